Background: an optimization exercise with open tools, aiming at small area, a short achievable clock period and few clock cycles per item. Do not read the settings as production practice. Where RTL was checked, it was by simulation tests only, not by an equivalence proof against the original. Runs are listed by start time; runs that overlapped did not see each other's results, and the first one shown may already differ from the original design. Not every run is shown, and edits may drop behaviour that the tests do not exercise. Only the layout flow was run in runs 1 to 3, 6, 8, 9 and 12; the RTL was not checked for function there. No activity file was given, so power comes from the tool's default toggle rates.

<file path="flow/config.mk">
export PLATFORM = sky130hd
export DESIGN_NAME = moving_average_filter
export DESIGN_NICKNAME = moving_average_filter
export VERILOG_FILES = /design/flow/design.v
export SDC_FILE = /design/flow/constraint.sdc
export NUM_CORES = 4
export LEC_CHECK = 0
export CAP_MARGIN = 20
export CORE_MARGIN = 2
export CORE_UTILIZATION = 45
export SLEW_MARGIN = 20
export SYNTH_MEMORY_MAX_BITS = 8192
</file>
<file path="flow/constraint.sdc">
create_clock -name core_clock -period 10.0 [get_ports {clk}]
set_input_delay 2.0000 -clock core_clock [delete_from_list [all_inputs] [get_ports {clk}]]
set_output_delay 2.0000 -clock core_clock [all_outputs]
set_load 0.01 [all_outputs]
</file>
<file path="flow/design.v">
`default_nettype none
package maf_pkg;
	localparam int WINDOW_MAX_DEF  = 256;
	localparam int SAMPLE_BITS_DEF = 24;
	localparam int WIN_W = 9;
	localparam logic [WIN_W-1:0] WIN_RESET = WIN_W'(1);
	typedef struct packed {
		logic busy;
		logic done;
	} div_status_t;
endpackage
`default_nettype wire
`default_nettype none
module maf_divider #(
	parameter int NUM_W = 32,
	parameter int DEN_W = 9,
	parameter int QUO_W = 24,
	parameter int STEPS = 3
) (
	input  logic                 clk,
	input  logic                 arst_n,
	input  logic                 en,
	input  logic                 in_valid,
	input  logic [NUM_W-1:0]     dividend,
	input  logic [DEN_W-1:0]     divisor,
	output logic                 out_valid,
	output logic [QUO_W-1:0]     quotient
);
	localparam int REM_W = NUM_W - QUO_W;
	localparam int NSTG  = QUO_W / STEPS;
	localparam int NREG  = NSTG - 1;
	localparam int DF_W  = REM_W + 2;
	logic [NREG*REM_W-1:0] rem_q;
	logic [NREG*QUO_W-1:0] qb_q;
	logic [NREG*DEN_W-1:0] den_q;
	logic [NREG-1:0]       v_q;
	logic [NSTG*REM_W-1:0] rem_i;
	logic [NSTG*QUO_W-1:0] qb_i;
	logic [NSTG*DEN_W-1:0] den_i;
	logic [NSTG-1:0]       v_i;
	logic [NSTG*REM_W-1:0] rem_o;
	logic [NSTG*QUO_W-1:0] qb_o;
	function automatic logic [REM_W+QUO_W-1:0] steps_f(
		input logic [REM_W-1:0] rem,
		input logic [QUO_W-1:0] qb,
		input logic [DEN_W-1:0] den
	);
		logic [REM_W-1:0] r;
		logic [QUO_W-1:0] q;
		logic [REM_W:0]   sh;
		logic [REM_W+1:0] df;
		r = rem;
		q = qb;
		for (int i = 0; i < STEPS; i++) begin
			sh = {r, q[QUO_W-1]};
			df = {1'b0, sh} - DF_W'(den);
			q  = {q[QUO_W-2:0], ~df[REM_W+1]};
			r  = df[REM_W+1] ? sh[REM_W-1:0] : df[REM_W-1:0];
		end
		steps_f = {r, q};
	endfunction
	assign rem_i[0 +: REM_W] = dividend[NUM_W-1:QUO_W];
	assign qb_i[0 +: QUO_W]  = dividend[QUO_W-1:0];
	assign den_i[0 +: DEN_W] = divisor;
	assign v_i[0]            = in_valid;
	assign rem_i[REM_W +: NREG*REM_W] = rem_q;
	assign qb_i[QUO_W +: NREG*QUO_W]  = qb_q;
	assign den_i[DEN_W +: NREG*DEN_W] = den_q;
	assign v_i[NSTG-1:1]              = v_q;
	for (genvar s = 0; s < NSTG; s++) begin : g_stg
		assign {rem_o[s*REM_W +: REM_W], qb_o[s*QUO_W +: QUO_W]} =
			steps_f(rem_i[s*REM_W +: REM_W], qb_i[s*QUO_W +: QUO_W], den_i[s*DEN_W +: DEN_W]);
	end
	always_ff @(posedge clk or negedge arst_n) begin
		if (!arst_n) begin
			v_q <= '0;
		end else if (en) begin
			v_q <= v_i[NREG-1:0];
		end
	end
	always_ff @(posedge clk) begin
		if (en) begin
			rem_q <= rem_o[NREG*REM_W-1:0];
			qb_q  <= qb_o[NREG*QUO_W-1:0];
			den_q <= den_i[NREG*DEN_W-1:0];
		end
	end
	assign out_valid = v_i[NSTG-1];
	assign quotient  = (den_i[(NSTG-1)*DEN_W +: DEN_W] == '0) ? '0 : qb_o[(NSTG-1)*QUO_W +: QUO_W];
endmodule
`default_nettype wire
`default_nettype none
module maf_ring #(
	parameter int DEPTH   = 256,
	parameter int DATA_W  = 24,
	parameter int WP_STEP = 16
) (
	input  logic                               clk,
	input  logic                               wr_en,
	input  logic [$clog2(DEPTH/WP_STEP)-1:0]   wr_pt,
	input  logic [DATA_W-1:0]                  wr_data,
	input  logic [$clog2(2*WP_STEP)-1:0]       rd_sel,
	output logic [DATA_W-1:0]                  rd_data
);
	localparam int NWP  = DEPTH / WP_STEP;
	localparam int NTAP = 2 * WP_STEP;
	localparam int TW   = $clog2(NTAP);
	logic [DEPTH*DATA_W-1:0] ent;
	always_ff @(posedge clk) begin
		for (int i = 0; i < DEPTH; i++) begin
			if ((i % WP_STEP) == 0 && wr_en && wr_pt == ($clog2(NWP))'(i / WP_STEP)) begin
				ent[i*DATA_W +: DATA_W] <= wr_data;
			end else begin
				ent[i*DATA_W +: DATA_W] <= ent[((i + DEPTH - 1) % DEPTH)*DATA_W +: DATA_W];
			end
		end
	end
	logic [2*NTAP*DATA_W-1:0] node;
	for (genvar t = 0; t < NTAP; t++) begin : g_tap
		localparam int POS = (t < WP_STEP) ? t : (DEPTH / 2 + t - WP_STEP);
		assign node[(NTAP + t)*DATA_W +: DATA_W] = ent[POS*DATA_W +: DATA_W];
	end
	for (genvar d = 0; d < TW; d++) begin : g_lvl
		for (genvar j = 0; j < (1 << d); j++) begin : g_node
			localparam int K = (1 << d) + j;
			assign node[K*DATA_W +: DATA_W] = rd_sel[TW-1-d] ?
				node[(2*K+1)*DATA_W +: DATA_W] : node[(2*K)*DATA_W +: DATA_W];
		end
	end
	assign node[DATA_W-1:0] = '0;
	assign rd_data = node[DATA_W +: DATA_W];
endmodule
`default_nettype wire
`default_nettype none
module moving_average_filter #(
	parameter int WINDOW_MAX  = maf_pkg::WINDOW_MAX_DEF,
	parameter int SAMPLE_BITS = maf_pkg::SAMPLE_BITS_DEF
) (
	input  logic                      clk,
	input  logic                      arst_n,
	input  logic                      cfg_we,
	input  logic [maf_pkg::WIN_W-1:0] cfg_wdata,
	input  logic                      in_valid,
	output logic                      in_ready,
	input  logic [SAMPLE_BITS-1:0]    sample,
	input  logic                      new_series,
	output logic                      out_valid,
	input  logic                      out_ready,
	output logic [SAMPLE_BITS-1:0]    average
);
	localparam int ADDR_W  = $clog2(WINDOW_MAX);
	localparam int CNT_W   = $clog2(WINDOW_MAX + 1);
	localparam int SUM_W   = SAMPLE_BITS + ADDR_W;
	localparam int WP_STEP = 16;
	localparam int WP_W    = $clog2(WP_STEP);
	localparam int PT_W    = ADDR_W - WP_W;
	logic [maf_pkg::WIN_W-1:0] window_q;
	logic [CNT_W-1:0]          span;
	logic [ADDR_W-1:0]         span_m1;
	logic                      span_nz;
	logic [PT_W-1:0]           base_pt;
	always_comb begin
		span    = (window_q > maf_pkg::WIN_W'(WINDOW_MAX)) ? CNT_W'(WINDOW_MAX) : CNT_W'(window_q);
		span_m1 = ADDR_W'(span - CNT_W'(1));
		span_nz = (window_q != '0);
		base_pt = PT_W'(0) - span_m1[ADDR_W-1:WP_W];
	end
	logic                   in_ready_q;
	logic                   s0_v;
	logic [SAMPLE_BITS-1:0] s0_x;
	logic                   s0_ns;
	logic [ADDR_W-1:0]      h_q;       
	logic [ADDR_W-1:0]      raddr_q;   
	logic [CNT_W-1:0]       cnt_q;     
	logic                   en;
	logic                   accept;
	logic                   fresh;
	logic                   aligned;
	logic                   write_now;
	logic [PT_W-1:0]        wr_pt;
	logic [ADDR_W-1:0]      h_next;
	logic [ADDR_W-1:0]      raddr_next;
	logic [CNT_W-1:0]       cnt_eff;
	logic [CNT_W-1:0]       cnt_inc;
	logic [CNT_W-1:0]       n_now;
	logic                   sub_now;
	logic [SAMPLE_BITS-1:0] rd_data;
	assign accept  = in_valid && in_ready_q;
	assign fresh   = s0_ns || (cnt_q == '0);
	assign aligned = (h_q[WP_W-1:0] == '0) && (raddr_q[ADDR_W-2:WP_W] == '0);
	assign write_now = s0_v && en && (aligned || fresh);
	assign wr_pt   = fresh ? base_pt : h_q[ADDR_W-1:WP_W];
	always_comb begin
		if (write_now) begin
			h_next = fresh ? {base_pt, WP_W'(0)} : h_q;
		end else begin
			h_next = h_q + ADDR_W'(1);
		end
		raddr_next = h_next + span_m1;
		cnt_eff = s0_ns ? '0 : cnt_q;
		cnt_inc = cnt_eff[CNT_W-1] ? cnt_eff : cnt_eff + CNT_W'(1);
		n_now   = (cnt_inc < span) ? cnt_inc : span;
		sub_now = span_nz && (cnt_eff >= span);
	end
	maf_ring #(
		.DEPTH   (WINDOW_MAX),
		.DATA_W  (SAMPLE_BITS),
		.WP_STEP (WP_STEP)
	) u_ring (
		.clk     (clk),
		.wr_en   (write_now),
		.wr_pt   (wr_pt),
		.wr_data (s0_x),
		.rd_sel  ({raddr_q[ADDR_W-1], raddr_q[WP_W-1:0]}),
		.rd_data (rd_data)
	);
	logic                   out_v_q;
	logic [SAMPLE_BITS-1:0] out_q;
	logic                   skid_v_q;
	logic [SAMPLE_BITS-1:0] skid_q;
	logic                   div_v;
	logic [SAMPLE_BITS-1:0] div_q;
	logic                   arrive;
	logic                   pop;
	assign en     = !skid_v_q;
	assign arrive = div_v && en;
	assign pop    = out_v_q && out_ready;
	logic s0_v_next;
	logic s0_ns_next;
	logic cnt0_next;
	logic skid_v_next;
	logic in_ready_d;
	always_comb begin
		s0_v_next   = accept || (s0_v && !write_now);
		s0_ns_next  = accept ? new_series : s0_ns;
		cnt0_next   = cfg_we || ((cnt_q == '0) && !write_now);
		skid_v_next = skid_v_q ? !pop : (arrive && out_v_q && !pop);
		in_ready_d  = !s0_v_next || (!skid_v_next &&
			(((h_next[WP_W-1:0] == '0) && (raddr_next[ADDR_W-2:WP_W] == '0)) ||
			 s0_ns_next || cnt0_next));
	end
	always_ff @(posedge clk or negedge arst_n) begin
		if (!arst_n) begin
			window_q   <= maf_pkg::WIN_RESET;
			in_ready_q <= 1'b1;
			s0_v       <= 1'b0;
			h_q        <= '0;
			raddr_q    <= '0;
			cnt_q      <= '0;
		end else begin
			in_ready_q <= in_ready_d;
			s0_v       <= s0_v_next;
			h_q        <= h_next;
			raddr_q    <= raddr_next;
			if (cfg_we) begin
				window_q <= cfg_wdata;
				cnt_q    <= '0;
			end else if (write_now) begin
				cnt_q    <= cnt_inc;
			end
		end
	end
	always_ff @(posedge clk) begin
		if (accept) begin
			s0_x  <= sample;
			s0_ns <= new_series;
		end
	end
	logic                   v1;
	logic [SAMPLE_BITS-1:0] x1;
	logic [SAMPLE_BITS-1:0] o1;
	logic                   sub1;
	logic                   clr1;
	logic [CNT_W-1:0]       n1;
	always_ff @(posedge clk or negedge arst_n) begin
		if (!arst_n) begin
			v1 <= 1'b0;
		end else if (en) begin
			v1 <= write_now;
		end
	end
	always_ff @(posedge clk) begin
		if (en) begin
			x1   <= s0_x;
			o1   <= rd_data;
			sub1 <= sub_now;
			clr1 <= fresh;
			n1   <= n_now;
		end
	end
	logic                   v2;
	logic [SUM_W-1:0]       sum_q;
	logic [CNT_W-1:0]       n2;
	always_ff @(posedge clk or negedge arst_n) begin
		if (!arst_n) begin
			v2 <= 1'b0;
		end else if (en) begin
			v2 <= v1;
		end
	end
	always_ff @(posedge clk) begin
		if (en) begin
			n2 <= n1;
			if (v1) begin
				sum_q <= (clr1 ? SUM_W'(0) : sum_q) + SUM_W'(x1) -
					(sub1 ? SUM_W'(o1) : SUM_W'(0));
			end
		end
	end
	maf_divider #(
		.NUM_W (SUM_W),
		.DEN_W (CNT_W),
		.QUO_W (SAMPLE_BITS),
		.STEPS (3)
	) u_div (
		.clk       (clk),
		.arst_n    (arst_n),
		.en        (en),
		.in_valid  (v2),
		.dividend  (sum_q),
		.divisor   (n2),
		.out_valid (div_v),
		.quotient  (div_q)
	);
	always_ff @(posedge clk or negedge arst_n) begin
		if (!arst_n) begin
			out_v_q  <= 1'b0;
			skid_v_q <= 1'b0;
		end else begin
			skid_v_q <= skid_v_next;
			if (skid_v_q || arrive) begin
				out_v_q <= 1'b1;
			end else if (pop) begin
				out_v_q <= 1'b0;
			end
		end
	end
	always_ff @(posedge clk) begin
		if (skid_v_q) begin
			if (pop) begin
				out_q <= skid_q;
			end
		end else if (arrive) begin
			if (!out_v_q || pop) begin
				out_q <= div_q;
			end else begin
				skid_q <= div_q;
			end
		end
	end
	assign in_ready  = in_ready_q;
	assign out_valid = out_v_q;
	assign average   = out_q;
endmodule
`default_nettype wire
</file>
<file path="flow/run.sh">
#!/bin/bash
# synth_recipe.tcl (not shown) runs the flow's synth.tcl, then flattens the netlist and writes it again
# the make line also repeats each setting of config.mk as NAME=value (left out here)
make -C /OpenROAD-flow-scripts/flow DESIGN_CONFIG=/design/flow/config.mk WORK_HOME=/design/flow/orfs CLKGATE_MAP_FILE= SYNTH_SCRIPT=/design/flow/synth_recipe.tcl finish
</file>
==> flow_results.org, run 1 <==
** Setup path
- The number of cells on the worst reg-to-reg path is 29.
- Worst Path Buf+Inv :: 4
- STA classifies the critical path endpoint as a register.
- Largest fanout on the critical path :: 15
- Worst path max stage delay :: 0.74 ns
- On the critical path, the stage with the largest delay is an instance of a211oi_1.
- For the worst setup path, the data arrival time is approximately 9 ns.
- The startpoint identified for the worst register-to-register timing path is u_div.den_q[10].
- The worst register-to-register path ends at u_div.rem_q[22].
- Launching element type of the critical path :: register
- Among the stages of the critical path, the cell type that occurs most often is o21ai_0.
- CP Data Required Time :: 10.78 ns
- On the critical path the largest part of the delay comes from compound AO/OA/AOI/OAI gates.
- Setup slack on the worst flop-to-flop path :: 1.72 ns
- The worst setup path is of the reg2reg kind.

** Placement
- Estimated wirelength of the detail-placed design :: between 150000 and 200000 um
- Global placement routability congestion :: between 0.7 and 0.8
- Including well taps, the total number of placed cells is ~14000.
- Total cell area at the placement stage :: 171000 um2
- I/O Buffers :: 64

** Routing
- Detailed-routing iteration count for the pre-antenna-repair pass :: 5
- Post-DR vias/cell :: around 4.4
- In the routed design, unresolved DRC markers number 0.
- Number of nets still failing antenna checks after routing :: 0
- Overall via count from detail_route :: approximately 68000
- Wire length after detailed routing :: roughly 270000 um
- The first routing iteration left about 3600 violations.
- Dividing the detail-routed wire length by the instance count gives 17.3 um.

** Die
- The initialized floorplan defines roughly 220 standard-cell rows.
- Measured along the y axis, the die boundary spans approximately 600 um.
- The region available for standard cell placement spans around 360000 um2.
- The die covers ~370000 um2.
- In this run the horizontal extent of the chip is 608 um.
- Starting Density :: roughly 45%
- Number of top-level pins :: between 60 and 70

** Finish
- Fraction of layout instances using a drive strength above 1 :: 16.5%
- At the end of the flow, the number of nets in the layout was around 11000.
- After routing the design area is about 190000 um2.
- From synthesis to final layout, the design area changed by 16.7%.
- Final cell count without fillers :: between 15000 and 20000

** Clock network
- Clock latency on the worst-skew pair :: 1.00 ns
- TritonCTS built the clock tree.
- Clock transition at the registers of the reported paths :: about 0.060 ns
- CTS built an H-tree with a depth of 6.
- Hold-fix buffer count after cts :: 0
- Library cell used as clock root buffer :: clkbuf_16
- CTS buffer count :: just over 600
- Post-CTS setup buffer count :: 0
- Counting every sink on the clock net gives around 6700.
- Buffer levels on the longest clock path :: 4
- The number of gates resized after CTS was 0.

** Yosys
- Warning count from the yosys run :: 3
- In the synthesized netlist the async set-or-reset flop fraction comes to less than 1%.
- Most common library cells after synthesis :: dfxtp_1, edfxtp_1, mux2_2
- By area the synthesized netlist is led by dfxtp_1, edfxtp_1, mux4_2.
- Average cell area after synthesis :: around 17 um2
- Of all cell types, the one taking the most synthesized area is dfxtp_1.
- Net Count, Synth :: around 10000
- The synthesized netlist contains 81 unique library cells.
- Most instantiated flip-flop cell in the synthesis netlist :: dfxtp_1
- After synthesis the netlist holds a flip-flop and latch count of between 6000 and 7000.
- Share of the synthesized area in the top cell type :: approximately three quarters
- Number of instances in the synthesized netlist :: roughly 9600
- Sequential element share of the synthesized area :: about 84%
- After synthesis the cells add up to between 150000 and 200000 um2.
- Library cell with the highest instance count after synthesis :: dfxtp_1
- The synthesized design contains 459 enable-type register cells.

** STA
- Maximum clock rate :: approximately 120 MHz
- The worst path in the final design needs a cycle of just over 8 ns, including I/O delays and setup.
- Summed over all failing endpoints, the final setup total negative slack is 0 ns.
- Measured against its own limit, the worst slew margin works out to between 20% and 30%.
- Setup repair after global routing left no endpoint under its margin.
- Final-report setup violation count :: 0
- Final cycle utilization of the critical path :: ~83%
- Clock skew on the completed layout was measured at approximately 0.055 ns.
- The number of endpoints with negative hold slack in the final report was 0.
- The max-slew violation count is 0.
- For the pin with the worst max-slew slack, the measured transition is about 1.1 ns.

** Global route
- The first global-routing pass estimated 417000 um of wire.
- Global route total overflow :: 0
- In the global route stage, overall resource usage came out at ~14%.
- The number of global-route vias before repair is approximately 71000.
- The initial antenna violation count came to 26.
- Pin count of the biggest net entering global routing :: 97

** Min path
- Worst min-delay path endpoint :: u_ring.ent[797]
- In this run the most critical hold path is launched from u_ring.ent[773].
- Cells on Worst Hold Path :: 0
- In this run the worst hold path is classified as reg2reg.

** Flow run
- Number of max-cap violations :: 0

** Outcome
- The flow ran to the end and the layout has no timing, DRC or antenna violations.
## worst max-delay path by stage
stage | slack, ns | end | start | depth (start not counted)
6_report | 1.72 | u_div.rem_q[22] | u_div.den_q[10] | 29
5_1_grt | 0.79 | u_div.rem_q[38] | u_div.den_q[28] | 29
4_1_cts | 1.63 | u_div.rem_q[13] | u_div.den_q[1] | 29
3_5_place_dp | 1.68 | u_div.rem_q[13] | u_div.den_q[1] | 29
3_3_place_gp | 1.69 | u_div.rem_q[10] | u_div.den_q[1] | 29
2_1_floorplan | 3.29 | u_div.rem_q[34] | u_div.den_q[28] | 29
## per-stage QoR
stage,utilization [%],hold slack [ns],setup WS (ns)
2_1_floorplan,-,0.310,3.29
3_3_place_gp,47.0,0.309,1.69
3_5_place_dp,47.1,0.312,1.68
4_1_cts,52.8,0.270,1.63
5_1_grt,52.8,0.285,0.791
6_report,52.8,0.280,1.72
## cells by family (layout without fill, tap and decap cells)
family / count (synthesis) / in the layout / synth area share, %
xor gates and xnor gates: 141 / 141 / 0.752
muxes: 803 / 803 / 7.09
other: 0 / 11 / 0
adders and majority gates: 324 / 324 / 2.69
buffers and inverters: 484 / 1578 / 1.19
DFF: 6651 / 6651 / 84.1
AOI/OAI and AO/OA: 559 / 559 / 2.25
and+or+nand+nor: 633 / 633 / 1.95
## layer usage
layer  part of all wire, %  vias to the layer above  track usage [%]  wire (um)
met2                    44                     1046             22.2     117000
met5                     0                        -                0          0
li1                      -                    33300                -          -
met3                   4.0                      522             2.51      10700
met4                   3.2                        0             5.20       8460
met1                    49                    32800             20.5     132000
## sequential cells by signal (all words and copies together) (netlist names), 7 cells and up
register and count:
out_q 24, n2 9, window_q 9, n1 9
o1 24, sum_q 32, u_div.rem_q 56, u_ring.ent 6144
u_div.den_q 63, cnt_q 9, u_div.v_q 7, s0_x 24
skid_q 24, u_div.qb_q 168, x1 24, h_q 8
raddr_q 8
## layout make-up
| type | count | area (um2) |
|---|---|---|
| multi-input cells | 2460 | 24200 |
| fillers | 28800 | 171000 |
| flip-flops and latches | 6651 | 138000 |
| diodes | 11 | 27.5 |
| clock buffers | 873 | 17700 |
| inverters | 339 | 1280 |
| well taps | 4794 | 6000 |
| repair buffers | 136 | 1270 |
| clock inverters | 230 | 2990 |
## placed cells by master (no fill, tap or decap), types with 121 or more instances in the layout
master,netlist,layout
clkbuf_1,85,136
clkbuf_16,0,623
dfxtp_1,6145,6145
edfxtp_1,459,459
ha_1,276,276
inv_1,330,330
mux2_2,446,446
mux4_2,240,240
nand2_1,169,167
nor2_1,122,122
o21ai_0,121,121
Power of run 1 is left out: the tool's default activity adds up to more than one toggle a clock period on the data nets, which glitch-free logic cannot reach.
==> run 2: changes to the inputs <==
--- a/flow/config.mk
+++ b/flow/config.mk
@@ -8,5 +8,6 @@
 export CAP_MARGIN = 20
 export CORE_MARGIN = 2
 export CORE_UTILIZATION = 45
+export SETUP_SLACK_MARGIN = 5
 export SLEW_MARGIN = 20
 export SYNTH_MEMORY_MAX_BITS = 8192
==> flow_results.org, run 2 <==
** Finish
- The final design instance area without fill was 195000 um2 (+1.9%).
- The flip-flop count of the largest register after layout is 6144 (unchanged).
- Fraction of layout instances using a drive strength above 1 :: 21.0% (+4.4 points)
- Footprint of the multi-input gates :: 26300 um2 (+8.5%)
- Counting flops per register, the top entry is u_ring.ent.
- Finished Core Util :: 53.8% (+0.98 points)
- Leaving out fill and tap cells, the most frequent cell in the layout is dfxtp_1.
- Number of filler cells placed in the layout :: 28500 (-1.0%)
- The register cell area after layout was 138000 um2 (unchanged).
- Net count, final :: 10800 (+2.0%)
- Leaving out fill and tap cells, the most frequent cells in the layout are dfxtp_1, clkbuf_16, edfxtp_1, mux2_2, inv_1.
- The largest registers in the layout are u_ring.ent (6144), u_div.qb_q (168), u_div.den_q (63).
- Relative to the synthesized area, the layout overhead comes to 18.8%.

** Setup path
- The endpoint identified for the worst register-to-register timing path is u_div.rem_q[35].
- Capturing element of the worst setup path :: u_div.rem_q[35]
- The delay of the slowest critical-path stage was 0.48 ns (-0.26 ns).
- CP Data Required Time :: 10.82 ns (+0.04 ns)
- The most numerous cell type found on the critical path is o21ai_2.
- The maximum fanout along the worst path was 5 (-10).
- Crit. path cell count :: 31 (+6.9%)
- In this run the worst setup path begins at u_div.den_q[28].
- The worst setup path is launched from a register.
- Cell depth of the worst flop-to-flop path :: 31 (+6.9%)
- Arrival time at the worst endpoint :: 6.57 ns (-2.49 ns)
- Critical path's top delay family :: compound AO/OA/AOI/OAI gates
- Setup slack on the worst flop-to-flop path :: 4.25 ns (+2.53 ns)
- WS Path Type :: reg2reg
- Reg2Reg Launch Point :: u_div.den_q[28]
- The slowest stage of the critical path is the edfxtp_1 cell.
- Nature of the critical path endpoint :: register
- The number of buffer and inverter instances along the worst setup path is 6 (+2).

** Clock network
- The clock insertion delay at the later pin of the skew report is 1.00 ns (about the same).
- CTS buffer count :: 609 (+0.50%)
- CTS tree :: built
- The maximum root-to-sink buffer count came to 4 (unchanged).
- The clock transition time at the flip-flop clock pins of the worst setup and hold paths was 0.06 ns (about the same).
- The depth of the CTS H-tree is 6 (unchanged).
- The root buffer cell chosen for the clock tree is clkbuf_16.
- The total number of clock tree sinks came to 6651 (unchanged).

** Die
- Height of the die :: 608 um (unchanged)
- Number of cell rows :: 221 (unchanged)
- The starting density of the core came to 45.2% (unchanged).
- The I/O pin total is 65 (unchanged).
- Floorplan core area :: 363000 um2 (unchanged)
- The overall die area is 370000 um2 (unchanged).
- X dimension of the die :: 608 um (unchanged)

** Yosys
- Of all cell types, the one taking the most synthesized area is dfxtp_1.
- Warning count from the yosys run :: 3 (unchanged)
- The share of synthesized area occupied by flip-flops and latches was 84.1% (unchanged).
- Top cells by area, synth :: dfxtp_1, edfxtp_1, mux4_2
- In the post-synthesis netlist, the cell with the most instances is dfxtp_1.
- Most common library cells after synthesis :: dfxtp_1, edfxtp_1, mux2_2
- #FFs+latches synth :: 6651 (unchanged)
- Most instantiated flip-flop cell in the synthesis netlist :: dfxtp_1
- The synthesized area was 164000 um2 (unchanged).
- The post-synthesis instance total came to 9595 (unchanged).
- The number of enable-type register cells in the synthesized netlist is 459 (unchanged).
- Average cell area after synthesis :: 17.1 um2 (unchanged)
- Share of the synthesized area in the top cell type :: 75.0% (unchanged)
- Share of synthesized registers carrying an async set or reset :: 0.707% (unchanged)
- Number of library cell types mapped by synthesis :: 81 (unchanged)
- Net Count, Synth :: 9958 (unchanged)

** STA
- Setup repair after global routing could not meet its margin everywhere.
- Final-report setup violation count :: 0 (unchanged)
- Final Skew :: 0.0461 ns (-0.00902 ns)
- Final hold vios :: 0 (unchanged)
- Hold slack final :: 0.297 ns (+0.0171 ns)
- The max-slew headroom at the worst pin was 28.8% (-1.1 points).
- Worst Max-Slew Pin Slew :: 1.06 ns (+0.00949 ns)
- The minimum clock period is 5.75 ns (-2.53 ns).
- Final cycle utilization of the critical path :: 57.5% (-25 points)
- The max-slew violation count is 0 (unchanged).
- Maximum clock rate :: 174 MHz (+44%)
- The final total negative setup slack came to 0 ns (unchanged).

** Min path
- The depth of the worst hold-timing path is 0 (unchanged).
- Worst min path class :: reg2reg
- Hold Startpoint :: u_ring.ent[1712]

** Placement
- The cell area after placement came to 171000 um2 (+0.30%).
- Global placement routability congestion :: 0.782 (+2.2%)
- The post-detailed-placement half-perimeter wirelength came to 155000 um (-0.68%).
- The port buffer count was 64 (unchanged).

** Routing
- The first-pass iteration count of the detailed router was 5 (unchanged).
- Post-DR vias/cell :: 4.39 (+0.52%)
- The wire length per cell came to 17.3 um (+0.16%).
- Number of nets still failing antenna checks after routing :: 0 (unchanged)
- Post-detailed-route DRC marker count :: 0 (unchanged)
- The sum of routed wire length over all layers was 272000 um (+1.5%).
- The number of vias after detailed routing is 68900 (+1.9%).
- The number of DRC violations after detailed-routing iteration 0 is 3378 (-5.5%).

** Global route
- The leftover overflow at the end of global routing came to 0 (unchanged).
- Number of global-route vias before repair :: 72300 (+2.2%)
- Initial antenna violation count :: 37 (+42%)
- The global-route total usage across every layer is 14.6% (+0.16 points).
- The first-pass GRT wire length was 424000 um (+1.5%).
- The pin count of the biggest net entering global routing was 169 (+74%).

** Flow run
- The max-capacitance violation count was 0 (unchanged).

** Outcome
- Result of the run :: finished clean
[run 2: cell counts after synthesis]
Identical to the previous run, type by type.
[run 2: repair_timing]
action                     4_1_cts  5_1_grt
cloned                           7        0
setup buffers                  167       56
gates resized for setup        259       93
hold buffers                     0        0
pin swaps                      196      115
setup endpoints to repair       95      103
[run 2: worst min-delay path by stage]
stage | endpoint | slack (ns)
after floorplan | u_ring.ent[1000] | 0.31
after global placement | u_ring.ent[1786] | 0.31
after detailed placement | u_ring.ent[1013] | 0.31
after CTS | u_ring.ent[4854] | 0.30
after global routing | u_ring.ent[3622] | 0.31
final | u_ring.ent[1736] | 0.30
[run 2: cells by family after synthesis]
| family | Yosys count | synth area share [%] |
|---|---|---|
| buffers and inverters | 484 | 1.19 |
| and+or+nand+nor | 633 | 1.95 |
| xor gates and xnor gates | 141 | 0.752 |
| adders and majority gates | 324 | 2.69 |
| AOI/OAI and AO/OA | 559 | 2.25 |
| DFF | 6651 | 84.1 |
| muxes | 803 | 7.09 |
[run 2: stage by stage]
step,std cells,setup slack (ns)
after global placement,14400,3.45
after floorplan,9595,4.48
after detailed placement,14400,3.38
after CTS,15600,4.33
final,15700,4.25
after global routing,15700,3.97
[run 2: routing by layer]
metal  up-vias  global-route usage (%)  routed length, um  share of wire, %
li1      33700                       -                  -                 -
met4         0                    4.75               7280               2.7
met5         -                       0                  0                 0
met2      1143                    22.6             121000                45
met1     33600                    20.9             132000                49
met3       493                    2.43              11500               4.2
[run 2: final cells by class]
type | instances | share of cell area, %
Clock inverter | 208 | 1.33
Sequential cell | 6651 | 70.8
Inverter | 339 | 0.687
Antenna cell | 14 | 0.0180
Timing Repair inverter | 6 | 0.0225
Timing Repair Buffer | 342 | 1.58
Tap cell | 4794 | 3.08
Multi-Input combinational cell | 2461 | 13.5
Clock buffer | 885 | 9.04
Power of run 2 is left out for the same reason.
==> run 3: changes to the inputs <==
--- a/flow/design.v
+++ b/flow/design.v
@@ -15,7 +15,7 @@
 	parameter int NUM_W = 32,
 	parameter int DEN_W = 9,
 	parameter int QUO_W = 24,
-	parameter int STEPS = 3
+	parameter int STEPS = 2
 ) (
 	input  logic                 clk,
 	input  logic                 arst_n,
@@ -23,53 +23,77 @@
 	input  logic                 in_valid,
 	input  logic [NUM_W-1:0]     dividend,
 	input  logic [DEN_W-1:0]     divisor,
+	input  logic [DEN_W:0]       divisor3,
 	output logic                 out_valid,
 	output logic [QUO_W-1:0]     quotient
 );
 	localparam int REM_W = NUM_W - QUO_W;
-	localparam int NSTG  = QUO_W / STEPS;
+	localparam int NSTG  = QUO_W / (2 * STEPS);
 	localparam int NREG  = NSTG - 1;
-	localparam int DF_W  = REM_W + 2;
+	localparam int D3_W  = DEN_W + 1;
+	localparam int X_W   = REM_W + 2;
+	localparam int DF_W  = REM_W + 4;
 	logic [NREG*REM_W-1:0] rem_q;
 	logic [NREG*QUO_W-1:0] qb_q;
 	logic [NREG*DEN_W-1:0] den_q;
+	logic [NREG*D3_W-1:0]  den3_q;
 	logic [NREG-1:0]       v_q;
 	logic [NSTG*REM_W-1:0] rem_i;
 	logic [NSTG*QUO_W-1:0] qb_i;
 	logic [NSTG*DEN_W-1:0] den_i;
+	logic [NSTG*D3_W-1:0]  den3_i;
 	logic [NSTG-1:0]       v_i;
 	logic [NSTG*REM_W-1:0] rem_o;
 	logic [NSTG*QUO_W-1:0] qb_o;
 	function automatic logic [REM_W+QUO_W-1:0] steps_f(
 		input logic [REM_W-1:0] rem,
 		input logic [QUO_W-1:0] qb,
-		input logic [DEN_W-1:0] den
+		input logic [DEN_W-1:0] den,
+		input logic [D3_W-1:0]  den3
 	);
 		logic [REM_W-1:0] r;
 		logic [QUO_W-1:0] q;
-		logic [REM_W:0]   sh;
-		logic [REM_W+1:0] df;
+		logic [X_W-1:0]   x;
+		logic [DF_W-1:0]  d1;
+		logic [DF_W-1:0]  d2;
+		logic [DF_W-1:0]  d3;
 		r = rem;
 		q = qb;
 		for (int i = 0; i < STEPS; i++) begin
-			sh = {r, q[QUO_W-1]};
-			df = {1'b0, sh} - DF_W'(den);
-			q  = {q[QUO_W-2:0], ~df[REM_W+1]};
-			r  = df[REM_W+1] ? sh[REM_W-1:0] : df[REM_W-1:0];
+			x  = {r, q[QUO_W-1:QUO_W-2]};
+			d1 = DF_W'(x) - DF_W'(den);
+			d2 = DF_W'(x) - DF_W'({den, 1'b0});
+			d3 = DF_W'(x) - DF_W'(den3);
+			if (!d3[DF_W-1]) begin
+				q = {q[QUO_W-3:0], 2'd3};
+				r = d3[REM_W-1:0];
+			end else if (!d2[DF_W-1]) begin
+				q = {q[QUO_W-3:0], 2'd2};
+				r = d2[REM_W-1:0];
+			end else if (!d1[DF_W-1]) begin
+				q = {q[QUO_W-3:0], 2'd1};
+				r = d1[REM_W-1:0];
+			end else begin
+				q = {q[QUO_W-3:0], 2'd0};
+				r = x[REM_W-1:0];
+			end
 		end
 		steps_f = {r, q};
 	endfunction
 	assign rem_i[0 +: REM_W] = dividend[NUM_W-1:QUO_W];
 	assign qb_i[0 +: QUO_W]  = dividend[QUO_W-1:0];
 	assign den_i[0 +: DEN_W] = divisor;
+	assign den3_i[0 +: D3_W] = divisor3;
 	assign v_i[0]            = in_valid;
 	assign rem_i[REM_W +: NREG*REM_W] = rem_q;
 	assign qb_i[QUO_W +: NREG*QUO_W]  = qb_q;
 	assign den_i[DEN_W +: NREG*DEN_W] = den_q;
+	assign den3_i[D3_W +: NREG*D3_W]  = den3_q;
 	assign v_i[NSTG-1:1]              = v_q;
 	for (genvar s = 0; s < NSTG; s++) begin : g_stg
 		assign {rem_o[s*REM_W +: REM_W], qb_o[s*QUO_W +: QUO_W]} =
-			steps_f(rem_i[s*REM_W +: REM_W], qb_i[s*QUO_W +: QUO_W], den_i[s*DEN_W +: DEN_W]);
+			steps_f(rem_i[s*REM_W +: REM_W], qb_i[s*QUO_W +: QUO_W],
+				den_i[s*DEN_W +: DEN_W], den3_i[s*D3_W +: D3_W]);
 	end
 	always_ff @(posedge clk or negedge arst_n) begin
 		if (!arst_n) begin
@@ -80,9 +104,10 @@
 	end
 	always_ff @(posedge clk) begin
 		if (en) begin
-			rem_q <= rem_o[NREG*REM_W-1:0];
-			qb_q  <= qb_o[NREG*QUO_W-1:0];
-			den_q <= den_i[NREG*DEN_W-1:0];
+			rem_q  <= rem_o[NREG*REM_W-1:0];
+			qb_q   <= qb_o[NREG*QUO_W-1:0];
+			den_q  <= den_i[NREG*DEN_W-1:0];
+			den3_q <= den3_i[NREG*D3_W-1:0];
 		end
 	end
 	assign out_valid = v_i[NSTG-1];
@@ -196,7 +221,11 @@
 		end else begin
 			h_next = h_q + ADDR_W'(1);
 		end
-		raddr_next = h_next + span_m1;
+		if (write_now) begin
+			raddr_next = fresh ? {{(ADDR_W-WP_W){1'b0}}, span_m1[WP_W-1:0]} : raddr_q;
+		end else begin
+			raddr_next = raddr_q + ADDR_W'(1);
+		end
 		cnt_eff = s0_ns ? '0 : cnt_q;
 		cnt_inc = cnt_eff[CNT_W-1] ? cnt_eff : cnt_eff + CNT_W'(1);
 		n_now   = (cnt_inc < span) ? cnt_inc : span;
@@ -291,6 +320,7 @@
 	logic                   v2;
 	logic [SUM_W-1:0]       sum_q;
 	logic [CNT_W-1:0]       n2;
+	logic [CNT_W:0]         n3_2;
 	always_ff @(posedge clk or negedge arst_n) begin
 		if (!arst_n) begin
 			v2 <= 1'b0;
@@ -300,7 +330,8 @@
 	end
 	always_ff @(posedge clk) begin
 		if (en) begin
-			n2 <= n1;
+			n2   <= n1;
+			n3_2 <= {1'b0, n1} + {n1, 1'b0};
 			if (v1) begin
 				sum_q <= (clr1 ? SUM_W'(0) : sum_q) + SUM_W'(x1) -
 					(sub1 ? SUM_W'(o1) : SUM_W'(0));
@@ -311,7 +342,7 @@
 		.NUM_W (SUM_W),
 		.DEN_W (CNT_W),
 		.QUO_W (SAMPLE_BITS),
-		.STEPS (3)
+		.STEPS (2)
 	) u_div (
 		.clk       (clk),
 		.arst_n    (arst_n),
@@ -319,6 +350,7 @@
 		.in_valid  (v2),
 		.dividend  (sum_q),
 		.divisor   (n2),
+		.divisor3  (n3_2),
 		.out_valid (div_v),
 		.quotient  (div_q)
 	);
==> flow_results.org, run 3 <==
** Yosys
- Share of the synthesized area in the top cell type :: 73.7% (-1.2 points)
- Number of instances in the synthesized netlist :: 10000 (+4.5%)
- Average cell area after synthesis :: 16.6 um2 (-2.7%)
- By count the netlist is led by dfxtp_1, mux2_2, edfxtp_1.
- Most instantiated flip-flop cell in the synthesis netlist :: dfxtp_1
- Top cells by area, synth :: dfxtp_1, edfxtp_1, mux4_2
- EDFF count, synth :: 431 (-6.1%)
- The share of synthesized area occupied by flip-flops and latches was 82.2% (-1.9 points).
- The register bit total from synthesis is 6621 (-0.45%).
- The total number of yosys warnings is 3 (unchanged).
- The synthesized design spends more area on one cell type than any other, namely dfxtp_1.
- Share of synthesized registers carrying an async set or reset :: 0.680% (-0.027 points)
- Net Count, Synth :: 10500 (+5.6%)
- The number of distinct standard cells referenced by the synthesized netlist is 84 (+3.7%).
- Cell area after synthesis :: 167000 um2 (+1.7%)
- Library cell with the highest instance count after synthesis :: dfxtp_1

** STA
- The worst clock skew on the final layout was 0.0549 ns (+0.00888 ns).
- Final cycle utilization of the critical path :: 48.3% (-9.2 points)
- Max-slew violations :: 0 (unchanged)
- Unrepaired setup endpoints after global routing :: no
- The max-slew headroom at the worst pin is 30.1% (+1.2 points).
- The slew of the pin with the lowest slew margin was 1.05 ns (-0.0116 ns).
- The number of setup violations in the final report was 0 (unchanged).
- The number of endpoints with negative hold slack in the final report came to 0 (unchanged).
- The minimum clock period was 4.83 ns (-0.917 ns).
- Total Negative Setup Slacks :: 0 ns (unchanged)
- The maximum clock frequency came to 207 MHz (+19%).

** Placement
- Global placement routability congestion :: 0.799 (+2.2%)
- Estimated wirelength of the detail-placed design :: 182000 um (+18%)
- The port buffer count came to 64 (unchanged).

** Setup path
- The maximum fanout along the worst path was 32 (+27).
- CP Data Required Time :: 10.69 ns (-0.13 ns)
- Worst Path Buf+Inv :: 3 (-3)
- WS Path Type :: reg2reg
- Worst path max stage delay :: 0.54 ns (+0.06 ns)
- Launching element type of the critical path :: register
- Worst-path cell with the longest stage delay :: o21ai_1
- The signal arrival time at the worst endpoint came to 5.53 ns (-1.04 ns).
- STA classifies the critical path endpoint as a register.
- Worst-path cell chain :: buf_4, nand2b_1, ha_1, inv_1, ha_1, inv_1, fa_1, nor2b_1, o21ai_0, a21oi_1, a41oi_1, o21ai_1, a21oi_2, o21ai_1, a311oi_1, xnor2_1
- Broken down by cell family, the worst path's largest delay share belongs to compound AO/OA/AOI/OAI gates.

** Routing
- The number of DRC violations after detailed-routing iteration 0 is 3112 (-7.9%).
- Detailed-routing iteration count for the pre-antenna-repair pass :: 5 (unchanged)
- Wirelength per Cell :: 18.9 um (+8.7%)
- Post-DR vias/cell :: 4.46 (+1.5%)
- The number of remaining DRC errors is 0 (unchanged).
- The post-route antenna net violation count was 0 (unchanged).
- The number of vias after detailed routing came to 71800 (+4.2%).
- Wire length after detailed routing :: 304000 um (+12%)

** Global route
- Wire length of the first global-routing pass :: 463000 um (+9.4%)
- The global-route total usage across every layer is 16.1% (+1.5 points).
- The number of global-route vias before repair is 75500 (+4.5%).
- The pin count of the biggest net entering global routing was 159 (-5.9%).
- The initial antenna violation count is 29 (-22%).
- The leftover overflow at the end of global routing came to 0 (unchanged).

** Finish
- Footprint of the multi-input gates :: 28300 um2 (+7.7%)
- Number of filler cells placed in the layout :: 29400 (+3.1%)
- The library cells used most frequently in the layout, excluding fill and tap cells, are dfxtp_1, clkbuf_16, mux2_2, edfxtp_1, ha_1.
- Register cell area after layout :: 137000 um2 (-0.65%)
- More flip-flops sit in one register than any other, and that register is u_ring.ent.
- The fraction of layout cells with a size suffix above 1 is 17.4% (-3.6 points).
- Compared with the post-synthesis result, the final layout area differs by 17.0%.
- Net count, final :: 11200 (+3.5%)
- The library cell used most frequently in the layout, excluding fill and tap cells, is dfxtp_1.
- The largest registers in the layout are u_ring.ent (6144), u_div.qb_q (120).
- Number of flip-flops under the largest register name :: 6144 (unchanged)

** Die
- The horizontal die dimension was 613 um (+0.83%).
- Height of the die :: 613 um (+0.83%)
- Area of the die :: 376000 um2 (+1.7%)
- The starting density of the core is 45.2% (about the same).
- The row count came to 223 (+0.90%).
- The core area is 369000 um2 (+1.8%).
- Number of top-level pins :: 65 (unchanged)

** Clock network
- Maximum level of the CTS H-tree :: 6 (unchanged)
- The total number of clock tree sinks is 6621 (-0.45%).
- The clock buffer count from CTS was 599 (-1.6%).
- Clock latency on the worst-skew pair :: 1.00 ns (about the same)
- CTS tree :: built
- The tree is rooted in a clkbuf_16.
- Clock transition at the registers of the reported paths :: 0.06 ns (about the same)
- The maximum root-to-sink buffer count came to 4 (unchanged).

** Min path
- In this run the worst hold path is classified as reg2reg.

** Flow run
- The max-capacitance violation count came to 0 (unchanged).

** Outcome
- The run finished with no timing, DRC or antenna violations.
## run 3: changes by cell type in the layout (fill, tap and decap cells not counted), sizes merged, moves of 31 or more
cell | previous run | this run
buf | 279 | 150
o21ai | 131 | 170
a21oi | 116 | 189
a21o | 41 | 96
ha | 276 | 385
o21a | 25 | 60
xor2 | 42 | 73
nor2 | 132 | 177
## run 3: timing repair
action	CTS	global route
setup buffers	46	31
pin swaps	13	17
endpoints found under the setup margin	58	74
hold buffers	0	0
endpoints found under the hold margin	0	0
cloned	0	0
resized for setup	82	77
## run 3: layer usage
layer  share of wire, %  global-route usage (%)  wire (um)
met1                 48                    22.7     147000
met2                 45                    25.6     138000
met3                3.7                    2.44      11300
met4                2.7                    5.15       8260
met5                  0                       0          0
## run 3: cell type report
type	instances	area share [%]
antenna	6	0.00769
tap	4950	3.17
timing repair buffer	213	0.946
multi-input combinational	2923	14.5
sequential	6621	70.2
inverter	310	0.605
clock inverter	230	1.57
clock buffer	865	8.99
## run 3: through the flow
stage / setup WS [ns] / util (%) / instances / cell area (um2) / hold slack, ns
floorplan: 5.01 / - / 10000 / 167000 / 0.310
global placement: 3.81 / 47.0 / 14900 / 174000 / 0.309
detailed placement: 3.76 / 47.0 / 14900 / 174000 / 0.312
CTS: 4.99 / 52.8 / 16100 / 195000 / 0.282
global route: 4.98 / 52.9 / 16100 / 195000 / 0.291
finish: 5.17 / 52.9 / 16100 / 195000 / 0.288
## run 3: path summary, 6_finish.rpt
path | from | endpoint | slack (ns) | depth (start not counted)
max | clr1 | sum_q[30] | 5.17 | 16
min | u_ring.ent[3613] | u_ring.ent[3637] | 0.29 | 0
max reg2reg | clr1 | sum_q[30] | 5.17 | 16
min reg2reg | u_ring.ent[3613] | u_ring.ent[3637] | 0.29 | 0
max in group asynchronous | arst_n | raddr_q[0] | 8.35 | 2
min in group asynchronous | arst_n | u_div.v_q[2] | 1.13 | 2
## run 3: cell families (layout without fill, tap and decap cells)
| logic type | count (synthesis) | in the layout | synth area share [%] |
|---|---|---|---|
| adder cells (fa/ha/maj) | 443 | 443 | 3.58 |
| flip-flops | 6621 | 6621 | 82.2 |
| AND/OR/NAND/NOR | 742 | 742 | 2.28 |
| XOR/XNOR | 181 | 181 | 0.950 |
| buffers and inverters | 487 | 1618 | 1.19 |
| other | 0 | 6 | 0 |
| multiplexers | 770 | 770 | 6.76 |
| AO/OA/AOI/OAI | 787 | 787 | 3.09 |
Power of run 3 is left out for the same reason.
==> run 4: changes to the inputs <==
--- a/flow/design.v
+++ b/flow/design.v
@@ -295,28 +295,6 @@
 			s0_ns <= new_series;
 		end
 	end
-	logic                   v1;
-	logic [SAMPLE_BITS-1:0] x1;
-	logic [SAMPLE_BITS-1:0] o1;
-	logic                   sub1;
-	logic                   clr1;
-	logic [CNT_W-1:0]       n1;
-	always_ff @(posedge clk or negedge arst_n) begin
-		if (!arst_n) begin
-			v1 <= 1'b0;
-		end else if (en) begin
-			v1 <= write_now;
-		end
-	end
-	always_ff @(posedge clk) begin
-		if (en) begin
-			x1   <= s0_x;
-			o1   <= rd_data;
-			sub1 <= sub_now;
-			clr1 <= fresh;
-			n1   <= n_now;
-		end
-	end
 	logic                   v2;
 	logic [SUM_W-1:0]       sum_q;
 	logic [CNT_W-1:0]       n2;
@@ -325,17 +303,17 @@
 		if (!arst_n) begin
 			v2 <= 1'b0;
 		end else if (en) begin
-			v2 <= v1;
+			v2 <= write_now;
 		end
 	end
 	always_ff @(posedge clk) begin
 		if (en) begin
-			n2   <= n1;
-			n3_2 <= {1'b0, n1} + {n1, 1'b0};
-			if (v1) begin
-				sum_q <= (clr1 ? SUM_W'(0) : sum_q) + SUM_W'(x1) -
-					(sub1 ? SUM_W'(o1) : SUM_W'(0));
-			end
+			n2   <= n_now;
+			n3_2 <= {1'b0, n_now} + {n_now, 1'b0};
+		end
+		if (write_now) begin
+			sum_q <= (fresh ? SUM_W'(0) : sum_q) + SUM_W'(s0_x) -
+				(sub_now ? SUM_W'(rd_data) : SUM_W'(0));
 		end
 	end
 	maf_divider #(
==> flow/flow/run.sh (new file) <==
#!/bin/bash
# The standard layout (standard.sh: standard synthesis, floorplan,
# placement, CTS, routing, finish) with the design's clock period and
# constraints; only the timing repair steps aim further below the period.
set -euo pipefail
bash standard.sh SETUP_SLACK_MARGIN=6.0 finish > standard_flow.log 2>&1
==> flow/standard.sh (new file) <==
#!/bin/bash
# synth_recipe.tcl (not shown) runs the flow's synth.tcl, then flattens the netlist and writes it again
# the make line also repeats each setting of config.mk as NAME=value (left out here)
make -C /OpenROAD-flow-scripts/flow DESIGN_CONFIG=/design/flow/config.mk WORK_HOME=/design/flow/orfs CLKGATE_MAP_FILE= SYNTH_SCRIPT=/design/flow/synth_recipe.tcl "${@:-finish}"
--- a/flow/config.mk
+++ b/flow/config.mk
@@ -5,9 +5,11 @@
 export SDC_FILE = /design/flow/constraint.sdc
 export NUM_CORES = 4
 export LEC_CHECK = 0
+export ABC_CLOCK_PERIOD_IN_PS = 2000
 export CAP_MARGIN = 20
 export CORE_MARGIN = 2
 export CORE_UTILIZATION = 45
-export SETUP_SLACK_MARGIN = 5
+export CTS_CLUSTER_DIAMETER = 80
+export CTS_CLUSTER_SIZE = 30
 export SLEW_MARGIN = 20
 export SYNTH_MEMORY_MAX_BITS = 8192
removed: flow/run.sh
==> flow_results.org, run 4 <==
** Outcome
- The flow ran to the end and the layout has no timing, DRC or antenna violations.

** Setup path
- Largest fanout on the critical path :: 14 (-56%)
- Following the worst setup path forward leads to its endpoint at sum_q[30].
- Worst path max stage delay :: 0.49 ns (-0.05 ns)
- The worst endpoint required time is 10.64 ns (-0.05 ns).
- Launching element type of the critical path :: register
- By instance count, the cell type seen most on the critical path is a21oi_2.
- The critical path starts at window_q[8].
- Nature of the critical path endpoint :: register
- Setup slack on the worst flop-to-flop path :: 4.80 ns (-0.36 ns)
- In this run the critical register-to-register path is captured at sum_q[30].
- The worst register-to-register path begins at window_q[8].
- The number of cell instances on the worst register-to-register path is 25 (+9).
- Among cell families on the critical path, the largest total delay comes from compound AO/OA/AOI/OAI gates.
- The slowest stage of the critical path belongs to the cell fa_1.
- The signal arrival time at the worst endpoint is 5.84 ns (+0.31 ns).
- Crit. path cell count :: 25 (+9)
- Worst Path Buf+Inv :: 5 (+2)
- WS Path Type :: reg2reg

** STA
- Final-report setup violation count :: 0 (unchanged)
- The number of endpoints with negative hold slack in the final report came to 0 (unchanged).
- The slew of the pin with the lowest slew margin came to 0.869 ns (-0.180 ns).
- The maximum clock frequency came to 192 MHz (-7.0%).
- The final total negative setup slack is 0 ns (unchanged).
- Max-slew violations :: 0 (unchanged)
- The fraction of the cycle the final worst path needs came to 52.0% (+3.6 points).
- Slew headroom :: 42.0% (+12 points)
- Unrepaired setup endpoints after global routing :: yes
- Final Skew :: 0.0668 ns (+0.0118 ns)
- The minimum clock period came to 5.20 ns (+0.365 ns).

** Finish
- Number of flip-flops under the largest register name :: 6144 (unchanged)
- The filler cell count came to 29800 (+1.6%).
- u_ring.ent holds more flip-flops than any other register.
- Register cell area after layout :: 135000 um2 (-1.3%)
- Fraction of layout instances using a drive strength above 1 :: 17.5% (+0.094 points)
- The area of combinational cells with multiple inputs came to 30800 um2 (+8.6%).
- From synthesis to final layout, the design area changed by 12.9%.
- Registers with the highest flip-flop counts :: u_ring.ent (6144), u_div.qb_q (120)
- Most common cell after layout, fill and taps aside :: dfxtp_1
- Commonest non-fill, non-tap cells in the layout :: dfxtp_1, edfxtp_1, mux2_2, buf_4, ha_1
- The number of nets in the final layout was 11100 (-0.24%).
- Final cell count without fillers :: 15500 (-3.6%)

** Yosys
- Share of the synthesized area in the top cell type :: 74.7% (+0.97 points)
- Net Count, Synth :: 10500 (+0.13%)
- Top cells by area, synth :: dfxtp_1, edfxtp_1, mux4_2
- The async set or reset register ratio after synthesis came to 0.671% (-0.0090 points).
- EDFF count, synth :: 372 (-14%)
- Warning count from the yosys run :: 3 (unchanged)
- Cell area after synthesis :: 165000 um2 (-1.3%)
- For this run, the leading register cell type out of synthesis is dfxtp_1.
- dfxtp_1 takes more of the synthesized area than any other cell.
- The post-synthesis area per instance was 16.4 um2 (-1.4%).
- #FFs+latches synth :: 6561 (-0.91%)
- Number of instances in the synthesized netlist :: 10000 (+0.14%)
- Library cell with the highest instance count after synthesis :: dfxtp_1
- The commonest cells after synthesis are dfxtp_1, ha_1, edfxtp_1.
- The share of synthesized area occupied by flip-flops and latches was 82.1% (about the same).
- The number of distinct standard cells referenced by the synthesized netlist is 96 (+14%).

** Global route
- Global route total overflow :: 0 (unchanged)
- GRT Total Usage :: 15.4% (-0.76 points)
- Pin count of the biggest net entering global routing :: 103 (-35%)
- The initial antenna violation count is 21 (-28%).
- The number of global-route vias before repair came to 72300 (-4.3%).
- Wire length of the first global-routing pass :: 442000 um (-4.6%)

** Clock network
- CTS buffer count :: 274 (-54%)
- The tree is rooted in a clkbuf_16.
- Hold-fix buffer count after cts :: 0 (unchanged)
- The clock insertion delay at the later pin of the skew report came to 0.94 ns (-0.06 ns).
- Clock transition at the registers of the reported paths :: 0.11 ns (+0.05 ns)
- The total number of clock tree sinks was 6561 (-0.91%).
- The maximum root-to-sink buffer count came to 4 (unchanged).
- CTS tree :: built
- The depth of the CTS H-tree came to 5 (-1).

** Routing
- The number of remaining DRC errors was 0 (unchanged).
- Post-DR vias/cell :: 4.54 (+1.9%)
- Number of nets still failing antenna checks after routing :: 0 (unchanged)
- The sum of routed wire length over all layers was 292000 um (-4.1%).
- The number of vias after detailed routing was 70600 (-1.7%).
- Initial DRC Count :: 3756 (+21%)
- Wirelength per Cell :: 18.8 um (-0.53%)
- The first-pass iteration count of the detailed router is 7 (+2).

** Die
- Number of cell rows :: 222 (-0.45%)
- X dimension of the die :: 609 um (-0.65%)
- Area of the die :: 371000 um2 (-1.3%)
- The core area was 365000 um2 (-1.1%).
- The starting density of the core is 45.1% (-0.078 points).
- Number of top-level pins :: 65 (unchanged)
- The overall die height came to 609 um (-0.65%).

** Flow run
- Number of max-cap violations :: 0 (unchanged)

** Placement
- Global placement routability congestion :: 0.811 (+1.5%)
- Estimated wirelength of the detail-placed design :: 177000 um (-2.5%)
- The port buffer count was 64 (unchanged).
- The placed instance count came to 14800 (-0.85%).

** Min path
- Worst min path class :: reg2reg
## run 4: changes by cell type after synthesis, sizes merged, moves of 24 or more
| cell | change |
|---|---|
| o21ai | +179 |
| mux2 | -103 |
| edfxtp | -59 |
| inv | -30 |
| nor2 | +29 |
| nand2b | -24 |
## run 4: kinds of logic (layout without fill, tap and decap cells)
| logic type | Yosys count | after routing | share of synthesized area (%) |
|---|---|---|---|
| AOI/OAI and AO/OA | 951 | 953 | 3.61 |
| xor gates and xnor gates | 191 | 191 | 1.02 |
| adders and majority gates | 443 | 443 | 3.63 |
| buffers and inverters | 462 | 1131 | 1.10 |
| DFF | 6561 | 6561 | 82.1 |
| muxes | 682 | 682 | 6.24 |
| other | 0 | 9 | 0 |
| and+or+nand+nor | 755 | 758 | 2.27 |
## run 4: final cells by class
| cell class | count | area share (%) |
|---|---|---|
| clock inverter | 47 | 0.415 |
| sequential | 6561 | 72.7 |
| clock buffer | 307 | 3.88 |
| timing repair buffer | 497 | 2.55 |
| antenna | 9 | 0.0121 |
| inverter | 280 | 0.618 |
| tap | 4816 | 3.24 |
| multi-input combinational | 3027 | 16.5 |
## run 4: how the worst min path moves through the flow
stage	startpoint	to	depth (start not counted)
2_1_floorplan	u_ring.ent[976]	u_ring.ent[1000]	0
3_3_place_gp	u_ring.ent[5660]	u_ring.ent[5684]	0
3_5_place_dp	u_ring.ent[2602]	u_ring.ent[2626]	0
4_1_cts	u_ring.ent[501]	u_ring.ent[525]	0
5_1_grt	u_ring.ent[501]	u_ring.ent[525]	0
6_report	u_ring.ent[4864]	u_ring.ent[4888]	0
## run 4: stage by stage
stage          hold WS (ns)  utilization, %  setup WS (ns)  area [um2]
6_report              0.288            51.0           4.80      186000
5_1_grt               0.282            51.0           4.57      186000
2_1_floorplan         0.310               -           4.78      165000
3_5_place_dp          0.312            47.1           3.39      172000
3_3_place_gp          0.310            47.1           3.45      172000
4_1_cts               0.288            50.4           4.75      184000
## run 4: per-layer routing
| layer | track usage, % | part of all wire [%] | vias to the layer above |
|---|---|---|---|
| li1 | - | - | 34700 |
| met1 | 21.6 | 48 | 34600 |
| met2 | 24.9 | 45 | 835 |
| met3 | 1.94 | 3.3 | 446 |
| met4 | 4.48 | 3.4 | 2 |
| met5 | 0 | 0.0045 | - |
## run 4: what timing repair did
| action | in CTS | in global routing |
|---|---|---|
| gates cloned | 10 | 4 |
| endpoints found under the setup margin | 492 | 167 |
| resized for setup | 406 | 203 |
| setup buffers | 235 | 119 |
| pin swaps | 173 | 160 |
## run 4: worst register-to-register path, stage by stage, from the launching register on
cell and delay, ns:
dfrtp_2 0.45, buf_12 0.15, inv_16 0.08, nand2_4 0.09, ha_4 0.25, a21o_1 0.17
a21o_1 0.16, a21oi_2 0.13, nor2b_1 0.05, o21ai_1 0.15, a21oi_2 0.09, o31ai_4 0.30
buf_6 0.21, buf_16 0.15, nor2_1 0.06, fa_1 0.49, inv_1 0.06, ha_4 0.23
or2_2 0.30, a21oi_2 0.14, a21oi_2 0.06, a21o_1 0.20, a221oi_4 0.39, o31ai_4 0.09
nor4b_2 0.17, or3_1 0.35
Testbench counts for the RTL of run 4, summed over its fixed seeds: cycles 6,256, items 6,000.
Power of run 4 is left out for the same reason.
==> run 5: changes to the inputs <==
==> flow/run.sh (new file) <==
#!/bin/bash
# synth_recipe.tcl (not shown) runs the flow's synth.tcl, then flattens the netlist and writes it again
# the make line also repeats each setting of config.mk as NAME=value (left out here)
make -C /OpenROAD-flow-scripts/flow DESIGN_CONFIG=/design/flow/config.mk WORK_HOME=/design/flow/orfs CLKGATE_MAP_FILE= SYNTH_SCRIPT=/design/flow/synth_recipe.tcl finish
--- a/flow/config.mk
+++ b/flow/config.mk
@@ -11,5 +11,6 @@
 export CORE_UTILIZATION = 45
 export CTS_CLUSTER_DIAMETER = 80
 export CTS_CLUSTER_SIZE = 30
+export SETUP_SLACK_MARGIN = 5
 export SLEW_MARGIN = 20
 export SYNTH_MEMORY_MAX_BITS = 8192
removed: flow/flow/run.sh
removed: flow/standard.sh
==> flow_results.org, run 5 <==
** Outcome
- The run finished with no timing, DRC or antenna violations.

** Min path
- The min-delay analysis places its worst path in the category reg2reg.
- The startpoint identified for the worst hold timing path is u_ring.ent[2104].
- Cells on Worst Hold Path :: 0 (unchanged)
- For hold timing, the worst endpoint is u_ring.ent[2128].

** Clock network
- Clock sink count :: 6561 (unchanged)
- Maximum level of the CTS H-tree :: 5 (unchanged)
- The maximum root-to-sink buffer count was 4 (unchanged).
- TritonCTS built the clock tree.
- Clock latency on the worst-skew pair :: 0.93 ns (about the same)
- The clock transition time at the flip-flop clock pins of the worst setup and hold paths was 0.11 ns (about the same).
- The number of buffers inserted for hold repair after clock tree synthesis is 0 (unchanged).
- Library cell used as clock root buffer :: clkbuf_16
- The clock buffer count from CTS was 275 (+0.36%).

** Setup path
- The signal arrival time at the worst endpoint came to 5.75 ns (-0.09 ns).
- In this run the critical register-to-register path is launched from raddr_q[0].
- The critical path is of the reg2reg type.
- For this design, the slowest cell found on the critical path is mux4_2.
- Critical path's top delay family :: multiplexers
- The maximum fanout along the worst path came to 13 (-1).
- The delay of the slowest critical-path stage came to 0.50 ns (about the same).
- Worst Path Buf+Inv :: 3 (-2)
- Launching element type of the critical path :: register
- Among the stages of the critical path, the cell type that occurs most often is mux4_2.
- The number of cell instances on the worst register-to-register path is 19 (-24%).
- The endpoint identified for the worst register-to-register timing path is sum_q[30].
- Nature of the critical path endpoint :: register
- The signal on the critical path passes through buf_8, buf_16, mux4_2, mux4_2, mux2i_1, nor2_1, ha_1, inv_1, ha_4, fa_2, a21o_1, a21oi_2, o21ai_2, a31oi_4, o21ai_4, a221oi_4, o31ai_4, nor4b_4, or3_1.
- The worst-case register-to-register setup slack is 4.89 ns (+0.09 ns).
- CP Data Required Time :: 10.65 ns (about the same)

** STA
- Final hold vios :: 0 (unchanged)
- The slew of the pin with the lowest slew margin is 0.971 ns (+0.101 ns).
- Final-report setup violation count :: 0 (unchanged)
- Max-slew violations :: 0 (unchanged)
- Slew headroom :: 35.3% (-6.8 points)
- Final critical delay including setup and external delays :: 5.11 ns (-0.0902 ns)
- The final total negative setup slack was 0 ns (unchanged).
- Final Skew :: 0.0593 ns (-0.00744 ns)
- The fraction of the cycle the final worst path needs came to 51.1% (-0.90 points).
- Maximum clock rate :: 196 MHz (+1.8%)
- Unrepaired setup endpoints after global routing :: yes

** Routing
- Number of nets still failing antenna checks after routing :: 0 (unchanged)
- Post-detailed-route DRC marker count :: 0 (unchanged)
- The number of vias after detailed routing was 69800 (-1.1%).
- Initial DRC Count :: 3616 (-3.7%)
- The first-pass iteration count of the detailed router came to 5 (-2).
- Post-DR vias/cell :: 4.54 (about the same)
- Wire length after detailed routing :: 284000 um (-2.6%)
- Wirelength per Cell :: 18.5 um (-1.6%)

** Yosys
- The post-synthesis area per instance is 16.4 um2 (unchanged).
- Share of the synthesized area in the top cell type :: 74.7% (unchanged)
- The async set or reset register ratio after synthesis came to 0.671% (unchanged).
- #FFs+latches synth :: 6561 (unchanged)
- Sequential element share of the synthesized area :: 82.1% (unchanged)
- Dominant cell type by area after synthesis :: dfxtp_1
- Library cell with the highest instance count after synthesis :: dfxtp_1
- The net count of the mapped netlist came to 10500 (unchanged).
- By count the netlist is led by dfxtp_1, ha_1, edfxtp_1.
- Yosys attributes the largest share of cell area to dfxtp_1, edfxtp_1, mux4_2.
- The synthesized area came to 165000 um2 (unchanged).
- Number of instances in the synthesized netlist :: 10000 (unchanged)
- Most instantiated flip-flop cell in the synthesis netlist :: dfxtp_1
- The total number of yosys warnings came to 3 (unchanged).
- EDFF count, synth :: 372 (unchanged)
- The number of distinct standard cells referenced by the synthesized netlist is 96 (unchanged).

** Die
- The core area was 365000 um2 (unchanged).
- X dimension of the die :: 609 um (unchanged)
- Number of cell rows :: 222 (unchanged)
- Starting Density :: 45.1% (unchanged)
- Height of the die :: 609 um (unchanged)
- The I/O pin total came to 65 (unchanged).
- Area of the die :: 371000 um2 (unchanged)

** Placement
- Total cell area at the placement stage :: 171000 um2 (-0.28%)
- Estimated wirelength of the detail-placed design :: 174000 um (-2.0%)
- The global placer's final weighted congestion is 0.806 (-0.57%).
- The port buffer count was 64 (unchanged).

** Finish
- Footprint of the multi-input gates :: 29200 um2 (-5.2%)
- Most common cell after layout, fill and taps aside :: dfxtp_1
- Finished Core Util :: 50.1% (-0.85 points)
- The flip-flop count of the largest register after layout was 6144 (unchanged).
- The filler cell count was 30100 (+0.81%).
- The register cell area after layout was 135000 um2 (about the same).
- Final non-filler cell area :: 183000 um2 (-1.7%)
- Compared with the post-synthesis result, the final layout area differs by 11.0%.
- Largest register by flop count :: u_ring.ent
- Net count, final :: 11000 (-1.5%)
- Registers with the highest flip-flop counts :: u_ring.ent (6144), u_div.qb_q (120)
- Commonest non-fill, non-tap cells in the layout :: dfxtp_1, edfxtp_1, ha_1, mux2_2, o21ai_0
- The fraction of layout cells with a size suffix above 1 came to 14.3% (-3.2 points).

** Global route
- Wire length of the first global-routing pass :: 435000 um (-1.4%)
- Number of global-route vias before repair :: 71400 (-1.2%)
- Global route total overflow :: 0 (unchanged)
- The global-route total usage across every layer is 15.1% (-0.28 points).
- Pin count of the biggest net entering global routing :: 141 (+37%)
- Initial antenna violation count :: 26 (+24%)

** Flow run
- The max-capacitance violation count is 0 (unchanged).
==> run 5: stage by stage <==
step	setup slack, ns	instances	hold slack, ns
after floorplan	4.78	10000	0.310
after global placement	3.63	14800	0.310
after detailed placement	3.52	14800	0.312
after CTS	4.85	15300	0.286
after global routing	4.69	15400	0.284
final	4.89	15400	0.290
==> run 5: layout make-up <==
| cell class | count | share of cell area (%) |
|---|---|---|
| diodes | 7 | 0.00958 |
| clock buffers | 305 | 3.93 |
| clock inverters | 50 | 0.444 |
| inverters | 280 | 0.596 |
| multi-input cells | 3023 | 16.0 |
| flip-flops and latches | 6561 | 74.0 |
| well taps | 4816 | 3.29 |
| repair buffers | 338 | 1.79 |
==> run 5: worst max-delay path by stage <==
stage           startpoint         to  cells past startpoint  slack, ns
2_1_floorplan  window_q[8]  sum_q[30]                     26       4.78
3_3_place_gp    raddr_q[0]  sum_q[30]                     18       3.63
3_5_place_dp    raddr_q[0]  sum_q[30]                     17       3.52
4_1_cts        window_q[0]  sum_q[30]                     25       4.85
5_1_grt        window_q[0]  sum_q[30]                     27       4.69
6_report        raddr_q[0]  sum_q[30]                     19       4.89
==> run 5: what timing repair did <==
item | 4_1_cts | 5_1_grt
resized for setup | 223 | 175
gates cloned | 8 | 6
setup buffers | 107 | 74
endpoints found under the setup margin | 225 | 182
pin swaps | 73 | 81
==> run 5: cell families (layout without fill, tap and decap cells) <==
family,Yosys count,after routing,synth area share [%]
AO/OA/AOI/OAI,951,951,3.61
multiplexers,682,682,6.24
flip-flops,6561,6561,82.1
other,0,7,0
buffers and inverters,462,973,1.10
AND/OR/NAND/NOR,755,756,2.27
XOR/XNOR,191,191,1.02
adder cells (fa/ha/maj),443,443,3.63
==> run 5: per-layer routing <==
| layer | routed length (um) | GRT usage, % | up-vias |
|---|---|---|---|
| met4 | 8660 | 4.41 | 4 |
| met3 | 8660 | 1.77 | 423 |
| met5 | 21 | 0 | - |
| met2 | 126000 | 23.8 | 818 |
| met1 | 141000 | 21.9 | 34200 |
| li1 | - | - | 34300 |
Power of run 5 is left out for the same reason.
==> run 6: changes to the inputs <==
--- a/flow/design.v
+++ b/flow/design.v
@@ -15,7 +15,7 @@
 	parameter int NUM_W = 32,
 	parameter int DEN_W = 9,
 	parameter int QUO_W = 24,
-	parameter int STEPS = 2
+	parameter int STEPS = 3
 ) (
 	input  logic                 clk,
 	input  logic                 arst_n,
@@ -23,77 +23,53 @@
 	input  logic                 in_valid,
 	input  logic [NUM_W-1:0]     dividend,
 	input  logic [DEN_W-1:0]     divisor,
-	input  logic [DEN_W:0]       divisor3,
 	output logic                 out_valid,
 	output logic [QUO_W-1:0]     quotient
 );
 	localparam int REM_W = NUM_W - QUO_W;
-	localparam int NSTG  = QUO_W / (2 * STEPS);
+	localparam int NSTG  = QUO_W / STEPS;
 	localparam int NREG  = NSTG - 1;
-	localparam int D3_W  = DEN_W + 1;
-	localparam int X_W   = REM_W + 2;
-	localparam int DF_W  = REM_W + 4;
+	localparam int DF_W  = REM_W + 2;
 	logic [NREG*REM_W-1:0] rem_q;
 	logic [NREG*QUO_W-1:0] qb_q;
 	logic [NREG*DEN_W-1:0] den_q;
-	logic [NREG*D3_W-1:0]  den3_q;
 	logic [NREG-1:0]       v_q;
 	logic [NSTG*REM_W-1:0] rem_i;
 	logic [NSTG*QUO_W-1:0] qb_i;
 	logic [NSTG*DEN_W-1:0] den_i;
-	logic [NSTG*D3_W-1:0]  den3_i;
 	logic [NSTG-1:0]       v_i;
 	logic [NSTG*REM_W-1:0] rem_o;
 	logic [NSTG*QUO_W-1:0] qb_o;
 	function automatic logic [REM_W+QUO_W-1:0] steps_f(
 		input logic [REM_W-1:0] rem,
 		input logic [QUO_W-1:0] qb,
-		input logic [DEN_W-1:0] den,
-		input logic [D3_W-1:0]  den3
+		input logic [DEN_W-1:0] den
 	);
 		logic [REM_W-1:0] r;
 		logic [QUO_W-1:0] q;
-		logic [X_W-1:0]   x;
-		logic [DF_W-1:0]  d1;
-		logic [DF_W-1:0]  d2;
-		logic [DF_W-1:0]  d3;
+		logic [REM_W:0]   sh;
+		logic [REM_W+1:0] df;
 		r = rem;
 		q = qb;
 		for (int i = 0; i < STEPS; i++) begin
-			x  = {r, q[QUO_W-1:QUO_W-2]};
-			d1 = DF_W'(x) - DF_W'(den);
-			d2 = DF_W'(x) - DF_W'({den, 1'b0});
-			d3 = DF_W'(x) - DF_W'(den3);
-			if (!d3[DF_W-1]) begin
-				q = {q[QUO_W-3:0], 2'd3};
-				r = d3[REM_W-1:0];
-			end else if (!d2[DF_W-1]) begin
-				q = {q[QUO_W-3:0], 2'd2};
-				r = d2[REM_W-1:0];
-			end else if (!d1[DF_W-1]) begin
-				q = {q[QUO_W-3:0], 2'd1};
-				r = d1[REM_W-1:0];
-			end else begin
-				q = {q[QUO_W-3:0], 2'd0};
-				r = x[REM_W-1:0];
-			end
+			sh = {r, q[QUO_W-1]};
+			df = {1'b0, sh} - DF_W'(den);
+			q  = {q[QUO_W-2:0], ~df[REM_W+1]};
+			r  = df[REM_W+1] ? sh[REM_W-1:0] : df[REM_W-1:0];
 		end
 		steps_f = {r, q};
 	endfunction
 	assign rem_i[0 +: REM_W] = dividend[NUM_W-1:QUO_W];
 	assign qb_i[0 +: QUO_W]  = dividend[QUO_W-1:0];
 	assign den_i[0 +: DEN_W] = divisor;
-	assign den3_i[0 +: D3_W] = divisor3;
 	assign v_i[0]            = in_valid;
 	assign rem_i[REM_W +: NREG*REM_W] = rem_q;
 	assign qb_i[QUO_W +: NREG*QUO_W]  = qb_q;
 	assign den_i[DEN_W +: NREG*DEN_W] = den_q;
-	assign den3_i[D3_W +: NREG*D3_W]  = den3_q;
 	assign v_i[NSTG-1:1]              = v_q;
 	for (genvar s = 0; s < NSTG; s++) begin : g_stg
 		assign {rem_o[s*REM_W +: REM_W], qb_o[s*QUO_W +: QUO_W]} =
-			steps_f(rem_i[s*REM_W +: REM_W], qb_i[s*QUO_W +: QUO_W],
-				den_i[s*DEN_W +: DEN_W], den3_i[s*D3_W +: D3_W]);
+			steps_f(rem_i[s*REM_W +: REM_W], qb_i[s*QUO_W +: QUO_W], den_i[s*DEN_W +: DEN_W]);
 	end
 	always_ff @(posedge clk or negedge arst_n) begin
 		if (!arst_n) begin
@@ -104,10 +80,9 @@
 	end
 	always_ff @(posedge clk) begin
 		if (en) begin
-			rem_q  <= rem_o[NREG*REM_W-1:0];
-			qb_q   <= qb_o[NREG*QUO_W-1:0];
-			den_q  <= den_i[NREG*DEN_W-1:0];
-			den3_q <= den3_i[NREG*D3_W-1:0];
+			rem_q <= rem_o[NREG*REM_W-1:0];
+			qb_q  <= qb_o[NREG*QUO_W-1:0];
+			den_q <= den_i[NREG*DEN_W-1:0];
 		end
 	end
 	assign out_valid = v_i[NSTG-1];
@@ -197,6 +172,10 @@
 	logic [ADDR_W-1:0]      h_q;       
 	logic [ADDR_W-1:0]      raddr_q;   
 	logic [CNT_W-1:0]       cnt_q;     
+	logic                   cnt0_q;    
+	logic                   full_q;    
+	logic [CNT_W-1:0]       nn_q;      
+	logic                   aligned_q;
 	logic                   en;
 	logic                   accept;
 	logic                   fresh;
@@ -207,12 +186,16 @@
 	logic [ADDR_W-1:0]      raddr_next;
 	logic [CNT_W-1:0]       cnt_eff;
 	logic [CNT_W-1:0]       cnt_inc;
+	logic [CNT_W:0]         cnt_inc2;
+	logic                   full_next;
+	logic [CNT_W-1:0]       nn_next;
+	logic                   aligned_next;
 	logic [CNT_W-1:0]       n_now;
 	logic                   sub_now;
 	logic [SAMPLE_BITS-1:0] rd_data;
 	assign accept  = in_valid && in_ready_q;
-	assign fresh   = s0_ns || (cnt_q == '0);
-	assign aligned = (h_q[WP_W-1:0] == '0) && (raddr_q[ADDR_W-2:WP_W] == '0);
+	assign fresh   = s0_ns || cnt0_q;
+	assign aligned = aligned_q;
 	assign write_now = s0_v && en && (aligned || fresh);
 	assign wr_pt   = fresh ? base_pt : h_q[ADDR_W-1:WP_W];
 	always_comb begin
@@ -226,10 +209,14 @@
 		end else begin
 			raddr_next = raddr_q + ADDR_W'(1);
 		end
-		cnt_eff = s0_ns ? '0 : cnt_q;
-		cnt_inc = cnt_eff[CNT_W-1] ? cnt_eff : cnt_eff + CNT_W'(1);
-		n_now   = (cnt_inc < span) ? cnt_inc : span;
-		sub_now = span_nz && (cnt_eff >= span);
+		aligned_next = (h_next[WP_W-1:0] == '0) && (raddr_next[ADDR_W-2:WP_W] == '0);
+		cnt_eff  = s0_ns ? '0 : cnt_q;
+		cnt_inc  = cnt_eff[CNT_W-1] ? cnt_eff : cnt_eff + CNT_W'(1);
+		cnt_inc2 = {1'b0, cnt_inc} + (CNT_W+1)'(1);
+		full_next = span_nz && (cnt_inc >= span);
+		nn_next   = ({1'b0, span} < cnt_inc2) ? span : cnt_inc2[CNT_W-1:0];
+		n_now   = s0_ns ? CNT_W'(span_nz) : nn_q;
+		sub_now = !s0_ns && full_q;
 	end
 	maf_ring #(
 		.DEPTH   (WINDOW_MAX),
@@ -265,8 +252,7 @@
 		cnt0_next   = cfg_we || ((cnt_q == '0) && !write_now);
 		skid_v_next = skid_v_q ? !pop : (arrive && out_v_q && !pop);
 		in_ready_d  = !s0_v_next || (!skid_v_next &&
-			(((h_next[WP_W-1:0] == '0) && (raddr_next[ADDR_W-2:WP_W] == '0)) ||
-			 s0_ns_next || cnt0_next));
+			(aligned_next || s0_ns_next || cnt0_next));
 	end
 	always_ff @(posedge clk or negedge arst_n) begin
 		if (!arst_n) begin
@@ -276,7 +262,12 @@
 			h_q        <= '0;
 			raddr_q    <= '0;
 			cnt_q      <= '0;
+			cnt0_q     <= 1'b1;
+			full_q     <= 1'b0;
+			nn_q       <= CNT_W'(1);
+			aligned_q  <= 1'b1;
 		end else begin
+			aligned_q  <= aligned_next;
 			in_ready_q <= in_ready_d;
 			s0_v       <= s0_v_next;
 			h_q        <= h_next;
@@ -284,8 +275,14 @@
 			if (cfg_we) begin
 				window_q <= cfg_wdata;
 				cnt_q    <= '0;
+				cnt0_q   <= 1'b1;
+				full_q   <= 1'b0;
+				nn_q     <= CNT_W'(cfg_wdata != '0);
 			end else if (write_now) begin
 				cnt_q    <= cnt_inc;
+				cnt0_q   <= 1'b0;
+				full_q   <= full_next;
+				nn_q     <= nn_next;
 			end
 		end
 	end
@@ -295,25 +292,62 @@
 			s0_ns <= new_series;
 		end
 	end
+	logic                   v1;
+	logic [SAMPLE_BITS-1:0] x1;
+	logic [SAMPLE_BITS-1:0] o1;
+	logic                   sub1;
+	logic                   clr1;
+	logic [CNT_W-1:0]       n1;
+	always_ff @(posedge clk or negedge arst_n) begin
+		if (!arst_n) begin
+			v1 <= 1'b0;
+		end else if (en) begin
+			v1 <= write_now;
+		end
+	end
+	always_ff @(posedge clk) begin
+		if (en) begin
+			x1   <= s0_x;
+			o1   <= rd_data;
+			sub1 <= sub_now;
+			clr1 <= fresh;
+			n1   <= n_now;
+		end
+	end
 	logic                   v2;
-	logic [SUM_W-1:0]       sum_q;
+	logic [SAMPLE_BITS:0]   d2;
+	logic                   clr2;
 	logic [CNT_W-1:0]       n2;
-	logic [CNT_W:0]         n3_2;
 	always_ff @(posedge clk or negedge arst_n) begin
 		if (!arst_n) begin
 			v2 <= 1'b0;
 		end else if (en) begin
-			v2 <= write_now;
+			v2 <= v1;
 		end
 	end
 	always_ff @(posedge clk) begin
 		if (en) begin
-			n2   <= n_now;
-			n3_2 <= {1'b0, n_now} + {n_now, 1'b0};
+			d2   <= {1'b0, x1} - {1'b0, (sub1 ? o1 : '0)};
+			clr2 <= clr1;
+			n2   <= n1;
 		end
-		if (write_now) begin
-			sum_q <= (fresh ? SUM_W'(0) : sum_q) + SUM_W'(s0_x) -
-				(sub_now ? SUM_W'(rd_data) : SUM_W'(0));
+	end
+	logic                   v3;
+	logic [SUM_W-1:0]       sum_q;
+	logic [CNT_W-1:0]       n3;
+	always_ff @(posedge clk or negedge arst_n) begin
+		if (!arst_n) begin
+			v3 <= 1'b0;
+		end else if (en) begin
+			v3 <= v2;
+		end
+	end
+	always_ff @(posedge clk) begin
+		if (en) begin
+			n3   <= n2;
+			if (v2) begin
+				sum_q <= (clr2 ? SUM_W'(0) : sum_q) + {{(SUM_W-SAMPLE_BITS-1){d2[SAMPLE_BITS]}}, d2};
+			end
 		end
 	end
 	maf_divider #(
@@ -325,10 +359,9 @@
 		.clk       (clk),
 		.arst_n    (arst_n),
 		.en        (en),
-		.in_valid  (v2),
+		.in_valid  (v3),
 		.dividend  (sum_q),
-		.divisor   (n2),
-		.divisor3  (n3_2),
+		.divisor   (n3),
 		.out_valid (div_v),
 		.quotient  (div_q)
 	);
==> flow/flow/run.sh (new file) <==
#!/bin/bash
# The standard layout (standard.sh: standard synthesis, floorplan,
# placement, CTS, routing, finish) with the design's clock period and
# constraints; only the timing repair steps aim further below the period.
set -euo pipefail
bash standard.sh SETUP_SLACK_MARGIN=6.4 finish > standard_flow.log 2>&1
==> flow/standard.sh (new file) <==
#!/bin/bash
# synth_recipe.tcl (not shown) runs the flow's synth.tcl, then flattens the netlist and writes it again
# the make line also repeats each setting of config.mk as NAME=value (left out here)
make -C /OpenROAD-flow-scripts/flow DESIGN_CONFIG=/design/flow/config.mk WORK_HOME=/design/flow/orfs CLKGATE_MAP_FILE= SYNTH_SCRIPT=/design/flow/synth_recipe.tcl "${@:-finish}"
--- a/flow/config.mk
+++ b/flow/config.mk
@@ -11,6 +11,5 @@
 export CORE_UTILIZATION = 45
 export CTS_CLUSTER_DIAMETER = 80
 export CTS_CLUSTER_SIZE = 30
-export SETUP_SLACK_MARGIN = 5
 export SLEW_MARGIN = 20
 export SYNTH_MEMORY_MAX_BITS = 8192
removed: flow/run.sh
==> flow_results.org, run 6 <==
** Outcome
- The run finished with no timing, DRC or antenna violations.

** Placement
- The global placer's final weighted congestion came to 0.771 (-4.3%).
- The post-detailed-placement half-perimeter wirelength is 141000 um (-19%).
- The placed instance count came to 14700 (-0.60%).
- The pre-CTS setup slack was 5.43 ns (+1.91 ns).
- I/O Buffers :: 64 (unchanged)

** Global route
- GRT Total Usage :: 13.0% (-2.1 points)
- The initial antenna violation count came to 16 (-38%).
- The pin count of the biggest net entering global routing was 171 (+21%).
- Wire length of the first global-routing pass :: 396000 um (-9.0%)
- Number of global-route vias before repair :: 69600 (-2.6%)
- Global route total overflow :: 0 (unchanged)

** Setup path
- Capturing element of the worst setup path :: u_div.rem_q[19]
- The critical path is of the reg2reg type.
- The most numerous cell type found on the critical path is o21ai_2.
- CP Data Required Time :: 10.62 ns (-0.03 ns)
- The worst register-to-register path begins at u_div.rem_q[8].
- The endpoint identified for the worst register-to-register timing path is u_div.rem_q[19].
- Worst path max stage delay :: 0.46 ns (-0.04 ns)
- Launching element type of the critical path :: register
- Critical path origin :: u_div.rem_q[8]
- Walking the worst path, the cells encountered are ha_4, nor2b_4, o21ai_4, a21boi_2, o21ai_2, a21boi_2, o21ai_2, a31oi_1, buf_4, mux2i_4, ha_1, nor2b_4, o21ai_4, a21boi_4, o21ai_2, buf_4, a21boi_4, o21ai_2, a21oi_2, nor2_4, buf_6, mux2_4.
- The number of cell instances on the worst register-to-register path is 22 (+3).
- Setup slack on the worst flop-to-flop path :: 5.83 ns (+0.94 ns)
- STA classifies the critical path endpoint as a register.
- Arrival time at the worst endpoint :: 4.79 ns (-0.96 ns)
- Largest fanout on the critical path :: 5 (-8)
- The slowest stage of the critical path is the edfxtp_1 cell.

** Routing
- Number of nets still failing antenna checks after routing :: 0 (unchanged)
- Post-detailed-route DRC marker count :: 0 (unchanged)
- The sum of routed wire length over all layers is 254000 um (-11%).
- The wire length per cell came to 16.4 um (-11%).
- The via count normalized by instance count is 4.36 (-4.0%).
- Initial DRC Count :: 3582 (-0.94%)
- Overall via count from detail_route :: 67400 (-3.4%)
- Detailed-routing iteration count for the pre-antenna-repair pass :: 5 (unchanged)

** STA
- The number of setup violations in the final report was 0 (unchanged).
- Slew headroom :: 29.3% (-6.0 points)
- The fraction of the cycle the final worst path needs was 41.7% (-9.4 points).
- The slew of the pin with the lowest slew margin was 1.06 ns (+0.0897 ns).
- The minimum clock period came to 4.17 ns (-0.939 ns).
- The final total negative setup slack came to 0 ns (unchanged).
- Maximum clock rate :: 240 MHz (+23%)
- Setup repair after global routing could not meet its margin everywhere.
- Max-slew violations :: 0 (unchanged)
- The number of endpoints with negative hold slack in the final report came to 0 (unchanged).
- The worst clock skew on the final layout was 0.0909 ns (+0.0315 ns).
- Worst Slack Setup Final :: 5.83 ns (+0.939 ns)
- The worst hold slack across all endpoints was 0.309 ns (+0.0191 ns).

** Finish
- The library cell used most frequently in the layout, excluding fill and tap cells, is dfxtp_1.
- Net count, final :: 10700 (-2.1%)
- More flip-flops sit in one register than any other, and that register is u_ring.ent.
- Final cell count without fillers :: 15500 (+0.54%)
- Registers with the highest flip-flop counts :: u_ring.ent (6144), u_div.qb_q (264), u_div.den_q (99)
- Number of flip-flops under the largest register name :: 6144 (unchanged)
- Commonest non-fill, non-tap cells in the layout :: dfxtp_1, edfxtp_1, mux2_2, clkbuf_16, buf_4
- Fraction of layout instances using a drive strength above 1 :: 18.5% (+4.2 points)
- Relative to the synthesized area, the layout overhead comes to 12.4%.

** Yosys
- Top cells by area, synth :: dfxtp_1, edfxtp_1, mux2_2
- Share of synthesized registers carrying an async set or reset :: 0.932% (+0.26 points)
- In the synthesized netlist the dominant register cell turns out to be dfxtp_1.
- The share of synthesized area occupied by flip-flops and latches is 84.8% (+2.7 points).
- Dominant cell type by area after synthesis :: dfxtp_1
- The register bit total from synthesis is 6867 (+4.7%).
- The commonest cells after synthesis are dfxtp_1, edfxtp_1, mux2_2.
- Number of library cell types mapped by synthesis :: 78 (-19%)
- The number of enable-type register cells in the synthesized netlist came to 658 (+77%).
- The post-synthesis area per instance was 17.4 um2 (+6.3%).
- The total number of yosys warnings came to 3 (unchanged).
- The synthesized area was 170000 um2 (+3.3%).
- The net count of the mapped netlist was 10100 (-3.8%).
- Number of instances in the synthesized netlist :: 9766 (-2.8%)
- By instance count, the leading cell after synthesis is dfxtp_1.
- The area share of the largest cell type after synthesis is 72.3% (-2.4 points).

** Clock network
- Buffer levels on the longest clock path :: 4 (unchanged)
- Clock sink count :: 6867 (+4.7%)
- The clock buffer count from CTS came to 284 (+3.3%).
- Library cell used as clock root buffer :: clkbuf_16
- Clock transition at the registers of the reported paths :: 0.11 ns (about the same)
- The clock insertion delay at the later pin of the skew report is 0.92 ns (about the same).
- TritonCTS built the clock tree.
- The depth of the CTS H-tree is 5 (unchanged).
- The number of buffers inserted for hold repair after clock tree synthesis was 0 (unchanged).

** Die
- Floorplan core area :: 376000 um2 (+3.0%)
- Starting Density :: 45.2% (+0.12 points)
- The overall die height is 619 um (+1.6%).
- X dimension of the die :: 619 um (+1.6%)
- Area of the die :: 383000 um2 (+3.3%)
- The row count came to 225 (+1.4%).
- The I/O pin total came to 65 (unchanged).

** Min path
- Worst min path class :: reg2reg

** Flow run
- The max-capacitance violation count is 0 (unchanged).
run 6: cell count changes after synthesis, sizes merged, moves of 33 or more:
| cell | before | now |
|---|---|---|
| edfxtp | 372 | 658 |
| mux2 | 354 | 600 |
| o21ai | 349 | 150 |
| ha | 385 | 293 |
| a21oi | 210 | 139 |
| mux2i | 88 | 30 |
| clkbuf | 126 | 80 |
| nor3 | 58 | 17 |
| a211oi | 48 | 9 |
| xor2 | 76 | 39 |
| fa | 58 | 25 |
run 6: what timing repair did:
item	in CTS	in global routing
setup buffers	256	76
pin swaps	161	155
endpoints found under the setup margin	544	420
cloned	10	2
gates resized for setup	363	259
hold endpoints to repair	0	0
run 6: how the worst min path moves through the flow:
| stage | slack, ns | start | cells past startpoint | end |
|---|---|---|---|---|
| 2_1_floorplan | 0.31 | u_ring.ent[976] | 0 | u_ring.ent[1000] |
| 4_1_cts | 0.31 | u_ring.ent[502] | 0 | u_ring.ent[526] |
| 5_1_grt | 0.31 | u_ring.ent[4373] | 0 | u_ring.ent[4397] |
| 3_5_place_dp | 0.31 | u_ring.ent[999] | 0 | u_ring.ent[1023] |
| 3_3_place_gp | 0.31 | u_ring.ent[2871] | 0 | u_ring.ent[2895] |
| 6_report | 0.31 | u_ring.ent[966] | 0 | u_ring.ent[990] |
run 6: stage by stage:
stage / utilization [%] / instance area, um2
after global placement: 47.2 / 177000
after detailed placement: 47.2 / 177000
after floorplan: - / 171000
after global routing: 50.8 / 191000
after CTS: 50.3 / 189000
final: 50.9 / 191000
run 6: cell families (layout without fill, tap and decap cells):
| kind of cell | after synthesis | after routing | share of synthesized area, % |
|---|---|---|---|
| flops | 6867 | 6867 | 84.8 |
| other cells | 0 | 15 | 0 |
| fa+ha+maj | 319 | 319 | 2.45 |
| xor+xnor | 161 | 161 | 0.833 |
| compound gates | 475 | 475 | 1.72 |
| buf+inv | 425 | 1111 | 0.979 |
| mux | 870 | 870 | 7.33 |
| simple gates | 649 | 651 | 1.84 |
run 6: per-layer routing:
metal / up-vias / track usage, % / part of all wire (%)
li1: 33500 / - / -
met1: 32900 / 18.8 / 50
met2: 677 / 20.6 / 45
met3: 383 / 1.84 / 2.9
met4: 0 / 3.54 / 2.6
met5: - / 0 / 0
run 6: cell type report:
cell class	count	area [um2]
Timing Repair Buffer	464	4550
Multi-Input combinational cell	2476	26800
Tap cell	4994	6250
Clock inverter	48	661
Inverter	279	1060
Antenna cell	15	37.5
Sequential cell	6867	144000
Clock buffer	320	7550
Fill cell	30500	185000
run 6: critical path: cells and delay by family (launching register included):
family / cells / cell delay [ns]
AOI/OAI and AO/OA: 12 / 1.47
adders and majority gates: 2 / 0.55
buffers and inverters: 3 / 0.48
DFF: 1 / 0.46
muxes: 2 / 0.54
and+or+nand+nor: 3 / 0.41
Power of run 6 is not shown: the default activity estimate is doubtful for this run.
==> run 7: changes to the inputs <==
--- a/flow/design.v
+++ b/flow/design.v
@@ -15,7 +15,7 @@
 	parameter int NUM_W = 32,
 	parameter int DEN_W = 9,
 	parameter int QUO_W = 24,
-	parameter int STEPS = 3
+	parameter int STEPS = 2
 ) (
 	input  logic                 clk,
 	input  logic                 arst_n,
@@ -23,53 +23,77 @@
 	input  logic                 in_valid,
 	input  logic [NUM_W-1:0]     dividend,
 	input  logic [DEN_W-1:0]     divisor,
+	input  logic [DEN_W:0]       divisor3,
 	output logic                 out_valid,
 	output logic [QUO_W-1:0]     quotient
 );
 	localparam int REM_W = NUM_W - QUO_W;
-	localparam int NSTG  = QUO_W / STEPS;
+	localparam int NSTG  = QUO_W / (2 * STEPS);
 	localparam int NREG  = NSTG - 1;
-	localparam int DF_W  = REM_W + 2;
+	localparam int D3_W  = DEN_W + 1;
+	localparam int X_W   = REM_W + 2;
+	localparam int DF_W  = REM_W + 4;
 	logic [NREG*REM_W-1:0] rem_q;
 	logic [NREG*QUO_W-1:0] qb_q;
 	logic [NREG*DEN_W-1:0] den_q;
+	logic [NREG*D3_W-1:0]  den3_q;
 	logic [NREG-1:0]       v_q;
 	logic [NSTG*REM_W-1:0] rem_i;
 	logic [NSTG*QUO_W-1:0] qb_i;
 	logic [NSTG*DEN_W-1:0] den_i;
+	logic [NSTG*D3_W-1:0]  den3_i;
 	logic [NSTG-1:0]       v_i;
 	logic [NSTG*REM_W-1:0] rem_o;
 	logic [NSTG*QUO_W-1:0] qb_o;
 	function automatic logic [REM_W+QUO_W-1:0] steps_f(
 		input logic [REM_W-1:0] rem,
 		input logic [QUO_W-1:0] qb,
-		input logic [DEN_W-1:0] den
+		input logic [DEN_W-1:0] den,
+		input logic [D3_W-1:0]  den3
 	);
 		logic [REM_W-1:0] r;
 		logic [QUO_W-1:0] q;
-		logic [REM_W:0]   sh;
-		logic [REM_W+1:0] df;
+		logic [X_W-1:0]   x;
+		logic [DF_W-1:0]  d1;
+		logic [DF_W-1:0]  d2;
+		logic [DF_W-1:0]  d3;
 		r = rem;
 		q = qb;
 		for (int i = 0; i < STEPS; i++) begin
-			sh = {r, q[QUO_W-1]};
-			df = {1'b0, sh} - DF_W'(den);
-			q  = {q[QUO_W-2:0], ~df[REM_W+1]};
-			r  = df[REM_W+1] ? sh[REM_W-1:0] : df[REM_W-1:0];
+			x  = {r, q[QUO_W-1:QUO_W-2]};
+			d1 = DF_W'(x) - DF_W'(den);
+			d2 = DF_W'(x) - DF_W'({den, 1'b0});
+			d3 = DF_W'(x) - DF_W'(den3);
+			if (!d3[DF_W-1]) begin
+				q = {q[QUO_W-3:0], 2'd3};
+				r = d3[REM_W-1:0];
+			end else if (!d2[DF_W-1]) begin
+				q = {q[QUO_W-3:0], 2'd2};
+				r = d2[REM_W-1:0];
+			end else if (!d1[DF_W-1]) begin
+				q = {q[QUO_W-3:0], 2'd1};
+				r = d1[REM_W-1:0];
+			end else begin
+				q = {q[QUO_W-3:0], 2'd0};
+				r = x[REM_W-1:0];
+			end
 		end
 		steps_f = {r, q};
 	endfunction
 	assign rem_i[0 +: REM_W] = dividend[NUM_W-1:QUO_W];
 	assign qb_i[0 +: QUO_W]  = dividend[QUO_W-1:0];
 	assign den_i[0 +: DEN_W] = divisor;
+	assign den3_i[0 +: D3_W] = divisor3;
 	assign v_i[0]            = in_valid;
 	assign rem_i[REM_W +: NREG*REM_W] = rem_q;
 	assign qb_i[QUO_W +: NREG*QUO_W]  = qb_q;
 	assign den_i[DEN_W +: NREG*DEN_W] = den_q;
+	assign den3_i[D3_W +: NREG*D3_W]  = den3_q;
 	assign v_i[NSTG-1:1]              = v_q;
 	for (genvar s = 0; s < NSTG; s++) begin : g_stg
 		assign {rem_o[s*REM_W +: REM_W], qb_o[s*QUO_W +: QUO_W]} =
-			steps_f(rem_i[s*REM_W +: REM_W], qb_i[s*QUO_W +: QUO_W], den_i[s*DEN_W +: DEN_W]);
+			steps_f(rem_i[s*REM_W +: REM_W], qb_i[s*QUO_W +: QUO_W],
+				den_i[s*DEN_W +: DEN_W], den3_i[s*D3_W +: D3_W]);
 	end
 	always_ff @(posedge clk or negedge arst_n) begin
 		if (!arst_n) begin
@@ -80,9 +104,10 @@
 	end
 	always_ff @(posedge clk) begin
 		if (en) begin
-			rem_q <= rem_o[NREG*REM_W-1:0];
-			qb_q  <= qb_o[NREG*QUO_W-1:0];
-			den_q <= den_i[NREG*DEN_W-1:0];
+			rem_q  <= rem_o[NREG*REM_W-1:0];
+			qb_q   <= qb_o[NREG*QUO_W-1:0];
+			den_q  <= den_i[NREG*DEN_W-1:0];
+			den3_q <= den3_i[NREG*D3_W-1:0];
 		end
 	end
 	assign out_valid = v_i[NSTG-1];
@@ -298,6 +323,7 @@
 	logic                   sub1;
 	logic                   clr1;
 	logic [CNT_W-1:0]       n1;
+	logic [CNT_W:0]         n3_1;
 	always_ff @(posedge clk or negedge arst_n) begin
 		if (!arst_n) begin
 			v1 <= 1'b0;
@@ -312,12 +338,14 @@
 			sub1 <= sub_now;
 			clr1 <= fresh;
 			n1   <= n_now;
+			n3_1 <= {1'b0, n_now} + {n_now, 1'b0};
 		end
 	end
 	logic                   v2;
 	logic [SAMPLE_BITS:0]   d2;
 	logic                   clr2;
 	logic [CNT_W-1:0]       n2;
+	logic [CNT_W:0]         n3_2;
 	always_ff @(posedge clk or negedge arst_n) begin
 		if (!arst_n) begin
 			v2 <= 1'b0;
@@ -330,11 +358,13 @@
 			d2   <= {1'b0, x1} - {1'b0, (sub1 ? o1 : '0)};
 			clr2 <= clr1;
 			n2   <= n1;
+			n3_2 <= n3_1;
 		end
 	end
 	logic                   v3;
 	logic [SUM_W-1:0]       sum_q;
 	logic [CNT_W-1:0]       n3;
+	logic [CNT_W:0]         n3_3;
 	always_ff @(posedge clk or negedge arst_n) begin
 		if (!arst_n) begin
 			v3 <= 1'b0;
@@ -345,6 +375,7 @@
 	always_ff @(posedge clk) begin
 		if (en) begin
 			n3   <= n2;
+			n3_3 <= n3_2;
 			if (v2) begin
 				sum_q <= (clr2 ? SUM_W'(0) : sum_q) + {{(SUM_W-SAMPLE_BITS-1){d2[SAMPLE_BITS]}}, d2};
 			end
@@ -354,7 +385,7 @@
 		.NUM_W (SUM_W),
 		.DEN_W (CNT_W),
 		.QUO_W (SAMPLE_BITS),
-		.STEPS (2)
+		.STEPS (1)
 	) u_div (
 		.clk       (clk),
 		.arst_n    (arst_n),
@@ -362,6 +393,7 @@
 		.in_valid  (v3),
 		.dividend  (sum_q),
 		.divisor   (n3),
+		.divisor3  (n3_3),
 		.out_valid (div_v),
 		.quotient  (div_q)
 	);
==> flow_results.org, run 7 <==
** Outcome
- The flow ran to the end and the layout has no timing, DRC or antenna violations.

** Placement
- Global placement routability congestion :: 0.799 (+3.6%)
- I/O Buffers :: 64 (unchanged)
- Estimated wirelength of the detail-placed design :: 169000 um (+21%)

** Setup path
- The worst setup path is launched from a register.
- Worst-path cell chain :: buf_6
- The delay of the slowest critical-path stage came to 0.60 ns (+0.14 ns).
- The number of buffer and inverter instances along the worst setup path was 1 (-2).
- Arrival time at the worst endpoint :: 1.63 ns (-3.16 ns)
- Among all stages on the critical path, the largest delay is contributed by dfstp_2.
- Critical path's top delay family :: flip-flops
- CP Data Required Time :: 8.00 ns (-2.62 ns)
- The number of gates on the worst path with buffers counted came to 1 (-95%).
- The maximum fanout along the worst path came to 2 (-3).
- The number of cell instances on the worst register-to-register path is 15 (-32%).
- By startpoint and endpoint, the worst setup path is classified as reg2out.
- The worst setup path is captured at an output pin.

** Yosys
- In the post-synthesis netlist, the biggest area contributors are dfxtp_1, edfxtp_1, mux4_2.
- Share of synthesized registers carrying an async set or reset :: 0.915% (-0.017 points)
- The adder and majority cell fraction of the synthesized area was 3.27% (+0.81 points).
- The share of the synthesized area in compound gates (AO/OA/AOI/OAI) came to 2.92% (+1.2 points).
- The area share of the largest cell type after synthesis came to 68.8% (-3.4 points).
- Among all cell types in the netlist, the one instantiated most often is dfxtp_1.
- Warning count from the yosys run :: 3 (unchanged)
- Of all cell types, the one taking the most synthesized area is dfxtp_1.
- The synthesized area was 179000 um2 (+5.0%).
- Among all flip-flop cells after synthesis, the most frequent one is dfxtp_1.
- The post-synthesis area per instance was 17.0 um2 (-2.3%).
- EDFF count, synth :: 784 (+19%)
- Main combinational cell family by area after synthesis :: multiplexers
- The area share of xor/xnor cells in the synthesized design was 1.02% (+0.19 points).
- The share of synthesized area spent on multiplexers was 6.64% (-0.68 points).
- Post-synthesis simple-gate area fraction :: 2.05% (+0.21 points)
- The post-synthesis instance total came to 10500 (+7.5%).
- The number of distinct standard cells referenced by the synthesized netlist was 85 (+9.0%).
- Most common library cells after synthesis :: dfxtp_1, edfxtp_1, mux2_2
- #FFs+latches synth :: 6993 (+1.8%)
- Net Count, Synth :: 11000 (+8.4%)
- Sequential element share of the synthesized area :: 82.9% (-1.9 points)

** STA
- The maximum clock frequency is 276 MHz (+15%).
- Total Negative Setup Slacks :: 0 ns (unchanged)
- Max-slew violations :: 0 (unchanged)
- The fraction of the cycle the final worst path needs came to 36.3% (-5.4 points).
- Slew headroom :: 31.4% (+2.1 points)
- Final critical delay including setup and external delays :: 3.63 ns (-0.545 ns)
- Setup repair after global routing could not meet its margin everywhere.
- Final-report setup violation count :: 0 (unchanged)
- The number of endpoints with negative hold slack in the final report was 0 (unchanged).
- The worst clock skew on the final layout is 0.0518 ns (-0.0391 ns).
- The slew of the pin with the lowest slew margin is 1.03 ns (-0.0316 ns).
- Hold slack final :: 0.305 ns (-0.00476 ns)

** Clock network
- The root buffer cell chosen for the clock tree is clkbuf_16.
- The clock transition time at the flip-flop clock pins of the worst setup and hold paths is 0.10 ns (about the same).
- TritonCTS built the clock tree.
- Clock latency on the worst-skew pair :: 0.93 ns (about the same)
- The total number of clock tree sinks came to 6993 (+1.8%).
- Hold-fix buffer count after cts :: 0 (unchanged)
- The maximum root-to-sink buffer count is 4 (unchanged).
- CTS buffer count :: 285 (+0.35%)
- Maximum level of the CTS H-tree :: 5 (unchanged)

** Global route
- The met2 track utilization from global routing came to 22.5% (+1.9 points).
- met2 is the most crowded layer.
- Wire length of the first global-routing pass :: 433000 um (+9.2%)
- GRT Total Usage :: 13.8% (+0.76 points)
- The global routing usage on met1 was 19.7% (+0.83 points).
- The number of global-route vias before repair came to 73700 (+5.9%).
- The global-route track usage on met3 was 1.54% (-0.30 points).
- The pin count of the biggest net entering global routing was 169 (-1.2%).
- The leftover overflow at the end of global routing is 0 (unchanged).
- The initial antenna violation count is 27 (+11).

** Power
- Power spread over the standard cell area amounts to about 340 nW/um2.
- Static leakage power :: 77.3 nW
- After layout, the design draws a total of about 67 mW.
- Largest voltage drop on the vdd net :: ~250 uV

** Die
- The horizontal die dimension is 634 um (+2.5%).
- The overall die height is 634 um (+2.5%).
- Area of the die :: 402000 um2 (+5.0%)
- The row count is 231 (+2.7%).
- Number of top-level pins :: 65 (unchanged)
- Floorplan core area :: 396000 um2 (+5.2%)
- The starting density of the core came to 45.2% (-0.083 points).

** Finish
- Number of filler cells placed in the layout :: 32600 (+6.9%)
- Leaving out fill and tap cells, the most frequent cell in the layout is dfxtp_1.
- Net count, final :: 11300 (+5.1%)
- The end-of-flow core utilization was 49.3% (-1.6 points).
- The fraction of layout cells with a size suffix above 1 is 12.1% (-6.4 points).
- u_ring.ent holds more flip-flops than any other register.
- Commonest non-fill, non-tap cells in the layout :: dfxtp_1, edfxtp_1, mux2_2, ha_1, inv_1
- Number of flip-flops under the largest register name :: 6144 (unchanged)
- From synthesis to final layout, the design area changed by 9.14%.
- Registers with the highest flip-flop counts :: u_ring.ent (6144), u_div.qb_q (264)

** Routing
- Wire length after detailed routing :: 281000 um (+11%)
- Detailed-routing iteration count for the pre-antenna-repair pass :: 5 (unchanged)
- The number of vias after detailed routing was 71800 (+6.5%).
- The number of remaining DRC errors is 0 (unchanged).
- The wire length per cell was 17.4 um (+5.9%).
- Number of nets still failing antenna checks after routing :: 0 (unchanged)
- The number of DRC violations after detailed-routing iteration 0 was 3741 (+4.4%).
- The via count normalized by instance count is 4.45 (+2.0%).

** Min path
- Cells on Worst Hold Path :: 0 (unchanged)
- The min-delay analysis places its worst path in the category reg2reg.

** Flow run
- The max-capacitance violation count was 0 (unchanged).
-- run 7: changes by cell type after synthesis, sizes merged, moves of 36 or more --
cell and change:
nand2b +43, a21boi -36, mux2i +60, edfxtp +126, nor2b +36, a21oi +75
o21ai +94, ha +115, a21o +55, inv +66, mux2 -111, nor2 -75
xnor2 +53
-- run 7: cells by family (layout without fill, tap and decap cells) --
group                      after synthesis  in the layout
adders and majority gates              445            445
buffers and inverters                  502            883
other                                    0             19
muxes                                  819            819
DFF                                   6993           6993
xor gates and xnor gates               209            209
and+or+nand+nor                        706            709
AOI/OAI and AO/OA                      821            821
-- run 7: cell type report --
class / instances / area, um2 / share of cell area [%]
Clock inverter: 59 / 933 / 0.479
Timing Repair Buffer: 167 / 1730 / 0.887
Antenna cell: 19 / 47.5 / 0.0244
Clock buffer: 312 / 7370 / 3.78
Inverter: 345 / 1300 / 0.668
Tap cell: 5242 / 6560 / 3.36
Multi-Input combinational cell: 3003 / 28900 / 14.8
Sequential cell: 6993 / 148000 / 76.0
-- run 7: stage by stage --
step                      instance area (um2)  cells  setup slack (ns)
final                                  195000  16100              6.37
after global routing                   195000  16100              6.27
after CTS                              194000  16100              6.24
after detailed placement               186000  15700              5.29
after global placement                 186000  15700              5.21
after floorplan                        179000  10500              6.40
-- run 7: what timing repair did --
action / 4_1_cts / 5_1_grt
pin swaps: 11 / 11
resized for setup: 148 / 69
gates cloned: 3 / 1
setup endpoints to repair: 436 / 505
setup buffers: 15 / 22
-- run 7: routing by layer --
| metal | part of all wire [%] | routed length [um] | up-vias |
|---|---|---|---|
| met2 | 46 | 129000 | 776 |
| li1 | - | - | 35700 |
| met3 | 2.9 | 8120 | 401 |
| met1 | 49 | 137000 | 34900 |
| met5 | 0 | 0 | - |
| met4 | 2.4 | 6800 | 0 |
-- run 7: worst reg2reg max path, delay by kind of cell (launching register included) --
family          cells  cell delay (ns)
compound gates      6             1.11
xor+xnor            1             0.14
fa+ha+maj           2             0.63
buf+inv             3             0.44
flops               1             0.45
simple gates        3             0.46
-- run 7: worst paths after layout --
check,from,to,slack (ns)
setup / recovery,in_ready_q,in_ready,6.37
hold / removal,u_ring.ent[2399],u_ring.ent[2423],0.30
setup reg to reg,clr2,sum_q[30],6.51
hold reg to reg,u_ring.ent[2399],u_ring.ent[2423],0.30
max in group asynchronous,arst_n,raddr_q[1],7.87
min in group asynchronous,arst_n,cnt_q[4],0.90
-- run 7: where the power goes --
| group | switching [mW] | internal, mW |
|---|---|---|
| registers | 2.72 | 36.4 |
| logic | 7.69 | 6.34 |
| clock network | 8.13 | 5.52 |
Testbench counts for the RTL of run 7, summed over its fixed seeds: cycles 6,512, items 6,000.
==> run 8: changes to the inputs <==
--- a/flow/design.v
+++ b/flow/design.v
@@ -180,15 +180,28 @@
 	localparam int WP_W    = $clog2(WP_STEP);
 	localparam int PT_W    = ADDR_W - WP_W;
 	logic [maf_pkg::WIN_W-1:0] window_q;
+	logic [CNT_W-1:0]          span_c;
+	logic [ADDR_W-1:0]         span_m1_c;
 	logic [CNT_W-1:0]          span;
 	logic [ADDR_W-1:0]         span_m1;
 	logic                      span_nz;
 	logic [PT_W-1:0]           base_pt;
 	always_comb begin
-		span    = (window_q > maf_pkg::WIN_W'(WINDOW_MAX)) ? CNT_W'(WINDOW_MAX) : CNT_W'(window_q);
-		span_m1 = ADDR_W'(span - CNT_W'(1));
-		span_nz = (window_q != '0);
-		base_pt = PT_W'(0) - span_m1[ADDR_W-1:WP_W];
+		span_c    = (window_q > maf_pkg::WIN_W'(WINDOW_MAX)) ? CNT_W'(WINDOW_MAX) : CNT_W'(window_q);
+		span_m1_c = ADDR_W'(span_c - CNT_W'(1));
+	end
+	always_ff @(posedge clk or negedge arst_n) begin
+		if (!arst_n) begin
+			span    <= CNT_W'(maf_pkg::WIN_RESET);
+			span_m1 <= ADDR_W'(maf_pkg::WIN_RESET - 1);
+			span_nz <= 1'b1;
+			base_pt <= PT_W'(0) - PT_W'((maf_pkg::WIN_RESET - 1) >> WP_W);
+		end else begin
+			span    <= span_c;
+			span_m1 <= span_m1_c;
+			span_nz <= (window_q != '0);
+			base_pt <= PT_W'(0) - span_m1_c[ADDR_W-1:WP_W];
+		end
 	end
 	logic                   in_ready_q;
 	logic                   s0_v;
@@ -282,7 +295,7 @@
 	always_ff @(posedge clk or negedge arst_n) begin
 		if (!arst_n) begin
 			window_q   <= maf_pkg::WIN_RESET;
-			in_ready_q <= 1'b1;
+			in_ready_q <= 1'b0;
 			s0_v       <= 1'b0;
 			h_q        <= '0;
 			raddr_q    <= '0;
==> flow/flow/run.sh (replaced) <==
#!/bin/bash
# The standard layout (standard.sh: standard synthesis, floorplan,
# placement, CTS, routing, finish) with the design's clock period and
# constraints; only the timing repair steps aim further below the period.
set -euo pipefail
bash standard.sh SETUP_SLACK_MARGIN=6.6 finish > standard_flow.log 2>&1
--- a/flow/config.mk
+++ b/flow/config.mk
@@ -8,7 +8,7 @@
 export ABC_CLOCK_PERIOD_IN_PS = 2000
 export CAP_MARGIN = 20
 export CORE_MARGIN = 2
-export CORE_UTILIZATION = 45
+export CORE_UTILIZATION = 60
 export CTS_CLUSTER_DIAMETER = 80
 export CTS_CLUSTER_SIZE = 30
 export SLEW_MARGIN = 20
==> flow_results.org, run 8 <==
** Finish
- The register cell area after layout was 149000 um2 (+0.31%).
- Number of flip-flops under the largest register name :: 6144 (unchanged)
- Synthesis-to-finish area growth :: 8.28%
- Net count, final :: 11500 (+2.0%)
- In the final layout, the registers with the most flip-flops are u_ring.ent (6144), u_div.qb_q (264).
- Largest register by flop count :: u_ring.ent
- The area of combinational cells with multiple inputs is 29300 um2 (+1.4%).
- Leaving out fill and tap cells, the most frequent cell in the layout is dfxtp_1.
- The filler cell count was 20700 (-37%).
- Commonest non-fill, non-tap cells in the layout :: dfxtp_1, edfxtp_1, mux2_2, ha_1, inv_1
- Fraction of layout instances using a drive strength above 1 :: 12.2% (+0.11 points)

** Power
- The peak supply drop is 221 uV (-12%).
- The post-layout total power is 67.0 mW (+0.42%).
- The ratio of total power to cell area came to 345 nW/um2 (+0.71%).
- Static leakage power :: 77.9 nW (+0.77%)

** Die
- Starting Density :: 60.4% (+15 points)
- Height of the die :: 551 um (-13%)
- The overall die area came to 304000 um2 (-24%).
- Number of top-level pins :: 65 (unchanged)
- X dimension of the die :: 551 um (-13%)
- Number of cell rows :: 200 (-13%)
- The core area is 297000 um2 (-25%).

** STA
- Setup repair after global routing could not meet its margin everywhere.
- Maximum clock rate :: 284 MHz (+3.1%)
- The final total negative setup slack is 0 ns (unchanged).
- Final-report setup violation count :: 0 (unchanged)
- The minimum clock period was 3.52 ns (-0.110 ns).
- The max-slew headroom at the worst pin was 25.9% (-5.6 points).
- Final cycle utilization of the critical path :: 35.2% (-1.1 points)
- The slew of the pin with the lowest slew margin is 1.11 ns (+0.0836 ns).
- Final Skew :: 0.0711 ns (+0.0193 ns)
- Max-slew violations :: 0 (unchanged)
- Worst Slack Setup Final :: 6.48 ns (+0.110 ns)
- Final hold vios :: 0 (unchanged)

** Placement
- The post-detailed-placement half-perimeter wirelength is 161000 um (-4.8%).
- I/O Buffers :: 64 (unchanged)
- The global placer's final weighted congestion is 0.806 (+0.85%).
- Setup slack after placement :: 5.54 ns (+0.258 ns)

** Clock network
- In this run the clock root is driven by a clkbuf_16.
- The maximum root-to-sink buffer count was 4 (unchanged).
- Maximum level of the CTS H-tree :: 5 (unchanged)
- The number of buffers inserted for hold repair after clock tree synthesis came to 0 (unchanged).
- The clock transition time at the flip-flop clock pins of the worst setup and hold paths is 0.10 ns (about the same).
- The clock insertion delay at the later pin of the skew report came to 0.92 ns (about the same).
- The total number of clock tree sinks was 7011 (+0.26%).
- TritonCTS built the clock tree.
- CTS buffer count :: 286 (+0.35%)

** Flow run
- The max-capacitance violation count came to 0 (unchanged).

** Setup path
- Capturing element of the worst setup path :: in_ready
- Largest fanout on the critical path :: 2 (unchanged)
- The delay of the slowest critical-path stage came to 0.48 ns (-0.12 ns).
- Nature of the critical path endpoint :: output pin
- The worst setup path is of the reg2out kind.
- The worst-case register-to-register setup slack came to 6.64 ns (+0.13 ns).
- Broken down by cell family, the worst path's largest delay share belongs to flip-flops.
- Worst flop-to-flop path endpoint :: u_ring.ent[4615]
- Worst-path cell with the longest stage delay :: dfrtp_2
- Arrival time at the worst endpoint :: 1.52 ns (-0.11 ns)
- Reg2Reg Launch Point :: s0_ns
- The worst endpoint required time is 8.00 ns (about the same).
- The number of buffer and inverter instances along the worst setup path was 1 (unchanged).
- Worst-path cell chain :: buf_6
- Crit. path cell count :: 1 (unchanged)
- Launching element type of the critical path :: register
- The number of cell instances on the worst register-to-register path is 8 (-7).
- Tracing the worst setup path back leads to its startpoint at in_ready_q.

** Yosys
- Counting instances in the post-synthesis netlist gives the leading cell types as dfxtp_1, edfxtp_1, mux2_2.
- Of all cell types, the one taking the most synthesized area is dfxtp_1.
- The post-synthesis area per instance came to 16.7 um2 (-1.7%).
- The async set or reset register ratio after synthesis came to 1.17% (+0.25 points).
- The post-synthesis instance total came to 10700 (+2.3%).
- Yosys instantiated no cell more often than dfxtp_1.
- The synthesized area came to 180000 um2 (+0.50%).
- Share of the synthesized area in the top cell type :: 68.5% (-0.34 points)
- The total number of yosys warnings was 3 (unchanged).
- Yosys attributes the largest share of cell area to dfxtp_1, edfxtp_1, mux2_2.
- The number of distinct standard cells referenced by the synthesized netlist was 80 (-5.9%).
- Most instantiated flip-flop cell in the synthesis netlist :: dfxtp_1
- EDFF count, synth :: 784 (unchanged)
- The share of synthesized area occupied by flip-flops and latches is 82.8% (-0.16 points).
- The net count of the mapped netlist was 11200 (+2.2%).
- The register bit total from synthesis was 7011 (+0.26%).

** Routing
- Post-detailed-route DRC marker count :: 0 (unchanged)
- The routed length on met2 is 121000 um (-5.5%).
- Initial DRC Count :: 3806 (+1.7%)
- Number of nets still failing antenna checks after routing :: 0 (unchanged)
- The sum of routed wire length over all layers is 271000 um (-3.5%).
- The wire length per cell came to 18.0 um (+3.4%).
- Top routing layer used :: met4
- The first-pass iteration count of the detailed router came to 5 (unchanged).
- The number of vias after detailed routing is 73300 (+2.0%).
- The via count normalized by instance count is 4.86 (+9.3%).
- M1 WL :: 135000 um (-1.3%)
- Met3 Wirelength :: 6950 um (-14%)

** Global route
- Number of global-route vias before repair :: 76000 (+3.1%)
- Wire length of the first global-routing pass :: 427000 um (-1.3%)
- The leftover overflow at the end of global routing is 0 (unchanged).
- Initial antenna violation count :: 5 (-81%)
- The global-route total usage across every layer was 17.8% (+4.0 points).
- The pin count of the biggest net entering global routing is 162 (-4.1%).

** Outcome
- The run finished with no timing, DRC or antenna violations.

** Min path
- The path class of the tightest hold or removal check is reg2reg.
## run 8: layout make-up
type                            instances  share of cell area [%]
Antenna cell                            3                 0.00386
Timing Repair Buffer                  182                   0.880
Tap cell                             3939                    2.53
Clock inverter                         47                   0.374
Inverter                              408                   0.793
Clock buffer                          344                    3.91
Multi-Input combinational cell       3135                    15.1
Sequential cell                      7011                    76.4
## run 8: cell families after synthesis
| kind of cell | Yosys count | share of synthesized area, % |
|---|---|---|
| muxes | 799 | 6.46 |
| AOI/OAI and AO/OA | 775 | 2.79 |
| and+or+nand+nor | 930 | 2.58 |
| buffers and inverters | 590 | 1.27 |
| adders and majority gates | 445 | 3.25 |
| xor gates and xnor gates | 185 | 0.902 |
| DFF | 7011 | 82.8 |
## run 8: power by group
part	leakage [nW]	internal [mW]	total [mW]	switching, mW
logic	15.3	6.48	14.4	7.88
registers	58.6	36.3	39.0	2.69
clock network	4.05	5.60	13.6	8.05
## run 8: routing by layer
layer	vias up	GRT usage (%)
met5	-	0
met4	0	4.62
met3	392	1.99
met2	694	28.3
met1	35800	26.2
li1	36400	-
## run 8: per-stage QoR
step	instance area, um2	hold slack (ns)	std cells	utilization (%)
final	194000	0.291	15100	65.4
after global routing	194000	0.300	15100	65.4
after CTS	194000	0.293	15000	65.2
after detailed placement	185000	0.312	14600	62.3
after global placement	185000	0.310	14600	62.3
after floorplan	180000	0.310	10700	-
## run 8: worst min-delay path by stage
stage                       endpoint        startpoint  depth (start not counted)
floorplan           u_ring.ent[1000]   u_ring.ent[976]                          0
global route        u_ring.ent[5065]  u_ring.ent[5041]                          0
detailed placement  u_ring.ent[1057]  u_ring.ent[1033]                          0
global placement     u_ring.ent[937]   u_ring.ent[913]                          0
finish              u_ring.ent[5065]  u_ring.ent[5041]                          0
CTS                 u_ring.ent[5065]  u_ring.ent[5041]                          0
## run 8: what timing repair did
item | CTS | global route
setup buffers | 29 | 29
setup endpoints to repair | 251 | 305
pin swaps | 16 | 28
gates resized for setup | 167 | 56
cloned | 2 | 2
==> run 9: changes to the inputs <==
--- a/flow/design.v
+++ b/flow/design.v
@@ -295,7 +295,6 @@
 	always_ff @(posedge clk or negedge arst_n) begin
 		if (!arst_n) begin
 			window_q   <= maf_pkg::WIN_RESET;
-			in_ready_q <= 1'b0;
 			s0_v       <= 1'b0;
 			h_q        <= '0;
 			raddr_q    <= '0;
@@ -306,7 +305,6 @@
 			aligned_q  <= 1'b1;
 		end else begin
 			aligned_q  <= aligned_next;
-			in_ready_q <= in_ready_d;
 			s0_v       <= s0_v_next;
 			h_q        <= h_next;
 			raddr_q    <= raddr_next;
@@ -325,6 +323,9 @@
 		end
 	end
 	always_ff @(posedge clk) begin
+		in_ready_q <= in_ready_d;
+	end
+	always_ff @(posedge clk) begin
 		if (accept) begin
 			s0_x  <= sample;
 			s0_ns <= new_series;
==> flow/flow/run.sh (replaced) <==
#!/bin/bash
# The standard layout (standard.sh: standard synthesis, floorplan,
# placement, CTS, routing, finish) with the design's clock period and
# constraints; only the timing repair steps aim further below the period.
set -euo pipefail
bash standard.sh SETUP_SLACK_MARGIN=6.75 finish > standard_flow.log 2>&1
==> flow_results.org, run 9 <==
** Finish
- The filler cell count came to 20700 (-0.12%).
- Number of flip-flops under the largest register name :: 6144 (unchanged)
- Net count, final :: 11400 (-0.66%)
- Fraction of layout instances using a drive strength above 1 :: 12.6% (+0.37 points)
- Counting flops per register, the top entry is u_ring.ent.
- Commonest non-fill, non-tap cells in the layout :: dfxtp_1, edfxtp_1, mux2_2, ha_1, inv_1
- Most common cell after layout, fill and taps aside :: dfxtp_1
- The growth of design area from synthesis to finish came to 8.21% (about the same).
- The largest registers in the layout are u_ring.ent (6144), u_div.qb_q (264).

** Setup path
- Largest fanout on the critical path :: 3 (+1)
- The worst endpoint required time came to 10.82 ns (+2.82 ns).
- Worst Path Buf+Inv :: 3 (+2)
- The worst register-to-register path ends at nn_q[0].
- Reg2Reg Launch Point :: s0_ns
- Capturing element of the worst setup path :: nn_q[0]
- The number of cell instances on the worst register-to-register path came to 18 (+10).
- Worst-path cell chain :: and2b_2, ha_4, a21boi_4, a31o_4, ha_4, inv_2, ha_4, nor2b_4, o21a_1, o21ai_1, nand2b_1, a2111oi_4, o21ai_4, buf_12, o21ai_4, buf_6, mux2i_1, o21ai_1
- Critical path origin :: s0_ns
- Nature of the critical path endpoint :: register
- Among the stages of the critical path, the cell type that occurs most often is ha_4.
- Worst path max stage delay :: 0.39 ns (-0.09 ns)
- Arrival time at the worst endpoint :: 4.30 ns (+2.78 ns)
- STA classifies the critical path startpoint as a register.
- Critical path's top delay family :: compound AO/OA/AOI/OAI gates
- Worst-path cell with the longest stage delay :: dfxtp_4
- Setup slack on the worst flop-to-flop path :: 6.53 ns (-0.11 ns)
- The number of gates on the worst path with buffers counted is 18 (+17).
- By startpoint and endpoint, the worst setup path is classified as reg2reg.

** Clock network
- In this run the clock root is driven by a clkbuf_16.
- The depth of the CTS H-tree is 5 (unchanged).
- The number of buffers inserted for hold repair after clock tree synthesis is 0 (unchanged).
- Clock sink count :: 7011 (unchanged)
- The clock insertion delay at the later pin of the skew report is 0.91 ns (about the same).
- TritonCTS built the clock tree.
- Clock transition at the registers of the reported paths :: 0.10 ns (about the same)
- CTS buffer count :: 284 (-0.70%)
- The maximum root-to-sink buffer count is 4 (unchanged).

** STA
- Final cycle utilization of the critical path :: 34.7% (-0.41 points)
- The minimum clock period was 3.47 ns (-0.0408 ns).
- Hold slack final :: 0.268 ns (-0.0225 ns)
- Max-slew violations :: 0 (unchanged)
- The maximum clock frequency came to 288 MHz (+1.2%).
- Worst Max-Slew Pin Slew :: 1.07 ns (-0.0375 ns)
- The number of setup violations in the final report came to 0 (unchanged).
- Final hold vios :: 0 (unchanged)
- Unrepaired setup endpoints after global routing :: yes
- Slew headroom :: 28.3% (+2.5 points)
- Total Negative Setup Slacks :: 0 ns (unchanged)
- The worst clock skew on the final layout was 0.0656 ns (-0.00541 ns).

** Placement
- I/O Buffers :: 64 (unchanged)
- Estimated wirelength of the detail-placed design :: 157000 um (-2.9%)
- Global placement routability congestion :: 0.847 (+5.1%)

** Power
- Portion of total power attributed to sequential cells :: 58.4% (+0.2 points)
- Proportion of power drawn by combinational gates :: 21.3% (about the same)
- Clock network fraction of design power :: 20.3% (about the same)
- The peak supply drop is 194 uV (-12%).
- Static leakage power :: 77.7 nW (-0.24%)
- Net Sw Frac :: 27.4% (-0.38 points)
- The total net switching power was 18.2 mW (-2.3%).
- The total internal power came to 48.2 mW (-0.42%).
- Power per unit of standard cell area :: 342 nW/um2 (-0.69%)

** Routing
- Number of nets still failing antenna checks after routing :: 0 (unchanged)
- The number of vias after detailed routing came to 72800 (-0.69%).
- Post-detailed-route DRC marker count :: 0 (unchanged)
- The sum of routed wire length over all layers came to 270000 um (-0.40%).
- The via count normalized by instance count came to 4.86 (about the same).
- The wire length per cell was 18.0 um (+0.19%).
- The first-pass iteration count of the detailed router was 5 (unchanged).
- Initial DRC Count :: 4116 (+8.1%)

** Global route
- Number of global-route vias before repair :: 75100 (-1.2%)
- The leftover overflow at the end of global routing came to 0 (unchanged).
- The global-route total usage across every layer came to 17.7% (-0.088 points).
- The pin count of the biggest net entering global routing came to 196 (+21%).
- Initial antenna violation count :: 17 (+12)
- Wire length of the first global-routing pass :: 422000 um (-1.3%)

** Yosys
- The number of distinct standard cells referenced by the synthesized netlist came to 79 (-1.3%).
- Dominant cell type by area after synthesis :: dfxtp_1
- The area share of the largest cell type after synthesis was 68.6% (+0.15 points).
- In the synthesized netlist the dominant register cell turns out to be dfxtp_1.
- The async set or reset register ratio after synthesis was 1.16% (-0.014 points).
- #FFs+latches synth :: 7011 (unchanged)
- Library cell with the highest instance count after synthesis :: dfxtp_1
- Cell area after synthesis :: 179000 um2 (-0.20%)
- The post-synthesis area per instance came to 16.9 um2 (+0.73%).
- By area the synthesized netlist is led by dfxtp_1, edfxtp_1, mux2_2.
- Net Count, Synth :: 11100 (-0.88%)
- The total number of yosys warnings is 3 (unchanged).
- EDFF count, synth :: 784 (unchanged)
- Sequential element share of the synthesized area :: 82.9% (+0.16 points)
- Number of instances in the synthesized netlist :: 10600 (-0.92%)
- Most common library cells after synthesis :: dfxtp_1, edfxtp_1, mux2_2

** Die
- The overall die area is 303000 um2 (-0.20%).
- Floorplan core area :: 297000 um2 (about the same)
- The horizontal die dimension was 551 um (about the same).
- The row count is 200 (unchanged).
- The starting density of the core came to 60.3% (-0.069 points).
- Number of top-level pins :: 65 (unchanged)
- Height of the die :: 551 um (about the same)

** Min path
- The tightest min-delay check is of the reg2reg type.

** Outcome
- Result of the run :: finished clean

** Flow run
- The max-capacitance violation count is 0 (unchanged).
-- run 9: cell types whose count changed in the layout (fill, tap and decap cells not counted), moves of 23 or more --
| cell | before | now |
|---|---|---|
| a211o_1 | 27 | 1 |
| a211oi_1 | 58 | 12 |
| inv_1 | 402 | 366 |
| mux2_2 | 475 | 504 |
| nand2b_1 | 38 | 61 |
| nand3_1 | 82 | 48 |
| nor2b_1 | 152 | 115 |
| nor3_1 | 71 | 47 |
| o21a_1 | 74 | 36 |
| o21ai_0 | 192 | 263 |
-- run 9: worst min path at each step --
stage / endpoint / cells after the start / start
6_report: u_ring.ent[2259] / 0 / u_ring.ent[2235]
5_1_grt: u_ring.ent[2331] / 0 / u_ring.ent[2307]
4_1_cts: u_ring.ent[2259] / 0 / u_ring.ent[2235]
3_5_place_dp: u_ring.ent[1119] / 0 / u_ring.ent[1095]
3_3_place_gp: u_ring.ent[5758] / 0 / u_ring.ent[5734]
2_1_floorplan: u_ring.ent[1000] / 0 / u_ring.ent[976]
-- run 9: metal layers --
layer,GRT usage [%],part of all wire [%],up-vias
li1,-,-,36100
met1,25.3,48,35500
met2,28.4,45,758
met3,2.10,3.1,424
met4,5.43,3.2,0
met5,0,0,-
-- run 9: worst reg2reg max path: stages (launching register included) --
cell and delay, ns:
dfxtp_4 0.39, and2b_2 0.25, ha_4 0.22, a21boi_4 0.13, a31o_4 0.23, ha_4 0.27
inv_2 0.04, ha_4 0.20, nor2b_4 0.12, o21a_1 0.17, o21ai_1 0.12, nand2b_1 0.12
a2111oi_4 0.37, o21ai_4 0.12, buf_12 0.14, o21ai_4 0.10, buf_6 0.14, mux2i_1 0.19
o21ai_1 0.08
-- run 9: metrics by stage --
stage	utilization, %	setup slack, ns	total power [mW]	std cells	area [um2]
2_1_floorplan	-	6.59	48.7	10600	179000
3_3_place_gp	62.2	5.98	52.7	14500	185000
3_5_place_dp	62.2	6.03	53.1	14500	185000
4_1_cts	65.1	6.34	66.9	14900	193000
5_1_grt	65.3	6.38	70.3	15000	194000
6_report	65.3	6.53	66.4	15000	194000
-- run 9: kinds of logic after synthesis --
family / share of synthesized area, %
flip-flops: 82.9
AND/OR/NAND/NOR: 2.39
multiplexers: 6.71
AO/OA/AOI/OAI: 2.52
buffers and inverters: 1.20
adder cells (fa/ha/maj): 3.26
XOR/XNOR: 1.00
-- run 9: power by group through the flow --
stage                     combinational, mW  clock [mW]  sequential, mW
after floorplan                        10.6           0            38.2
after global placement                 13.2           0            39.5
after detailed placement               13.5           0            39.6
after CTS                              14.0        13.9            39.0
after global routing                   15.8        14.9            39.5
final                                  14.1        13.5            38.8
-- run 9: what timing repair did --
action,in CTS,in global routing
endpoints found under the setup margin,542,204
pin swaps,20,38
gates resized for setup,163,89
setup buffers,40,26
gates cloned,2,2
-- run 9: cell type report --
class                      count  area [um2]  share of cell area (%)
multi-input combinational   3081       29100                    15.0
clock inverter                47         668                   0.344
tap                         3939        4930                    2.54
clock buffer                 326        7430                    3.83
inverter                     370        1400                   0.722
antenna                        6        15.0                 0.00774
timing repair buffer         200        1790                   0.925
sequential                  7011      149000                    76.6
==> run 10: changes to the inputs <==
--- a/flow/design.v
+++ b/flow/design.v
@@ -209,7 +209,6 @@
 	logic                   s0_ns;
 	logic [ADDR_W-1:0]      h_q;       
 	logic [ADDR_W-1:0]      raddr_q;   
-	logic [CNT_W-1:0]       cnt_q;     
 	logic                   cnt0_q;    
 	logic                   full_q;    
 	logic [CNT_W-1:0]       nn_q;      
@@ -222,9 +221,6 @@
 	logic [PT_W-1:0]        wr_pt;
 	logic [ADDR_W-1:0]      h_next;
 	logic [ADDR_W-1:0]      raddr_next;
-	logic [CNT_W-1:0]       cnt_eff;
-	logic [CNT_W-1:0]       cnt_inc;
-	logic [CNT_W:0]         cnt_inc2;
 	logic                   full_next;
 	logic [CNT_W-1:0]       nn_next;
 	logic                   aligned_next;
@@ -248,11 +244,13 @@
 			raddr_next = raddr_q + ADDR_W'(1);
 		end
 		aligned_next = (h_next[WP_W-1:0] == '0) && (raddr_next[ADDR_W-2:WP_W] == '0);
-		cnt_eff  = s0_ns ? '0 : cnt_q;
-		cnt_inc  = cnt_eff[CNT_W-1] ? cnt_eff : cnt_eff + CNT_W'(1);
-		cnt_inc2 = {1'b0, cnt_inc} + (CNT_W+1)'(1);
-		full_next = span_nz && (cnt_inc >= span);
-		nn_next   = ({1'b0, span} < cnt_inc2) ? span : cnt_inc2[CNT_W-1:0];
+		if (s0_ns) begin
+			full_next = (span == CNT_W'(1));
+			nn_next   = (span < CNT_W'(2)) ? span : CNT_W'(2);
+		end else begin
+			full_next = span_nz && (nn_q == span);
+			nn_next   = (nn_q == span) ? span : nn_q + CNT_W'(1);
+		end
 		n_now   = s0_ns ? CNT_W'(span_nz) : nn_q;
 		sub_now = !s0_ns && full_q;
 	end
@@ -287,7 +285,7 @@
 	always_comb begin
 		s0_v_next   = accept || (s0_v && !write_now);
 		s0_ns_next  = accept ? new_series : s0_ns;
-		cnt0_next   = cfg_we || ((cnt_q == '0) && !write_now);
+		cnt0_next   = cfg_we || (cnt0_q && !write_now);
 		skid_v_next = skid_v_q ? !pop : (arrive && out_v_q && !pop);
 		in_ready_d  = !s0_v_next || (!skid_v_next &&
 			(aligned_next || s0_ns_next || cnt0_next));
@@ -298,7 +296,6 @@
 			s0_v       <= 1'b0;
 			h_q        <= '0;
 			raddr_q    <= '0;
-			cnt_q      <= '0;
 			cnt0_q     <= 1'b1;
 			full_q     <= 1'b0;
 			nn_q       <= CNT_W'(1);
@@ -310,12 +307,10 @@
 			raddr_q    <= raddr_next;
 			if (cfg_we) begin
 				window_q <= cfg_wdata;
-				cnt_q    <= '0;
 				cnt0_q   <= 1'b1;
 				full_q   <= 1'b0;
 				nn_q     <= CNT_W'(cfg_wdata != '0);
 			end else if (write_now) begin
-				cnt_q    <= cnt_inc;
 				cnt0_q   <= 1'b0;
 				full_q   <= full_next;
 				nn_q     <= nn_next;
@@ -337,7 +332,6 @@
 	logic                   sub1;
 	logic                   clr1;
 	logic [CNT_W-1:0]       n1;
-	logic [CNT_W:0]         n3_1;
 	always_ff @(posedge clk or negedge arst_n) begin
 		if (!arst_n) begin
 			v1 <= 1'b0;
@@ -352,14 +346,12 @@
 			sub1 <= sub_now;
 			clr1 <= fresh;
 			n1   <= n_now;
-			n3_1 <= {1'b0, n_now} + {n_now, 1'b0};
 		end
 	end
 	logic                   v2;
 	logic [SAMPLE_BITS:0]   d2;
 	logic                   clr2;
 	logic [CNT_W-1:0]       n2;
-	logic [CNT_W:0]         n3_2;
 	always_ff @(posedge clk or negedge arst_n) begin
 		if (!arst_n) begin
 			v2 <= 1'b0;
@@ -372,7 +364,6 @@
 			d2   <= {1'b0, x1} - {1'b0, (sub1 ? o1 : '0)};
 			clr2 <= clr1;
 			n2   <= n1;
-			n3_2 <= n3_1;
 		end
 	end
 	logic                   v3;
@@ -389,7 +380,7 @@
 	always_ff @(posedge clk) begin
 		if (en) begin
 			n3   <= n2;
-			n3_3 <= n3_2;
+			n3_3 <= {1'b0, n2} + {n2, 1'b0};
 			if (v2) begin
 				sum_q <= (clr2 ? SUM_W'(0) : sum_q) + {{(SUM_W-SAMPLE_BITS-1){d2[SAMPLE_BITS]}}, d2};
 			end
--- a/flow/config.mk
+++ b/flow/config.mk
@@ -5,7 +5,7 @@
 export SDC_FILE = /design/flow/constraint.sdc
 export NUM_CORES = 4
 export LEC_CHECK = 0
-export ABC_CLOCK_PERIOD_IN_PS = 2000
+export ABC_AREA = 1
 export CAP_MARGIN = 20
 export CORE_MARGIN = 2
 export CORE_UTILIZATION = 60
==> flow_results.org, run 10 <==
** Yosys
- The number of enable-type register cells in the synthesized netlist was 766 (-2.3%).
- Dominant cell type by area after synthesis :: dfxtp_1
- The synthesized area is 181000 um2 (+1.2%).
- Number of instances in the synthesized netlist :: 13300 (+25%)
- #FFs+latches synth :: 6984 (-0.39%)
- Top cells by area, synth :: dfxtp_1, edfxtp_1, nand2_1
- Library cell with the highest instance count after synthesis :: dfxtp_1
- Warning count from the yosys run :: 3 (unchanged)
- Most instantiated flip-flop cell in the synthesis netlist :: dfxtp_1
- Net Count, Synth :: 13800 (+24%)
- The number of distinct standard cells referenced by the synthesized netlist is 49 (-38%).
- Most common library cells after synthesis :: dfxtp_1, nand2_1, edfxtp_1
- Average cell area after synthesis :: 13.6 um2 (-19%)
- The area share of the largest cell type after synthesis is 67.8% (-0.81 points).
- Sequential element share of the synthesized area :: 81.5% (-1.4 points)
- Share of synthesized registers carrying an async set or reset :: 1.03% (-0.12 points)

** Outcome
- Result of the run :: finished clean

** Routing
- The post-route antenna net violation count came to 0 (unchanged).
- Post-DR vias/cell :: 4.95 (+1.8%)
- Post-detailed-route DRC marker count :: 0 (unchanged)
- The first-pass iteration count of the detailed router came to 6 (+1).
- Wire length after detailed routing :: 315000 um (+17%)
- Initial DRC Count :: 6066 (+47%)
- Wirelength per Cell :: 18.0 um (-0.12%)
- Overall via count from detail_route :: 86600 (+19%)

** Min path
- Worst min path class :: reg2reg

** Setup path
- Worst path max stage delay :: 0.40 ns (about the same)
- The maximum fanout along the worst path is 1 (-2).
- The signal arrival time at the worst endpoint was 1.45 ns (-2.85 ns).
- Setup slack on the worst flop-to-flop path :: 6.91 ns (+0.38 ns)
- The largest individual stage delay along the critical path comes from the cell edfxtp_1.
- CP Data Required Time :: 8.00 ns (-2.82 ns)
- STA classifies the critical path startpoint as a register.
- The number of buffer and inverter instances along the worst setup path came to 1 (-2).
- WS Path Type :: reg2out
- Nature of the critical path endpoint :: output pin
- The critical path goes through buf_2.
- Critical path's top delay family :: flip-flops

** STA
- Final hold vios :: 0 (unchanged)
- Unrepaired setup endpoints after global routing :: yes
- Total Negative Setup Slacks :: 0 ns (unchanged)
- The minimum clock period is 3.45 ns (-0.0211 ns).
- The max-slew headroom at the worst pin came to 25.4% (-3.0 points).
- The fraction of the cycle the final worst path needs came to 34.5% (-0.21 points).
- The slew of the pin with the lowest slew margin was 1.12 ns (+0.0445 ns).
- The max-slew violation count came to 0 (unchanged).
- Final-report setup violation count :: 0 (unchanged)
- Maximum clock rate :: 290 MHz (+0.61%)
- Hold slack final :: 0.297 ns (+0.0287 ns)
- Final Skew :: 0.0775 ns (+0.0119 ns)

** Die
- The core area came to 300000 um2 (+1.1%).
- The overall die area came to 307000 um2 (+1.2%).
- The starting density of the core was 60.4% (+0.063 points).
- Height of the die :: 554 um (+0.59%)
- X dimension of the die :: 554 um (+0.59%)
- Number of top-level pins :: 65 (unchanged)
- Number of cell rows :: 201 (+0.50%)

** Finish
- Most common cell after layout, fill and taps aside :: dfxtp_1
- The flip-flop count of the largest register after layout was 6144 (unchanged).
- Leaving out fill and tap cells, the most frequent cells in the layout are dfxtp_1, nand2_1, edfxtp_1, inv_1, o21ai_0.
- Net count, final :: 13900 (+22%)
- Synthesis-to-finish area growth :: 7.20%
- Counting flops per register, the top entry is u_ring.ent.
- The post-layout instance count excluding filler cells came to 17500 (+17%).
- Registers with the highest flip-flop counts :: u_ring.ent (6144), u_div.qb_q (264)
- The fraction of layout cells with a size suffix above 1 came to 4.25% (-8.4 points).

** Clock network
- The clock buffer count from CTS is 285 (+0.35%).
- CTS placed an instance of clkbuf_16 at the clock tree root.
- The maximum root-to-sink buffer count came to 4 (unchanged).
- Clock latency on the worst-skew pair :: 0.93 ns (+0.02 ns)
- The total number of clock tree sinks is 6984 (-0.39%).
- Clock transition at the registers of the reported paths :: 0.11 ns (about the same)
- TritonCTS built the clock tree.
- Maximum level of the CTS H-tree :: 5 (unchanged)

** Placement
- The placed instance count is 17100 (+18%).
- The post-detailed-placement half-perimeter wirelength is 197000 um (+26%).
- Global placement routability congestion :: 0.850 (+0.33%)
- I/O Buffers :: 64 (unchanged)

** Global route
- The number of global-route vias before repair is 87200 (+16%).
- Global route total overflow :: 0 (unchanged)
- GRT Total Usage :: 20.4% (+2.7 points)
- Pin count of the biggest net entering global routing :: 203 (+3.6%)
- Wire length of the first global-routing pass :: 493000 um (+17%)
- Initial antenna violation count :: 5 (-12)

** Flow run
- The max-capacitance violation count was 0 (unchanged).
run 10: changes by cell type after synthesis, sizes merged, moves of 78 or more:
cell / previous run / this run
o21ai: 287 / 761
nand4: 9 / 129
mux4: 240 / 0
o22ai: 2 / 99
nand3: 48 / 406
mux2: 508 / 0
inv: 369 / 742
nor2: 192 / 500
a21oi: 178 / 427
o211ai: 9 / 87
nand2: 216 / 1941
nor2b: 121 / 0
run 10: metrics by stage:
step                cell area, um2  utilization [%]  worst slack, ns
floorplan                   181000                -             6.85
global placement            186000             62.0             6.10
detailed placement          186000             62.0             6.08
CTS                         194000             64.7             6.45
global route                194000             64.8             6.46
finish                      194000             64.8             6.55
run 10: kinds of logic (layout without fill, tap and decap cells):
group           after synthesis  count (layout)  synth area share [%]
other cells                   0               6                     0
fa+ha+maj                   426             426                  3.09
flops                      6984            6984                  81.5
xor+xnor                    170             170                 0.821
compound gates             1489            1489                  4.51
simple gates               3137            3137                  7.22
mux                          96              96                 0.530
buf+inv                    1024            1250                  2.33
run 10: layout make-up:
cell class / count / area [um2]
diodes: 6 / 15.0
clock buffers: 321 / 7360
clock inverters: 56 / 1000
fillers: 21900 / 106000
inverters: 753 / 2850
multi-input cells: 5318 / 29400
flip-flops and latches: 6984 / 148000
well taps: 3958 / 4950
repair buffers: 120 / 1010
run 10: path summary, 6_finish.rpt:
| check | from | to | cells after the start |
|---|---|---|---|
| worst max-delay path | out_q[7] | average[7] | 1 |
| worst min-delay path | u_ring.ent[4999] | u_ring.ent[5023] | 0 |
| worst max register to register | skid_v_q | u_ring.ent[1925] | 7 |
| worst min register to register | u_ring.ent[4999] | u_ring.ent[5023] | 0 |
| max in group asynchronous | arst_n | raddr_q[0] | 2 |
| min in group asynchronous | arst_n | out_v_q | 1 |
run 10: layer usage:
layer	wire (um)	vias up	part of all wire (%)	global-route usage (%)
li1	-	43400	-	-
met1	151000	41400	48	28.7
met2	144000	1322	46	32.9
met3	9220	502	2.9	2.07
met4	11800	2	3.7	7.40
met5	12	-	0.0038	0
run 10: what timing repair did:
item,in CTS,in global routing
endpoints found under the hold margin,0,0
gates cloned,0,0
hold buffers,0,0
setup buffers,2,0
gates resized for setup,111,14
setup endpoints to repair,88,188
Testbench counts for the RTL of run 10, summed over its fixed seeds: cycles 6,512, items 6,000.
Power of run 10 is not shown: the default activity estimate is doubtful for this run.
==> run 11: changes to the inputs <==
--- a/flow/config.mk
+++ b/flow/config.mk
@@ -5,7 +5,7 @@
 export SDC_FILE = /design/flow/constraint.sdc
 export NUM_CORES = 4
 export LEC_CHECK = 0
-export ABC_AREA = 1
+export ABC_CLOCK_PERIOD_IN_PS = 2000
 export CAP_MARGIN = 20
 export CORE_MARGIN = 2
 export CORE_UTILIZATION = 60
==> flow_results.org, run 11 <==
** Yosys
- In the synthesized netlist the dominant register cell turns out to be dfxtp_1.
- The net count of the mapped netlist is 11400 (-18%).
- EDFF count, synth :: 766 (unchanged)
- Warning count from the yosys run :: 3 (unchanged)
- dfxtp_1 takes more of the synthesized area than any other cell.
- The commonest cells after synthesis are dfxtp_1, edfxtp_1, mux2_2.
- The share of synthesized area occupied by flip-flops and latches came to 82.8% (+1.3 points).
- The post-synthesis instance total came to 10900 (-18%).
- Average cell area after synthesis :: 16.4 um2 (+20%)
- The synthesized area came to 179000 um2 (-1.5%).
- Among all cell types in the netlist, the one instantiated most often is dfxtp_1.
- The async set or reset register ratio after synthesis came to 1.03% (unchanged).
- Top cells by area, synth :: dfxtp_1, edfxtp_1, mux2_2
- Share of the synthesized area in the top cell type :: 68.9% (+1.1 points)
- Number of library cell types mapped by synthesis :: 83 (+69%)
- The register bit total from synthesis came to 6984 (unchanged).

** Finish
- Leaving out fill and tap cells, the most frequent cells in the layout are dfxtp_1, edfxtp_1, mux2_2, ha_1, inv_1.
- Synthesis-to-finish area growth :: 8.47%
- Net count, final :: 11700 (-16%)
- The filler cell count is 20800 (-5.1%).
- The fraction of layout cells with a size suffix above 1 is 11.2% (+6.9 points).
- Most common cell after layout, fill and taps aside :: dfxtp_1
- The flip-flop count of the largest register after layout is 6144 (unchanged).
- Ranked by flip-flop count, first place goes to u_ring.ent.
- Registers with the highest flip-flop counts :: u_ring.ent (6144), u_div.qb_q (264)

** STA
- Final-report setup violation count :: 0 (unchanged)
- Setup repair after global routing could not meet its margin everywhere.
- Max-slew violations :: 0 (unchanged)
- Maximum clock rate :: 289 MHz (-0.37%)
- Final critical delay including setup and external delays :: 3.47 ns (+0.0128 ns)
- Final Skew :: 0.0541 ns (-0.0234 ns)
- Final cycle utilization of the critical path :: 34.7% (+0.13 points)
- Final hold vios :: 0 (unchanged)
- The slew of the pin with the lowest slew margin was 1.10 ns (-0.0151 ns).
- The final total negative setup slack was 0 ns (unchanged).
- Slew headroom :: 26.4% (+1.0 points)

** Power
- Total power of the final layout :: between 60 and 70 mW
- Portion of total power attributed to sequential cells :: between 50% and 60%
- Combinational logic is responsible for 23.0% of the overall power.
- Static leakage power :: a little under 80 nW
- Power spread over the standard cell area amounts to roughly 340 nW/um2.
- Of the total power, the clock network draws about a fifth.
- Largest voltage drop on the vdd net :: 227 uV
- Int Power :: roughly 48 mW
- In this run switching power makes up 28.5% of total power.
- Net switching power :: between 15 and 20 mW

** Setup path
- The signal on the critical path passes through buf_2.
- The worst setup path is captured at an output pin.
- STA classifies the critical path startpoint as a register.
- The worst endpoint required time is 8.00 ns (about the same).
- The delay of the slowest critical-path stage was 0.41 ns (about the same).
- The maximum fanout along the worst path came to 1 (unchanged).
- The number of buffer and inverter instances along the worst setup path is 1 (unchanged).
- Among all stages on the critical path, the largest delay is contributed by edfxtp_1.
- The setup path with the least slack is of type reg2out.
- The signal arrival time at the worst endpoint came to 1.47 ns (+0.02 ns).
- Critical path's top delay family :: flip-flops

** Global route
- Pin count of the biggest net entering global routing :: 150 (-26%)
- Global route total overflow :: 0 (unchanged)
- The global-route total usage across every layer was 18.3% (-2.1 points).
- The first-pass GRT wire length came to 433000 um (-12%).
- Initial antenna violation count :: 22 (+17)
- The number of global-route vias before repair is 75600 (-13%).

** Die
- The row count is 200 (-0.50%).
- The overall die height is 550 um (-0.77%).
- Area of the die :: 302000 um2 (-1.5%)
- The I/O pin total came to 65 (unchanged).
- The starting density of the core was 60.2% (-0.18 points).
- Floorplan core area :: 297000 um2 (-1.2%)
- X dimension of the die :: 550 um (-0.77%)

** Routing
- Initial DRC Count :: 4766 (-21%)
- Post-DR vias/cell :: 4.91 (-0.66%)
- The number of remaining DRC errors was 0 (unchanged).
- Overall via count from detail_route :: 74800 (-14%)
- The wire length per cell came to 18.3 um (+1.9%).
- Detailed-routing iteration count for the pre-antenna-repair pass :: 6 (unchanged)
- The sum of routed wire length over all layers is 279000 um (-11%).
- Number of nets still failing antenna checks after routing :: 0 (unchanged)

** Clock network
- The depth of the CTS H-tree was 5 (unchanged).
- Library cell used as clock root buffer :: clkbuf_16
- The total number of clock tree sinks came to 6984 (unchanged).
- Clock latency on the worst-skew pair :: 0.92 ns (about the same)
- The maximum root-to-sink buffer count is 4 (unchanged).
- CTS buffer count :: 283 (-0.70%)
- TritonCTS built the clock tree.
- The clock transition time at the flip-flop clock pins of the worst setup and hold paths was 0.11 ns (about the same).
- The number of buffers inserted for hold repair after clock tree synthesis came to 0 (unchanged).

** Placement
- I/O Buffers :: 64 (unchanged)
- Estimated wirelength of the detail-placed design :: 166000 um (-16%)
- Global placement routability congestion :: 0.853 (+0.36%)

** Outcome
- Result of the run :: finished clean

** Flow run
- Number of max-cap violations :: 0 (unchanged)

** Min path
- Worst min path class :: reg2reg
[run 11: changes by cell type after synthesis, moves of 137 or more]
cell	before	now
o21ai_0	635	283
nand3_1	400	37
nor2b_1	0	137
nand2_1	1926	233
nor2_1	494	168
mux2_2	0	510
inv_1	735	351
[run 11: path summary, 6_finish.rpt]
| path | cells after the start | to | from | slack [ns] |
|---|---|---|---|---|
| max | 1 | average[16] | out_q[16] | 6.53 |
| min | 0 | u_ring.ent[3602] | u_ring.ent[3578] | 0.31 |
| max reg2reg | 13 | sum_q[28] | clr2 | 6.74 |
| min reg2reg | 0 | u_ring.ent[3602] | u_ring.ent[3578] | 0.31 |
| min in group asynchronous | 1 | nn_q[5] | arst_n | 1.04 |
| max in group asynchronous | 2 | raddr_q[0] | arst_n | 7.83 |
[run 11: stage by stage]
stage / worst slack, ns / instances / instance area, um2 / hold WS (ns) / util, %
2_1_floorplan: 6.71 / 10900 / 179000 / 0.310 / -
3_3_place_gp: 5.83 / 14800 / 184000 / 0.309 / 62.1
3_5_place_dp: 5.80 / 14800 / 184000 / 0.312 / 62.1
4_1_cts: 6.42 / 15200 / 193000 / 0.305 / 65.1
5_1_grt: 6.44 / 15200 / 194000 / 0.313 / 65.3
6_report: 6.53 / 15200 / 194000 / 0.312 / 65.3
[run 11: layer usage]
| metal | track usage [%] | routed length [um] | up-vias |
|---|---|---|---|
| met4 | 3.73 | 5170 | 4 |
| met5 | 0 | 23 | - |
| met3 | 2.55 | 9790 | 365 |
| li1 | - | - | 37100 |
| met1 | 27.4 | 140000 | 36400 |
| met2 | 28.7 | 124000 | 950 |
[run 11: timing repair]
| item | 4_1_cts | 5_1_grt |
|---|---|---|
| gates resized for setup | 167 | 74 |
| endpoints found under the setup margin | 670 | 249 |
| pin swaps | 28 | 22 |
| setup buffers | 44 | 16 |
| cloned | 6 | 3 |
[run 11: power by group through the flow]
stage / logic, mW / registers, mW / clock network (mW)
global route: 17.0 / 38.3 / 15.0
detailed placement: 14.5 / 38.4 / 0
floorplan: 11.1 / 37.1 / 0
finish: 15.3 / 37.7 / 13.6
CTS: 15.1 / 37.9 / 14.0
global placement: 14.1 / 38.3 / 0
[run 11: cell type report]
type | count | area, um2 | share of cell area [%]
timing repair buffer | 208 | 2090 | 1.08
tap | 3939 | 4930 | 2.54
inverter | 353 | 1340 | 0.691
sequential | 6984 | 148000 | 76.3
multi-input combinational | 3357 | 29200 | 15.1
antenna | 14 | 35.0 | 0.0181
clock inverter | 56 | 916 | 0.473
clock buffer | 324 | 7370 | 3.81
[run 11: cell families after synthesis]
family,after synthesis,share of synthesized area (%)
AO/OA/AOI/OAI,1099,3.93
multiplexers,828,5.67
flip-flops,6984,82.8
XOR/XNOR,210,1.03
adder cells (fa/ha/maj),427,3.14
buffers and inverters,561,1.23
AND/OR/NAND/NOR,790,2.20
==> run 12: changes to the inputs <==
--- a/flow/design.v
+++ b/flow/design.v
@@ -23,33 +23,28 @@
 	input  logic                 in_valid,
 	input  logic [NUM_W-1:0]     dividend,
 	input  logic [DEN_W-1:0]     divisor,
-	input  logic [DEN_W:0]       divisor3,
 	output logic                 out_valid,
 	output logic [QUO_W-1:0]     quotient
 );
 	localparam int REM_W = NUM_W - QUO_W;
 	localparam int NSTG  = QUO_W / (2 * STEPS);
 	localparam int NREG  = NSTG - 1;
-	localparam int D3_W  = DEN_W + 1;
 	localparam int X_W   = REM_W + 2;
 	localparam int DF_W  = REM_W + 4;
 	logic [NREG*REM_W-1:0] rem_q;
 	logic [NREG*QUO_W-1:0] qb_q;
 	logic [NREG*DEN_W-1:0] den_q;
-	logic [NREG*D3_W-1:0]  den3_q;
 	logic [NREG-1:0]       v_q;
 	logic [NSTG*REM_W-1:0] rem_i;
 	logic [NSTG*QUO_W-1:0] qb_i;
 	logic [NSTG*DEN_W-1:0] den_i;
-	logic [NSTG*D3_W-1:0]  den3_i;
 	logic [NSTG-1:0]       v_i;
 	logic [NSTG*REM_W-1:0] rem_o;
 	logic [NSTG*QUO_W-1:0] qb_o;
 	function automatic logic [REM_W+QUO_W-1:0] steps_f(
 		input logic [REM_W-1:0] rem,
 		input logic [QUO_W-1:0] qb,
-		input logic [DEN_W-1:0] den,
-		input logic [D3_W-1:0]  den3
+		input logic [DEN_W-1:0] den
 	);
 		logic [REM_W-1:0] r;
 		logic [QUO_W-1:0] q;
@@ -63,7 +58,7 @@
 			x  = {r, q[QUO_W-1:QUO_W-2]};
 			d1 = DF_W'(x) - DF_W'(den);
 			d2 = DF_W'(x) - DF_W'({den, 1'b0});
-			d3 = DF_W'(x) - DF_W'(den3);
+			d3 = DF_W'(x) - DF_W'(den) - DF_W'({den, 1'b0});
 			if (!d3[DF_W-1]) begin
 				q = {q[QUO_W-3:0], 2'd3};
 				r = d3[REM_W-1:0];
@@ -83,17 +78,15 @@
 	assign rem_i[0 +: REM_W] = dividend[NUM_W-1:QUO_W];
 	assign qb_i[0 +: QUO_W]  = dividend[QUO_W-1:0];
 	assign den_i[0 +: DEN_W] = divisor;
-	assign den3_i[0 +: D3_W] = divisor3;
 	assign v_i[0]            = in_valid;
 	assign rem_i[REM_W +: NREG*REM_W] = rem_q;
 	assign qb_i[QUO_W +: NREG*QUO_W]  = qb_q;
 	assign den_i[DEN_W +: NREG*DEN_W] = den_q;
-	assign den3_i[D3_W +: NREG*D3_W]  = den3_q;
 	assign v_i[NSTG-1:1]              = v_q;
 	for (genvar s = 0; s < NSTG; s++) begin : g_stg
 		assign {rem_o[s*REM_W +: REM_W], qb_o[s*QUO_W +: QUO_W]} =
 			steps_f(rem_i[s*REM_W +: REM_W], qb_i[s*QUO_W +: QUO_W],
-				den_i[s*DEN_W +: DEN_W], den3_i[s*D3_W +: D3_W]);
+				den_i[s*DEN_W +: DEN_W]);
 	end
 	always_ff @(posedge clk or negedge arst_n) begin
 		if (!arst_n) begin
@@ -107,7 +100,6 @@
 			rem_q  <= rem_o[NREG*REM_W-1:0];
 			qb_q   <= qb_o[NREG*QUO_W-1:0];
 			den_q  <= den_i[NREG*DEN_W-1:0];
-			den3_q <= den3_i[NREG*D3_W-1:0];
 		end
 	end
 	assign out_valid = v_i[NSTG-1];
@@ -204,9 +196,6 @@
 		end
 	end
 	logic                   in_ready_q;
-	logic                   s0_v;
-	logic [SAMPLE_BITS-1:0] s0_x;
-	logic                   s0_ns;
 	logic [ADDR_W-1:0]      h_q;       
 	logic [ADDR_W-1:0]      raddr_q;   
 	logic                   cnt0_q;    
@@ -228,9 +217,9 @@
 	logic                   sub_now;
 	logic [SAMPLE_BITS-1:0] rd_data;
 	assign accept  = in_valid && in_ready_q;
-	assign fresh   = s0_ns || cnt0_q;
+	assign fresh   = new_series || cnt0_q;
 	assign aligned = aligned_q;
-	assign write_now = s0_v && en && (aligned || fresh);
+	assign write_now = accept;
 	assign wr_pt   = fresh ? base_pt : h_q[ADDR_W-1:WP_W];
 	always_comb begin
 		if (write_now) begin
@@ -244,15 +233,15 @@
 			raddr_next = raddr_q + ADDR_W'(1);
 		end
 		aligned_next = (h_next[WP_W-1:0] == '0) && (raddr_next[ADDR_W-2:WP_W] == '0);
-		if (s0_ns) begin
+		if (new_series) begin
 			full_next = (span == CNT_W'(1));
 			nn_next   = (span < CNT_W'(2)) ? span : CNT_W'(2);
 		end else begin
 			full_next = span_nz && (nn_q == span);
 			nn_next   = (nn_q == span) ? span : nn_q + CNT_W'(1);
 		end
-		n_now   = s0_ns ? CNT_W'(span_nz) : nn_q;
-		sub_now = !s0_ns && full_q;
+		n_now   = new_series ? CNT_W'(span_nz) : nn_q;
+		sub_now = !new_series && full_q;
 	end
 	maf_ring #(
 		.DEPTH   (WINDOW_MAX),
@@ -262,7 +251,7 @@
 		.clk     (clk),
 		.wr_en   (write_now),
 		.wr_pt   (wr_pt),
-		.wr_data (s0_x),
+		.wr_data (sample),
 		.rd_sel  ({raddr_q[ADDR_W-1], raddr_q[WP_W-1:0]}),
 		.rd_data (rd_data)
 	);
@@ -277,23 +266,17 @@
 	assign en     = !skid_v_q;
 	assign arrive = div_v && en;
 	assign pop    = out_v_q && out_ready;
-	logic s0_v_next;
-	logic s0_ns_next;
 	logic cnt0_next;
 	logic skid_v_next;
 	logic in_ready_d;
 	always_comb begin
-		s0_v_next   = accept || (s0_v && !write_now);
-		s0_ns_next  = accept ? new_series : s0_ns;
 		cnt0_next   = cfg_we || (cnt0_q && !write_now);
 		skid_v_next = skid_v_q ? !pop : (arrive && out_v_q && !pop);
-		in_ready_d  = !s0_v_next || (!skid_v_next &&
-			(aligned_next || s0_ns_next || cnt0_next));
+		in_ready_d  = !skid_v_next && !cfg_we && (aligned_next || cnt0_next);
 	end
 	always_ff @(posedge clk or negedge arst_n) begin
 		if (!arst_n) begin
 			window_q   <= maf_pkg::WIN_RESET;
-			s0_v       <= 1'b0;
 			h_q        <= '0;
 			raddr_q    <= '0;
 			cnt0_q     <= 1'b1;
@@ -302,7 +285,6 @@
 			aligned_q  <= 1'b1;
 		end else begin
 			aligned_q  <= aligned_next;
-			s0_v       <= s0_v_next;
 			h_q        <= h_next;
 			raddr_q    <= raddr_next;
 			if (cfg_we) begin
@@ -320,12 +302,6 @@
 	always_ff @(posedge clk) begin
 		in_ready_q <= in_ready_d;
 	end
-	always_ff @(posedge clk) begin
-		if (accept) begin
-			s0_x  <= sample;
-			s0_ns <= new_series;
-		end
-	end
 	logic                   v1;
 	logic [SAMPLE_BITS-1:0] x1;
 	logic [SAMPLE_BITS-1:0] o1;
@@ -341,7 +317,7 @@
 	end
 	always_ff @(posedge clk) begin
 		if (en) begin
-			x1   <= s0_x;
+			x1   <= sample;
 			o1   <= rd_data;
 			sub1 <= sub_now;
 			clr1 <= fresh;
@@ -369,7 +345,6 @@
 	logic                   v3;
 	logic [SUM_W-1:0]       sum_q;
 	logic [CNT_W-1:0]       n3;
-	logic [CNT_W:0]         n3_3;
 	always_ff @(posedge clk or negedge arst_n) begin
 		if (!arst_n) begin
 			v3 <= 1'b0;
@@ -380,7 +355,6 @@
 	always_ff @(posedge clk) begin
 		if (en) begin
 			n3   <= n2;
-			n3_3 <= {1'b0, n2} + {n2, 1'b0};
 			if (v2) begin
 				sum_q <= (clr2 ? SUM_W'(0) : sum_q) + {{(SUM_W-SAMPLE_BITS-1){d2[SAMPLE_BITS]}}, d2};
 			end
@@ -398,7 +372,6 @@
 		.in_valid  (v3),
 		.dividend  (sum_q),
 		.divisor   (n3),
-		.divisor3  (n3_3),
 		.out_valid (div_v),
 		.quotient  (div_q)
 	);
==> flow_results.org, run 12 <==
** STA
- Total Negative Setup Slacks :: 0 ns (unchanged)
- Unrepaired setup endpoints after global routing :: yes
- The worst clock skew on the final layout was 0.0679 ns (+0.0138 ns).
- The max-slew headroom at the worst pin was 29.3% (+2.9 points).
- The maximum clock frequency is 285 MHz (-1.2%).
- Worst Max-Slew Pin Slew :: 1.06 ns (-0.0433 ns)
- The number of endpoints with negative hold slack in the final report is 0 (unchanged).
- Max-slew violations :: 0 (unchanged)
- The minimum clock period is 3.51 ns (+0.0422 ns).
- The fraction of the cycle the final worst path needs is 35.1% (+0.42 points).
- Final-report setup violation count :: 0 (unchanged)

** Routing
- Post-DR vias/cell :: 4.86 (-1.1%)
- The first-pass iteration count of the detailed router came to 5 (-1).
- The sum of routed wire length over all layers was 262000 um (-6.3%).
- The number of DRC violations after detailed-routing iteration 0 was 3828 (-20%).
- Post-detailed-route DRC marker count :: 0 (unchanged)
- The number of vias after detailed routing is 71000 (-5.1%).
- Number of nets still failing antenna checks after routing :: 0 (unchanged)
- Wirelength per Cell :: 17.9 um (-2.3%)

** Clock network
- The maximum root-to-sink buffer count came to 4 (unchanged).
- Clock transition at the registers of the reported paths :: 0.11 ns (about the same)
- The clock insertion delay at the later pin of the skew report is 0.92 ns (about the same).
- The depth of the CTS H-tree came to 5 (unchanged).
- CTS buffer count :: 279 (-1.4%)
- TritonCTS built the clock tree.
- The total number of clock tree sinks was 6849 (-1.9%).
- Hold-fix buffer count after cts :: 0 (unchanged)
- The tree is rooted in a clkbuf_16.

** Yosys
- The total number of yosys warnings was 3 (unchanged).
- EDFF count, synth :: 634 (-17%)
- The area share of xor/xnor cells in the synthesized design came to 1.18% (+0.15 points).
- The async set or reset register ratio after synthesis is 1.02% (-0.0089 points).
- Most instantiated flip-flop cell in the synthesis netlist :: dfxtp_1
- Library cell with the highest instance count after synthesis :: dfxtp_1
- The register bit total from synthesis came to 6849 (-1.9%).
- Adder-Cell Fraction of Synth Area :: 3.17% (+0.024 points)
- The share of synthesized area occupied by flip-flops and latches is 83.0% (+0.17 points).
- The area share of the largest cell type after synthesis came to 71.0% (+2.1 points).
- The share of the synthesized area in compound gates (AO/OA/AOI/OAI) came to 2.72% (-1.2 points).
- The commonest cells after synthesis are dfxtp_1, edfxtp_1, mux2_2.
- The area share of and/or/nand/nor cells after synthesis came to 2.11% (-0.094 points).
- Multiplexer share of the synthesized area :: 6.85% (+1.2 points)
- Dominant cell type by area after synthesis :: dfxtp_1
- Cell area after synthesis :: 173000 um2 (-2.9%)
- Number of library cell types mapped by synthesis :: 80 (-3.6%)
- Number of instances in the synthesized netlist :: 10200 (-6.3%)
- Net Count, Synth :: 10700 (-6.1%)
- Top cells by area, synth :: dfxtp_1, edfxtp_1, mux4_2
- By area, the combinational part of the netlist is dominated by multiplexers.
- The post-synthesis area per instance was 17.0 um2 (+3.6%).

** Setup path
- Setup slack on the worst flop-to-flop path :: 6.49 ns (-0.25 ns)
- The worst endpoint required time is 10.62 ns (+2.62 ns).
- Launching element type of the critical path :: register
- The number of buffer and inverter instances along the worst setup path was 9 (+8).
- Critical path's top delay family :: compound AO/OA/AOI/OAI gates
- Traced cell by cell, the critical path runs through inv_2, ha_4, inv_2, fa_2, a21o_1, a21oi_2, o21bai_1, a21oi_2, buf_4, buf_4, buf_4, buf_6, buf_6, buf_6, o21ai_4, o311ai_4, buf_12, mux2_2, a21oi_1, a21oi_2.
- WS Path Type :: reg2reg
- The critical path starts at u_div.qb_q[94].
- The number of gates on the worst path with buffers counted came to 20 (+19).
- The signal arrival time at the worst endpoint is 4.13 ns (+2.66 ns).
- Worst path max stage delay :: 0.39 ns (-0.02 ns)
- Reg2Reg Launch Point :: u_div.qb_q[94]
- In this run the worst setup path terminates at u_div.rem_q[34].
- The maximum fanout along the worst path came to 5 (+4).
- Worst-path cell with the longest stage delay :: edfxtp_1
- Worst flop-to-flop path endpoint :: u_div.rem_q[34]
- The worst setup path is captured at a register.
- Cell depth of the worst flop-to-flop path :: 20 (+7)

** Placement
- Global placement routability congestion :: 0.824 (-3.4%)
- Estimated wirelength of the detail-placed design :: 151000 um (-8.8%)
- The port buffer count came to 64 (unchanged).

** Finish
- Registers with the highest flip-flop counts :: u_ring.ent (6144), u_div.qb_q (264), u_div.den_q (99)
- Net count, final :: 11200 (-3.9%)
- Synthesis-to-finish area growth :: 10.5%
- Most common cell after layout, fill and taps aside :: dfxtp_1
- Number of flip-flops under the largest register name :: 6144 (unchanged)
- Ranked by flip-flop count, first place goes to u_ring.ent.
- Fraction of layout instances using a drive strength above 1 :: 17.9% (+6.7 points)
- In the layout the commonest cells are dfxtp_1, edfxtp_1, mux2_2, ha_1, clkbuf_16.
- The filler cell count was 19700 (-5.4%).

** Global route
- Met1 global-route usage :: 25.8% (-1.6 points)
- met2 is the most crowded layer.
- Met3 Resource Use GR :: 2.10% (-0.45 points)
- The number of global-route vias before repair was 72300 (-4.4%).
- GRT Total Usage :: 17.7% (-0.61 points)
- Initial antenna violation count :: 17 (-23%)
- The met2 track utilization from global routing was 28.2% (-0.44 points).
- Wire length of the first global-routing pass :: 409000 um (-5.5%)
- The leftover overflow at the end of global routing came to 0 (unchanged).
- Pin count of the biggest net entering global routing :: 120 (-20%)

** Die
- The horizontal die dimension came to 542 um (-1.5%).
- Floorplan core area :: 288000 um2 (-3.0%)
- The overall die height was 542 um (-1.5%).
- The I/O pin total is 65 (unchanged).
- Number of cell rows :: 197 (-1.5%)
- Area of the die :: 293000 um2 (-2.9%)
- Starting Density :: 60.3% (about the same)

** Flow run
- The max-capacitance violation count came to 0 (unchanged).

** Min path
- Worst min path class :: reg2reg

** Outcome
- Result of the run :: finished clean
-- run 12: cell types whose count changed in the layout (fill, tap and decap cells not counted), sizes merged, moves of 107 or more --
cell	change
edfxtp	-132
mux4	+144
nand2	-119
o21ai	-107
mux2i	-159
buf	+218
-- run 12: layer usage --
layer  vias to the layer above  share of wire, %
met5                         -            0.0050
met4                         2               2.5
met3                       395               2.9
met2                       792                46
met1                     34700                49
li1                      35100                 -
-- run 12: cell families after synthesis --
family / count (synthesis)
muxes: 821
AOI/OAI and AO/OA: 743
adders and majority gates: 417
DFF: 6849
buffers and inverters: 433
xor gates and xnor gates: 233
and+or+nand+nor: 717
-- run 12: through the flow --
stage | utilization (%) | area [um2] | hold slack (ns) | worst slack, ns | instances
2_1_floorplan | - | 174000 | 0.310 | 6.44 | 10200
3_3_place_gp | 62.1 | 179000 | 0.310 | 4.47 | 13900
3_5_place_dp | 62.1 | 179000 | 0.312 | 4.44 | 13900
4_1_cts | 65.9 | 189000 | 0.286 | 6.45 | 14500
5_1_grt | 66.6 | 192000 | 0.292 | 6.33 | 14600
6_report | 66.6 | 192000 | 0.288 | 6.49 | 14600
-- run 12: cell type report --
| class | count | area [um2] | area share [%] |
|---|---|---|---|
| Antenna cell | 9 | 22.5 | 0.0118 |
| Clock buffer | 305 | 7190 | 3.75 |
| Inverter | 267 | 1020 | 0.534 |
| Tap cell | 3781 | 4730 | 2.47 |
| Clock inverter | 58 | 846 | 0.442 |
| Timing Repair Buffer | 404 | 3550 | 1.86 |
| Multi-Input combinational cell | 2941 | 30300 | 15.8 |
| Sequential cell | 6849 | 144000 | 75.1 |
-- run 12: worst reg2reg max path: stages (launching register included) --
cell      delay, ns
edfxtp_1       0.39
inv_2          0.09
ha_4           0.14
inv_2          0.04
fa_2           0.34
a21o_1         0.21
a21oi_2        0.18
o21bai_1       0.12
a21oi_2        0.21
buf_4          0.14
buf_4          0.09
buf_4          0.09
buf_6          0.08
buf_6          0.08
buf_6          0.08
o21ai_4        0.05
o311ai_4       0.15
buf_12         0.17
mux2_2         0.33
a21oi_1        0.19
a21oi_2        0.08
-- run 12: how the worst min path moves through the flow --
stage                           from                to  slack [ns]  cells past startpoint
finish              u_ring.ent[3491]  u_ring.ent[3515]        0.29                      0
global route        u_ring.ent[3491]  u_ring.ent[3515]        0.29                      0
CTS                 u_ring.ent[3491]  u_ring.ent[3515]        0.29                      0
detailed placement  u_ring.ent[1186]  u_ring.ent[1210]        0.31                      0
global placement    u_ring.ent[1071]  u_ring.ent[1095]        0.31                      0
floorplan            u_ring.ent[976]  u_ring.ent[1000]        0.31                      0
-- run 12: what timing repair did --
item / CTS / global route
cloned: 12 / 4
endpoints found under the setup margin: 571 / 280
setup buffers: 208 / 82
pin swaps: 199 / 219
gates resized for setup: 437 / 305
hold endpoints to repair: 0 / 0
Power of run 12 is not shown: the default activity estimate is doubtful for this run.
==> run 13: changes to the inputs <==
--- a/flow/design.v
+++ b/flow/design.v
@@ -23,28 +23,33 @@
 	input  logic                 in_valid,
 	input  logic [NUM_W-1:0]     dividend,
 	input  logic [DEN_W-1:0]     divisor,
+	input  logic [DEN_W:0]       divisor3,
 	output logic                 out_valid,
 	output logic [QUO_W-1:0]     quotient
 );
 	localparam int REM_W = NUM_W - QUO_W;
 	localparam int NSTG  = QUO_W / (2 * STEPS);
 	localparam int NREG  = NSTG - 1;
+	localparam int D3_W  = DEN_W + 1;
 	localparam int X_W   = REM_W + 2;
 	localparam int DF_W  = REM_W + 4;
 	logic [NREG*REM_W-1:0] rem_q;
 	logic [NREG*QUO_W-1:0] qb_q;
 	logic [NREG*DEN_W-1:0] den_q;
+	logic [NREG*D3_W-1:0]  den3_q;
 	logic [NREG-1:0]       v_q;
 	logic [NSTG*REM_W-1:0] rem_i;
 	logic [NSTG*QUO_W-1:0] qb_i;
 	logic [NSTG*DEN_W-1:0] den_i;
+	logic [NSTG*D3_W-1:0]  den3_i;
 	logic [NSTG-1:0]       v_i;
 	logic [NSTG*REM_W-1:0] rem_o;
 	logic [NSTG*QUO_W-1:0] qb_o;
 	function automatic logic [REM_W+QUO_W-1:0] steps_f(
 		input logic [REM_W-1:0] rem,
 		input logic [QUO_W-1:0] qb,
-		input logic [DEN_W-1:0] den
+		input logic [DEN_W-1:0] den,
+		input logic [D3_W-1:0]  den3
 	);
 		logic [REM_W-1:0] r;
 		logic [QUO_W-1:0] q;
@@ -58,7 +63,7 @@
 			x  = {r, q[QUO_W-1:QUO_W-2]};
 			d1 = DF_W'(x) - DF_W'(den);
 			d2 = DF_W'(x) - DF_W'({den, 1'b0});
-			d3 = DF_W'(x) - DF_W'(den) - DF_W'({den, 1'b0});
+			d3 = DF_W'(x) - DF_W'(den3);
 			if (!d3[DF_W-1]) begin
 				q = {q[QUO_W-3:0], 2'd3};
 				r = d3[REM_W-1:0];
@@ -78,15 +83,17 @@
 	assign rem_i[0 +: REM_W] = dividend[NUM_W-1:QUO_W];
 	assign qb_i[0 +: QUO_W]  = dividend[QUO_W-1:0];
 	assign den_i[0 +: DEN_W] = divisor;
+	assign den3_i[0 +: D3_W] = divisor3;
 	assign v_i[0]            = in_valid;
 	assign rem_i[REM_W +: NREG*REM_W] = rem_q;
 	assign qb_i[QUO_W +: NREG*QUO_W]  = qb_q;
 	assign den_i[DEN_W +: NREG*DEN_W] = den_q;
+	assign den3_i[D3_W +: NREG*D3_W]  = den3_q;
 	assign v_i[NSTG-1:1]              = v_q;
 	for (genvar s = 0; s < NSTG; s++) begin : g_stg
 		assign {rem_o[s*REM_W +: REM_W], qb_o[s*QUO_W +: QUO_W]} =
 			steps_f(rem_i[s*REM_W +: REM_W], qb_i[s*QUO_W +: QUO_W],
-				den_i[s*DEN_W +: DEN_W]);
+				den_i[s*DEN_W +: DEN_W], den3_i[s*D3_W +: D3_W]);
 	end
 	always_ff @(posedge clk or negedge arst_n) begin
 		if (!arst_n) begin
@@ -100,6 +107,7 @@
 			rem_q  <= rem_o[NREG*REM_W-1:0];
 			qb_q   <= qb_o[NREG*QUO_W-1:0];
 			den_q  <= den_i[NREG*DEN_W-1:0];
+			den3_q <= den3_i[NREG*D3_W-1:0];
 		end
 	end
 	assign out_valid = v_i[NSTG-1];
@@ -345,6 +353,7 @@
 	logic                   v3;
 	logic [SUM_W-1:0]       sum_q;
 	logic [CNT_W-1:0]       n3;
+	logic [CNT_W:0]         n3_3;
 	always_ff @(posedge clk or negedge arst_n) begin
 		if (!arst_n) begin
 			v3 <= 1'b0;
@@ -355,6 +364,7 @@
 	always_ff @(posedge clk) begin
 		if (en) begin
 			n3   <= n2;
+			n3_3 <= {1'b0, n2} + {n2, 1'b0};
 			if (v2) begin
 				sum_q <= (clr2 ? SUM_W'(0) : sum_q) + {{(SUM_W-SAMPLE_BITS-1){d2[SAMPLE_BITS]}}, d2};
 			end
@@ -372,6 +382,7 @@
 		.in_valid  (v3),
 		.dividend  (sum_q),
 		.divisor   (n3),
+		.divisor3  (n3_3),
 		.out_valid (div_v),
 		.quotient  (div_q)
 	);
==> flow_results.org, run 13 <==
** STA
- Final-report setup violation count :: 0 (unchanged)
- Setup repair after global routing could not meet its margin everywhere.
- The minimum clock period is 3.46 ns (-0.0491 ns).
- Worst Max-Slew Pin Slew :: 1.05 ns (-0.0146 ns)
- Final hold vios :: 0 (unchanged)
- The fraction of the cycle the final worst path needs is 34.6% (-0.49 points).
- The max-slew headroom at the worst pin is 30.3% (+0.97 points).
- Final Skew :: 0.0678 ns (-0.000114 ns)
- Maximum clock rate :: 289 MHz (+1.4%)
- The max-slew violation count is 0 (unchanged).
- Total Negative Setup Slacks :: 0 ns (unchanged)

** Yosys
- The synthesized area came to 178000 um2 (+2.8%).
- The async set or reset register ratio after synthesis came to 1.01% (-0.016 points).
- The share of synthesized area occupied by flip-flops and latches came to 82.5% (-0.43 points).
- The register bit total from synthesis is 6957 (+1.6%).
- EDFF count, synth :: 742 (+17%)
- The total number of yosys warnings was 3 (unchanged).
- The commonest cells after synthesis are dfxtp_1, edfxtp_1, mux2_2.
- Library cell with the highest instance count after synthesis :: dfxtp_1
- The post-synthesis area per instance came to 16.3 um2 (-4.2%).
- Yosys attributes the largest share of cell area to dfxtp_1, edfxtp_1, mux2_2.
- Number of instances in the synthesized netlist :: 11000 (+7.3%)
- dfxtp_1 takes more of the synthesized area than any other cell.
- Share of the synthesized area in the top cell type :: 69.0% (-1.9 points)
- Among all flip-flop cells after synthesis, the most frequent one is dfxtp_1.
- The number of distinct standard cells referenced by the synthesized netlist came to 84 (+5.0%).
- Net Count, Synth :: 11400 (+7.1%)

** Setup path
- The signal arrival time at the worst endpoint was 1.46 ns (-2.67 ns).
- Largest fanout on the critical path :: 1 (-4)
- Reg2Reg Launch Point :: sub1
- Nature of the critical path endpoint :: output pin
- Traced cell by cell, the critical path runs through buf_2.
- Worst flop-to-flop path endpoint :: d2[20]
- The worst-case register-to-register setup slack came to 6.85 ns (+0.36 ns).
- Among all stages on the critical path, the largest delay is contributed by edfxtp_1.
- Critical path's top delay family :: flip-flops
- The worst endpoint required time was 8.00 ns (-2.62 ns).
- The number of cell instances on the worst register-to-register path came to 12 (-40%).
- WS Path Type :: reg2out
- Worst Path Buf+Inv :: 1 (-8)
- Worst path max stage delay :: 0.40 ns (about the same)
- The worst setup path is launched from a register.

** Routing
- Initial DRC Count :: 4262 (+11%)
- Post-detailed-route DRC marker count :: 0 (unchanged)
- Number of nets still failing antenna checks after routing :: 0 (unchanged)
- Post-DR vias/cell :: 4.92 (+1.1%)
- The first-pass iteration count of the detailed router is 5 (unchanged).
- The wire length per cell was 18.4 um (+2.8%).
- Overall via count from detail_route :: 74900 (+5.5%)
- Wire length after detailed routing :: 281000 um (+7.2%)

** Power
- Power per unit of standard cell area :: 314 nW/um2
- For this design the static power due to leakage is between 70 and 80 nW.
- The worst-case IR drop observed on VDD is between 150 and 200 uV.

** Placement
- I/O Buffers :: 64 (unchanged)
- Estimated wirelength of the detail-placed design :: 168000 um (+11%)
- The global placer's final weighted congestion is 0.831 (+0.85%).
- The cell area after placement came to 183000 um2 (+2.7%).

** Die
- Number of top-level pins :: 65 (unchanged)
- The overall die height came to 549 um (+1.4%).
- The horizontal die dimension came to 549 um (+1.4%).
- Floorplan core area :: 296000 um2 (+2.9%)
- Area of the die :: 301000 um2 (+2.8%)
- Number of cell rows :: 200 (+1.5%)
- Starting Density :: 60.2% (-0.077 points)

** Finish
- Most common cell after layout, fill and taps aside :: dfxtp_1
- Number of flip-flops under the largest register name :: 6144 (unchanged)
- Footprint of the multi-input gates :: 29400 um2 (-3.1%)
- Commonest non-fill, non-tap cells in the layout :: dfxtp_1, edfxtp_1, mux2_2, ha_1, inv_1
- The area growth from synthesis to layout is 8.17%.
- The register cell area after layout is 147000 um2 (+2.3%).
- Fraction of layout instances using a drive strength above 1 :: 11.1% (-6.8 points)
- Ranked by flip-flop count, first place goes to u_ring.ent.
- The final design instance area without fill was 193000 um2 (+0.63%).
- Number of filler cells placed in the layout :: 20800 (+5.7%)
- The largest registers in the layout are u_ring.ent (6144), u_div.qb_q (264).
- Net count, final :: 11700 (+4.3%)

** Min path
- Cells on Worst Hold Path :: 0 (unchanged)
- Worst min-delay path endpoint :: u_ring.ent[5905]
- Hold Startpoint :: u_ring.ent[5881]
- The path class of the tightest hold or removal check is reg2reg.

** Flow run
- The max-capacitance violation count is 0 (unchanged).

** Clock network
- The clock buffer count from CTS is 284 (+1.8%).
- Clock transition at the registers of the reported paths :: 0.10 ns (about the same)
- The depth of the CTS H-tree was 5 (unchanged).
- The maximum root-to-sink buffer count is 4 (unchanged).
- The tree is rooted in a clkbuf_16.
- CTS tree :: built
- The total number of clock tree sinks is 6957 (+1.6%).
- Clock latency on the worst-skew pair :: 0.91 ns (about the same)

** Global route
- The initial antenna violation count is 14 (-3).
- Global route total overflow :: 0 (unchanged)
- Number of global-route vias before repair :: 76000 (+5.2%)
- The pin count of the biggest net entering global routing is 113 (-5.8%).
- The first-pass GRT wire length is 437000 um (+7.0%).
- The global-route total usage across every layer was 18.5% (+0.79 points).

** Outcome
- The flow ran to the end and the layout has no timing, DRC or antenna violations.
[run 13: cell types whose count changed in the layout (fill, tap and decap cells not counted), moves of 144 or more]
cell,before,now
o21ai_0,99,254
inv_1,207,352
buf_4,275,66
nand2_1,101,261
mux2i_1,56,235
mux4_2,240,96
[run 13: what timing repair did]
| action | 4_1_cts | 5_1_grt |
|---|---|---|
| resized for setup | 213 | 67 |
| gates cloned | 6 | 0 |
| pin swaps | 10 | 20 |
| setup buffers | 17 | 22 |
| hold buffers | 0 | 0 |
| hold endpoints to repair | 0 | 0 |
| setup endpoints to repair | 725 | 341 |
[run 13: metrics by stage]
| step | total power, mW | worst slack, ns | hold slack (ns) | util (%) | instances |
|---|---|---|---|---|---|
| finish | 60.5 | 6.54 | 0.305 | 65.1 | 15200 |
| global route | 63.8 | 6.44 | 0.308 | 65.1 | 15200 |
| CTS | 60.8 | 6.42 | 0.302 | 65.0 | 15200 |
| detailed placement | 47.2 | 4.25 | 0.312 | 62.0 | 14800 |
| global placement | 47.0 | 4.28 | 0.310 | 62.0 | 14800 |
| floorplan | 43.4 | 6.32 | 0.310 | - | 11000 |
[run 13: logic make-up after synthesis]
| family | share of synthesized area, % |
|---|---|
| compound gates | 3.82 |
| simple gates | 2.39 |
| buf+inv | 1.27 |
| flops | 82.5 |
| mux | 5.90 |
| fa+ha+maj | 3.14 |
| xor+xnor | 0.934 |
[run 13: how the worst max path moves through the flow]
stage	start	end	slack, ns	depth (start not counted)
3_3_place_gp	new_series	u_ring.ent[1925]	4.28	8
4_1_cts	out_q[8]	average[8]	6.42	1
3_5_place_dp	new_series	u_ring.ent[1922]	4.25	8
2_1_floorplan	new_series	u_ring.ent[5763]	6.32	9
6_report	out_q[8]	average[8]	6.54	1
5_1_grt	out_q[8]	average[8]	6.44	1
[run 13: layout make-up]
type | count | share of cell area (%)
Antenna cell | 5 | 0.00649
Clock buffer | 316 | 3.82
Clock inverter | 58 | 0.438
Inverter | 355 | 0.699
Multi-Input combinational cell | 3442 | 15.3
Sequential cell | 6957 | 76.3
Tap cell | 3939 | 2.56
Timing Repair Buffer | 172 | 0.917
[run 13: where the power goes]
group	total [mW]	switching (mW)	internal, mW
Combinational	13.4	7.55	5.81
Clock	13.5	8.03	5.48
Sequential	33.6	1.58	32.0
Total	60.5	17.2	43.3
[run 13: routing by layer]
layer	routed length, um	vias up	global-route usage, %
met5	0	-	0
met4	6260	0	4.34
met3	8340	385	2.44
met2	131000	846	30.3
met1	135000	36500	26.3
li1	-	37200	-
Testbench counts for the RTL of run 13, summed over its fixed seeds: cycles 6,480, items 6,000.

re-timing with driven ports:
The flow's constraints put no driver on any port. The routed layouts listed below were extracted and timed again, unchanged, in two steps.
Step 1 sets driving cells, clkbuf_16 on the clock port and buf_2 on the other inputs (assumed; they add their load-dependent delay and slew).
Step 2 moves the port delays by t, midway between the first and last clock arrival at a register: inputs arrive t later, outputs are due t later. That takes back most of the time a late clock gives input paths.
a / b / c = ideal ports / drivers / drivers and shift; a / b = the first two.
run	t, ns	slack for setup (ns)	worst setup path at the end	worst slew at a driven data input, ns	pins driven straight from the clock port
run 1	1.068	1.717 / 1.717 / 1.717	register to register	0.10	1
run 2	1.091	4.248 / 4.248 / 4.248	register to register	0.05	1
run 3	1.077	5.166 / 5.166 / 5.166	register to register	0.08	1
run 4	1.001	4.801 / 4.801 / 4.801	register to register	0.07	1
run 5	0.994	4.891 / 4.891 / 4.891	register to register	0.08	1
run 6	0.980	5.830 / 5.830 / 5.830	register to register	0.04	1
run 7	0.999	6.375 / 6.276 / 6.082	input to register	0.07	1
run 8	0.978	6.485 / 6.391 / 5.872	input to register	0.12	1
run 9	0.970	6.526 / 6.501 / 6.102	input to register	0.04	1
run 10	0.986	6.547 / 6.449 / 6.052	input to register	0.07	1
run 11	0.987	6.534 / 6.440 / 6.019	input to register	0.16	1
run 12	0.983	6.492 / 6.464 / 5.674	input to register	0.18	1
run 13	0.978	6.541 / 6.443 / 5.820	input to register	0.14	1
After both steps every run listed still meets setup and hold. The setup slack of run 12, which loses most, moves by -0.028 ns with the drivers and by -0.818 ns with both steps.
